This design comes from an exercise in tuning for small area, a short achievable clock period and few clock cycles on the open sky130 flow, not from production work. Where RTL was checked, it was by simulation tests only, not by an equivalence proof against the original. Order is by start time. A run may have started before the one above it ended, and the first run may already hold edits. Some runs may be left out. An edit can pass the tests and still lose a function that they never use. No functional check of the RTL was part of runs 4 to 6, 9 and 11. In runs 14 to 23 the design's own scripts or RTL, not TritonCTS, make the clock network. The clock port is modelled as an ideal driver, which makes a skipped or thinned clock tree look cheaper than it is; a real chip needs a root buffer or a tree. Power is estimated from default activity; no workload was simulated.

[design/flow/run.sh]
#!/bin/bash
# synth_recipe.tcl (not shown) runs the flow's synth.tcl, then flattens the netlist and writes it again
# the make line also repeats each setting of config.mk as NAME=value (left out here)
make -C /OpenROAD-flow-scripts/flow DESIGN_CONFIG=/design/flow/config.mk WORK_HOME=/design/flow/orfs CLKGATE_MAP_FILE= SYNTH_SCRIPT=/design/flow/synth_recipe.tcl finish
[design/flow/config.mk]
export PLATFORM = sky130hd
export DESIGN_NAME = conv_window_gen
export DESIGN_NICKNAME = conv_window_gen
export VERILOG_FILES = /design/flow/design.v
export SDC_FILE = /design/flow/constraint.sdc
export NUM_CORES = 4
export LEC_CHECK = 0
export CAP_MARGIN = 20
export CORE_MARGIN = 2
export CORE_UTILIZATION = 40
export SLEW_MARGIN = 20
[design/flow/constraint.sdc]
create_clock -name core_clock -period 5.0 [get_ports {clk}]
set_input_delay 1.0000 -clock core_clock [delete_from_list [all_inputs] [get_ports {clk}]]
set_output_delay 1.0000 -clock core_clock [all_outputs]
set_load 0.01 [all_outputs]
[design/flow/design.v]
module conv_window_gen #(
  parameter int unsigned IMG_W  = 30,
  parameter int unsigned IMG_H  = 30,
  parameter int unsigned PIX_W  = 48,
  parameter int unsigned ADDR_W = 10
) (
  input  logic                 clk,
  input  logic                 rst,
  input  logic                 start,
  output logic                 rom_en,
  output logic [ADDR_W-1:0]    rom_addr,
  input  logic [PIX_W-1:0]     rom_data,
  output logic                 win_valid,
  input  logic                 win_ready,
  output logic [9*PIX_W-1:0]   win_data,
  output logic [4:0]           win_row,
  output logic [4:0]           win_col,
  output logic                 busy,
  output logic                 done
);
  localparam int unsigned NPix   = IMG_W * IMG_H;
  localparam int unsigned Depth  = 2 * IMG_W + 3;
  localparam int unsigned NPush  = NPix + IMG_W + 1;    
  localparam int unsigned CntW   = $clog2(NPush + 1);
  localparam logic [CntW-1:0]   LastPix  = CntW'(NPix - 1);
  localparam logic [CntW-1:0]   LastPush = CntW'(NPush - 1);
  localparam logic [CntW-1:0]   PreWin   = CntW'(IMG_W);
  localparam logic [ADDR_W-1:0] LastAddr = ADDR_W'(NPix - 1);
  localparam logic [4:0]        ColLast  = 5'(IMG_W - 1);
  localparam logic [4:0]        ColPre   = 5'(IMG_W - 2);
  localparam logic [4:0]        RowPre   = 5'(IMG_H - 2);
  logic              busy_q, done_q;
  logic              en_q, vld_q;
  logic [ADDR_W-1:0] addr_q;
  logic [CntW-1:0]   pix_q;             
  logic              ph_data_q;         
  logic              ph_flush_q;        
  logic              fin_q;             
  logic              win_on_q;          
  logic              win_valid_q;
  logic [4:0]        row_q, col_q;
  logic [8:0]        mask_q;            
  logic [PIX_W-1:0]  sr_q [Depth];
  logic can_push, push, lost, load_win, last_hs, accept;
  assign can_push = !win_valid_q || win_ready;
  assign push     = can_push && ((ph_data_q && vld_q) || ph_flush_q);
  assign lost     = ph_data_q && vld_q && !can_push;
  assign load_win = push && win_on_q;
  assign last_hs  = fin_q && win_valid_q && win_ready;
  assign accept   = start && !busy_q && !done_q;
  logic       top_n, bot_n, lft_n, rgt_n;
  logic [4:0] row_n, col_n;
  always_comb begin
    if (mask_q[5]) begin
      col_n = '0;
      row_n = row_q + 1'b1;
      top_n = (row_q == 5'h1f);
      bot_n = (row_q == RowPre);
    end else begin
      col_n = col_q + 1'b1;
      row_n = row_q;
      top_n = mask_q[1];
      bot_n = mask_q[7];
    end
    lft_n = mask_q[5];
    rgt_n = (col_q == ColPre);
  end
  always_ff @(posedge clk or posedge rst) begin
    if (rst) begin
      busy_q      <= 1'b0;
      done_q      <= 1'b0;
      en_q        <= 1'b0;
      vld_q       <= 1'b0;
      addr_q      <= '0;
      pix_q       <= '0;
      ph_data_q   <= 1'b0;
      ph_flush_q  <= 1'b0;
      fin_q       <= 1'b0;
      win_on_q    <= 1'b0;
      win_valid_q <= 1'b0;
      row_q       <= '0;
      col_q       <= '0;
      mask_q      <= '0;
    end else begin
      done_q <= last_hs;
      if (accept) begin
        busy_q     <= 1'b1;
        en_q       <= 1'b1;
        vld_q      <= 1'b0;
        addr_q     <= '0;
        pix_q      <= '0;
        ph_data_q  <= 1'b1;
        ph_flush_q <= 1'b0;
        fin_q      <= 1'b0;
        win_on_q   <= 1'b0;
        row_q      <= 5'h1f;
        col_q      <= ColLast;
        mask_q     <= 9'b000_100_000;
      end else begin
        if (last_hs) busy_q <= 1'b0;
        vld_q <= en_q && !lost;
        if (lost) begin
          en_q   <= 1'b1;
          addr_q <= pix_q[ADDR_W-1:0];
        end else if (en_q) begin
          en_q   <= (addr_q != LastAddr);
          addr_q <= addr_q + 1'b1;
        end
        if (push) begin
          pix_q <= pix_q + 1'b1;
          if (pix_q == LastPix) begin
            ph_data_q  <= 1'b0;
            ph_flush_q <= 1'b1;
          end
          if (pix_q == LastPush) begin
            ph_flush_q <= 1'b0;
            fin_q      <= 1'b1;
          end
          if (pix_q == PreWin) win_on_q <= 1'b1;
        end
        if (load_win) begin
          row_q  <= row_n;
          col_q  <= col_n;
          mask_q <= {bot_n | rgt_n, bot_n, bot_n | lft_n,
                     rgt_n,         1'b0,  lft_n,
                     top_n | rgt_n, top_n, top_n | lft_n};
        end
      end
      if (load_win) win_valid_q <= 1'b1;
      else if (win_ready) win_valid_q <= 1'b0;
    end
  end
  always_ff @(posedge clk) begin
    if (push) begin
      sr_q[0] <= ~rom_data;
      for (int t = 1; t < Depth; t++) sr_q[t] <= sr_q[t-1];
    end
  end
  for (genvar i = 0; i < 3; i++) begin : g_row
    for (genvar j = 0; j < 3; j++) begin : g_col
      localparam int unsigned TapIJ = 2 * IMG_W + 2 - i * IMG_W - j;
      assign win_data[PIX_W*(3*i+j) +: PIX_W] = ~(sr_q[TapIJ] | {PIX_W{mask_q[3*i+j]}});
    end
  end
  assign rom_en    = en_q;
  assign rom_addr  = addr_q;
  assign win_valid = win_valid_q;
  assign win_row   = row_q;
  assign win_col   = col_q;
  assign busy      = busy_q;
  assign done      = done_q;
endmodule
==> results.py, run 1 <==
metrics = {
    "routing": {
        "vias": 35300,
        "detail-route-antenna-nets": 0,
        "drt_wl_total_um": 124000,
        "vias_per_cell": 4.40,
        "route.detailed.wl_per_inst_um": 15.4,
        "drt-pass1-iter-count": 5,
        "drc_errors": 0,
        "drt_iter0_markers": 2702,
    },
    "place": {
        "place_ws_ns": 1.19,
        "gp_congestion": 0.787,
        "io_buffer_count": 507,
        "dp_hpwl_um": 67300,
    },
    "timing": {
        "fin_ws_ns": 1.21,
        "finalHoldViolCount": 0,
        "rsz0062_at_grt": "false",
        "final_max_slew_viol_count": 0,
        "tightest_slew_ns": 1.05,
        "fin_crit_sh_pct": 75.7,
        "tns_ns": 0,
        "skew_ns": 0.0671,
        "period_minus_slack_ns": 3.79,
        "final-setup-viol-count": 0,
        "relSlewSlack_pct": 29.9,
        "timing.hold.ws_ns": 0.369,
        "fmax_ghz": 0.264,
    },
    "pwr": {
        "p_per_area_mw_per_mm2": 611,
        "power_leakage_nw": 36.9,
        "vdd_ir_drop_max_mv": 0.390,
    },
    "synthesis": {
        "synthTopCellsByArea": "edfxtp_1 95%, nor2_1 1.6%, dfrtp_1 1.2%",
        "ys_seq_area_share_pct": 96.6,
        "yosysWarnings": 2,
        "synth-edff-count": 3024,
        "yosys.area.top_type_share_pct": 95.4,
        "synth_flop_cell": "edfxtp_1",
        "async_flop_share_pct": 1.53,
        "synthesis.nets": 3858,
        "syn_inst": 3798,
        "yosys.area.top_type": "edfxtp_1",
        "synth-seq-cells": 3071,
        "synth_area_sq_mm": 0.0952,
        "ys_types": 48,
        "synth_area_per_cell_sq_um": 25.1,
    },
    "setup_path": {
        "cp.arrival_ns": 2.79,
        "max_stage_delay_ns": 0.79,
        "cp_cell_sequence": "buf_4 -> nor2_1 -> clkdlybuf4s50_1",
        "crit_fanout": 36,
        "cp_data_required_time_ns": 4.00,
        "crit_buf_inv": 2,
        "cp-start-kind": "register",
        "crit_type": "reg -> out",
        "critical-path-top-delay-family": "buffers and inverters",
        "crit_path_end_kind": "output pin",
        "critPathSlowestCell": "dfrtp_2",
        "rrSetupSlack_ns": 2.32,
    },
    "cts": {
        "clkSlewWorstSetupHoldPaths_ns": 0.06,
        "cts_hold_buf": 0,
        "insertion_delay_ns": 0.91,
        "cts_setup_buffers": 0,
        "cts_buffers": 319,
        "clkSinkCount": 3071,
        "cts_resized": 0,
        "clockRootBuffer": "clkbuf_16",
        "h-tree-depth": 5,
        "cts_buffer_depth": 4,
        "tritoncts": "built",
    },
    "grt": {
        "antenna_found_initial": 2,
        "grt_usage_pct": 9.81,
        "grt_max_degree": 156,
        "grt_first_pass_wirelength_um": 190000,
        "grt_pass1_vias": 34900,
        "grt_overflow": 0,
    },
    "worst_hold_path": {
        "min_path_type": "reg -> reg",
    },
    "floorplan": {
        "num_io_pins": 508,
        "chipHeight_um": 492,
        "core_sq_mm": 0.237,
        "fp.dieW_um": 492,
        "row_count": 179,
        "start_util_pct": 40.1,
        "die-area_sq_mm": 0.242,
    },
    "cells_and_area": {
        "drive_above_1_share_pct": 10.0,
        "area_delta_synth_final_pct": 20.2,
        "fin_nets": 4694,
        "nFillCells": 19100,
    },
    "outcome": {
        "status": "finished clean",
    },
    "job": {
        "drv_cap": 0,
    },
}
## path summary, 6_finish.rpt
kind	startpoint	endpoint	depth (start not counted)
setup / recovery	mask_q[5]	win_data[271]	3
hold / removal	sr_q[11][42]	sr_q[12][42]	0
setup reg to reg	win_valid_q	sr_q[48][27]	5
hold reg to reg	sr_q[11][42]	sr_q[12][42]	0
max in group asynchronous	rst	mask_q[0]	2
min in group asynchronous	rst	row_q[3]	2
## placed cells by master (no fill, tap or decap), drive strengths merged, types with 2 or more instances in the layout
master / instances
bufinv: 19
inv: 108
and3: 7
mux2i: 4
or3: 3
clkdlybuf4s50: 507
o211ai: 2
nor4b: 2
nand2: 16
clkinvlp: 5
nor2: 415
nor3: 8
nand4: 10
o21ai: 13
edfxtp: 3024
clkbuf: 394
nand3: 11
dfrtp: 47
a21o: 2
buf: 67
nor4: 5
a31oi: 3
ha: 8
a211oi: 8
diode: 2
xnor2: 13
clkinv: 116
a21oi: 14
xor2: 5
## worst register-to-register path, delay by kind of cell (launching register included)
kind,cells,cell delay [ns]
buffers and inverters,3,1.08
and+or+nand+nor,2,0.73
DFF,1,0.43
## power breakdown
part | leakage (nW) | total (W) | internal [W] | switching, W
clock network | 4.68 | 0.0217 | 0.0128 | 0.00889
registers | 28.1 | 0.0410 | 0.0384 | 0.00262
logic | 4.18 | 0.00725 | 0.00246 | 0.00479
total | 36.9 | 0.0700 | 0.0537 | 0.0163
## layout make-up
type / count / area (sq um) / share of cell area, %
flip-flops and latches: 3071 / 92000 / 80.3
inverters: 103 / 388 / 0.339
well taps: 3167 / 3960 / 3.46
repair buffers: 574 / 5940 / 5.19
multi-input cells: 565 / 2620 / 2.29
diodes: 2 / 5.00 / 0.00437
clock buffers: 394 / 8400 / 7.34
clock inverters: 145 / 1180 / 1.03
## cell families after synthesis
kind of cell / count (synthesis) / share of synthesized area (%)
compound gates: 48 / 0.315
xor+xnor: 18 / 0.166
flops: 3071 / 96.6
simple gates: 487 / 2.12
fa+ha+maj: 8 / 0.105
mux: 4 / 0.0420
buf+inv: 162 / 0.657
## per-stage QoR
stage	util [%]	total power, W	cells	area, sq um
after floorplan	-	0.0357	3798	95200
after global placement	44.2	0.0486	7479	105000
after detailed placement	44.2	0.0490	7479	105000
after CTS	48.2	0.0711	8018	114000
after global routing	48.2	0.0732	8020	114000
final	48.2	0.0700	8021	114000
## synthesized netlist by cell type, types with 2 or more instances
library cell / n
nand3_1: 11
buf_1: 5
nor4_4: 2
dfrtp_1: 47
a31oi_1: 3
nor2_1: 415
inv_1: 103
a21oi_1: 13
a211oi_1: 8
nand4_1: 10
mux2i_1: 4
nor3_1: 7
nand2_1: 16
edfxtp_1: 3024
clkbuf_1: 45
xor2_1: 5
o21ai_0: 12
buf_2: 7
xnor2_1: 13
nor4_1: 3
and3_1: 7
ha_1: 8
a21o_1: 2
or3_1: 3
o211ai_1: 2
## routing by layer
metal	share of wire, %	GRT usage (%)
met1	42	12.1
met2	47	15.4
met3	6.5	3.22
met4	4.5	5.09
met5	0	0
## registers in the layout, summed over array words and instances (netlist names)
register / cells
vld_q: 1
win_valid_q: 1
ph_flush_q: 1
busy_q: 1
addr_q: 10
row_q: 5
pix_q: 10
en_q: 1
done_q: 1
sr_q: 3024
win_on_q: 1
col_q: 5
ph_data_q: 1
fin_q: 1
mask_q: 8
Testbench counts, summed over its fixed seeds: cycles 22,456.
==> run 2: changes to the inputs <==
--- a/design/flow/config.mk
+++ b/design/flow/config.mk
@@ -8,4 +8,7 @@
 export CAP_MARGIN = 20
 export CORE_MARGIN = 2
-export CORE_UTILIZATION = 40
+export CORE_UTILIZATION = 70
+export CTS_BUF_LIST = sky130_fd_sc_hd__clkbuf_8 sky130_fd_sc_hd__clkbuf_16
+export PLACE_DENSITY = 0.8
+export SETUP_SLACK_MARGIN = 2.5
 export SLEW_MARGIN = 20
==> run 2 against run 1 <==
  * The flow now stops in global routing (5_1_grt)
  * Area after synthesis unchanged
  * Synthesized cell count is the same
==> results.py, run 2 <==
metrics = {
    "synthesis": {
        "synth-seq-cells": 3071,
        "synth_common_cells": "3,024 x edfxtp_1, 415 x nor2_1, 103 x inv_1, 47 x dfrtp_1, 45 x clkbuf_1",
        "synth_flop_cell": "edfxtp_1",
        "yosys.area.top_type_share_pct": 95.4,
        "synthesis.nets": 3858,
        "synth-edff-count": 3024,
        "yosys.area.top_type": "edfxtp_1",
        "synth_area_per_cell_sq_um": 25.1,
        "yosysWarnings": 2,
        "ys_seq_area_share_pct": 96.6,
        "synthTopCellsByArea": "edfxtp_1 95%, nor2_1 1.6%, dfrtp_1 1.2%",
        "synth_area_sq_mm": 0.0952,
        "ys_types": 48,
        "synth_most_common_cell": "edfxtp_1",
        "syn_inst": 3798,
        "async_flop_share_pct": 1.53,
    },
    "place": {
        "io_buffer_count": 507,
        "gp_congestion": 0.796,
        "placed_area_sq_mm": 0.103,
        "dp_hpwl_um": 71900,
        "dp_cells": 6073,
        "place_ws_ns": 1.54,
    },
    "floorplan": {
        "chipHeight_um": 373,
        "fp.dieW_um": 373,
        "start_util_pct": 70.4,
        "num_io_pins": 508,
        "row_count": 135,
    },
    "cts": {
        "cts_buffer_depth": 4,
        "clockRootBuffer": "clkbuf_16",
        "clkSinkCount": 3071,
        "cts_buffers": 292,
        "h-tree-depth": 5,
    },
    "outcome": {
        "status": "did not finish",
        "failed_stage": "global routing (5_1_grt)",
        "error": "[ERROR DPL-0033] detailed placement checks failed during check placement.",
    },
    "timing": {
        "postGrtWorstEndpoint": "win_data[269]",
        "worst-ep-kind": "output port",
    },
    "grt": {
        "grt_max_degree": 223,
        "antenna_found_initial": 7,
    },
}
## run 2: cell counts after synthesis
Identical to the previous run, type by type.
## run 2: kinds of logic after synthesis
kind of cell	synth area share, %
xor+xnor	0.166
fa+ha+maj	0.105
simple gates	2.12
buf+inv	0.657
mux	0.0420
compound gates	0.315
flops	96.6
## run 2: timing repair
| item | in CTS |
|---|---|
| pin swaps | 105 |
| setup buffers | 134 |
| hold buffers | 0 |
| setup endpoints to repair | 1053 |
| cloned | 19 |
| gates resized for setup | 2181 |
## run 2: power by group through the flow
| stage | Clock [W] | Sequential [W] | Combinational [W] |
|---|---|---|---|
| 2_1_floorplan | 0 | 0.0338 | 0.00190 |
| 3_3_place_gp | 0 | 0.0413 | 0.00693 |
| 3_5_place_dp | 0 | 0.0418 | 0.00719 |
| 4_1_cts | 0.0215 | 0.0416 | 0.0105 |
## run 2: worst max path at each step
| stage | slack [ns] | to | cells past startpoint | start |
|---|---|---|---|---|
| after detailed placement | 1.54 | sr_q[47][9] | 5 | win_ready |
| after floorplan | -41.42 | sr_q[0][0] | 3 | win_ready |
| after CTS | 1.85 | win_data[269] | 5 | mask_q[5] |
| after global placement | 1.57 | sr_q[51][9] | 5 | win_ready |
## run 2: metrics by stage
step | total power (W) | utilization (%)
detailed placement | 0.0490 | 76.1
floorplan | 0.0357 | -
global placement | 0.0482 | 76.1
CTS | 0.0737 | 84.6
==> run 3: changes to the inputs <==
--- a/design/flow/config.mk
+++ b/design/flow/config.mk
@@ -9,6 +9,6 @@
 export CORE_MARGIN = 2
 export CORE_UTILIZATION = 70
-export CTS_BUF_LIST = sky130_fd_sc_hd__clkbuf_8 sky130_fd_sc_hd__clkbuf_16
+export CTS_BUF_LIST = sky130_fd_sc_hd__clkbuf_4 sky130_fd_sc_hd__clkbuf_8
+export CTS_CLUSTER_SIZE = 30
 export PLACE_DENSITY = 0.8
-export SETUP_SLACK_MARGIN = 2.5
 export SLEW_MARGIN = 20
==> run 3 against run 2 <==
  * The run now finishes clean
  * Synthesized cell count unchanged
  * Area after synthesis unchanged
==> results.py, run 3 <==
metrics = {
    "outcome": {
        "status": "finished clean",
    },
    "timing": {
        "finalHoldViolCount": 0,
        "final-setup-viol-count": 0,
        "fin_crit_sh_pct": 81.7,
        "tightest_slew_ns": 1.14,
        "relSlewSlack_pct": 24.0,
        "rsz0062_at_grt": "false",
        "skew_ns": 0.0727,
        "fin_ws_ns": 0.916,
        "fmax_ghz": 0.245,
        "period_minus_slack_ns": 4.08,
        "tns_ns": 0,
        "final_max_slew_viol_count": 0,
    },
    "worst_hold_path": {
        "whs_path_depth": 0,
        "holdPathEnd": "sr_q[16][21]",
        "min_from": "sr_q[15][21]",
        "min_path_type": "reg -> reg",
    },
    "setup_path": {
        "cp.arrival_ns": 3.08,
        "r2r_cells": 4,
        "cp_cell_sequence": "buf_4 -> nor2_1 -> clkdlybuf4s50_1",
        "cp_data_required_time_ns": 4.00,
        "cp-start-kind": "register",
        "crit_path_end_kind": "output pin",
        "crit_fanout": 35,
        "critPathSlowestCell": "dfrtp_2",
        "r2r_start": "mask_q[5]",
        "crit_type": "reg -> out",
        "rrSetupSlack_ns": 2.52,
        "reg2reg_to": "row_q[4]",
        "max_stage_delay_ns": 1.11,
    },
    "cts": {
        "clockRootBuffer": "clkbuf_8",
        "cts_setup_buffers": 0,
        "cts_resized": 0,
        "insertion_delay_ns": 1.02,
        "clkSinkCount": 3071,
        "clkSlewWorstSetupHoldPaths_ns": 0.06,
        "tritoncts": "built",
        "h-tree-depth": 5,
        "cts_buffer_depth": 4,
        "cts_buffers": 445,
        "cts_hold_buf": 0,
    },
    "grt": {
        "antenna_found_initial": 4,
        "grt_usage_pct": 19.8,
        "grt_max_degree": 223,
        "grt_first_pass_wirelength_um": 208000,
        "grt_pass1_vias": 37400,
        "grt_overflow": 0,
    },
    "pwr": {
        "p_per_area_mw_per_mm2": 603,
        "vdd_ir_drop_max_mv": 0.419,
        "power.internal_w": 0.0505,
        "power_leakage_nw": 36.5,
        "p_seq_share_pct": 61.9,
        "p_switching_w": 0.0165,
        "power_frac_comb_pct": 10.7,
        "switching_share_pct": 24.7,
        "pwr-share-clk_pct": 27.4,
    },
    "synthesis": {
        "synth_most_common_cell": "edfxtp_1",
        "yosys.area.top_type_share_pct": 95.4,
        "synth-seq-cells": 3071,
        "synthesis.nets": 3858,
        "synth-edff-count": 3024,
        "async_flop_share_pct": 1.53,
        "yosys.area.top_type": "edfxtp_1",
        "synth_area_per_cell_sq_um": 25.1,
        "synth_area_sq_mm": 0.0952,
        "synth_flop_cell": "edfxtp_1",
        "ys_types": 48,
        "ys_seq_area_share_pct": 96.6,
        "syn_inst": 3798,
        "synth_common_cells": "3,024 x edfxtp_1, 415 x nor2_1, 103 x inv_1, 47 x dfrtp_1, 45 x clkbuf_1",
        "synthTopCellsByArea": "edfxtp_1 95%, nor2_1 1.6%, dfrtp_1 1.2%",
        "yosysWarnings": 2,
    },
    "cells_and_area": {
        "fin_nets": 4801,
        "fin_area_sq_mm": 0.111,
        "instances_no_fill": 6847,
        "reg.largest.list": "sr_q x3024, addr_q x10, pix_q x10",
        "mostFrequentLayoutCell": "edfxtp_1",
        "drive_above_1_share_pct": 14.2,
        "layout.cells.most_common_list": "3,024 x edfxtp_1, 507 x clkdlybuf4s50_1, 449 x clkbuf_8",
        "nFillCells": 5494,
        "area_delta_synth_final_pct": 16.8,
        "final_core_util_pct": 82.2,
        "largest_register_ff_count": 3024,
        "largest_register": "sr_q",
    },
    "place": {
        "dp_hpwl_um": 71900,
        "io_buffer_count": 507,
        "placed_area_sq_mm": 0.103,
        "gp_congestion": 0.796,
        "place_ws_ns": 1.54,
        "dp_cells": 6073,
    },
    "floorplan": {
        "die-area_sq_mm": 0.139,
        "core_sq_mm": 0.135,
        "num_io_pins": 508,
        "start_util_pct": 70.4,
        "chipHeight_um": 373,
        "fp.dieW_um": 373,
        "row_count": 135,
    },
    "routing": {
        "detail-route-antenna-nets": 0,
        "vias": 36700,
        "drc_errors": 0,
        "route.detailed.wl_per_inst_um": 20.2,
        "drt-pass1-iter-count": 6,
        "vias_per_cell": 5.36,
        "drt_iter0_markers": 3460,
        "drt_wl_total_um": 139000,
    },
    "job": {
        "drv_cap": 0,
    },
}
## run 3: stage by stage
stage	hold slack [ns]	total power, W
2_1_floorplan	0.400	0.0357
3_3_place_gp	0.400	0.0482
3_5_place_dp	0.405	0.0490
4_1_cts	0.383	0.0678
5_1_grt	0.380	0.0699
6_report	0.364	0.0671
## run 3: how the worst max path moves through the flow
stage | slack (ns) | start | to
4_1_cts | 0.72 | mask_q[3] | win_data[145]
6_report | 0.92 | mask_q[3] | win_data[145]
2_1_floorplan | -41.42 | win_ready | sr_q[0][0]
3_3_place_gp | 1.57 | win_ready | sr_q[51][9]
3_5_place_dp | 1.54 | win_ready | sr_q[47][9]
5_1_grt | 0.76 | mask_q[3] | win_data[145]
## run 3: power groups by stage
stage	Clock (W)	Combinational, W	Sequential, W
finish	0.0184	0.00718	0.0415
global route	0.0200	0.00784	0.0421
CTS	0.0190	0.00726	0.0416
detailed placement	0	0.00719	0.0418
global placement	0	0.00693	0.0413
floorplan	0	0.00190	0.0338
## run 3: cell families after synthesis
logic type,share of synthesized area [%]
AO/OA/AOI/OAI,0.315
XOR/XNOR,0.166
adder cells (fa/ha/maj),0.105
flip-flops,96.6
multiplexers,0.0420
AND/OR/NAND/NOR,2.12
buffers and inverters,0.657
## run 3: area by class of cell
type	count	area, sq um	share of cell area [%]
antenna	1	2.50	0.00225
clock buffer	597	7290	6.56
clock inverter	174	895	0.805
inverter	103	388	0.349
multi-input combinational	565	2630	2.36
sequential	3071	92000	82.7
tap	1781	2230	2.00
timing repair buffer	555	5760	5.18
## run 3: critical path: cells and delay by family, from the launching register on
| family | cells | cell delay, ns |
|---|---|---|
| DFF | 1 | 1.11 |
| buffers and inverters | 2 | 0.86 |
| and+or+nand+nor | 1 | 0.10 |
## run 3: routing by layer
layer  vias to the layer above  track usage (%)  wire, um
met5                         -                0        13
met4                         2             7.52      3210
met3                       250             6.32     10900
met2                      1363             31.2     67400
met1                     18300             26.6     57000
li1                      16700                -         -
==> run 4: changes to the inputs <==
--- a/design/flow/design.v
+++ b/design/flow/design.v
@@ -23,4 +23,6 @@
   localparam int unsigned NPush  = NPix + IMG_W + 1;    
   localparam int unsigned CntW   = $clog2(NPush + 1);
+  localparam int unsigned NMask  = 4;                   
+  localparam int unsigned MaskW  = PIX_W / NMask;       
   localparam logic [CntW-1:0]   LastPix  = CntW'(NPix - 1);
   localparam logic [CntW-1:0]   LastPush = CntW'(NPush - 1);
@@ -40,5 +42,5 @@
   logic              win_valid_q;
   logic [4:0]        row_q, col_q;
-  logic [8:0]        mask_q;            
+  logic [8:0]        mask_q [NMask];    
   logic [PIX_W-1:0]  sr_q [Depth];
   logic can_push, push, lost, load_win, last_hs, accept;
@@ -49,20 +51,22 @@
   assign last_hs  = fin_q && win_valid_q && win_ready;
   assign accept   = start && !busy_q && !done_q;
-  logic       top_n, bot_n, lft_n, rgt_n;
   logic [4:0] row_n, col_n;
-  always_comb begin
-    if (mask_q[5]) begin
-      col_n = '0;
-      row_n = row_q + 1'b1;
-      top_n = (row_q == 5'h1f);
-      bot_n = (row_q == RowPre);
-    end else begin
-      col_n = col_q + 1'b1;
-      row_n = row_q;
-      top_n = mask_q[1];
-      bot_n = mask_q[7];
-    end
-    lft_n = mask_q[5];
-    rgt_n = (col_q == ColPre);
+  logic       row_end, col_pre, row_wrap, row_pre;
+  assign row_end  = (col_q == ColLast);
+  assign col_pre  = (col_q == ColPre);
+  assign row_wrap = (row_q == 5'h1f);
+  assign row_pre  = (row_q == RowPre);
+  assign col_n    = row_end ? 5'd0 : col_q + 1'b1;
+  assign row_n    = row_end ? row_q + 1'b1 : row_q;
+  logic [8:0] mask_n [NMask];
+  for (genvar c = 0; c < NMask; c++) begin : g_mask_n
+    logic top_n, bot_n, lft_n, rgt_n;
+    assign lft_n = mask_q[c][5];
+    assign rgt_n = !mask_q[c][5] && col_pre;
+    assign top_n = mask_q[c][5] ? row_wrap : mask_q[c][1];
+    assign bot_n = mask_q[c][5] ? row_pre  : mask_q[c][7];
+    assign mask_n[c] = {bot_n | rgt_n, bot_n, bot_n | lft_n,
+                        rgt_n,         1'b0,  lft_n,
+                        top_n | rgt_n, top_n, top_n | lft_n};
   end
   always_ff @(posedge clk or posedge rst) begin
@@ -81,5 +85,4 @@
       row_q       <= '0;
       col_q       <= '0;
-      mask_q      <= '0;
     end else begin
       done_q <= last_hs;
@@ -96,5 +99,4 @@
         row_q      <= 5'h1f;
         col_q      <= ColLast;
-        mask_q     <= 9'b000_100_000;
       end else begin
         if (last_hs) busy_q <= 1'b0;
@@ -122,11 +124,14 @@
           row_q  <= row_n;
           col_q  <= col_n;
-          mask_q <= {bot_n | rgt_n, bot_n, bot_n | lft_n,
-                     rgt_n,         1'b0,  lft_n,
-                     top_n | rgt_n, top_n, top_n | lft_n};
         end
       end
       if (load_win) win_valid_q <= 1'b1;
       else if (win_ready) win_valid_q <= 1'b0;
+    end
+  end
+  always_ff @(posedge clk) begin
+    for (int c = 0; c < NMask; c++) begin
+      if (accept) mask_q[c] <= 9'b000_100_000;
+      else if (load_win) mask_q[c] <= mask_n[c];
     end
   end
@@ -140,5 +145,8 @@
     for (genvar j = 0; j < 3; j++) begin : g_col
       localparam int unsigned TapIJ = 2 * IMG_W + 2 - i * IMG_W - j;
-      assign win_data[PIX_W*(3*i+j) +: PIX_W] = ~(sr_q[TapIJ] | {PIX_W{mask_q[3*i+j]}});
+      for (genvar c = 0; c < NMask; c++) begin : g_slice
+        assign win_data[PIX_W*(3*i+j) + MaskW*c +: MaskW] =
+            ~(sr_q[TapIJ][MaskW*c +: MaskW] | {MaskW{mask_q[c][3*i+j]}});
+      end
     end
   end
==> design/flow/config.mk (replaced) <==
export PLATFORM = sky130hd
export DESIGN_NAME = conv_window_gen
export DESIGN_NICKNAME = conv_window_gen
export VERILOG_FILES = /design/flow/design.v
export SDC_FILE = /design/flow/constraint.sdc
export NUM_CORES = 4
export LEC_CHECK = 0
export CAP_MARGIN = 20
export CORE_MARGIN = 2
export CORE_UTILIZATION = 55
export SETUP_SLACK_MARGIN = 2.0
export SLEW_MARGIN = 20
==> run 4 against run 3 <==
  * Non-clock buffer count increased by 126
  * Core utilization decreased by 16 points
  * Clock-buffer cell count decreased by 212
  * Sequential share of layout area decreased by 2.4 points
  * Area after synthesis increased by 0.81%
  * Largest cell class unchanged
  * Cell area increased by 3.6%
  * Synthesized cell count increased by 2.4%
  * Register-to-register slack got worse by 0.03 ns
==> results.py, run 4 <==
metrics = {
    "outcome": {
        "status": "finished clean",
    },
    "synthesis": {
        "ys_types": 40,
        "synth_most_common_cell": "edfxtp_1",
        "yosys.area.top_type": "edfxtp_1",
        "synth_compound_area_share_pct": 0.494,
        "syn_inst": 3890,
        "synthTopCellsByArea": "edfxtp_1 95%, nor2_1 1.6%, dfrtp_1 1.0%",
        "yosys.area.top_type_share_pct": 94.6,
        "synthXorXnorAreaFrac_pct": 0.137,
        "synth_comb_area_leader": "simple AND/OR/NAND/NOR gates",
        "synth_common_cells": "3,024 x edfxtp_1, 414 x nor2_1, 107 x inv_1, 46 x clkbuf_1, 45 x nand2_1",
        "synth-edff-count": 3024,
        "ys_seq_area_share_pct": 96.3,
        "async_flop_share_pct": 1.26,
        "synth_area_per_cell_sq_um": 24.7,
        "synthAdderAreaFrac_pct": 0.117,
        "yosysWarnings": 4,
        "synth_flop_cell": "edfxtp_1",
        "synth-simple-area-share_pct": 2.25,
        "synth_mux_area_share_pct": 0.0938,
        "synth_area_sq_mm": 0.0960,
        "synthesis.nets": 3951,
        "synth-seq-cells": 3095,
    },
    "timing": {
        "skew_ns": 0.0314,
        "tns_ns": 0,
        "fin_crit_sh_pct": 58.3,
        "period_minus_slack_ns": 2.91,
        "final-setup-viol-count": 0,
        "tightest_slew_ns": 0.867,
        "fmax_ghz": 0.343,
        "final_max_slew_viol_count": 0,
        "finalHoldViolCount": 0,
        "relSlewSlack_pct": 42.2,
        "timing.hold.ws_ns": 0.392,
        "rsz0062_at_grt": "true",
    },
    "grt": {
        "grt_overflow": 0,
        "grt_first_pass_wirelength_um": 205000,
        "grt_usage_pct": 15.0,
        "grt_max_degree": 131,
        "grt_pass1_vias": 36000,
        "antenna_found_initial": 12,
    },
    "cts": {
        "cts_buffers": 313,
        "cts_buffer_depth": 4,
        "insertion_delay_ns": 0.90,
        "h-tree-depth": 5,
        "cts_hold_buf": 0,
        "clkSinkCount": 3095,
        "clockRootBuffer": "clkbuf_16",
        "clkSlewWorstSetupHoldPaths_ns": 0.06,
        "tritoncts": "built",
    },
    "cells_and_area": {
        "final_core_util_pct": 66.3,
        "fin_nets": 4894,
        "drive_above_1_share_pct": 12.7,
        "largest_register": "sr_q",
        "instances_no_fill": 7377,
        "area_delta_synth_final_pct": 20.0,
        "largest_register_ff_count": 3024,
        "layout.cells.most_common_list": "3,024 x edfxtp_1, 409 x dlygate4sd2_1, 406 x nor2_1",
        "mostFrequentLayoutCell": "edfxtp_1",
        "reg.largest.list": "sr_q x3024, mask_q x32",
        "nFillCells": 11300,
    },
    "setup_path": {
        "crit_path_end_kind": "output pin",
        "crit_type": "reg -> out",
        "cp_data_required_time_ns": 4.00,
        "critical-path-top-delay-family": "buffers and inverters",
        "crit_fanout": 6,
        "crit_buf_inv": 3,
        "crit_top_cell": "buf_4",
        "critPathSlowestCell": "dfxtp_4",
        "max_stage_delay_ns": 0.39,
        "cp-start-kind": "register",
        "cp.arrival_ns": 1.91,
        "cp_cell_sequence": "buf_4 -> buf_4 -> nor2_1 -> clkbuf_2",
    },
    "routing": {
        "drt_wl_total_um": 136000,
        "vias_per_cell": 4.94,
        "route.detailed.wl_per_inst_um": 18.4,
        "drt_iter0_markers": 3157,
        "detail-route-antenna-nets": 0,
        "vias": 36500,
        "drt-pass1-iter-count": 5,
        "drc_errors": 0,
    },
    "floorplan": {
        "start_util_pct": 55.3,
        "core_sq_mm": 0.174,
        "fp.dieW_um": 422,
        "num_io_pins": 508,
        "die-area_sq_mm": 0.178,
        "row_count": 153,
        "chipHeight_um": 422,
    },
    "pwr": {
        "switching_share_pct": 22.7,
        "vdd_ir_drop_max_mv": 0.359,
        "p_seq_share_pct": 61.4,
        "power_frac_comb_pct": 10.1,
        "finalPower_w": 0.0767,
        "power.internal_w": 0.0594,
        "p_per_area_mw_per_mm2": 666,
        "power_leakage_nw": 42.0,
        "p_switching_w": 0.0174,
        "pwr-share-clk_pct": 28.5,
    },
    "place": {
        "dp_cells": 6750,
        "gp_congestion": 0.785,
        "io_buffer_count": 507,
        "dp_hpwl_um": 72300,
    },
    "worst_hold_path": {
        "min_path_type": "reg -> reg",
    },
    "job": {
        "drv_cap": 0,
    },
}
run 4: cell types whose count changed after synthesis, moves of 7 or more:
| cell | previous run | this run |
|---|---|---|
| a21oi_1 | 13 | 23 |
| dfrtp_1 | 47 | 39 |
| dfxtp_1 | 0 | 32 |
| nand2_1 | 16 | 45 |
| nand2b_1 | 1 | 8 |
| o211ai_1 | 2 | 9 |
run 4: cell type report:
type                    count  area, sq um  area share (%)
repair buffers            681         6650            5.78
clock inverters           148         1310            1.14
diodes                      1         2.50         0.00217
inverters                 107          402           0.349
well taps                2325         2910            2.53
multi-input cells         635         3020            2.62
clock buffers             385         8310            7.22
flip-flops and latches   3095        92500            80.4
run 4: final timing paths:
path                              start             to  slack [ns]  depth (start not counted)
min in group asynchronous           rst         busy_q        0.61                          2
max                        mask_q[0][5]  win_data[243]        2.09                          4
max in group asynchronous           rst      addr_q[4]        3.82                          2
min reg2reg                sr_q[14][33]   sr_q[15][33]        0.39                          0
max reg2reg                 win_valid_q    sr_q[3][27]        2.49                          5
min                        sr_q[14][33]   sr_q[15][33]        0.39                          0
run 4: timing repair:
item | 4_1_cts | 5_1_grt
resized for setup | 507 | 46
setup buffers | 92 | 1
endpoints found under the setup margin | 436 | 34
gates cloned | 0 | 0
run 4: worst register-to-register path, delay by kind of cell (launching register included):
| family | cells | cell delay, ns |
|---|---|---|
| buffers and inverters | 3 | 0.93 |
| and+or+nand+nor | 2 | 0.78 |
| DFF | 1 | 0.42 |
run 4: routing by layer:
layer | track usage (%) | part of all wire [%]
met1 | 20.1 | 43
met2 | 23.8 | 48
met3 | 4.09 | 6.0
met4 | 6.24 | 3.2
met5 | 0 | 0
run 4: power groups by stage:
| stage | logic (W) | registers [W] | clock network, W |
|---|---|---|---|
| 5_1_grt | 0.00848 | 0.0482 | 0.0236 |
| 3_5_place_dp | 0.00838 | 0.0478 | 0 |
| 4_1_cts | 0.00798 | 0.0473 | 0.0226 |
| 3_3_place_gp | 0.00823 | 0.0474 | 0 |
| 2_1_floorplan | 0.00155 | 0.0371 | 0 |
| 6_report | 0.00775 | 0.0471 | 0.0218 |
run 4: cells by family after synthesis:
family,count (synthesis)
compound gates,73
xor+xnor,15
flops,3095
fa+ha+maj,9
simple gates,529
buf+inv,160
mux,9
run 4: through the flow:
stage	worst slack (ns)	area, sq um
floorplan	-42.58	96000
global placement	1.43	105000
detailed placement	1.42	105000
CTS	1.90	115000
global route	1.99	115000
finish	2.09	115000
==> run 5: changes to the inputs <==
--- a/design/flow/config.mk
+++ b/design/flow/config.mk
@@ -9,4 +9,4 @@
 export CORE_MARGIN = 2
 export CORE_UTILIZATION = 55
-export SETUP_SLACK_MARGIN = 2.0
+export SETUP_SLACK_MARGIN = 2.4
 export SLEW_MARGIN = 20
==> run 5 against run 4 <==
  * Critical endpoint is now win_data[31]
  * Routed wire length rose by 4.6%
  * Maximum frequency rose by 6.1%
  * Largest cell class unchanged
  * Global-route usage rose by 0.44 points
  * Synthesized cell count did not move
  * Sequential share of layout area fell by 3.0 points
==> results.py, run 5 <==
metrics = {
    "routing": {
        "drc_errors": 0,
        "drt-pass1-iter-count": 5,
        "drt_iter0_markers": 3192,
        "vias": 37300,
        "detail-route-antenna-nets": 0,
        "vias_per_cell": 5.00,
        "drt_wl_total_um": 142000,
        "route.detailed.wl_per_inst_um": 19.1,
    },
    "synthesis": {
        "async_flop_share_pct": 1.26,
        "synth_area_per_cell_sq_um": 24.7,
        "yosys.area.top_type_share_pct": 94.6,
        "ys_types": 40,
        "ys_seq_area_share_pct": 96.3,
        "syn_inst": 3890,
        "synth-seq-cells": 3095,
        "synth_flop_cell": "edfxtp_1",
        "synthTopCellsByArea": "edfxtp_1 95%, nor2_1 1.6%, dfrtp_1 1.0%",
        "synth_common_cells": "3,024 x edfxtp_1, 414 x nor2_1, 107 x inv_1, 46 x clkbuf_1, 45 x nand2_1",
        "synth_most_common_cell": "edfxtp_1",
        "synthesis.nets": 3951,
        "synth-edff-count": 3024,
        "yosysWarnings": 4,
        "yosys.area.top_type": "edfxtp_1",
        "synth_area_sq_mm": 0.0960,
    },
    "grt": {
        "grt_overflow": 0,
        "antenna_found_initial": 8,
        "grt_first_pass_wirelength_um": 211000,
        "grt_usage_pct": 15.5,
        "grt_max_degree": 131,
        "grt_pass1_vias": 36800,
    },
    "timing": {
        "period_minus_slack_ns": 2.75,
        "relSlewSlack_pct": 41.0,
        "fmax_ghz": 0.364,
        "fin_crit_sh_pct": 54.9,
        "timing.hold.ws_ns": 0.390,
        "tightest_slew_ns": 0.885,
        "final-setup-viol-count": 0,
        "finalHoldViolCount": 0,
        "tns_ns": 0,
        "rsz0062_at_grt": "true",
        "skew_ns": 0.0303,
        "final_max_slew_viol_count": 0,
    },
    "pwr": {
        "power_leakage_nw": 42.8,
        "vdd_ir_drop_max_mv": 0.368,
        "finalPower_w": 0.0799,
        "p_per_area_mw_per_mm2": 668,
    },
    "setup_path": {
        "cp-start-kind": "register",
        "crit_fanout": 6,
        "crit_path_end_kind": "output pin",
        "crit_type": "reg -> out",
        "cp_data_required_time_ns": 4.00,
        "cp.arrival_ns": 1.75,
    },
    "floorplan": {
        "chipHeight_um": 422,
        "row_count": 153,
        "core_sq_mm": 0.174,
        "die-area_sq_mm": 0.178,
        "start_util_pct": 55.3,
        "num_io_pins": 508,
        "fp.dieW_um": 422,
    },
    "place": {
        "io_buffer_count": 507,
        "gp_congestion": 0.785,
        "dp_cells": 6750,
        "dp_hpwl_um": 72300,
    },
    "cells_and_area": {
        "final_core_util_pct": 68.9,
        "multi_input_comb_area_sq_mm": 0.00558,
        "layout.cells.most_common_list": "3,024 x edfxtp_1, 378 x buf_6, 338 x nor2_4",
        "reg.largest.list": "sr_q x3024, mask_q x32",
        "area_delta_synth_final_pct": 24.6,
        "mostFrequentLayoutCell": "edfxtp_1",
        "ff_latch_area_sq_mm": 0.0926,
        "largest_register": "sr_q",
        "instances_no_fill": 7463,
        "fin_nets": 4979,
        "nFillCells": 10700,
        "largest_register_ff_count": 3024,
        "drive_above_1_share_pct": 30.1,
    },
    "outcome": {
        "status": "finished clean",
    },
    "cts": {
        "cts_buffer_depth": 4,
        "h-tree-depth": 5,
        "clkSinkCount": 3095,
        "tritoncts": "built",
        "clockRootBuffer": "clkbuf_16",
        "cts_buffers": 313,
        "clkSlewWorstSetupHoldPaths_ns": 0.06,
        "insertion_delay_ns": 0.90,
    },
    "worst_hold_path": {
        "min_path_type": "reg -> reg",
    },
    "job": {
        "drv_cap": 0,
    },
}
[run 5: where the power goes]
part	switching, W	internal, W
clock network	0.00888	0.0130
registers	0.00381	0.0438
logic	0.00589	0.00449
[run 5: worst paths after layout]
path	endpoint	cells after the start	start	slack, ns
setup / recovery	win_data[31]	4	mask_q[2][0]	2.25
hold / removal	sr_q[15][33]	0	sr_q[14][33]	0.39
setup reg to reg	sr_q[62][19]	5	win_valid_q	2.85
hold reg to reg	sr_q[15][33]	0	sr_q[14][33]	0.39
max in group asynchronous	en_q	2	rst	3.75
min in group asynchronous	busy_q	2	rst	0.62
[run 5: through the flow]
stage / setup WS (ns) / area (sq um)
after global routing: 2.14 / 120000
after detailed placement: 1.42 / 105000
after floorplan: -42.58 / 96000
final: 2.25 / 120000
after CTS: 2.17 / 117000
after global placement: 1.43 / 105000
[run 5: kinds of logic (layout without fill, tap and decap cells)]
kind of cell	after synthesis	in the layout	synth area share, %
DFF	3095	3095	96.3
AOI/OAI and AO/OA	73	73	0.494
other	0	2	0
buffers and inverters	160	1406	0.633
adders and majority gates	9	9	0.117
muxes	9	9	0.0938
xor gates and xnor gates	15	15	0.137
and+or+nand+nor	529	529	2.25
[run 5: per-layer routing]
layer | global-route usage [%] | vias up | part of all wire, %
li1 | - | 17200 | -
met1 | 20.7 | 18900 | 42
met2 | 24.1 | 901 | 48
met3 | 4.22 | 325 | 5.8
met4 | 7.02 | 0 | 3.8
met5 | 0 | - | 0
[run 5: worst max-delay path, cell delays in order, from the launching register on]
cell     delay (ns)
dfxtp_4        0.36
buf_12         0.16
buf_6          0.13
nor2_2         0.07
buf_2          0.14
[run 5: area by class of cell]
class | count | share of cell area [%]
Antenna cell | 2 | 0.00418
Clock buffer | 385 | 6.95
Clock inverter | 148 | 1.10
Inverter | 107 | 0.336
Multi-Input combinational cell | 635 | 4.66
Sequential cell | 3095 | 77.4
Tap cell | 2325 | 2.43
Timing Repair Buffer | 766 | 7.14
[run 5: repair_timing]
action / 4_1_cts / 5_1_grt
pin swaps: 295 / 103
gates cloned: 1 / 3
hold buffers: 0 / 0
gates resized for setup: 2544 / 600
setup endpoints to repair: 459 / 896
setup buffers: 153 / 21
endpoints found under the hold margin: 0 / 0
==> run 6: changes to the inputs <==
--- a/design/flow/design.v
+++ b/design/flow/design.v
@@ -20,22 +20,16 @@
 );
   localparam int unsigned NPix   = IMG_W * IMG_H;
-  localparam int unsigned Depth  = 2 * IMG_W + 3;
-  localparam int unsigned NPush  = NPix + IMG_W + 1;    
-  localparam int unsigned CntW   = $clog2(NPush + 1);
-  localparam int unsigned NMask  = 4;                   
+  localparam int unsigned Depth  = 2 * IMG_W + 2;
+  localparam int unsigned NPush  = NPix + IMG_W;        
+  localparam int unsigned NMask  = 8;                   
   localparam int unsigned MaskW  = PIX_W / NMask;       
-  localparam logic [CntW-1:0]   LastPix  = CntW'(NPix - 1);
-  localparam logic [CntW-1:0]   LastPush = CntW'(NPush - 1);
-  localparam logic [CntW-1:0]   PreWin   = CntW'(IMG_W);
-  localparam logic [ADDR_W-1:0] LastAddr = ADDR_W'(NPix - 1);
+  localparam logic [ADDR_W-1:0] LastPush = ADDR_W'(NPush - 1);
+  localparam logic [ADDR_W-1:0] PreWin   = ADDR_W'(IMG_W - 1);
   localparam logic [4:0]        ColLast  = 5'(IMG_W - 1);
   localparam logic [4:0]        ColPre   = 5'(IMG_W - 2);
   localparam logic [4:0]        RowPre   = 5'(IMG_H - 2);
   logic              busy_q, done_q;
-  logic              en_q, vld_q;
-  logic [ADDR_W-1:0] addr_q;
-  logic [CntW-1:0]   pix_q;             
-  logic              ph_data_q;         
-  logic              ph_flush_q;        
+  logic              vld_q;             
+  logic [ADDR_W-1:0] pix_q;             
   logic              fin_q;             
   logic              win_on_q;          
@@ -44,8 +38,7 @@
   logic [8:0]        mask_q [NMask];    
   logic [PIX_W-1:0]  sr_q [Depth];
-  logic can_push, push, lost, load_win, last_hs, accept;
+  logic can_push, push, load_win, last_hs, accept;
   assign can_push = !win_valid_q || win_ready;
-  assign push     = can_push && ((ph_data_q && vld_q) || ph_flush_q);
-  assign lost     = ph_data_q && vld_q && !can_push;
+  assign push     = vld_q && !fin_q && can_push;
   assign load_win = push && win_on_q;
   assign last_hs  = fin_q && win_valid_q && win_ready;
@@ -74,10 +67,6 @@
       busy_q      <= 1'b0;
       done_q      <= 1'b0;
-      en_q        <= 1'b0;
       vld_q       <= 1'b0;
-      addr_q      <= '0;
       pix_q       <= '0;
-      ph_data_q   <= 1'b0;
-      ph_flush_q  <= 1'b0;
       fin_q       <= 1'b0;
       win_on_q    <= 1'b0;
@@ -87,36 +76,17 @@
     end else begin
       done_q <= last_hs;
+      vld_q  <= busy_q && !last_hs;
       if (accept) begin
-        busy_q     <= 1'b1;
-        en_q       <= 1'b1;
-        vld_q      <= 1'b0;
-        addr_q     <= '0;
-        pix_q      <= '0;
-        ph_data_q  <= 1'b1;
-        ph_flush_q <= 1'b0;
-        fin_q      <= 1'b0;
-        win_on_q   <= 1'b0;
-        row_q      <= 5'h1f;
-        col_q      <= ColLast;
+        busy_q   <= 1'b1;
+        pix_q    <= '0;
+        fin_q    <= 1'b0;
+        win_on_q <= 1'b0;
+        row_q    <= 5'h1f;
+        col_q    <= ColLast;
       end else begin
         if (last_hs) busy_q <= 1'b0;
-        vld_q <= en_q && !lost;
-        if (lost) begin
-          en_q   <= 1'b1;
-          addr_q <= pix_q[ADDR_W-1:0];
-        end else if (en_q) begin
-          en_q   <= (addr_q != LastAddr);
-          addr_q <= addr_q + 1'b1;
-        end
         if (push) begin
           pix_q <= pix_q + 1'b1;
-          if (pix_q == LastPix) begin
-            ph_data_q  <= 1'b0;
-            ph_flush_q <= 1'b1;
-          end
-          if (pix_q == LastPush) begin
-            ph_flush_q <= 1'b0;
-            fin_q      <= 1'b1;
-          end
+          if (pix_q == LastPush) fin_q <= 1'b1;
           if (pix_q == PreWin) win_on_q <= 1'b1;
         end
@@ -144,13 +114,23 @@
   for (genvar i = 0; i < 3; i++) begin : g_row
     for (genvar j = 0; j < 3; j++) begin : g_col
-      localparam int unsigned TapIJ = 2 * IMG_W + 2 - i * IMG_W - j;
-      for (genvar c = 0; c < NMask; c++) begin : g_slice
-        assign win_data[PIX_W*(3*i+j) + MaskW*c +: MaskW] =
-            ~(sr_q[TapIJ][MaskW*c +: MaskW] | {MaskW{mask_q[c][3*i+j]}});
+      if (i == 2 && j == 2) begin : g_rom
+        for (genvar c = 0; c < NMask; c++) begin : g_slice
+          assign win_data[PIX_W*8 + MaskW*c +: MaskW] =
+              rom_data[MaskW*c +: MaskW] & ~{MaskW{mask_q[c][8]}};
+        end
+      end else begin : g_sr
+        localparam int unsigned TapIJ = 2 * IMG_W + 1 - i * IMG_W - j;
+        for (genvar c = 0; c < NMask; c++) begin : g_slice
+          assign win_data[PIX_W*(3*i+j) + MaskW*c +: MaskW] =
+              ~(sr_q[TapIJ][MaskW*c +: MaskW] | {MaskW{mask_q[c][3*i+j]}});
+        end
       end
     end
   end
-  assign rom_en    = en_q;
-  assign rom_addr  = addr_q;
+  assign rom_en    = busy_q;
+  logic [ADDR_W-1:0] addr_go, addr_hold;
+  assign addr_go   = (vld_q && !fin_q) ? pix_q + 1'b1 : pix_q;
+  assign addr_hold = win_valid_q ? pix_q : addr_go;
+  assign rom_addr  = win_ready ? addr_go : addr_hold;
   assign win_valid = win_valid_q;
   assign win_row   = row_q;
==> design/flow/flow/run.sh (new file) <==
#!/bin/bash
# Layout flow: the standard ORFS flow (standard.sh, standard synthesis unchanged) with
#  - a leaner clock tree: larger sink clusters and no dummy loads, so fewer buffer levels;
#  - plain buffers (sky130 buf_1, upsized by timing repair where needed) on every port.
# make's full output goes to flow_make.log here; each ORFS step logs under orfs/logs/.
set -euo pipefail
export CTS_ARGS="-sink_clustering_enable -repair_clock_nets -dont_use_dummy_load -sink_clustering_size 20 -sink_clustering_max_diameter 80"
export BUFFER_PORTS_ARGS="-buffer_cell sky130_fd_sc_hd__buf_1"
bash standard.sh > flow_make.log 2>&1
==> design/flow/standard.sh (new file) <==
#!/bin/bash
# synth_recipe.tcl (not shown) runs the flow's synth.tcl, then flattens the netlist and writes it again
# the make line also repeats each setting of config.mk as NAME=value (left out here)
make -C /OpenROAD-flow-scripts/flow DESIGN_CONFIG=/design/flow/config.mk WORK_HOME=/design/flow/orfs CLKGATE_MAP_FILE= SYNTH_SCRIPT=/design/flow/synth_recipe.tcl "${@:-finish}"
--- a/design/flow/config.mk
+++ b/design/flow/config.mk
@@ -9,4 +9,4 @@
 export CORE_MARGIN = 2
 export CORE_UTILIZATION = 55
-export SETUP_SLACK_MARGIN = 2.4
+export SETUP_SLACK_MARGIN = 2.3
 export SLEW_MARGIN = 20
removed: design/flow/run.sh
==> run 6 against run 5 <==
  * Synthesized cell count barely moved
  * Maximum frequency fell by 14%
  * Sequential power is 4% lower
  * Global-route usage fell by 1.1 points
  * Via count decreased by 6.1%
  * Critical path depth increased by 2
  * Final cell count down 7.4%
  * Sequential cell count shrank 29
  * Setup slack got worse by 0.45 ns
  * Clock power down 39%
==> results.py, run 6 <==
metrics = {
    "timing": {
        "tightest_slew_ns": 0.987,
        "tns_ns": 0,
        "final_max_slew_viol_count": 0,
        "final-setup-viol-count": 0,
        "relSlewSlack_pct": 34.2,
        "period_minus_slack_ns": 3.19,
        "fmax_ghz": 0.313,
        "finalHoldViolCount": 0,
        "rsz0062_at_grt": "true",
        "fin_crit_sh_pct": 63.8,
        "skew_ns": 0.0381,
    },
    "cts": {
        "clockRootBuffer": "clkbuf_16",
        "cts_buffer_depth": 3,
        "cts_buffers": 172,
        "clkSinkCount": 3066,
        "insertion_delay_ns": 0.79,
        "clkSlewWorstSetupHoldPaths_ns": 0.07,
        "cts_hold_buf": 0,
        "tritoncts": "built",
        "h-tree-depth": 4,
    },
    "setup_path": {
        "cp_cell_sequence": "buf_1 -> nand2b_4 -> nand3_4 -> or4_4 -> nand2_2 -> buf_6",
        "cp.arrival_ns": 2.19,
        "r2r_cells": 6,
        "crit_type": "in -> out",
        "max_stage_delay_ns": 0.44,
        "cp_data_required_time_ns": 4.00,
        "critPathSlowestCell": "or4_4",
        "reg2reg_to": "sr_q[9][37]",
        "crit_path_end_kind": "output pin",
        "cp-start-kind": "primary input",
        "crit_fanout": 9,
        "r2r_start": "fin_q",
        "rrSetupSlack_ns": 2.25,
    },
    "floorplan": {
        "start_util_pct": 55.4,
        "fp.dieW_um": 420,
        "row_count": 152,
        "die-area_sq_mm": 0.176,
        "chipHeight_um": 420,
        "num_io_pins": 508,
        "core_sq_mm": 0.172,
    },
    "cells_and_area": {
        "drive_above_1_share_pct": 9.01,
        "largest_register": "sr_q",
        "reg.largest.list": "sr_q x2976, mask_q x64, pix_q x10",
        "largest_register_ff_count": 2976,
        "layout.cells.most_common_list": "2,976 x edfxtp_1, 467 x buf_1, 390 x nor2_1",
        "area_delta_synth_final_pct": 11.3,
        "mostFrequentLayoutCell": "edfxtp_1",
        "instances_no_fill": 6912,
        "fin_nets": 4659,
    },
    "grt": {
        "grt_usage_pct": 14.3,
        "grt_pass1_vias": 33300,
        "grt_max_degree": 192,
        "grt_overflow": 0,
        "grt_first_pass_wirelength_um": 191000,
        "antenna_found_initial": 16,
    },
    "routing": {
        "drc_errors": 0,
        "route.detailed.wl_per_inst_um": 18.7,
        "drt-pass1-iter-count": 5,
        "drt_wl_total_um": 129000,
        "vias": 35000,
        "vias_per_cell": 5.07,
        "drt_iter0_markers": 3453,
        "detail-route-antenna-nets": 0,
    },
    "synthesis": {
        "synthTopCellsByArea": "edfxtp_1 94%, nor2_1 1.6%, dfxtp_1 1.3%",
        "ys_seq_area_share_pct": 96.0,
        "synth_comb_area_leader": "simple AND/OR/NAND/NOR gates",
        "synth_compound_area_share_pct": 0.564,
        "synth_mux_area_share_pct": 0.179,
        "synth-edff-count": 2976,
        "synth_area_per_cell_sq_um": 24.4,
        "synth_most_common_cell": "edfxtp_1",
        "synthXorXnorAreaFrac_pct": 0.0645,
        "yosys.area.top_type_share_pct": 93.9,
        "synth_flop_cell": "edfxtp_1",
        "yosysWarnings": 4,
        "yosys.area.top_type": "edfxtp_1",
        "synthAdderAreaFrac_pct": 0.105,
        "synthesis.nets": 3951,
        "synth_area_sq_mm": 0.0951,
        "syn_inst": 3891,
        "synth-seq-cells": 3066,
        "synth_common_cells": "2,976 x edfxtp_1, 413 x nor2_1, 103 x inv_1, 65 x nand2_1, 64 x dfxtp_1",
        "ys_types": 49,
        "async_flop_share_pct": 0.848,
        "synth-simple-area-share_pct": 2.45,
    },
    "place": {
        "dp_cells": 6691,
        "gp_congestion": 0.776,
        "dp_hpwl_um": 71200,
        "io_buffer_count": 507,
    },
    "pwr": {
        "power_leakage_nw": 35.9,
        "p_per_area_mw_per_mm2": 612,
        "vdd_ir_drop_max_mv": 0.377,
    },
    "job": {
        "drv_cap": 0,
    },
    "outcome": {
        "status": "finished clean",
    },
    "worst_hold_path": {
        "min_path_type": "in -> async",
    },
}
[run 6: area by class of cell]
type / instances / area (sq um)
antenna: 5 / 12.5
fill: 11700 / 65900
inverter: 103 / 387
sequential: 3066 / 91400
tap: 2310 / 2890
clock buffer: 172 / 4300
timing repair buffer: 584 / 3350
multi-input combinational: 672 / 3470
[run 6: worst max path at each step]
stage | start | end | slack [ns] | cells after the start
detailed placement | win_ready | sr_q[57][19] | 1.44 | 6
CTS | pix_q[0] | rom_addr[9] | 1.73 | 5
finish | win_ready | rom_addr[9] | 1.81 | 6
global placement | win_ready | sr_q[60][19] | 1.47 | 6
floorplan | win_ready | pix_q[0] | -44.24 | 4
global route | pix_q[0] | rom_addr[9] | 1.71 | 5
[run 6: where the power goes]
group | switching [W] | leakage (nW) | internal (W)
logic | 0.00430 | 3.80 | 0.00152
clock network | 0.00715 | 2.12 | 0.00610
registers | 0.00359 | 30.0 | 0.0421
[run 6: per-stage QoR]
| step | area (sq um) | power (W) | setup slack (ns) | utilization (%) | hold slack [ns] |
|---|---|---|---|---|---|
| 5_1_grt | 106000 | 0.0679 | 1.71 | 61.6 | 0.282 |
| 4_1_cts | 106000 | 0.0657 | 1.73 | 61.5 | 0.232 |
| 3_5_place_dp | 100000 | 0.0517 | 1.44 | 58.3 | 0.405 |
| 2_1_floorplan | 95100 | 0.0410 | -44.24 | - | 0.400 |
| 3_3_place_gp | 100000 | 0.0511 | 1.47 | 58.3 | 0.400 |
| 6_report | 106000 | 0.0648 | 1.81 | 61.6 | 0.288 |
[run 6: repair_timing]
action                                   CTS  global route
endpoints found under the setup margin  2624          1037
resized for setup                        206            40
gates cloned                              12             5
setup buffers                             24             3
pin swaps                                 14             7
[run 6: cell families after synthesis]
logic type,Yosys count
simple gates,562
mux,17
fa+ha+maj,8
buf+inv,153
xor+xnor,7
flops,3066
compound gates,78
[run 6: routing by layer]
metal	routed length (um)	GRT usage (%)	share of wire, %
met5	0	0	0
met3	6520	3.03	5.0
met1	57800	20.4	45
met4	3930	5.35	3.0
met2	61000	22.3	47
[run 6: critical path: cells and delay by family]
kind / cells / cell delay (ns)
simple gates: 4 / 0.92
buf+inv: 2 / 0.27
==> run 7: changes to the inputs <==
--- a/design/flow/design.v
+++ b/design/flow/design.v
@@ -20,16 +20,22 @@
 );
   localparam int unsigned NPix   = IMG_W * IMG_H;
-  localparam int unsigned Depth  = 2 * IMG_W + 2;
-  localparam int unsigned NPush  = NPix + IMG_W;        
+  localparam int unsigned Depth  = 2 * IMG_W + 3;
+  localparam int unsigned NPush  = NPix + IMG_W + 1;    
+  localparam int unsigned CntW   = $clog2(NPush + 1);
   localparam int unsigned NMask  = 8;                   
   localparam int unsigned MaskW  = PIX_W / NMask;       
-  localparam logic [ADDR_W-1:0] LastPush = ADDR_W'(NPush - 1);
-  localparam logic [ADDR_W-1:0] PreWin   = ADDR_W'(IMG_W - 1);
+  localparam logic [CntW-1:0]   LastPix  = CntW'(NPix - 1);
+  localparam logic [CntW-1:0]   LastPush = CntW'(NPush - 1);
+  localparam logic [CntW-1:0]   PreWin   = CntW'(IMG_W);
+  localparam logic [ADDR_W-1:0] LastAddr = ADDR_W'(NPix - 1);
   localparam logic [4:0]        ColLast  = 5'(IMG_W - 1);
   localparam logic [4:0]        ColPre   = 5'(IMG_W - 2);
   localparam logic [4:0]        RowPre   = 5'(IMG_H - 2);
   logic              busy_q, done_q;
-  logic              vld_q;             
-  logic [ADDR_W-1:0] pix_q;             
+  logic              en_q, vld_q;
+  logic [ADDR_W-1:0] addr_q;
+  logic [CntW-1:0]   pix_q;             
+  logic              ph_data_q;         
+  logic              ph_flush_q;        
   logic              fin_q;             
   logic              win_on_q;          
@@ -38,7 +44,8 @@
   logic [8:0]        mask_q [NMask];    
   logic [PIX_W-1:0]  sr_q [Depth];
-  logic can_push, push, load_win, last_hs, accept;
+  logic can_push, push, lost, load_win, last_hs, accept;
   assign can_push = !win_valid_q || win_ready;
-  assign push     = vld_q && !fin_q && can_push;
+  assign push     = can_push && ((ph_data_q && vld_q) || ph_flush_q);
+  assign lost     = ph_data_q && vld_q && !can_push;
   assign load_win = push && win_on_q;
   assign last_hs  = fin_q && win_valid_q && win_ready;
@@ -67,6 +74,10 @@
       busy_q      <= 1'b0;
       done_q      <= 1'b0;
+      en_q        <= 1'b0;
       vld_q       <= 1'b0;
+      addr_q      <= '0;
       pix_q       <= '0;
+      ph_data_q   <= 1'b0;
+      ph_flush_q  <= 1'b0;
       fin_q       <= 1'b0;
       win_on_q    <= 1'b0;
@@ -76,17 +87,36 @@
     end else begin
       done_q <= last_hs;
-      vld_q  <= busy_q && !last_hs;
       if (accept) begin
-        busy_q   <= 1'b1;
-        pix_q    <= '0;
-        fin_q    <= 1'b0;
-        win_on_q <= 1'b0;
-        row_q    <= 5'h1f;
-        col_q    <= ColLast;
+        busy_q     <= 1'b1;
+        en_q       <= 1'b1;
+        vld_q      <= 1'b0;
+        addr_q     <= '0;
+        pix_q      <= '0;
+        ph_data_q  <= 1'b1;
+        ph_flush_q <= 1'b0;
+        fin_q      <= 1'b0;
+        win_on_q   <= 1'b0;
+        row_q      <= 5'h1f;
+        col_q      <= ColLast;
       end else begin
         if (last_hs) busy_q <= 1'b0;
+        vld_q <= en_q && !lost;
+        if (lost) begin
+          en_q   <= 1'b1;
+          addr_q <= pix_q[ADDR_W-1:0];
+        end else if (en_q) begin
+          en_q   <= (addr_q != LastAddr);
+          addr_q <= addr_q + 1'b1;
+        end
         if (push) begin
           pix_q <= pix_q + 1'b1;
-          if (pix_q == LastPush) fin_q <= 1'b1;
+          if (pix_q == LastPix) begin
+            ph_data_q  <= 1'b0;
+            ph_flush_q <= 1'b1;
+          end
+          if (pix_q == LastPush) begin
+            ph_flush_q <= 1'b0;
+            fin_q      <= 1'b1;
+          end
           if (pix_q == PreWin) win_on_q <= 1'b1;
         end
@@ -114,23 +144,13 @@
   for (genvar i = 0; i < 3; i++) begin : g_row
     for (genvar j = 0; j < 3; j++) begin : g_col
-      if (i == 2 && j == 2) begin : g_rom
-        for (genvar c = 0; c < NMask; c++) begin : g_slice
-          assign win_data[PIX_W*8 + MaskW*c +: MaskW] =
-              rom_data[MaskW*c +: MaskW] & ~{MaskW{mask_q[c][8]}};
-        end
-      end else begin : g_sr
-        localparam int unsigned TapIJ = 2 * IMG_W + 1 - i * IMG_W - j;
-        for (genvar c = 0; c < NMask; c++) begin : g_slice
-          assign win_data[PIX_W*(3*i+j) + MaskW*c +: MaskW] =
-              ~(sr_q[TapIJ][MaskW*c +: MaskW] | {MaskW{mask_q[c][3*i+j]}});
-        end
+      localparam int unsigned TapIJ = 2 * IMG_W + 2 - i * IMG_W - j;
+      for (genvar c = 0; c < NMask; c++) begin : g_slice
+        assign win_data[PIX_W*(3*i+j) + MaskW*c +: MaskW] =
+            ~(sr_q[TapIJ][MaskW*c +: MaskW] | {MaskW{mask_q[c][3*i+j]}});
       end
     end
   end
-  assign rom_en    = busy_q;
-  logic [ADDR_W-1:0] addr_go, addr_hold;
-  assign addr_go   = (vld_q && !fin_q) ? pix_q + 1'b1 : pix_q;
-  assign addr_hold = win_valid_q ? pix_q : addr_go;
-  assign rom_addr  = win_ready ? addr_go : addr_hold;
+  assign rom_en    = en_q;
+  assign rom_addr  = addr_q;
   assign win_valid = win_valid_q;
   assign win_row   = row_q;
--- a/design/flow/config.mk
+++ b/design/flow/config.mk
@@ -8,5 +8,5 @@
 export CAP_MARGIN = 20
 export CORE_MARGIN = 2
-export CORE_UTILIZATION = 55
-export SETUP_SLACK_MARGIN = 2.3
+export CORE_UTILIZATION = 65
+export SETUP_SLACK_MARGIN = 2.5
 export SLEW_MARGIN = 20
==> run 7 against run 6 <==
  * Still clean
  * Critical path depth is 4 lower
  * Area after synthesis increased by 2.2%
  * Sequential share of layout area decreased by 1.6 points
  * Critical path type is now reg -> out
  * Critical endpoint is now win_data[265]
==> results.py, run 7 <==
metrics = {
    "cells_and_area": {
        "fin_nets": 4872,
        "drive_above_1_share_pct": 23.0,
        "instances_no_fill": 6740,
        "largest_register_ff_count": 3024,
        "fin_area_sq_mm": 0.110,
        "area_delta_synth_final_pct": 13.2,
        "largest_register": "sr_q",
        "layout.cells.most_common_list": "3,024 x edfxtp_1, 281 x buf_2, 177 x clkbuf_16",
        "mostFrequentLayoutCell": "edfxtp_1",
        "reg.largest.list": "sr_q x3024, mask_q x64",
    },
    "pwr": {
        "switching_share_pct": 27.9,
        "p_seq_share_pct": 65.2,
        "power.internal_w": 0.0577,
        "pwr-share-clk_pct": 16.6,
        "power_frac_comb_pct": 18.2,
        "p_per_area_mw_per_mm2": 726,
        "power_leakage_nw": 37.4,
        "vdd_ir_drop_max_mv": 0.779,
        "p_switching_w": 0.0223,
        "finalPower_w": 0.0799,
    },
    "synthesis": {
        "async_flop_share_pct": 1.25,
        "yosysWarnings": 4,
        "syn_inst": 4006,
        "synth_most_common_cell": "edfxtp_1",
        "yosys.area.top_type_share_pct": 93.4,
        "ys_types": 50,
        "synth_flop_cell": "edfxtp_1",
        "synthesis.nets": 4067,
        "synth_common_cells": "3,024 x edfxtp_1, 427 x nor2_1, 104 x inv_1, 69 x nand2_1, 64 x dfxtp_1",
        "synth_area_sq_mm": 0.0972,
        "yosys.area.top_type": "edfxtp_1",
        "ys_seq_area_share_pct": 95.7,
        "synth_area_per_cell_sq_um": 24.3,
        "synth-seq-cells": 3127,
        "synthTopCellsByArea": "edfxtp_1 93%, nor2_1 1.6%, dfxtp_1 1.3%",
        "synth-edff-count": 3024,
    },
    "timing": {
        "fmax_ghz": 0.381,
        "tightest_slew_ns": 1.03,
        "final-setup-viol-count": 0,
        "period_minus_slack_ns": 2.63,
        "tns_ns": 0,
        "final_max_slew_viol_count": 0,
        "relSlewSlack_pct": 31.4,
        "finalHoldViolCount": 0,
        "skew_ns": 0.0482,
        "rsz0062_at_grt": "true",
        "fin_crit_sh_pct": 52.5,
    },
    "floorplan": {
        "core_sq_mm": 0.148,
        "die-area_sq_mm": 0.153,
        "row_count": 141,
        "start_util_pct": 65.6,
        "num_io_pins": 508,
        "fp.dieW_um": 391,
        "chipHeight_um": 391,
    },
    "job": {
        "drv_cap": 0,
    },
    "setup_path": {
        "rrSetupSlack_ns": 2.56,
        "crit_fanout": 2,
        "cp.arrival_ns": 1.63,
        "cp_data_required_time_ns": 4.00,
        "reg2reg_to": "sr_q[62][19]",
        "crit_path_end_kind": "output pin",
        "crit_type": "reg -> out",
        "r2r_cells": 5,
        "r2r_start": "ph_data_q",
        "cp-start-kind": "register",
    },
    "grt": {
        "grt_max_degree": 178,
        "grt_first_pass_wirelength_um": 193000,
        "grt_overflow": 0,
        "grt_pass1_vias": 33900,
        "antenna_found_initial": 5,
        "grt_usage_pct": 16.8,
    },
    "cts": {
        "clkSinkCount": 3127,
        "cts_buffers": 174,
        "clockRootBuffer": "clkbuf_16",
        "cts_hold_buf": 0,
        "insertion_delay_ns": 0.78,
        "cts_buffer_depth": 3,
        "h-tree-depth": 4,
        "clkSlewWorstSetupHoldPaths_ns": 0.07,
        "tritoncts": "built",
    },
    "routing": {
        "detail-route-antenna-nets": 0,
        "drt_iter0_markers": 3291,
        "vias_per_cell": 5.41,
        "drc_errors": 0,
        "drt_wl_total_um": 132000,
        "vias": 36500,
        "drt-pass1-iter-count": 5,
        "route.detailed.wl_per_inst_um": 19.7,
    },
    "place": {
        "dp_hpwl_um": 74300,
        "io_buffer_count": 507,
        "gp_congestion": 0.761,
        "dp_cells": 6441,
        "placed_area_sq_mm": 0.102,
    },
    "worst_hold_path": {
        "min_from": "sr_q[11][1]",
        "holdPathEnd": "sr_q[12][1]",
        "min_path_type": "reg -> reg",
        "whs_path_depth": 0,
    },
    "outcome": {
        "status": "finished clean",
    },
}
## run 7: final cells by class
type	count	area, sq um
sequential	3127	93300
fill	8171	38100
timing repair buffer	682	4890
multi-input combinational	722	4680
clock buffer	174	4350
tap	1930	2410
inverter	104	390
antenna	1	2.50
## run 7: cell families after synthesis
kind of cell / count (synthesis) / share of synthesized area (%)
DFF: 3127 / 95.7
AOI/OAI and AO/OA: 97 / 0.668
buffers and inverters: 157 / 0.656
and+or+nand+nor: 582 / 2.49
adders and majority gates: 9 / 0.116
muxes: 17 / 0.175
xor gates and xnor gates: 17 / 0.153
## run 7: worst max-delay path, stage by stage (launching register included)
cell	delay (ns)
edfxtp_1	0.53
nor2_4	0.20
buf_6	0.13
## run 7: routing by layer
| layer | vias to the layer above | global-route usage, % | part of all wire, % |
|---|---|---|---|
| met5 | - | 0 | 0.0098 |
| met4 | 2 | 4.70 | 2.1 |
| met3 | 187 | 3.78 | 6.6 |
| met2 | 903 | 24.1 | 45 |
| met1 | 18400 | 26.6 | 46 |
| li1 | 16900 | - | - |
## run 7: through the flow
| step | setup slack (ns) | hold WS [ns] | util [%] |
|---|---|---|---|
| 2_1_floorplan | -41.77 | 0.400 | - |
| 3_3_place_gp | 1.60 | 0.400 | 68.8 |
| 4_1_cts | 2.30 | 0.350 | 73.2 |
| 6_report | 2.37 | 0.376 | 74.3 |
| 5_1_grt | 2.29 | 0.353 | 74.3 |
| 3_5_place_dp | 1.54 | 0.405 | 68.8 |
## run 7: worst max-delay path by stage
stage                       from             to  slack, ns  cells after the start
global route        sr_q[30][19]  win_data[259]       2.29                      2
floorplan              win_ready       pix_q[1]     -41.77                      4
detailed placement     win_ready    sr_q[0][10]       1.54                      6
finish              sr_q[30][25]  win_data[265]       2.37                      2
global placement       win_ready     sr_q[0][6]       1.60                      6
CTS                 sr_q[30][27]  win_data[267]       2.30                      2
## run 7: power by group through the flow
stage	clock (W)	combinational (W)	sequential (W)
after CTS	0.0138	0.0139	0.0521
after global placement	0	0.0121	0.0519
final	0.0133	0.0145	0.0521
after detailed placement	0	0.0125	0.0525
after floorplan	0	0.00206	0.0358
after global routing	0.0146	0.0160	0.0532
## run 7: what timing repair did
item                                    in CTS  in global routing
hold endpoints to repair                     0                  0
cloned                                       3                  3
resized for setup                          763                298
endpoints found under the setup margin    1158               1370
setup buffers                               77                 41
pin swaps                                  223                 84
Testbench counts for the RTL of run 7, summed over its fixed seeds: cycles 22,456.
==> run 8: changes to the inputs <==
--- a/design/flow/config.mk
+++ b/design/flow/config.mk
@@ -8,5 +8,5 @@
 export CAP_MARGIN = 20
 export CORE_MARGIN = 2
-export CORE_UTILIZATION = 65
-export SETUP_SLACK_MARGIN = 2.5
+export CORE_UTILIZATION = 55
+export SETUP_SLACK_MARGIN = 2.3
 export SLEW_MARGIN = 20
==> run 8 against run 7 <==
  * Cell area is 1.9% lower
  * Highest routed layer is now met4
  * Largest cell class unchanged
  * First-iteration DRC count grew 0.94%
  * Largest power group unchanged
  * Via count decreased by 1.7%
  * Critical endpoint is now win_data[260]
  * Setup slack got worse by 0.065 ns
  * Critical path depth increased by 1
  * Still clean on timing, DRC and antenna
  * Register-to-register slack improved by 0.09 ns
  * Area after synthesis stayed put
  * Maximum frequency is 2.4% lower
==> results.py, run 8 <==
metrics = {
    "cts": {
        "insertion_delay_ns": 0.80,
        "clkSinkCount": 3127,
        "clkSlewWorstSetupHoldPaths_ns": 0.09,
        "tritoncts": "built",
        "clockRootBuffer": "clkbuf_16",
        "cts_buffers": 176,
        "cts_buffer_depth": 3,
        "h-tree-depth": 4,
    },
    "floorplan": {
        "start_util_pct": 55.3,
        "num_io_pins": 508,
        "fp.dieW_um": 424,
        "row_count": 154,
        "die-area_sq_mm": 0.180,
        "chipHeight_um": 424,
        "core_sq_mm": 0.176,
    },
    "timing": {
        "fin_ws_ns": 2.31,
        "fin_crit_sh_pct": 53.8,
        "finalHoldViolCount": 0,
        "final_max_slew_viol_count": 0,
        "rsz0062_at_grt": "true",
        "tns_ns": 0,
        "tightest_slew_ns": 0.987,
        "fmax_ghz": 0.372,
        "period_minus_slack_ns": 2.69,
        "relSlewSlack_pct": 34.2,
        "final-setup-viol-count": 0,
        "skew_ns": 0.0619,
    },
    "cells_and_area": {
        "layout.cells.most_common_list": "3,024 x edfxtp_1, 484 x buf_1, 389 x nor2_1",
        "reg.largest.list": "sr_q x3024, mask_q x64",
        "drive_above_1_share_pct": 8.80,
        "area_delta_synth_final_pct": 11.1,
        "fin_nets": 4800,
        "largest_register": "sr_q",
        "largest_register_ff_count": 3024,
        "mostFrequentLayoutCell": "edfxtp_1",
    },
    "routing": {
        "vias": 35800,
        "vias_per_cell": 5.06,
        "drt-pass1-iter-count": 5,
        "route.detailed.wl_per_inst_um": 18.4,
        "drc_errors": 0,
        "detail-route-antenna-nets": 0,
        "drt_iter0_markers": 3322,
        "drt_wl_total_um": 130000,
    },
    "pwr": {
        "power_leakage_nw": 35.8,
        "p_per_area_mw_per_mm2": 728,
        "vdd_ir_drop_max_mv": 0.653,
    },
    "synthesis": {
        "synth_flop_cell": "edfxtp_1",
        "async_flop_share_pct": 1.25,
        "synth_common_cells": "3,024 x edfxtp_1, 427 x nor2_1, 104 x inv_1, 69 x nand2_1, 64 x dfxtp_1",
        "synthTopCellsByArea": "edfxtp_1 93%, nor2_1 1.6%, dfxtp_1 1.3%",
        "yosys.area.top_type_share_pct": 93.4,
        "synth-edff-count": 3024,
        "synthesis.nets": 4067,
        "synth-seq-cells": 3127,
        "syn_inst": 4006,
        "synth_area_per_cell_sq_um": 24.3,
        "ys_seq_area_share_pct": 95.7,
        "ys_types": 50,
        "synth_most_common_cell": "edfxtp_1",
        "yosysWarnings": 4,
        "synth_area_sq_mm": 0.0972,
        "yosys.area.top_type": "edfxtp_1",
    },
    "setup_path": {
        "crit_type": "reg -> out",
        "crit_fanout": 5,
        "cp_data_required_time_ns": 4.00,
        "cp-start-kind": "register",
        "crit_path_end_kind": "output pin",
        "cp.arrival_ns": 1.69,
    },
    "grt": {
        "grt_usage_pct": 14.2,
        "grt_max_degree": 133,
        "grt_first_pass_wirelength_um": 196000,
        "grt_pass1_vias": 34700,
        "grt_overflow": 0,
        "antenna_found_initial": 14,
    },
    "place": {
        "gp_congestion": 0.781,
        "io_buffer_count": 507,
        "dp_hpwl_um": 76400,
        "place_ws_ns": 1.78,
    },
    "job": {
        "drv_cap": 0,
    },
    "worst_hold_path": {
        "min_path_type": "in -> async",
    },
    "outcome": {
        "status": "finished clean",
    },
}
## run 8: cell counts after synthesis
Identical to the previous run, type by type.
## run 8: metrics by stage
step	util (%)	hold slack [ns]	total power (W)	cell area [sq um]	cells
2_1_floorplan	-	0.400	0.0378	97200	4006
6_report	61.4	0.320	0.0786	108000	7085
4_1_cts	61.3	0.245	0.0799	108000	7076
3_3_place_gp	58.5	0.400	0.0649	103000	6884
3_5_place_dp	58.5	0.405	0.0658	103000	6885
5_1_grt	61.4	0.314	0.0828	108000	7078
## run 8: kinds of logic after synthesis
| kind of cell | share of synthesized area (%) |
|---|---|
| fa+ha+maj | 0.116 |
| simple gates | 2.49 |
| flops | 95.7 |
| compound gates | 0.668 |
| mux | 0.175 |
| xor+xnor | 0.153 |
| buf+inv | 0.656 |
## run 8: cell type report
type                    instances  area, sq um
multi-input cells             722         3740
well taps                    2340         2930
diodes                          8         20.0
clock buffers                 176         4400
repair buffers                608         3300
fillers                     12300        67900
inverters                     104          390
flip-flops and latches       3127        93200
## run 8: worst max-delay path, cell delays in order, from the launching register on
cell,delay (ns)
dfxtp_4,0.38
buf_12,0.15
nor2_4,0.21
buf_6,0.14
## run 8: layer usage
metal,GRT usage [%],vias to the layer above,part of all wire [%]
met2,21.9,708,46
met1,20.0,18100,45
li1,-,16800,-
met5,0,-,0
met4,6.27,0,4.0
met3,2.91,234,4.7
## run 8: where the power goes
part / switching (W) / leakage, nW / total, W / internal, W
Sequential: 0.00403 / 29.8 / 0.0516 / 0.0476
Combinational: 0.0106 / 3.81 / 0.0135 / 0.00295
Clock: 0.00725 / 2.17 / 0.0135 / 0.00624
Total: 0.0219 / 35.8 / 0.0786 / 0.0568
## run 8: timing repair
item	4_1_cts	5_1_grt
hold buffers	0	0
gates cloned	1	0
setup buffers	14	1
pin swaps	7	3
endpoints found under the hold margin	0	0
resized for setup	177	12
setup endpoints to repair	377	56
## run 8: worst paths after layout
check	startpoint	end	slack, ns	cells past startpoint
max	mask_q[3][5]	win_data[260]	2.31	3
min	rst	col_q[1]	0.32	3
max reg2reg	win_valid_q	pix_q[0]	2.65	8
min reg2reg	sr_q[47][22]	sr_q[48][22]	0.37	0
max in group asynchronous	rst	addr_q[4]	4.30	3
min in group core_clock	sr_q[47][22]	sr_q[48][22]	0.37	0
==> run 9: changes to the inputs <==
--- a/design/flow/design.v
+++ b/design/flow/design.v
@@ -20,22 +20,17 @@
 );
   localparam int unsigned NPix   = IMG_W * IMG_H;
-  localparam int unsigned Depth  = 2 * IMG_W + 3;
-  localparam int unsigned NPush  = NPix + IMG_W + 1;    
-  localparam int unsigned CntW   = $clog2(NPush + 1);
+  localparam int unsigned Depth  = 2 * IMG_W + 2;
+  localparam int unsigned NPush  = NPix + IMG_W;        
   localparam int unsigned NMask  = 8;                   
   localparam int unsigned MaskW  = PIX_W / NMask;       
-  localparam logic [CntW-1:0]   LastPix  = CntW'(NPix - 1);
-  localparam logic [CntW-1:0]   LastPush = CntW'(NPush - 1);
-  localparam logic [CntW-1:0]   PreWin   = CntW'(IMG_W);
-  localparam logic [ADDR_W-1:0] LastAddr = ADDR_W'(NPix - 1);
+  localparam logic [ADDR_W-1:0] LastPush = ADDR_W'(NPush - 1);
+  localparam logic [ADDR_W-1:0] PreWin   = ADDR_W'(IMG_W - 1);
   localparam logic [4:0]        ColLast  = 5'(IMG_W - 1);
   localparam logic [4:0]        ColPre   = 5'(IMG_W - 2);
   localparam logic [4:0]        RowPre   = 5'(IMG_H - 2);
   logic              busy_q, done_q;
-  logic              en_q, vld_q;
-  logic [ADDR_W-1:0] addr_q;
-  logic [CntW-1:0]   pix_q;             
-  logic              ph_data_q;         
-  logic              ph_flush_q;        
+  logic              vld_q;             
+  logic [ADDR_W-1:0] pix_q;             
+  logic [ADDR_W-1:0] pinc_q;            
   logic              fin_q;             
   logic              win_on_q;          
@@ -44,8 +39,7 @@
   logic [8:0]        mask_q [NMask];    
   logic [PIX_W-1:0]  sr_q [Depth];
-  logic can_push, push, lost, load_win, last_hs, accept;
+  logic can_push, push, load_win, last_hs, accept;
   assign can_push = !win_valid_q || win_ready;
-  assign push     = can_push && ((ph_data_q && vld_q) || ph_flush_q);
-  assign lost     = ph_data_q && vld_q && !can_push;
+  assign push     = vld_q && !fin_q && can_push;
   assign load_win = push && win_on_q;
   assign last_hs  = fin_q && win_valid_q && win_ready;
@@ -74,10 +68,7 @@
       busy_q      <= 1'b0;
       done_q      <= 1'b0;
-      en_q        <= 1'b0;
       vld_q       <= 1'b0;
-      addr_q      <= '0;
       pix_q       <= '0;
-      ph_data_q   <= 1'b0;
-      ph_flush_q  <= 1'b0;
+      pinc_q      <= 1;
       fin_q       <= 1'b0;
       win_on_q    <= 1'b0;
@@ -87,36 +78,19 @@
     end else begin
       done_q <= last_hs;
+      vld_q  <= busy_q && !last_hs;
       if (accept) begin
-        busy_q     <= 1'b1;
-        en_q       <= 1'b1;
-        vld_q      <= 1'b0;
-        addr_q     <= '0;
-        pix_q      <= '0;
-        ph_data_q  <= 1'b1;
-        ph_flush_q <= 1'b0;
-        fin_q      <= 1'b0;
-        win_on_q   <= 1'b0;
-        row_q      <= 5'h1f;
-        col_q      <= ColLast;
+        busy_q   <= 1'b1;
+        pix_q    <= '0;
+        pinc_q   <= 1;
+        fin_q    <= 1'b0;
+        win_on_q <= 1'b0;
+        row_q    <= 5'h1f;
+        col_q    <= ColLast;
       end else begin
         if (last_hs) busy_q <= 1'b0;
-        vld_q <= en_q && !lost;
-        if (lost) begin
-          en_q   <= 1'b1;
-          addr_q <= pix_q[ADDR_W-1:0];
-        end else if (en_q) begin
-          en_q   <= (addr_q != LastAddr);
-          addr_q <= addr_q + 1'b1;
-        end
         if (push) begin
-          pix_q <= pix_q + 1'b1;
-          if (pix_q == LastPix) begin
-            ph_data_q  <= 1'b0;
-            ph_flush_q <= 1'b1;
-          end
-          if (pix_q == LastPush) begin
-            ph_flush_q <= 1'b0;
-            fin_q      <= 1'b1;
-          end
+          pix_q  <= pinc_q;
+          pinc_q <= pinc_q + 1'b1;
+          if (pix_q == LastPush) fin_q <= 1'b1;
           if (pix_q == PreWin) win_on_q <= 1'b1;
         end
@@ -144,13 +118,23 @@
   for (genvar i = 0; i < 3; i++) begin : g_row
     for (genvar j = 0; j < 3; j++) begin : g_col
-      localparam int unsigned TapIJ = 2 * IMG_W + 2 - i * IMG_W - j;
-      for (genvar c = 0; c < NMask; c++) begin : g_slice
-        assign win_data[PIX_W*(3*i+j) + MaskW*c +: MaskW] =
-            ~(sr_q[TapIJ][MaskW*c +: MaskW] | {MaskW{mask_q[c][3*i+j]}});
+      if (i == 2 && j == 2) begin : g_rom
+        for (genvar c = 0; c < NMask; c++) begin : g_slice
+          assign win_data[PIX_W*8 + MaskW*c +: MaskW] =
+              rom_data[MaskW*c +: MaskW] & ~{MaskW{mask_q[c][8]}};
+        end
+      end else begin : g_sr
+        localparam int unsigned TapIJ = 2 * IMG_W + 1 - i * IMG_W - j;
+        for (genvar c = 0; c < NMask; c++) begin : g_slice
+          assign win_data[PIX_W*(3*i+j) + MaskW*c +: MaskW] =
+              ~(sr_q[TapIJ][MaskW*c +: MaskW] | {MaskW{mask_q[c][3*i+j]}});
+        end
       end
     end
   end
-  assign rom_en    = en_q;
-  assign rom_addr  = addr_q;
+  assign rom_en    = busy_q;
+  logic [ADDR_W-1:0] addr_go, addr_hold;
+  assign addr_go   = (vld_q && !fin_q) ? pinc_q : pix_q;
+  assign addr_hold = win_valid_q ? pix_q : addr_go;
+  assign rom_addr  = win_ready ? addr_go : addr_hold;
   assign win_valid = win_valid_q;
   assign win_row   = row_q;
==> run 9 against run 8 <==
  * Critical path depth increased by 4
  * Area after synthesis is 1.8% lower
  * Sequential power is 9.9% lower
  * Clock power about the same
  * Maximum frequency decreased by 13%
  * Power fell by 16%
  * Global-route usage increased by 0.14 points
  * Combinational power shrank 55%
==> results.py, run 9 <==
metrics = {
    "outcome": {
        "status": "finished clean",
    },
    "pwr": {
        "p_seq_share_pct": 70.6,
        "p_switching_w": 0.0155,
        "power_frac_comb_pct": 9.3,
        "p_per_area_mw_per_mm2": 623,
        "power.internal_w": 0.0504,
        "switching_share_pct": 23.5,
        "vdd_ir_drop_max_mv": 0.379,
        "power_leakage_nw": 35.7,
        "pwr-share-clk_pct": 20.1,
    },
    "synthesis": {
        "synthTopCellsByArea": "edfxtp_1 94%, nor2_1 1.7%, dfxtp_1 1.3%",
        "async_flop_share_pct": 1.17,
        "synth_area_per_cell_sq_um": 24.3,
        "yosysWarnings": 4,
        "synth_compound_area_share_pct": 0.619,
        "synth-seq-cells": 3076,
        "synth-simple-area-share_pct": 2.55,
        "synth-edff-count": 2976,
        "synthesis.nets": 3984,
        "ys_types": 52,
        "ys_seq_area_share_pct": 95.9,
        "synth_comb_area_leader": "simple AND/OR/NAND/NOR gates",
        "synth_common_cells": "2,976 x edfxtp_1, 421 x nor2_1, 101 x inv_1, 64 x dfxtp_1, 47 x nand2_1",
        "synth_mux_area_share_pct": 0.149,
        "synth_most_common_cell": "edfxtp_1",
        "synthAdderAreaFrac_pct": 0.0918,
        "synth_area_sq_mm": 0.0955,
        "yosys.area.top_type": "edfxtp_1",
        "synth_flop_cell": "edfxtp_1",
        "synthXorXnorAreaFrac_pct": 0.0551,
        "yosys.area.top_type_share_pct": 93.6,
        "syn_inst": 3925,
    },
    "worst_hold_path": {
        "min_path_type": "reg -> reg",
        "whs_path_depth": 0,
        "min_from": "sr_q[46][30]",
        "holdPathEnd": "sr_q[47][30]",
    },
    "grt": {
        "grt_usage_pct": 14.3,
        "antenna_found_initial": 9,
        "grt_overflow": 0,
        "grt_max_degree": 212,
        "grt_pass1_vias": 33600,
        "grt_first_pass_wirelength_um": 192000,
    },
    "cells_and_area": {
        "area_delta_synth_final_pct": 10.8,
        "layout.cells.most_common_list": "2,976 x edfxtp_1, 483 x buf_1, 385 x nor2_1",
        "mostFrequentLayoutCell": "edfxtp_1",
        "largest_register": "sr_q",
        "drive_above_1_share_pct": 8.42,
        "nFillCells": 11900,
        "largest_register_ff_count": 2976,
        "fin_nets": 4681,
        "instances_no_fill": 6931,
        "fin_area_sq_mm": 0.106,
        "ff_latch_area_sq_mm": 0.0917,
        "reg.largest.list": "sr_q x2976, mask_q x64",
        "multi_input_comb_area_sq_mm": 0.00359,
    },
    "timing": {
        "tightest_slew_ns": 0.935,
        "final_max_slew_viol_count": 0,
        "timing.hold.ws_ns": 0.390,
        "rsz0062_at_grt": "true",
        "tns_ns": 0,
        "final-setup-viol-count": 0,
        "finalHoldViolCount": 0,
        "period_minus_slack_ns": 3.11,
        "skew_ns": 0.0451,
        "fmax_ghz": 0.322,
        "relSlewSlack_pct": 37.7,
        "fin_crit_sh_pct": 62.2,
    },
    "floorplan": {
        "core_sq_mm": 0.172,
        "start_util_pct": 55.5,
        "row_count": 152,
        "die-area_sq_mm": 0.177,
        "chipHeight_um": 421,
        "num_io_pins": 508,
        "fp.dieW_um": 421,
    },
    "cts": {
        "h-tree-depth": 4,
        "clkSinkCount": 3076,
        "cts_buffer_depth": 3,
        "cts_buffers": 173,
        "clkSlewWorstSetupHoldPaths_ns": 0.08,
        "cts_hold_buf": 0,
        "insertion_delay_ns": 0.80,
        "tritoncts": "built",
        "clockRootBuffer": "clkbuf_16",
    },
    "place": {
        "placed_area_sq_mm": 0.101,
        "gp_congestion": 0.800,
        "io_buffer_count": 507,
        "dp_hpwl_um": 71500,
        "dp_cells": 6730,
    },
    "setup_path": {
        "setup.worst_path.start": "fin_q",
        "cp-start-kind": "register",
        "r2r_cells": 9,
        "max_stage_delay_ns": 0.41,
        "crit_path_end_kind": "output pin",
        "cp.arrival_ns": 2.11,
        "reg2reg_to": "sr_q[27][2]",
        "cp_cell_sequence": "nor2b_4 -> buf_12 -> nand2_8 -> buf_12 -> clkinv_16 -> mux2_4 -> buf_6",
        "crit_fanout": 3,
        "cp_data_required_time_ns": 4.00,
        "crit_buf_inv": 4,
        "critPathSlowestCell": "dfrtp_1",
        "r2r_start": "fin_q",
        "critical-path-top-delay-family": "buffers and inverters",
        "crit_top_cell": "buf_12",
        "crit_type": "reg -> out",
        "rrSetupSlack_ns": 2.42,
    },
    "routing": {
        "route.detailed.wl_per_inst_um": 18.7,
        "drc_errors": 0,
        "detail-route-antenna-nets": 0,
        "vias_per_cell": 5.07,
        "vias": 35100,
        "drt-pass1-iter-count": 5,
        "drt_iter0_markers": 3434,
        "drt_wl_total_um": 130000,
    },
    "job": {
        "drv_cap": 0,
    },
}
-- run 9: cell type report --
cell class              count  area share, %
diodes                      1        0.00237
clock buffers             173           4.09
inverters                 102          0.387
multi-input cells         695           3.39
flip-flops and latches   3076           86.6
well taps                2310           2.73
repair buffers            570           2.68
repair inverters            4         0.0615
-- run 9: how the worst max path moves through the flow --
stage	depth (start not counted)	to	slack [ns]
4_1_cts	7	rom_addr[9]	1.79
3_3_place_gp	6	rom_addr[9]	1.48
3_5_place_dp	6	rom_addr[9]	1.45
2_1_floorplan	4	rom_addr[9]	-4.44
6_report	7	rom_addr[9]	1.89
5_1_grt	7	rom_addr[9]	1.78
-- run 9: what timing repair did --
action,in CTS,in global routing
setup endpoints to repair,1674,797
pin swaps,4,2
gates cloned,5,2
resized for setup,188,15
setup buffers,19,1
-- run 9: metal layers --
| layer | GRT usage, % | wire [um] | vias up |
|---|---|---|---|
| met3 | 2.68 | 6060 | 185 |
| met1 | 20.1 | 57500 | 17800 |
| met2 | 22.9 | 62700 | 753 |
| met4 | 5.07 | 3560 | 0 |
| li1 | - | - | 16400 |
| met5 | 0 | 0 | - |
-- run 9: cell families (layout without fill, tap and decap cells) --
kind of cell / Yosys count / after routing
AOI/OAI and AO/OA: 94 / 94
and+or+nand+nor: 575 / 575
DFF: 3076 / 3076
buffers and inverters: 154 / 849
other: 0 / 1
adders and majority gates: 7 / 7
muxes: 13 / 13
xor gates and xnor gates: 6 / 6
-- run 9: power groups by stage --
stage,Combinational [W],Clock (W),Sequential [W]
2_1_floorplan,0.00364,0,0.0469
3_3_place_gp,0.00570,0,0.0466
3_5_place_dp,0.00584,0,0.0471
4_1_cts,0.00628,0.0139,0.0467
5_1_grt,0.00679,0.0147,0.0476
6_report,0.00614,0.0133,0.0465
-- run 9: stage by stage --
stage                     util [%]  setup slack [ns]  total power [W]
after floorplan                  -             -4.44           0.0505
after global placement        58.5              1.48           0.0523
after detailed placement      58.5              1.45           0.0529
after CTS                     61.5              1.79           0.0668
after global routing          61.5              1.78           0.0691
final                         61.5              1.89           0.0659
==> run 10: changes to the inputs <==
==> design/flow/design.v: back to that of run 7 <==
--- a/design/flow/flow/run.sh
+++ b/design/flow/flow/run.sh
@@ -5,5 +5,5 @@
 # make's full output goes to flow_make.log here; each ORFS step logs under orfs/logs/.
 set -euo pipefail
-export CTS_ARGS="-sink_clustering_enable -repair_clock_nets -dont_use_dummy_load -sink_clustering_size 20 -sink_clustering_max_diameter 80"
+export CTS_ARGS="-sink_clustering_enable -repair_clock_nets -dont_use_dummy_load -sink_clustering_size 25 -sink_clustering_max_diameter 80"
 export BUFFER_PORTS_ARGS="-buffer_cell sky130_fd_sc_hd__buf_1"
 bash standard.sh > flow_make.log 2>&1
--- a/design/flow/config.mk
+++ b/design/flow/config.mk
@@ -8,5 +8,5 @@
 export CAP_MARGIN = 20
 export CORE_MARGIN = 2
-export CORE_UTILIZATION = 55
+export CORE_UTILIZATION = 62
 export SETUP_SLACK_MARGIN = 2.3
 export SLEW_MARGIN = 20
==> run 10 against run 9 <==
  * Maximum frequency grew 16%
  * Core utilization grew 6.5 points
  * Synthesized cell count grew 2.1%
  * Combinational power grew 100%
  * Power grew 16%
  * Cell area grew 0.30%
  * Worst hold slack lost 0.064 ns
  * Final cell count shrank 2.8%
  * Area after synthesis grew 1.8%
  * Clock-buffer cell count shrank 28
  * Non-clock buffer count grew 9
  * Clock power shrank 8%
  * Largest cell class unchanged
  * Highest routed layer unchanged
==> results.py, run 10 <==
metrics = {
    "synthesis": {
        "synth_area_sq_mm": 0.0972,
        "synth-seq-cells": 3127,
        "synth_flop_cell": "edfxtp_1",
        "synth_most_common_cell": "edfxtp_1",
        "synth_common_cells": "3,024 x edfxtp_1, 427 x nor2_1, 104 x inv_1, 69 x nand2_1, 64 x dfxtp_1",
        "async_flop_share_pct": 1.25,
        "syn_inst": 4006,
        "ys_seq_area_share_pct": 95.7,
        "synth-edff-count": 3024,
        "synthesis.nets": 4067,
        "yosysWarnings": 4,
        "yosys.area.top_type_share_pct": 93.4,
        "ys_types": 50,
        "synth_area_per_cell_sq_um": 24.3,
        "synthTopCellsByArea": "edfxtp_1 93%, nor2_1 1.6%, dfxtp_1 1.3%",
        "yosys.area.top_type": "edfxtp_1",
    },
    "cells_and_area": {
        "layout.cells.most_common_list": "3,024 x edfxtp_1, 498 x buf_1, 420 x nor2_1",
        "area_delta_synth_final_pct": 9.16,
        "largest_register_ff_count": 3024,
        "largest_register": "sr_q",
        "drive_above_1_share_pct": 6.65,
        "reg.largest.list": "sr_q x3024, mask_q x64",
        "nFillCells": 9842,
        "diodes": 0,
        "final_core_util_pct": 68.0,
        "mostFrequentLayoutCell": "edfxtp_1",
        "fin_nets": 4740,
    },
    "place": {
        "io_buffer_count": 507,
        "dp_hpwl_um": 73800,
        "place_ws_ns": 1.59,
        "gp_congestion": 0.767,
    },
    "floorplan": {
        "start_util_pct": 62.3,
        "die-area_sq_mm": 0.160,
        "core_sq_mm": 0.156,
        "row_count": 145,
        "num_io_pins": 508,
        "fp.dieW_um": 400,
        "chipHeight_um": 400,
    },
    "routing": {
        "route.detailed.wl_per_inst_um": 18.8,
        "drt_wl_total_um": 127000,
        "drt_iter0_markers": 3776,
        "vias": 35800,
        "drt-pass1-iter-count": 5,
        "detail-route-antenna-nets": 0,
        "drc_errors": 0,
        "vias_per_cell": 5.31,
    },
    "pwr": {
        "power_frac_comb_pct": 16.3,
        "pwr-share-clk_pct": 15.9,
        "p_seq_share_pct": 67.8,
        "power.internal_w": 0.0551,
        "power_leakage_nw": 35.1,
        "p_switching_w": 0.0213,
        "p_per_area_mw_per_mm2": 720,
        "vdd_ir_drop_max_mv": 0.686,
        "switching_share_pct": 27.9,
    },
    "grt": {
        "grt_pass1_vias": 33100,
        "grt_usage_pct": 15.4,
        "antenna_found_initial": 9,
        "grt_max_degree": 162,
        "grt_overflow": 0,
        "grt_first_pass_wirelength_um": 188000,
    },
    "setup_path": {
        "setup.worst_path.start": "sr_q[30][21]",
        "rrSetupSlack_ns": 2.51,
        "r2r_cells": 4,
        "crit_fanout": 2,
        "crit_type": "reg -> out",
        "r2r_start": "win_valid_q",
        "crit_end": "win_data[261]",
        "cp-start-kind": "register",
        "crit_path_end_kind": "output pin",
        "reg2reg_to": "addr_q[7]",
        "cp.arrival_ns": 1.67,
        "cp_data_required_time_ns": 4.00,
    },
    "timing": {
        "finalHoldViolCount": 0,
        "fin_crit_sh_pct": 53.5,
        "rsz0062_at_grt": "true",
        "relSlewSlack_pct": 38.6,
        "tightest_slew_ns": 0.922,
        "fmax_ghz": 0.374,
        "skew_ns": 0.0530,
        "period_minus_slack_ns": 2.67,
        "fin_ws_ns": 2.33,
        "final_max_slew_viol_count": 0,
        "final-setup-viol-count": 0,
        "tns_ns": 0,
    },
    "cts": {
        "tritoncts": "built",
        "clkSinkCount": 3127,
        "clkSlewWorstSetupHoldPaths_ns": 0.09,
        "clockRootBuffer": "clkbuf_16",
        "cts_hold_buf": 0,
        "cts_buffers": 145,
        "cts_buffer_depth": 3,
        "insertion_delay_ns": 0.80,
        "h-tree-depth": 4,
    },
    "job": {
        "drv_cap": 0,
    },
    "outcome": {
        "status": "finished clean",
    },
    "worst_hold_path": {
        "min_path_type": "in -> async",
    },
}
[run 10: cell count changes after synthesis, sizes merged, moves of 10 or more]
cell / change
mux2i: +14
nand2: +25
o21ai: -12
mux2: -10
nand3: -10
edfxtp: +48
[run 10: how the worst min path moves through the flow]
| stage | startpoint | to | slack [ns] | cells after the start |
|---|---|---|---|---|
| finish | rst | done_q | 0.33 | 3 |
| CTS | rst | addr_q[8] | 0.26 | 3 |
| global route | rst | addr_q[8] | 0.33 | 3 |
| global placement | sr_q[23][12] | sr_q[24][12] | 0.40 | 0 |
| floorplan | sr_q[9][0] | sr_q[10][0] | 0.40 | 0 |
| detailed placement | sr_q[9][16] | sr_q[10][16] | 0.40 | 0 |
[run 10: power by group through the flow]
stage	combinational [W]	clock, W	sequential [W]
floorplan	0.00206	0	0.0358
global placement	0.0123	0	0.0519
detailed placement	0.0127	0	0.0524
CTS	0.0128	0.0127	0.0520
global route	0.0140	0.0136	0.0529
finish	0.0125	0.0122	0.0518
[run 10: routing by layer]
| layer | track usage, % | share of wire [%] |
|---|---|---|
| met2 | 21.8 | 44 |
| met4 | 4.51 | 2.1 |
| met5 | 0 | 0 |
| met3 | 3.86 | 6.6 |
| met1 | 24.5 | 48 |
[run 10: area by class of cell]
class	count	area, sq um	share of cell area [%]
sequential	3127	93200	87.8
clock buffer	145	3630	3.42
multi-input combinational	722	3560	3.35
timing repair buffer	579	2770	2.61
inverter	104	390	0.368
tap	2058	2570	2.43
[run 10: critical path: stages (launching register included)]
cell      delay (ns)
edfxtp_1        0.57
nor2_1          0.17
buf_2           0.16
[run 10: logic make-up after synthesis]
| kind of cell | share of synthesized area, % |
|---|---|
| adders and majority gates | 0.116 |
| and+or+nand+nor | 2.49 |
| xor gates and xnor gates | 0.153 |
| muxes | 0.175 |
| AOI/OAI and AO/OA | 0.668 |
| DFF | 95.7 |
| buffers and inverters | 0.656 |
[run 10: what timing repair did]
action	in CTS	in global routing
gates resized for setup	87	12
setup endpoints to repair	410	12
setup buffers	9	2
pin swaps	1	1
[run 10: stage by stage]
| step | hold slack, ns | cells | cell area [sq um] | power [W] |
|---|---|---|---|---|
| 2_1_floorplan | 0.400 | 4006 | 97200 | 0.0378 |
| 4_1_cts | 0.262 | 6733 | 106000 | 0.0775 |
| 3_5_place_dp | 0.405 | 6579 | 102000 | 0.0651 |
| 3_3_place_gp | 0.400 | 6579 | 102000 | 0.0642 |
| 5_1_grt | 0.334 | 6735 | 106000 | 0.0805 |
| 6_report | 0.325 | 6735 | 106000 | 0.0764 |
Testbench counts for the RTL of run 10, summed over its fixed seeds: cycles 22,456.
==> run 11: changes to the inputs <==
--- a/design/flow/design.v
+++ b/design/flow/design.v
@@ -20,22 +20,18 @@
 );
   localparam int unsigned NPix   = IMG_W * IMG_H;
-  localparam int unsigned Depth  = 2 * IMG_W + 3;
-  localparam int unsigned NPush  = NPix + IMG_W + 1;    
-  localparam int unsigned CntW   = $clog2(NPush + 1);
+  localparam int unsigned Depth  = 2 * IMG_W + 2;
+  localparam int unsigned NPush  = NPix + IMG_W;        
   localparam int unsigned NMask  = 8;                   
   localparam int unsigned MaskW  = PIX_W / NMask;       
-  localparam logic [CntW-1:0]   LastPix  = CntW'(NPix - 1);
-  localparam logic [CntW-1:0]   LastPush = CntW'(NPush - 1);
-  localparam logic [CntW-1:0]   PreWin   = CntW'(IMG_W);
-  localparam logic [ADDR_W-1:0] LastAddr = ADDR_W'(NPix - 1);
+  localparam logic [ADDR_W-1:0] LastPush = ADDR_W'(NPush - 1);
+  localparam logic [ADDR_W-1:0] PreWin   = ADDR_W'(IMG_W - 1);
   localparam logic [4:0]        ColLast  = 5'(IMG_W - 1);
   localparam logic [4:0]        ColPre   = 5'(IMG_W - 2);
   localparam logic [4:0]        RowPre   = 5'(IMG_H - 2);
   logic              busy_q, done_q;
-  logic              en_q, vld_q;
-  logic [ADDR_W-1:0] addr_q;
-  logic [CntW-1:0]   pix_q;             
-  logic              ph_data_q;         
-  logic              ph_flush_q;        
+  logic              vld_q;             
+  logic [ADDR_W-1:0] pix_q;             
+  logic [ADDR_W-1:0] addr_go_q;         
+  logic [ADDR_W-1:0] addr_hold_q;       
   logic              fin_q;             
   logic              win_on_q;          
@@ -44,8 +40,7 @@
   logic [8:0]        mask_q [NMask];    
   logic [PIX_W-1:0]  sr_q [Depth];
-  logic can_push, push, lost, load_win, last_hs, accept;
+  logic can_push, push, load_win, last_hs, accept;
   assign can_push = !win_valid_q || win_ready;
-  assign push     = can_push && ((ph_data_q && vld_q) || ph_flush_q);
-  assign lost     = ph_data_q && vld_q && !can_push;
+  assign push     = vld_q && !fin_q && can_push;
   assign load_win = push && win_on_q;
   assign last_hs  = fin_q && win_valid_q && win_ready;
@@ -74,10 +69,6 @@
       busy_q      <= 1'b0;
       done_q      <= 1'b0;
-      en_q        <= 1'b0;
       vld_q       <= 1'b0;
-      addr_q      <= '0;
       pix_q       <= '0;
-      ph_data_q   <= 1'b0;
-      ph_flush_q  <= 1'b0;
       fin_q       <= 1'b0;
       win_on_q    <= 1'b0;
@@ -87,36 +78,17 @@
     end else begin
       done_q <= last_hs;
+      vld_q  <= busy_q && !last_hs;
       if (accept) begin
-        busy_q     <= 1'b1;
-        en_q       <= 1'b1;
-        vld_q      <= 1'b0;
-        addr_q     <= '0;
-        pix_q      <= '0;
-        ph_data_q  <= 1'b1;
-        ph_flush_q <= 1'b0;
-        fin_q      <= 1'b0;
-        win_on_q   <= 1'b0;
-        row_q      <= 5'h1f;
-        col_q      <= ColLast;
+        busy_q   <= 1'b1;
+        pix_q    <= '0;
+        fin_q    <= 1'b0;
+        win_on_q <= 1'b0;
+        row_q    <= 5'h1f;
+        col_q    <= ColLast;
       end else begin
         if (last_hs) busy_q <= 1'b0;
-        vld_q <= en_q && !lost;
-        if (lost) begin
-          en_q   <= 1'b1;
-          addr_q <= pix_q[ADDR_W-1:0];
-        end else if (en_q) begin
-          en_q   <= (addr_q != LastAddr);
-          addr_q <= addr_q + 1'b1;
-        end
         if (push) begin
           pix_q <= pix_q + 1'b1;
-          if (pix_q == LastPix) begin
-            ph_data_q  <= 1'b0;
-            ph_flush_q <= 1'b1;
-          end
-          if (pix_q == LastPush) begin
-            ph_flush_q <= 1'b0;
-            fin_q      <= 1'b1;
-          end
+          if (pix_q == LastPush) fin_q <= 1'b1;
           if (pix_q == PreWin) win_on_q <= 1'b1;
         end
@@ -128,4 +100,31 @@
       if (load_win) win_valid_q <= 1'b1;
       else if (win_ready) win_valid_q <= 1'b0;
+    end
+  end
+  logic [ADDR_W-1:0] pix_d;
+  logic              vld_d, fin_d, win_valid_d, go_d;
+  always_comb begin
+    pix_d       = pix_q;
+    vld_d       = busy_q && !last_hs;
+    fin_d       = fin_q;
+    win_valid_d = win_valid_q;
+    if (accept) begin
+      pix_d = '0;
+      fin_d = 1'b0;
+    end else if (push) begin
+      pix_d = pix_q + 1'b1;
+      if (pix_q == LastPush) fin_d = 1'b1;
+    end
+    if (load_win) win_valid_d = 1'b1;
+    else if (win_ready) win_valid_d = 1'b0;
+    go_d = vld_d && !fin_d;
+  end
+  always_ff @(posedge clk or posedge rst) begin
+    if (rst) begin
+      addr_go_q   <= '0;
+      addr_hold_q <= '0;
+    end else begin
+      addr_go_q   <= go_d ? pix_d + 1'b1 : pix_d;
+      addr_hold_q <= (go_d && !win_valid_d) ? pix_d + 1'b1 : pix_d;
     end
   end
@@ -144,13 +143,20 @@
   for (genvar i = 0; i < 3; i++) begin : g_row
     for (genvar j = 0; j < 3; j++) begin : g_col
-      localparam int unsigned TapIJ = 2 * IMG_W + 2 - i * IMG_W - j;
-      for (genvar c = 0; c < NMask; c++) begin : g_slice
-        assign win_data[PIX_W*(3*i+j) + MaskW*c +: MaskW] =
-            ~(sr_q[TapIJ][MaskW*c +: MaskW] | {MaskW{mask_q[c][3*i+j]}});
+      if (i == 2 && j == 2) begin : g_rom
+        for (genvar c = 0; c < NMask; c++) begin : g_slice
+          assign win_data[PIX_W*8 + MaskW*c +: MaskW] =
+              rom_data[MaskW*c +: MaskW] & ~{MaskW{mask_q[c][8]}};
+        end
+      end else begin : g_sr
+        localparam int unsigned TapIJ = 2 * IMG_W + 1 - i * IMG_W - j;
+        for (genvar c = 0; c < NMask; c++) begin : g_slice
+          assign win_data[PIX_W*(3*i+j) + MaskW*c +: MaskW] =
+              ~(sr_q[TapIJ][MaskW*c +: MaskW] | {MaskW{mask_q[c][3*i+j]}});
+        end
       end
     end
   end
-  assign rom_en    = en_q;
-  assign rom_addr  = addr_q;
+  assign rom_en    = busy_q;
+  assign rom_addr  = win_ready ? addr_go_q : addr_hold_q;
   assign win_valid = win_valid_q;
   assign win_row   = row_q;
==> run 11 against run 10 <==
  * Still clean on timing, DRC and antenna
  * Setup slack lost 0.11 ns
  * Combinational power shrank 56%
  * Via count shrank 0.48%
  * Register-to-register slack lost 0.06 ns
  * Core utilization grew 0.39 points
  * Critical path depth grew 3
  * Worst hold slack gained 0.050 ns
  * Area after synthesis shrank 1.0%
  * Power shrank 16%
  * Critical endpoint is now rom_addr[3]
==> results.py, run 11 <==
metrics = {
    "routing": {
        "drc_errors": 0,
        "vias_per_cell": 5.30,
        "vias": 35600,
        "detail-route-antenna-nets": 0,
        "drt-pass1-iter-count": 5,
        "drt_wl_total_um": 128000,
        "top_layer": "met4",
        "route.met3.wl_um": 7620,
        "route.detailed.wl_per_inst_um": 19.1,
        "wl_met1_um": 60900,
        "drt_iter0_markers": 4044,
        "dr_wl_met2_um": 57000,
    },
    "cts": {
        "cts_buffers": 143,
        "cts_hold_buf": 0,
        "insertion_delay_ns": 0.78,
        "clockRootBuffer": "clkbuf_16",
        "cts_buffer_depth": 3,
        "clkSinkCount": 3086,
        "tritoncts": "built",
        "clkSlewWorstSetupHoldPaths_ns": 0.09,
        "h-tree-depth": 4,
    },
    "place": {
        "place_ws_ns": 1.31,
        "io_buffer_count": 507,
        "dp_hpwl_um": 75000,
        "placed_area_sq_mm": 0.101,
        "gp_congestion": 0.794,
    },
    "pwr": {
        "switching_share_pct": 23.0,
        "power_leakage_nw": 35.7,
        "p_seq_share_pct": 72.7,
        "p_switching_w": 0.0147,
        "pwr-share-clk_pct": 18.8,
        "vdd_ir_drop_max_mv": 0.393,
        "power.internal_w": 0.0492,
        "p_per_area_mw_per_mm2": 607,
        "power_frac_comb_pct": 8.5,
    },
    "setup_path": {
        "r2r_cells": 7,
        "cp-start-kind": "primary input",
        "cp.arrival_ns": 1.78,
        "rrSetupSlack_ns": 2.45,
        "critPathSlowestCell": "mux2_4",
        "cp_data_required_time_ns": 4.00,
        "crit_path_end_kind": "output pin",
        "crit_type": "in -> out",
        "crit_fanout": 5,
        "cp_cell_sequence": "buf_6 -> buf_8 -> buf_12 -> mux2_4 -> buf_6",
        "r2r_start": "pix_q[0]",
        "reg2reg_to": "addr_hold_q[9]",
        "max_stage_delay_ns": 0.29,
        "crit_top_cell": "buf_6",
    },
    "floorplan": {
        "core_sq_mm": 0.154,
        "fp.dieW_um": 398,
        "chipHeight_um": 398,
        "die-area_sq_mm": 0.158,
        "row_count": 144,
        "start_util_pct": 62.5,
        "num_io_pins": 508,
    },
    "synthesis": {
        "synth_flop_cell": "edfxtp_1",
        "synth_common_cells": "2,976 x edfxtp_1, 426 x nor2_1, 106 x inv_1, 73 x nand2_1, 64 x dfxtp_1",
        "synthTopCellsByArea": "edfxtp_1 93%, nor2_1 1.7%, dfxtp_1 1.3%",
        "synth-seq-cells": 3086,
        "yosys.area.top_type_share_pct": 92.9,
        "synth_area_sq_mm": 0.0962,
        "synth-edff-count": 2976,
        "yosys.area.top_type": "edfxtp_1",
        "ys_seq_area_share_pct": 95.4,
        "yosysWarnings": 4,
        "synth_area_per_cell_sq_um": 24.0,
        "ys_types": 57,
        "syn_inst": 4016,
        "synthesis.nets": 4077,
        "synth_most_common_cell": "edfxtp_1",
        "async_flop_share_pct": 1.49,
    },
    "grt": {
        "grt_max_degree": 202,
        "grt_pass1_vias": 33100,
        "grt_first_pass_wirelength_um": 190000,
        "antenna_found_initial": 10,
        "grt_overflow": 0,
        "grt_usage_pct": 15.8,
    },
    "cells_and_area": {
        "nFillCells": 9713,
        "fin_nets": 4728,
        "mostFrequentLayoutCell": "edfxtp_1",
        "largest_register": "sr_q",
        "area_delta_synth_final_pct": 9.49,
        "fin_area_sq_mm": 0.105,
        "drive_above_1_share_pct": 7.40,
        "largest_register_ff_count": 2976,
        "final_core_util_pct": 68.4,
        "multi_input_comb_area_sq_mm": 0.00388,
        "reg.largest.list": "sr_q x2976, mask_q x64",
        "ff_latch_area_sq_mm": 0.0919,
        "layout.cells.most_common_list": "2,976 x edfxtp_1, 483 x buf_1, 412 x nor2_1",
    },
    "outcome": {
        "status": "finished clean",
    },
    "timing": {
        "tns_ns": 0,
        "final_max_slew_viol_count": 0,
        "relSlewSlack_pct": 34.2,
        "final-setup-viol-count": 0,
        "fmax_ghz": 0.360,
        "fin_crit_sh_pct": 55.6,
        "skew_ns": 0.0565,
        "period_minus_slack_ns": 2.78,
        "rsz0062_at_grt": "true",
        "tightest_slew_ns": 0.986,
        "fin_ws_ns": 2.22,
        "finalHoldViolCount": 0,
    },
    "worst_hold_path": {
        "min_path_type": "in -> async",
    },
    "job": {
        "drv_cap": 0,
    },
}
==> run 11: repair_timing <==
action	4_1_cts	5_1_grt
gates resized for setup	134	17
setup endpoints to repair	2567	2033
setup buffers	5	3
pin swaps	1	3
cloned	3	1
==> run 11: critical path, delay by kind of cell <==
| family | cells | cell delay, ns |
|---|---|---|
| buf+inv | 4 | 0.49 |
| mux | 1 | 0.29 |
==> run 11: logic make-up after synthesis <==
kind of cell / count (synthesis) / synth area share [%]
adder cells (fa/ha/maj): 9 / 0.117
buffers and inverters: 174 / 0.719
AO/OA/AOI/OAI: 100 / 0.655
XOR/XNOR: 28 / 0.255
flip-flops: 3086 / 95.4
AND/OR/NAND/NOR: 604 / 2.68
multiplexers: 15 / 0.179
==> run 11: cell type report <==
| type | instances | area share, % |
|---|---|---|
| repair buffers | 574 | 2.89 |
| multi-input cells | 756 | 3.68 |
| flip-flops and latches | 3086 | 87.2 |
| diodes | 2 | 0.00475 |
| clock buffers | 143 | 3.40 |
| well taps | 2044 | 2.43 |
| inverters | 106 | 0.382 |
==> run 11: through the flow <==
stage,instances,power (W),hold WS [ns]
after CTS,6705,0.0647,0.369
after global routing,6709,0.0669,0.401
final,6711,0.0639,0.375
after detailed placement,6554,0.0524,0.405
after global placement,6554,0.0518,0.400
after floorplan,4016,0.0397,0.400
==> run 11: power groups by stage <==
stage	Sequential, W	Combinational, W	Clock (W)
detailed placement	0.0471	0.00533	0
global placement	0.0466	0.00522	0
global route	0.0475	0.00604	0.0134
floorplan	0.0380	0.00171	0
CTS	0.0467	0.00553	0.0125
finish	0.0465	0.00545	0.0120
==> run 11: worst max-delay path by stage <==
stage / start / cells after the start / end
after floorplan: win_ready / 4 / sr_q[0][0]
after global placement: win_ready / 7 / sr_q[31][47]
after detailed placement: win_ready / 7 / sr_q[47][25]
after CTS: sr_q[29][47] / 2 / win_data[287]
after global routing: win_ready / 5 / rom_addr[3]
final: win_ready / 5 / rom_addr[3]
==> run 11: metal layers <==
layer  GRT usage [%]  vias to the layer above
li1                -                    16500
met1            25.2                    18000
met2            22.7                      847
met3            3.11                      167
met4            4.55                        0
met5               0                        -
==> run 12: changes to the inputs <==
==> design/flow/design.v: back to that of run 7 <==
--- a/design/flow/config.mk
+++ b/design/flow/config.mk
@@ -7,4 +7,5 @@
 export LEC_CHECK = 0
 export CAP_MARGIN = 20
+export CORE_ASPECT_RATIO = 3.0
 export CORE_MARGIN = 2
 export CORE_UTILIZATION = 62
==> run 12 against run 11 <==
  * Register-to-register slack gained 0.06 ns
  * Critical path depth shrank 3
  * Still clean
  * Highest routed layer unchanged
  * Synthesized cell count shrank 0.25%
  * Via count grew 1.8%
  * Combinational power grew 130%
  * Sequential power grew 12%
  * Clock-buffer cell count grew 8
  * First-iteration DRC count shrank 19%
  * Die area grew 1.3%
==> results.py, run 12 <==
metrics = {
    "setup_path": {
        "crit_path_end_kind": "output pin",
        "setup.worst_path.start": "sr_q[30][16]",
        "cp-start-kind": "register",
        "rrSetupSlack_ns": 2.51,
        "cp.arrival_ns": 1.63,
        "r2r_cells": 4,
        "r2r_start": "win_valid_q",
        "crit_end": "win_data[256]",
        "reg2reg_to": "addr_q[3]",
        "crit_type": "reg -> out",
        "crit_fanout": 2,
        "cp_data_required_time_ns": 4.00,
    },
    "grt": {
        "grt_overflow": 0,
        "grt_max_degree": 220,
        "grt_pass1_vias": 35100,
        "grt_usage_pct": 16.5,
        "grt_first_pass_wirelength_um": 202000,
        "antenna_found_initial": 4,
    },
    "worst_hold_path": {
        "min_path_type": "in -> async",
    },
    "floorplan": {
        "die-area_sq_mm": 0.160,
        "num_io_pins": 508,
        "fp.dieW_um": 233,
        "row_count": 251,
        "chipHeight_um": 690,
        "start_util_pct": 62.4,
        "core_sq_mm": 0.156,
    },
    "cts": {
        "clockRootBuffer": "clkbuf_16",
        "cts_buffer_depth": 4,
        "clkSinkCount": 3127,
        "cts_buffers": 151,
        "insertion_delay_ns": 0.80,
        "clkSlewWorstSetupHoldPaths_ns": 0.10,
        "h-tree-depth": 4,
        "tritoncts": "built",
        "cts_hold_buf": 0,
    },
    "synthesis": {
        "syn_inst": 4006,
        "yosysWarnings": 4,
        "ys_seq_area_share_pct": 95.7,
        "ys_types": 50,
        "synth_area_sq_mm": 0.0972,
        "synth_area_per_cell_sq_um": 24.3,
        "synth_most_common_cell": "edfxtp_1",
        "synth-edff-count": 3024,
        "yosys.area.top_type": "edfxtp_1",
        "synth_common_cells": "3,024 x edfxtp_1, 427 x nor2_1, 104 x inv_1, 69 x nand2_1, 64 x dfxtp_1",
        "synthesis.nets": 4067,
        "synthTopCellsByArea": "edfxtp_1 93%, nor2_1 1.6%, dfxtp_1 1.3%",
        "synth_flop_cell": "edfxtp_1",
        "yosys.area.top_type_share_pct": 93.4,
        "synth-seq-cells": 3127,
        "async_flop_share_pct": 1.25,
    },
    "routing": {
        "route.detailed.wl_per_inst_um": 20.0,
        "drt-pass1-iter-count": 6,
        "drc_errors": 0,
        "drt_iter0_markers": 3280,
        "drt_wl_total_um": 134000,
        "vias_per_cell": 5.39,
        "detail-route-antenna-nets": 0,
        "vias": 36200,
    },
    "pwr": {
        "power_leakage_nw": 35.2,
        "vdd_ir_drop_max_mv": 0.927,
        "finalPower_w": 0.0771,
        "p_per_area_mw_per_mm2": 725,
    },
    "cells_and_area": {
        "largest_register": "sr_q",
        "mostFrequentLayoutCell": "edfxtp_1",
        "reg.largest.list": "sr_q x3024, mask_q x64",
        "final_core_util_pct": 68.3,
        "layout.cells.most_common_list": "3,024 x edfxtp_1, 485 x buf_1, 414 x nor2_1",
        "area_delta_synth_final_pct": 9.40,
        "instances_no_fill": 6710,
        "nFillCells": 9868,
        "largest_register_ff_count": 3024,
        "drive_above_1_share_pct": 7.05,
        "fin_nets": 4746,
    },
    "timing": {
        "rsz0062_at_grt": "true",
        "tightest_slew_ns": 1.07,
        "tns_ns": 0,
        "final_max_slew_viol_count": 0,
        "fmax_ghz": 0.380,
        "relSlewSlack_pct": 28.8,
        "fin_ws_ns": 2.37,
        "skew_ns": 0.0567,
        "finalHoldViolCount": 0,
        "fin_crit_sh_pct": 52.6,
        "final-setup-viol-count": 0,
        "period_minus_slack_ns": 2.63,
    },
    "job": {
        "drv_cap": 0,
    },
    "place": {
        "place_ws_ns": 1.65,
        "dp_hpwl_um": 75500,
        "io_buffer_count": 507,
        "gp_congestion": 0.727,
        "dp_cells": 6548,
    },
    "outcome": {
        "status": "finished clean",
    },
}
run 12: cell types whose count changed in the layout (fill, tap and decap cells not counted), moves of 15 or more:
cell	before	now
a21o_1	16	1
a22oi_1	24	0
buf_4	26	42
dfxtp_2	50	35
dfxtp_4	7	22
edfxtp_1	2976	3024
mux2i_1	1	17
run 12: worst max-delay path, stage by stage (launching register included):
cell	delay (ns)
edfxtp_1	0.49
nor2_2	0.19
buf_1	0.17
run 12: logic make-up (layout without fill, tap and decap cells):
family / Yosys count / in the layout / share of synthesized area [%]
xor+xnor: 17 / 17 / 0.153
buf+inv: 157 / 834 / 0.656
mux: 17 / 17 / 0.175
compound gates: 97 / 97 / 0.668
fa+ha+maj: 9 / 9 / 0.116
simple gates: 582 / 582 / 2.49
other cells: 0 / 3 / 0
flops: 3127 / 3127 / 95.7
run 12: how the worst min path moves through the flow:
stage                         to
finish                  row_q[2]
CTS                     row_q[2]
global placement     sr_q[38][3]
global route         sr_q[0][46]
detailed placement  sr_q[10][28]
floorplan            sr_q[10][0]
run 12: stage by stage:
stage | area, sq um | hold WS (ns)
global placement | 102000 | 0.400
floorplan | 97200 | 0.400
CTS | 106000 | 0.300
detailed placement | 102000 | 0.405
global route | 106000 | 0.367
finish | 106000 | 0.374
run 12: routing by layer:
layer  track usage [%]  vias to the layer above  part of all wire, %
met3              2.26                      178                  4.6
met1              24.9                    18500                   46
met5                 0                        -                    0
met4              5.18                        0                  2.6
li1                  -                    16600                    -
met2              25.7                      894                   47
run 12: report_power, final:
part | internal, W | switching, W | total [W]
clock | 0.00543 | 0.00715 | 0.0126
combinational | 0.00232 | 0.0102 | 0.0125
sequential | 0.0477 | 0.00435 | 0.0521
run 12: cell type report:
cell class	count	area [sq um]	share of cell area, %
Antenna cell	3	7.51	0.00706
Clock buffer	151	3780	3.55
Sequential cell	3127	93200	87.6
Tap cell	2024	2530	2.38
Multi-Input combinational cell	722	3580	3.37
Inverter	104	390	0.367
Timing Repair Buffer	579	2860	2.69
run 12: timing repair:
| item | in CTS | in global routing |
|---|---|---|
| setup buffers | 7 | 0 |
| gates resized for setup | 119 | 14 |
| setup endpoints to repair | 301 | 28 |
| pin swaps | 1 | 0 |
Testbench counts for the RTL of run 12, summed over its fixed seeds: cycles 22,456.
==> run 13: changes to the inputs <==
--- a/design/flow/config.mk
+++ b/design/flow/config.mk
@@ -7,7 +7,6 @@
 export LEC_CHECK = 0
 export CAP_MARGIN = 20
-export CORE_ASPECT_RATIO = 3.0
 export CORE_MARGIN = 2
-export CORE_UTILIZATION = 62
+export CORE_UTILIZATION = 70
 export SETUP_SLACK_MARGIN = 2.3
 export SLEW_MARGIN = 20
==> run 13 against run 12 <==
  * Critical endpoint is now busy
  * Sequential cell count unchanged
  * First-iteration DRC count grew 8.1%
  * Largest power group unchanged
  * Cell area fell by 0.46%
==> results.py, run 13 <==
metrics = {
    "cts": {
        "clockRootBuffer": "clkbuf_16",
        "clkSinkCount": 3127,
        "insertion_delay_ns": 0.77,
        "h-tree-depth": 4,
        "clkSlewWorstSetupHoldPaths_ns": 0.10,
        "cts_hold_buf": 0,
        "cts_buffers": 143,
        "cts_buffer_depth": 3,
        "tritoncts": "built",
    },
    "timing": {
        "final-setup-viol-count": 0,
        "finalHoldViolCount": 0,
        "final_max_slew_viol_count": 0,
        "fmax_ghz": 0.378,
        "period_minus_slack_ns": 2.65,
        "fin_crit_sh_pct": 52.9,
        "relSlewSlack_pct": 31.5,
        "tns_ns": 0,
        "skew_ns": 0.0425,
        "tightest_slew_ns": 1.03,
        "rsz0062_at_grt": "false",
    },
    "pwr": {
        "p_per_area_mw_per_mm2": 724,
        "power_leakage_nw": 35.1,
        "vdd_ir_drop_max_mv": 0.709,
    },
    "synthesis": {
        "yosys.area.top_type": "edfxtp_1",
        "synth_area_per_cell_sq_um": 24.3,
        "synth_most_common_cell": "edfxtp_1",
        "synth_flop_cell": "edfxtp_1",
        "synth-edff-count": 3024,
        "async_flop_share_pct": 1.25,
        "synthesis.nets": 4067,
        "yosys.area.top_type_share_pct": 93.4,
        "synth_area_sq_mm": 0.0972,
        "synth_common_cells": "3,024 x edfxtp_1, 427 x nor2_1, 104 x inv_1, 69 x nand2_1, 64 x dfxtp_1",
        "yosysWarnings": 4,
        "synth-seq-cells": 3127,
        "synthTopCellsByArea": "edfxtp_1 93%, nor2_1 1.6%, dfxtp_1 1.3%",
        "ys_types": 50,
        "ys_seq_area_share_pct": 95.7,
        "syn_inst": 4006,
    },
    "grt": {
        "grt_usage_pct": 17.9,
        "grt_pass1_vias": 33600,
        "grt_overflow": 0,
        "antenna_found_initial": 13,
        "grt_first_pass_wirelength_um": 191000,
        "grt_max_degree": 178,
    },
    "place": {
        "io_buffer_count": 507,
        "gp_congestion": 0.786,
        "dp_hpwl_um": 76300,
    },
    "floorplan": {
        "die-area_sq_mm": 0.142,
        "start_util_pct": 70.6,
        "num_io_pins": 508,
        "chipHeight_um": 377,
        "row_count": 136,
        "core_sq_mm": 0.138,
        "fp.dieW_um": 377,
    },
    "setup_path": {
        "crit_type": "reg -> out",
        "critical_path_depth": 1,
        "crit_path_end_kind": "output pin",
        "cp.arrival_ns": 1.65,
        "max_stage_delay_ns": 0.55,
        "cp-start-kind": "register",
        "cp_data_required_time_ns": 4.00,
        "critPathSlowestCell": "dfrtp_1",
        "critical-path-top-delay-family": "flip-flops",
        "crit_buf_inv": 1,
        "crit_fanout": 4,
        "r2r_cells": 6,
        "cp_cell_sequence": "buf_1",
    },
    "routing": {
        "route.detailed.wl_per_inst_um": 19.8,
        "drt_wl_total_um": 129000,
        "drt-pass1-iter-count": 5,
        "drt_iter0_markers": 3547,
        "vias_per_cell": 5.53,
        "vias": 35900,
        "detail-route-antenna-nets": 0,
        "drc_errors": 0,
    },
    "cells_and_area": {
        "fin_nets": 4749,
        "final_core_util_pct": 76.9,
        "mostFrequentLayoutCell": "edfxtp_1",
        "area_delta_synth_final_pct": 8.90,
        "largest_register": "sr_q",
        "largest_register_ff_count": 3024,
        "nFillCells": 7212,
        "multi_input_comb_area_sq_mm": 0.00356,
        "reg.largest.list": "sr_q x3024, mask_q x64",
        "ff_latch_area_sq_mm": 0.0932,
        "layout.cells.most_common_list": "3,024 x edfxtp_1, 497 x buf_1, 417 x nor2_1",
        "drive_above_1_share_pct": 6.96,
    },
    "job": {
        "drv_cap": 0,
    },
    "outcome": {
        "status": "finished clean",
    },
    "worst_hold_path": {
        "min_path_type": "in -> async",
    },
}
## run 13: logic make-up (layout without fill, tap and decap cells)
kind of cell	count (synthesis)	count (layout)	share of synthesized area, %
buffers and inverters	157	836	0.656
and+or+nand+nor	582	583	2.49
other	0	2	0
DFF	3127	3127	95.7
AOI/OAI and AO/OA	97	97	0.668
adders and majority gates	9	9	0.116
xor gates and xnor gates	17	17	0.153
muxes	17	17	0.175
## run 13: cell type report
| type | count | share of cell area [%] |
|---|---|---|
| flip-flops and latches | 3127 | 88.0 |
| clock buffers | 143 | 3.38 |
| multi-input cells | 723 | 3.37 |
| repair buffers | 589 | 2.75 |
| well taps | 1794 | 2.12 |
| inverters | 104 | 0.369 |
| diodes | 2 | 0.00473 |
## run 13: worst min-delay path: cells and delay by family
kind,cells,cell delay [ns]
buffers and inverters,3,0.56
## run 13: report_power, final
group          switching, W  internal (W)  total [W]
registers           0.00440        0.0476     0.0520
logic                0.0102       0.00246     0.0127
clock network       0.00683       0.00512     0.0119
## run 13: final timing paths
check                            startpoint            to  slack (ns)
max in group asynchronous               rst      col_q[4]        4.28
worst max register to register    ph_data_q  sr_q[35][38]        2.50
min in group core_clock         sr_q[4][11]   sr_q[5][11]        0.38
worst min register to register  sr_q[4][11]   sr_q[5][11]        0.38
worst min-delay path                    rst      pix_q[1]        0.32
worst max-delay path                 busy_q          busy        2.35
## run 13: layer usage
layer / track usage [%] / vias to the layer above / wire length, um
li1: - / 16600 / -
met3: 4.62 / 169 / 9510
met2: 25.9 / 967 / 56800
met5: 0 / - / 21
met1: 28.0 / 18100 / 59600
met4: 4.86 / 4 / 2650
## run 13: what timing repair did
item	CTS	global route
setup buffers	1	2
endpoints found under the setup margin	1076	936
resized for setup	80	12
gates cloned	1	0
pin swaps	1	1
## run 13: metrics by stage
stage | power [W] | hold slack, ns | worst slack [ns] | instances | area [sq um]
after floorplan | 0.0378 | 0.400 | -41.77 | 4006 | 97200
after global placement | 0.0644 | 0.400 | 1.63 | 6333 | 102000
after detailed placement | 0.0654 | 0.405 | 1.60 | 6333 | 102000
after CTS | 0.0775 | 0.281 | 2.24 | 6478 | 106000
after global routing | 0.0804 | 0.327 | 2.30 | 6480 | 106000
final | 0.0766 | 0.323 | 2.35 | 6482 | 106000
==> run 14: changes to the inputs <==
==> design/flow/flow/run.sh (replaced) <==
#!/bin/bash
# Layout flow: the standard ORFS flow (standard.sh, standard synthesis unchanged) with
#  - its own clock tree (flow/pre_cts.tcl, run as ORFS's PRE_CTS_TCL hook): a balanced tree of
#    clkbuf_16 built by recursive bisection of the flip-flops, with four roots on the clock
#    port, in place of TritonCTS's H-tree; ORFS's CTS step then legalizes and repairs timing
#    as usual;
#  - plain buffers (sky130 buf_1, upsized by timing repair where needed) on every port.
# make's full output goes to flow_make.log here; each ORFS step logs under orfs/logs/.
set -euo pipefail
export PRE_CTS_TCL="$PWD/flow/pre_cts.tcl"
export BUFFER_PORTS_ARGS="-buffer_cell sky130_fd_sc_hd__buf_1"
bash standard.sh > flow_make.log 2>&1
==> design/flow/flow/pre_cts.tcl (new file) <==
proc ctree_split {items maxn} {
  if {[llength $items] <= $maxn} { return [list $items] }
  set xs {}; set ys {}
  foreach it $items { lappend xs [lindex $it 1]; lappend ys [lindex $it 2] }
  set xs [lsort -real $xs]; set ys [lsort -real $ys]
  set dx [expr {[lindex $xs end] - [lindex $xs 0]}]
  set dy [expr {[lindex $ys end] - [lindex $ys 0]}]
  set k [expr {$dx >= $dy ? 1 : 2}]
  set s [lsort -real -index $k $items]
  set n [llength $s]
  # split sizes in multiples of maxn when possible, to keep groups full
  set ng [expr {int(ceil(double($n) / $maxn))}]
  set h [expr {int(round(double($ng) / 2.0)) * $n / $ng}]
  return [concat [ctree_split [lrange $s 0 [expr {$h - 1}]] $maxn] [ctree_split [lrange $s $h end] $maxn]]
}
proc ctree_centroid {items} {
  set sx 0.0; set sy 0.0
  foreach it $items { set sx [expr {$sx + [lindex $it 1]}]; set sy [expr {$sy + [lindex $it 2]}] }
  set n [llength $items]
  return [list [expr {int($sx / $n)}] [expr {int($sy / $n)}]]
}
proc ctree_level {block master nodes groupn tag} {
  # nodes: list of {iterm-or-inst x y}; returns list of {inst x y} of new buffers
  set groups [ctree_split $nodes $groupn]
  set out {}
  set i 0
  foreach g $groups {
    lassign [ctree_centroid $g] cx cy
    set inst [odb::dbInst_create $block $master "ctree_${tag}_$i"]
    $inst setLocation [expr {$cx - 2000}] [expr {$cy - 1360}]
    $inst setPlacementStatus PLACED
    set net [odb::dbNet_create $block "ctree_${tag}_net_$i"]
    $net setSigType CLOCK
    [$inst findITerm X] connect $net
    foreach s $g {
      set o [lindex $s 0]
      if {[string match "*dbITerm*" $o]} { $o disconnect; $o connect $net } else { [$o findITerm A] connect $net }
    }
    lappend out [list $inst $cx $cy]
    incr i
  }
  puts "ctree: level $tag: [llength $out] buffers"
  return $out
}
proc ctree_build {sizes nroot bufname} {
  # sizes: fanout of each buffer level from the leaves up; the top level is sized to give nroot buffers
  set db [ord::get_db]
  set block [ord::get_db_block]
  set master [$db findMaster $bufname]
  set clknet [$block findNet clk]
  set nodes {}
  foreach it [$clknet getITerms] {
    set inst [$it getInst]
    set bb [$inst getBBox]
    lappend nodes [list $it [expr {([$bb xMin] + [$bb xMax]) / 2}] [expr {([$bb yMin] + [$bb yMax]) / 2}]]
  }
  puts "ctree: [llength $nodes] sinks"
  set lv 0
  foreach n $sizes {
    set nodes [ctree_level $block $master $nodes $n "l$lv"]
    incr lv
  }
  set rn [expr {int(ceil(double([llength $nodes]) / $nroot))}]
  set nodes [ctree_level $block $master $nodes $rn "l$lv"]
  foreach r $nodes { [[lindex $r 0] findITerm A] connect $clknet }
}

ctree_build {24 6} 4 sky130_fd_sc_hd__clkbuf_16
set_propagated_clock [all_clocks]
rename clock_tree_synthesis ""
proc clock_tree_synthesis {args} { puts "clock tree built by flow/pre_cts.tcl; TritonCTS skipped" }
--- a/design/flow/config.mk
+++ b/design/flow/config.mk
@@ -7,6 +7,7 @@
 export LEC_CHECK = 0
 export CAP_MARGIN = 20
+export CORE_ASPECT_RATIO = 3.0
 export CORE_MARGIN = 2
-export CORE_UTILIZATION = 70
-export SETUP_SLACK_MARGIN = 2.3
+export CORE_UTILIZATION = 62
+export SETUP_SLACK_MARGIN = 2.65
 export SLEW_MARGIN = 20
==> run 14 against run 13 <==
  * Power up 2.7%
  * Routed wire length up 5.3%
  * First-iteration DRC count decreased by 9.0%
  * Setup slack improved by 0.25 ns
  * Cell area grew 2.2%
  * Final cell count grew 4.3%
  * Core utilization shrank 7.5 points
  * Critical path depth rose by 5
  * Area after synthesis stayed put
  * Via count rose by 1.7%
  * Largest power group unchanged
  * Still clean on timing, DRC and antenna
  * Sequential power about the same
  * Sequential cell count unchanged
==> results.py, run 14 <==
metrics = {
    "synthesis": {
        "ys_seq_area_share_pct": 95.7,
        "synth_flop_cell": "edfxtp_1",
        "yosysWarnings": 4,
        "yosys.area.top_type_share_pct": 93.4,
        "synth-edff-count": 3024,
        "synthTopCellsByArea": "edfxtp_1 93%, nor2_1 1.6%, dfxtp_1 1.3%",
        "async_flop_share_pct": 1.25,
        "yosys.area.top_type": "edfxtp_1",
        "synth_most_common_cell": "edfxtp_1",
        "synth_common_cells": "3,024 x edfxtp_1, 427 x nor2_1, 104 x inv_1, 69 x nand2_1, 64 x dfxtp_1",
        "synth-seq-cells": 3127,
        "ys_types": 50,
        "synth_area_per_cell_sq_um": 24.3,
        "syn_inst": 4006,
        "synth_area_sq_mm": 0.0972,
        "synthesis.nets": 4067,
    },
    "timing": {
        "relSlewSlack_pct": 39.6,
        "fin_ws_ns": 2.60,
        "tightest_slew_ns": 0.902,
        "fin_crit_sh_pct": 48.0,
        "period_minus_slack_ns": 2.40,
        "timing.hold.ws_ns": 0.394,
        "finalHoldViolCount": 0,
        "tns_ns": 0,
        "final-setup-viol-count": 0,
        "fmax_ghz": 0.416,
        "rsz0062_at_grt": "true",
        "skew_ns": 0.0541,
        "final_max_slew_viol_count": 0,
    },
    "setup_path": {
        "critical_path_depth": 6,
        "cp-start-kind": "primary input",
        "crit_fanout": 179,
        "cp_cell_sequence": "buf_1 -> nor2b_2 -> nor2_4 -> buf_12 -> buf_12 -> buf_16",
        "crit_path_end_kind": "register",
        "r2r_cells": 5,
        "crit_buf_inv": 4,
        "crit_end": "sr_q[52][21]",
        "reg2reg_to": "sr_q[52][21]",
        "crit_top_cell": "buf_12",
        "critPathSlowestCell": "buf_16",
        "r2r_start": "win_valid_q",
        "crit_type": "in -> reg",
        "cp_data_required_time_ns": 5.18,
        "cp.arrival_ns": 2.59,
        "max_stage_delay_ns": 0.56,
        "critical-path-top-delay-family": "buffers and inverters",
        "setup.worst_path.start": "win_ready",
        "rrSetupSlack_ns": 2.66,
    },
    "place": {
        "dp_cells": 6548,
        "gp_congestion": 0.727,
        "placed_area_sq_mm": 0.102,
        "place_ws_ns": 1.65,
        "io_buffer_count": 507,
        "dp_hpwl_um": 75500,
    },
    "worst_hold_path": {
        "min_path_type": "reg -> reg",
        "min_from": "sr_q[6][45]",
    },
    "cts": {
        "clkSlewWorstSetupHoldPaths_ns": 0.08,
        "insertion_delay_ns": 0.58,
    },
    "routing": {
        "vias": 36500,
        "drc_errors": 0,
        "drt_iter0_markers": 3229,
        "drt-pass1-iter-count": 7,
        "vias_per_cell": 5.40,
        "detail-route-antenna-nets": 0,
        "route.detailed.wl_per_inst_um": 20.0,
        "drt_wl_total_um": 135000,
    },
    "cells_and_area": {
        "area_delta_synth_final_pct": 11.3,
        "instances_no_fill": 6762,
        "drive_above_1_share_pct": 13.7,
        "reg.largest.list": "sr_q x3024, mask_q x64",
        "largest_register": "sr_q",
        "ff_latch_area_sq_mm": 0.0933,
        "mostFrequentLayoutCell": "edfxtp_1",
        "fin_area_sq_mm": 0.108,
        "nFillCells": 9688,
        "largest_register_ff_count": 3024,
        "layout.cells.most_common_list": "3,024 x edfxtp_1, 340 x nor2_1, 309 x buf_1",
        "multi_input_comb_area_sq_mm": 0.00401,
        "fin_nets": 4800,
    },
    "grt": {
        "grt_first_pass_wirelength_um": 199000,
        "grt_max_degree": 220,
        "grt_usage_pct": 16.0,
        "grt_pass1_vias": 34600,
        "grt_overflow": 0,
        "antenna_found_initial": 3,
    },
    "pwr": {
        "power_leakage_nw": 36.3,
        "vdd_ir_drop_max_mv": 0.716,
        "p_per_area_mw_per_mm2": 727,
    },
    "outcome": {
        "status": "finished clean",
    },
    "floorplan": {
        "fp.dieW_um": 233,
        "row_count": 251,
        "num_io_pins": 508,
        "die-area_sq_mm": 0.160,
        "chipHeight_um": 690,
        "core_sq_mm": 0.156,
        "start_util_pct": 62.4,
    },
    "job": {
        "drv_cap": 0,
    },
}
## run 14: cell count changes in the layout (fill, tap and decap cells not counted), sizes merged
cell / before / now
nor2: 429 / 428
nand3: 13 / 14
bufbuf: 0 / 1
and3: 6 / 7
buf: 584 / 504
clkbuf: 148 / 276
nor3b: 1 / 2
diode: 2 / 1
## run 14: cell type report
class                           count  share of cell area [%]
Sequential cell                  3127                    86.2
Timing Repair Buffer              624                    3.72
Multi-Input combinational cell    725                    3.71
Buffer                            157                    3.63
Tap cell                         2024                    2.34
Inverter                          104                   0.361
Antenna cell                        1                 0.00231
## run 14: timing repair
item                                    in CTS  in global routing
endpoints found under the hold margin        0                  0
gates cloned                                 2                 10
setup buffers                               27                 16
pin swaps                                   41                 18
hold buffers                                 0                  0
endpoints found under the setup margin    2775               2027
gates resized for setup                    289                250
## run 14: worst register-to-register path, stage by stage, from the launching register on
cell and delay [ns]:
dfrtp_1 0.41, nor2b_2 0.24, nor2_4 0.20, buf_12 0.13
buf_12 0.21, buf_16 0.57
## run 14: cell families (layout without fill, tap and decap cells)
family	Yosys count	count (layout)	share of synthesized area, %
fa+ha+maj	9	9	0.116
mux	17	17	0.175
buf+inv	157	885	0.656
xor+xnor	17	17	0.153
simple gates	582	585	2.49
other cells	0	1	0
flops	3127	3127	95.7
compound gates	97	97	0.668
## run 14: worst min-delay path by stage
stage / to / depth (start not counted)
final: sr_q[7][45] / 0
after global routing: sr_q[58][11] / 0
after CTS: sr_q[6][0] / 0
after detailed placement: sr_q[10][28] / 0
after global placement: sr_q[38][3] / 0
after floorplan: sr_q[10][0] / 0
## run 14: layer usage
| layer | part of all wire [%] | track usage, % |
|---|---|---|
| met5 | 0 | 0 |
| met3 | 4.9 | 2.19 |
| met1 | 46 | 25.1 |
| met4 | 2.6 | 3.33 |
| met2 | 46 | 24.8 |
## run 14: stage by stage
stage | total power (W) | utilization, %
detailed placement | 0.0651 | 65.6
floorplan | 0.0378 | -
finish | 0.0787 | 69.4
global placement | 0.0643 | 65.6
global route | 0.0827 | 69.4
CTS | 0.0788 | 68.8
## run 14: power by group
group          switching [W]  internal [W]
combinational         0.0106       0.00340
sequential           0.00439        0.0477
clock                0.00694       0.00564
==> run 15: changes to the inputs <==
--- a/design/flow/design.v
+++ b/design/flow/design.v
@@ -45,6 +45,8 @@
   logic [PIX_W-1:0]  sr_q [Depth];
   logic can_push, push, lost, load_win, last_hs, accept;
+  logic have_q;                         
+  logic hnv_q;                          
   assign can_push = !win_valid_q || win_ready;
-  assign push     = can_push && ((ph_data_q && vld_q) || ph_flush_q);
+  assign push     = hnv_q || (have_q && win_ready);
   assign lost     = ph_data_q && vld_q && !can_push;
   assign load_win = push && win_on_q;
@@ -87,7 +89,7 @@
     end else begin
       done_q <= last_hs;
-      if (accept) begin
-        busy_q     <= 1'b1;
-        en_q       <= 1'b1;
+      if (!busy_q) begin
+        busy_q     <= accept;
+        en_q       <= accept;
         vld_q      <= 1'b0;
         addr_q     <= '0;
@@ -130,7 +132,25 @@
     end
   end
+  logic vld_d, ph_data_d, ph_flush_d, win_valid_d, have_d;
+  always_comb begin
+    vld_d      = busy_q && en_q && !lost;
+    ph_data_d  = !busy_q || (ph_data_q && !(push && pix_q == LastPix));
+    ph_flush_d = busy_q && (push ? ((pix_q == LastPix) || (ph_flush_q && pix_q != LastPush))
+                                 : ph_flush_q);
+    win_valid_d = load_win || (win_valid_q && !win_ready);
+    have_d      = (ph_data_d && vld_d) || ph_flush_d;
+  end
+  always_ff @(posedge clk or posedge rst) begin
+    if (rst) begin
+      have_q <= 1'b0;
+      hnv_q  <= 1'b0;
+    end else begin
+      have_q <= have_d;
+      hnv_q  <= have_d && !win_valid_d;
+    end
+  end
   always_ff @(posedge clk) begin
     for (int c = 0; c < NMask; c++) begin
-      if (accept) mask_q[c] <= 9'b000_100_000;
+      if (!busy_q) mask_q[c] <= 9'b000_100_000;
       else if (load_win) mask_q[c] <= mask_n[c];
     end
--- a/design/flow/config.mk
+++ b/design/flow/config.mk
@@ -10,4 +10,4 @@
 export CORE_MARGIN = 2
 export CORE_UTILIZATION = 62
-export SETUP_SLACK_MARGIN = 2.65
+export SETUP_SLACK_MARGIN = 2.6
 export SLEW_MARGIN = 20
==> run 15 against run 14 <==
  * First-iteration DRC count decreased by 2.8%
  * Sequential cell count increased by 2
  * Maximum frequency decreased by 1.6%
  * Highest routed layer is now met5
  * Setup slack got worse by 0.038 ns
  * Core utilization decreased by 0.85 points
  * Worst hold slack got worse by 0.0072 ns
  * Synthesized cell count increased by 0.40%
  * Critical path type is now reg -> out
==> results.py, run 15 <==
metrics = {
    "outcome": {
        "status": "finished clean",
    },
    "floorplan": {
        "fp.dieW_um": 233,
        "num_io_pins": 508,
        "core_sq_mm": 0.156,
        "row_count": 251,
        "die-area_sq_mm": 0.160,
        "start_util_pct": 62.4,
        "chipHeight_um": 690,
    },
    "timing": {
        "relSlewSlack_pct": 41.2,
        "final-setup-viol-count": 0,
        "tns_ns": 0,
        "fmax_ghz": 0.410,
        "final_max_slew_viol_count": 0,
        "tightest_slew_ns": 0.882,
        "fin_ws_ns": 2.56,
        "period_minus_slack_ns": 2.44,
        "rsz0062_at_grt": "true",
        "finalHoldViolCount": 0,
        "timing.hold.ws_ns": 0.387,
        "fin_crit_sh_pct": 48.8,
        "skew_ns": 0.0483,
    },
    "place": {
        "place_ws_ns": 1.65,
        "io_buffer_count": 507,
        "gp_congestion": 0.765,
        "dp_hpwl_um": 73800,
        "dp_cells": 6548,
        "placed_area_sq_mm": 0.102,
    },
    "cells_and_area": {
        "layout.cells.most_common_list": "3,024 x edfxtp_1, 459 x buf_1, 424 x nor2_1",
        "area_delta_synth_final_pct": 9.98,
        "ff_latch_area_sq_mm": 0.0933,
        "multi_input_comb_area_sq_mm": 0.00353,
        "largest_register_ff_count": 3024,
        "nFillCells": 9834,
        "largest_register": "sr_q",
        "instances_no_fill": 6735,
        "fin_area_sq_mm": 0.107,
        "mostFrequentLayoutCell": "edfxtp_1",
        "fin_nets": 4774,
        "drive_above_1_share_pct": 8.21,
        "reg.largest.list": "sr_q x3024, mask_q x64",
        "diodes": 0,
    },
    "routing": {
        "vias_per_cell": 5.37,
        "route.detailed.wl_per_inst_um": 19.7,
        "drt_wl_total_um": 133000,
        "drt-pass1-iter-count": 5,
        "detail-route-antenna-nets": 0,
        "drc_errors": 0,
        "vias": 36200,
        "drt_iter0_markers": 3137,
    },
    "grt": {
        "grt_usage_pct": 15.7,
        "grt_pass1_vias": 34400,
        "grt_first_pass_wirelength_um": 196000,
        "antenna_found_initial": 5,
        "grt_overflow": 0,
        "grt_max_degree": 194,
    },
    "worst_hold_path": {
        "whs_path_depth": 0,
        "min_path_type": "reg -> reg",
        "min_from": "sr_q[5][38]",
        "holdPathEnd": "sr_q[6][38]",
    },
    "synthesis": {
        "ys_types": 45,
        "synth_area_per_cell_sq_um": 24.2,
        "yosys.area.top_type_share_pct": 93.5,
        "synth_most_common_cell": "edfxtp_1",
        "synthesis.nets": 4083,
        "synthTopCellsByArea": "edfxtp_1 93%, nor2_1 1.7%, dfxtp_1 1.3%",
        "yosysWarnings": 4,
        "async_flop_share_pct": 1.31,
        "yosys.area.top_type": "edfxtp_1",
        "synth_flop_cell": "edfxtp_1",
        "ys_seq_area_share_pct": 95.9,
        "synth_common_cells": "3,024 x edfxtp_1, 440 x nor2_1, 105 x inv_1, 69 x nand2_1, 64 x dfxtp_1",
        "synth-seq-cells": 3129,
        "syn_inst": 4022,
        "synth_area_sq_mm": 0.0971,
        "synth-edff-count": 3024,
    },
    "cts": {
        "cts_hold_buf": 0,
        "insertion_delay_ns": 0.60,
        "clkSlewWorstSetupHoldPaths_ns": 0.08,
    },
    "setup_path": {
        "rrSetupSlack_ns": 2.87,
        "cp_data_required_time_ns": 4.00,
        "reg2reg_to": "mask_q[5][7]",
        "crit_type": "reg -> out",
        "cp-start-kind": "register",
        "r2r_cells": 5,
        "cp.arrival_ns": 1.44,
        "crit_path_end_kind": "output pin",
        "crit_fanout": 2,
        "r2r_start": "row_q[0]",
    },
    "pwr": {
        "p_per_area_mw_per_mm2": 621,
        "power_frac_comb_pct": 9.3,
        "p_switching_w": 0.0158,
        "pwr-share-clk_pct": 18.9,
        "p_seq_share_pct": 71.8,
        "power.internal_w": 0.0505,
        "power_leakage_nw": 35.9,
        "switching_share_pct": 23.8,
        "vdd_ir_drop_max_mv": 0.381,
    },
    "job": {
        "drv_cap": 0,
    },
}
[run 15: changes by cell type after synthesis, moves of 8 or more]
cell and change:
a221oi_1 +8, o211ai_1 -10, xor2_1 +9, nor2_1 +13
a221o_1 -8, mux2i_1 -15, a21oi_1 +16, or2_2 +9
[run 15: worst max-delay path, cell delays in order, from the launching register on]
cell and delay (ns):
edfxtp_1 0.56, nor2_1 0.17, buf_2 0.15
[run 15: power by group through the flow]
| stage | registers [W] | clock network, W | logic [W] |
|---|---|---|---|
| 3_3_place_gp | 0.0477 | 0 | 0.00556 |
| 4_1_cts | 0.0479 | 0.0131 | 0.00601 |
| 5_1_grt | 0.0487 | 0.0139 | 0.00686 |
| 2_1_floorplan | 0.0474 | 0 | 0.00377 |
| 3_5_place_dp | 0.0481 | 0 | 0.00576 |
| 6_report | 0.0476 | 0.0126 | 0.00615 |
[run 15: routing by layer]
metal	track usage [%]	wire length [um]	up-vias
li1	-	-	16700
met1	24.6	61100	18400
met2	23.8	60700	914
met3	2.36	6820	182
met4	4.32	4060	2
met5	0	11	-
[run 15: final cells by class]
type | count | area share (%)
multi-input cells | 734 | 3.31
inverters | 107 | 0.403
repair buffers | 581 | 2.89
well taps | 2024 | 2.37
flip-flops and latches | 3129 | 87.3
repair inverters | 3 | 0.0246
plain buffers | 157 | 3.68
[run 15: what timing repair did]
| action | CTS | global route |
|---|---|---|
| resized for setup | 144 | 67 |
| cloned | 6 | 9 |
| setup buffers | 7 | 8 |
| pin swaps | 2 | 5 |
| endpoints found under the setup margin | 2454 | 1233 |
[run 15: logic make-up (layout without fill, tap and decap cells)]
kind of cell	count (synthesis)	after routing	synth area share, %
compound gates	107	107	0.694
xor+xnor	21	21	0.189
fa+ha+maj	9	9	0.116
buf+inv	162	848	0.652
flops	3129	3129	95.9
mux	2	2	0.0206
simple gates	592	595	2.48
[run 15: worst max path at each step]
| stage | depth (start not counted) | slack (ns) | from | end |
|---|---|---|---|---|
| 6_report | 2 | 2.56 | sr_q[30][17] | win_data[257] |
| 5_1_grt | 2 | 2.51 | sr_q[30][17] | win_data[257] |
| 4_1_cts | 2 | 2.54 | sr_q[30][17] | win_data[257] |
| 3_5_place_dp | 7 | 1.65 | win_ready | mask_q[6][7] |
| 3_3_place_gp | 7 | 1.70 | win_ready | mask_q[7][7] |
| 2_1_floorplan | 7 | -5.58 | win_ready | col_q[3] |
[run 15: metrics by stage]
stage / util, % / power [W]
final: 68.6 / 0.0663
after global placement: 65.5 / 0.0533
after detailed placement: 65.5 / 0.0538
after CTS: 68.3 / 0.0670
after global routing: 68.6 / 0.0695
after floorplan: - / 0.0512
Testbench counts for the RTL of run 15, summed over its fixed seeds: cycles 22,456.
==> run 16: changes to the inputs <==
--- a/design/flow/design.v
+++ b/design/flow/design.v
@@ -45,8 +45,6 @@
   logic [PIX_W-1:0]  sr_q [Depth];
   logic can_push, push, lost, load_win, last_hs, accept;
-  logic have_q;                         
-  logic hnv_q;                          
   assign can_push = !win_valid_q || win_ready;
-  assign push     = hnv_q || (have_q && win_ready);
+  assign push     = can_push && ((ph_data_q && vld_q) || ph_flush_q);
   assign lost     = ph_data_q && vld_q && !can_push;
   assign load_win = push && win_on_q;
@@ -132,22 +130,4 @@
     end
   end
-  logic vld_d, ph_data_d, ph_flush_d, win_valid_d, have_d;
-  always_comb begin
-    vld_d      = busy_q && en_q && !lost;
-    ph_data_d  = !busy_q || (ph_data_q && !(push && pix_q == LastPix));
-    ph_flush_d = busy_q && (push ? ((pix_q == LastPix) || (ph_flush_q && pix_q != LastPush))
-                                 : ph_flush_q);
-    win_valid_d = load_win || (win_valid_q && !win_ready);
-    have_d      = (ph_data_d && vld_d) || ph_flush_d;
-  end
-  always_ff @(posedge clk or posedge rst) begin
-    if (rst) begin
-      have_q <= 1'b0;
-      hnv_q  <= 1'b0;
-    end else begin
-      have_q <= have_d;
-      hnv_q  <= have_d && !win_valid_d;
-    end
-  end
   always_ff @(posedge clk) begin
     for (int c = 0; c < NMask; c++) begin
==> run 16 against run 15 <==
  * Still clean on timing, DRC and antenna
  * First-iteration DRC count rose by 7.7%
  * Die area barely moved
  * Core utilization rose by 0.42 points
  * Clock power barely moved
  * Critical path type unchanged
  * Critical path depth did not move
  * Highest routed layer is now met4
  * Synthesized cell count fell by 0.35%
  * Combinational power fell by 24%
  * Worst hold slack improved by 0.011 ns
  * Power fell by 16%
==> results.py, run 16 <==
metrics = {
    "timing": {
        "skew_ns": 0.0468,
        "period_minus_slack_ns": 2.42,
        "final-setup-viol-count": 0,
        "tightest_slew_ns": 0.820,
        "tns_ns": 0,
        "relSlewSlack_pct": 45.0,
        "final_max_slew_viol_count": 0,
        "rsz0062_at_grt": "true",
        "fin_crit_sh_pct": 48.4,
        "finalHoldViolCount": 0,
        "fmax_ghz": 0.413,
    },
    "routing": {
        "drt_iter0_markers": 3378,
        "detail-route-antenna-nets": 0,
        "route.detailed.wl_per_inst_um": 20.3,
        "vias_per_cell": 5.40,
        "drc_errors": 0,
        "vias": 36500,
        "drt_wl_total_um": 137000,
        "drt-pass1-iter-count": 5,
    },
    "job": {
        "drv_cap": 0,
    },
    "setup_path": {
        "crit_type": "reg -> out",
        "cp_cell_sequence": "nor2_4 -> buf_6",
        "critPathSlowestCell": "edfxtp_1",
        "cp.arrival_ns": 1.42,
        "rrSetupSlack_ns": 2.70,
        "r2r_start": "ph_data_q",
        "max_stage_delay_ns": 0.52,
        "critical-path-top-delay-family": "flip-flops",
        "cp_data_required_time_ns": 4.00,
        "crit_fanout": 2,
        "crit_buf_inv": 1,
        "setup.worst_path.start": "sr_q[30][18]",
        "crit_path_end_kind": "output pin",
        "cp-start-kind": "register",
    },
    "cells_and_area": {
        "drive_above_1_share_pct": 9.43,
        "largest_register": "sr_q",
        "mostFrequentLayoutCell": "edfxtp_1",
        "reg.largest.list": "sr_q x3024, mask_q x64",
        "largest_register_ff_count": 3024,
        "ff_latch_area_sq_mm": 0.0932,
        "multi_input_comb_area_sq_mm": 0.00363,
        "layout.cells.most_common_list": "3,024 x edfxtp_1, 448 x buf_1, 392 x nor2_1",
        "instances_no_fill": 6766,
        "final_core_util_pct": 69.0,
        "nFillCells": 9804,
        "fin_nets": 4804,
        "area_delta_synth_final_pct": 10.6,
    },
    "cts": {
        "insertion_delay_ns": 0.56,
        "clkSlewWorstSetupHoldPaths_ns": 0.10,
        "cts_hold_buf": 0,
    },
    "place": {
        "gp_congestion": 0.752,
        "io_buffer_count": 507,
        "dp_cells": 6562,
        "dp_hpwl_um": 77300,
    },
    "grt": {
        "grt_usage_pct": 16.4,
        "grt_overflow": 0,
        "grt_first_pass_wirelength_um": 202000,
        "grt_use_met2_pct": 25.2,
        "antenna_found_initial": 2,
        "grt_pass1_vias": 34800,
        "grt_use_met1_pct": 25.9,
        "grt_util_met3_pct": 2.26,
        "busiest_layer": "met1",
        "grt_max_degree": 197,
    },
    "synthesis": {
        "synth_common_cells": "3,024 x edfxtp_1, 421 x nor2_1, 102 x inv_1, 64 x dfxtp_1, 55 x nand2_1",
        "synth_area_sq_mm": 0.0972,
        "synth-edff-count": 3024,
        "synth_area_per_cell_sq_um": 24.2,
        "yosysWarnings": 4,
        "syn_inst": 4008,
        "synth-seq-cells": 3127,
        "synthesis.nets": 4069,
        "ys_seq_area_share_pct": 95.8,
        "async_flop_share_pct": 1.25,
        "synth_flop_cell": "edfxtp_1",
        "yosys.area.top_type": "edfxtp_1",
        "yosys.area.top_type_share_pct": 93.4,
        "synth_most_common_cell": "edfxtp_1",
        "synthTopCellsByArea": "edfxtp_1 93%, nor2_1 1.6%, dfxtp_1 1.3%",
        "ys_types": 53,
    },
    "floorplan": {
        "start_util_pct": 62.4,
        "core_sq_mm": 0.156,
        "row_count": 251,
        "num_io_pins": 508,
        "fp.dieW_um": 233,
        "chipHeight_um": 690,
        "die-area_sq_mm": 0.160,
    },
    "outcome": {
        "status": "finished clean",
    },
    "pwr": {
        "vdd_ir_drop_max_mv": 0.342,
        "p_per_area_mw_per_mm2": 519,
        "power_leakage_nw": 34.3,
    },
    "worst_hold_path": {
        "min_path_type": "in -> async",
    },
}
[run 16: final cells by class]
cell class                 count  share of cell area [%]
antenna                        1                 0.00233
multi-input combinational    723                    3.38
inverter                     103                   0.362
sequential                  3127                    86.7
buffer                       157                    3.65
timing repair buffer         631                    3.53
tap                         2024                    2.36
[run 16: timing repair]
action,4_1_cts,5_1_grt
cloned,2,12
endpoints found under the setup margin,3192,1397
resized for setup,173,57
pin swaps,7,4
setup buffers,25,7
[run 16: worst paths after layout]
path	endpoint	depth (start not counted)
setup / recovery	win_data[258]	2
hold / removal	col_q[1]	2
setup reg to reg	sr_q[49][2]	5
hold reg to reg	sr_q[55][47]	0
max in group asynchronous	busy_q	3
min in group core_clock	sr_q[55][47]	0
[run 16: kinds of logic after synthesis]
family	share of synthesized area [%]
AOI/OAI and AO/OA	0.806
xor gates and xnor gates	0.135
adders and majority gates	0.116
buffers and inverters	0.675
DFF	95.8
muxes	0.0103
and+or+nand+nor	2.50
[run 16: power breakdown]
part	switching (W)	internal, W
clock network	0.00696	0.00564
registers	0.00218	0.0364
logic	0.00341	0.00124
[run 16: metrics by stage]
step           setup slack [ns]  power (W)  instance area (sq um)  hold slack, ns
2_1_floorplan             -4.22     0.0425                  97200           0.400
3_3_place_gp               1.59     0.0431                 102000           0.400
3_5_place_dp               1.56     0.0435                 102000           0.405
4_1_cts                    2.52     0.0563                 107000           0.363
5_1_grt                    2.52     0.0582                 107000           0.377
6_report                   2.58     0.0558                 107000           0.398
[run 16: worst reg2reg max path: cells and delay by family, from the launching register on]
kind / cells / cell delay (ns)
AO/OA/AOI/OAI: 1 / 0.42
AND/OR/NAND/NOR: 1 / 0.31
buffers and inverters: 3 / 0.76
flip-flops: 1 / 0.39
[run 16: routing by layer]
metal	vias to the layer above	routed length [um]
met4	0	3130
li1	16800	-
met3	181	6600
met2	907	63400
met5	-	0
met1	18600	64100
Testbench counts for the RTL of run 16, summed over its fixed seeds: cycles 22,456.
==> run 17: changes to the inputs <==
--- a/design/flow/design.v
+++ b/design/flow/design.v
@@ -45,6 +45,8 @@
   logic [PIX_W-1:0]  sr_q [Depth];
   logic can_push, push, lost, load_win, last_hs, accept;
+  logic have_q;                         
+  logic hnv_q;                          
   assign can_push = !win_valid_q || win_ready;
-  assign push     = can_push && ((ph_data_q && vld_q) || ph_flush_q);
+  assign push     = hnv_q || (have_q && win_ready);
   assign lost     = ph_data_q && vld_q && !can_push;
   assign load_win = push && win_on_q;
@@ -130,4 +132,22 @@
     end
   end
+  logic vld_d, ph_data_d, ph_flush_d, win_valid_d, have_d;
+  always_comb begin
+    vld_d      = busy_q && en_q && !lost;
+    ph_data_d  = !busy_q || (ph_data_q && !(push && pix_q == LastPix));
+    ph_flush_d = busy_q && (push ? ((pix_q == LastPix) || (ph_flush_q && pix_q != LastPush))
+                                 : ph_flush_q);
+    win_valid_d = load_win || (win_valid_q && !win_ready);
+    have_d      = (ph_data_d && vld_d) || ph_flush_d;
+  end
+  always_ff @(posedge clk or posedge rst) begin
+    if (rst) begin
+      have_q <= 1'b0;
+      hnv_q  <= 1'b0;
+    end else begin
+      have_q <= have_d;
+      hnv_q  <= have_d && !win_valid_d;
+    end
+  end
   always_ff @(posedge clk) begin
     for (int c = 0; c < NMask; c++) begin
--- a/design/flow/flow/run.sh
+++ b/design/flow/flow/run.sh
@@ -5,8 +5,13 @@
 #    port, in place of TritonCTS's H-tree; ORFS's CTS step then legalizes and repairs timing
 #    as usual;
+#  - a fanout cap of 40 on every net (flow/fanout.tcl, run before global placement, resizing,
+#    CTS and global routing), so that high-fanout nets are split into small buffered nets;
 #  - plain buffers (sky130 buf_1, upsized by timing repair where needed) on every port.
 # make's full output goes to flow_make.log here; each ORFS step logs under orfs/logs/.
 set -euo pipefail
 export PRE_CTS_TCL="$PWD/flow/pre_cts.tcl"
+export PRE_GLOBAL_PLACE_TCL="$PWD/flow/fanout.tcl"
+export PRE_RESIZE_TCL="$PWD/flow/fanout.tcl"
+export PRE_GLOBAL_ROUTE_TCL="$PWD/flow/fanout.tcl"
 export BUFFER_PORTS_ARGS="-buffer_cell sky130_fd_sc_hd__buf_1"
 bash standard.sh > flow_make.log 2>&1
==> design/flow/flow/fanout.tcl (new file) <==
# Hook for ORFS's placement, resizing, CTS and global-route steps: cap net fanout at 40 so
# that repair_design splits the shift register's enable net into small nets.
set_max_fanout 40 [current_design]
--- a/design/flow/flow/pre_cts.tcl
+++ b/design/flow/flow/pre_cts.tcl
@@ -66,4 +66,5 @@
 }
 
+set_max_fanout 40 [current_design]
 ctree_build {24 6} 4 sky130_fd_sc_hd__clkbuf_16
 set_propagated_clock [all_clocks]
==> run 17 against run 16 <==
  * Largest cell class unchanged
  * Critical endpoint is now win_data[257]
  * Highest routed layer unchanged
  * Setup slack better by 0.045 ns
  * Worst hold slack worse by 0.012 ns
  * Core utilization down 0.19 points
  * Combinational power is 35% higher
  * Critical path depth did not move
  * Still clean on timing, DRC and antenna
  * First-iteration DRC count shrank 8.1%
  * Critical path type unchanged
  * Via count rose by 0.40%
==> results.py, run 17 <==
metrics = {
    "synthesis": {
        "synth_most_common_cell": "edfxtp_1",
        "ys_types": 45,
        "synthesis.nets": 4083,
        "yosys.area.top_type": "edfxtp_1",
        "syn_inst": 4022,
        "synth-seq-cells": 3129,
        "synth-edff-count": 3024,
        "async_flop_share_pct": 1.31,
        "synth_area_sq_mm": 0.0971,
        "synth_common_cells": "3,024 x edfxtp_1, 440 x nor2_1, 105 x inv_1, 69 x nand2_1, 64 x dfxtp_1",
        "yosys.area.top_type_share_pct": 93.5,
        "ys_seq_area_share_pct": 95.9,
        "synth_flop_cell": "edfxtp_1",
        "yosysWarnings": 4,
        "synth_area_per_cell_sq_um": 24.2,
        "synthTopCellsByArea": "edfxtp_1 93%, nor2_1 1.7%, dfxtp_1 1.3%",
    },
    "cells_and_area": {
        "area_delta_synth_final_pct": 10.3,
        "largest_register_ff_count": 3024,
        "mostFrequentLayoutCell": "edfxtp_1",
        "layout.cells.most_common_list": "3,024 x edfxtp_1, 474 x buf_1, 423 x nor2_1",
        "reg.largest.list": "sr_q x3024, mask_q x64",
        "nFillCells": 9750,
        "fin_area_sq_mm": 0.107,
        "drive_above_1_share_pct": 8.98,
        "largest_register": "sr_q",
        "fin_nets": 4831,
        "multi_input_comb_area_sq_mm": 0.00347,
        "diodes": 0,
        "ff_latch_area_sq_mm": 0.0933,
    },
    "setup_path": {
        "crit_path_end_kind": "output pin",
        "reg2reg_to": "mask_q[1][5]",
        "rrSetupSlack_ns": 2.76,
        "r2r_cells": 6,
        "crit_end": "win_data[257]",
        "crit_type": "reg -> out",
        "cp-start-kind": "register",
        "crit_fanout": 2,
        "cp_data_required_time_ns": 4.00,
        "setup.worst_path.start": "sr_q[30][17]",
        "cp.arrival_ns": 1.38,
        "r2r_start": "col_q[1]",
    },
    "floorplan": {
        "fp.dieW_um": 233,
        "num_io_pins": 508,
        "core_sq_mm": 0.156,
        "row_count": 251,
        "chipHeight_um": 690,
        "die-area_sq_mm": 0.160,
        "start_util_pct": 62.4,
    },
    "cts": {
        "insertion_delay_ns": 0.58,
        "cts_hold_buf": 0,
        "clkSlewWorstSetupHoldPaths_ns": 0.09,
    },
    "timing": {
        "skew_ns": 0.0623,
        "final-setup-viol-count": 0,
        "final_max_slew_viol_count": 0,
        "fin_ws_ns": 2.62,
        "tns_ns": 0,
        "period_minus_slack_ns": 2.38,
        "finalHoldViolCount": 0,
        "relSlewSlack_pct": 46.0,
        "rsz0062_at_grt": "true",
        "fmax_ghz": 0.421,
        "tightest_slew_ns": 0.808,
        "fin_crit_sh_pct": 47.5,
    },
    "grt": {
        "grt_pass1_vias": 35600,
        "grt_overflow": 0,
        "antenna_found_initial": 0,
        "grt_usage_pct": 16.4,
        "grt_max_degree": 41,
        "grt_first_pass_wirelength_um": 204000,
    },
    "pwr": {
        "power_leakage_nw": 36.1,
        "switching_share_pct": 23.9,
        "power.internal_w": 0.0506,
        "p_switching_w": 0.0159,
        "p_seq_share_pct": 71.6,
        "vdd_ir_drop_max_mv": 0.396,
        "p_per_area_mw_per_mm2": 620,
        "pwr-share-clk_pct": 18.9,
        "power_frac_comb_pct": 9.5,
    },
    "routing": {
        "drc_errors": 0,
        "drt-pass1-iter-count": 6,
        "drt_wl_total_um": 135000,
        "vias": 36700,
        "detail-route-antenna-nets": 0,
        "route.detailed.wl_per_inst_um": 19.9,
        "vias_per_cell": 5.40,
        "drt_iter0_markers": 3103,
    },
    "place": {
        "io_buffer_count": 507,
        "placed_area_sq_mm": 0.102,
        "gp_congestion": 0.755,
        "dp_hpwl_um": 79400,
        "place_ws_ns": 1.26,
    },
    "worst_hold_path": {
        "whs_path_depth": 0,
        "min_path_type": "reg -> reg",
    },
    "outcome": {
        "status": "finished clean",
    },
    "job": {
        "drv_cap": 0,
    },
}
-- run 17: cell count changes in the layout (fill, tap and decap cells not counted), moves of 14 or more --
cell,change
buf_1,+26
nor2_1,+31
buf_2,-20
buf_16,-14
buf_8,+14
-- run 17: worst min path at each step --
| stage | from | to | slack [ns] |
|---|---|---|---|
| floorplan | sr_q[9][0] | sr_q[10][0] | 0.40 |
| global placement | sr_q[27][42] | sr_q[28][42] | 0.40 |
| detailed placement | sr_q[9][1] | sr_q[10][1] | 0.40 |
| CTS | sr_q[17][38] | sr_q[18][38] | 0.38 |
| global route | sr_q[17][38] | sr_q[18][38] | 0.39 |
| finish | sr_q[13][17] | sr_q[14][17] | 0.39 |
-- run 17: power groups by stage --
stage	Clock (W)	Sequential, W	Combinational, W
after floorplan	0	0.0474	0.00377
after global placement	0	0.0477	0.00573
after detailed placement	0	0.0480	0.00599
after CTS	0.0131	0.0479	0.00628
after global routing	0.0139	0.0487	0.00701
final	0.0126	0.0476	0.00629
-- run 17: critical path, stage by stage, from the launching register on --
cell and delay [ns]:
edfxtp_1 0.51, nor2_2 0.14, buf_2 0.15
-- run 17: cells by family (layout without fill, tap and decap cells) --
group,count (synthesis),after routing,share of synthesized area (%)
AO/OA/AOI/OAI,107,107,0.694
AND/OR/NAND/NOR,592,592,2.48
multiplexers,2,2,0.0206
adder cells (fa/ha/maj),9,9,0.116
XOR/XNOR,21,21,0.189
flip-flops,3129,3129,95.9
buffers and inverters,162,908,0.652
-- run 17: through the flow --
step                      util [%]  power, W  hold WS [ns]  cells
final                         68.8    0.0665         0.386   6792
after global placement        65.7    0.0535         0.400   6622
after floorplan                  -    0.0512         0.400   4022
after global routing          68.8    0.0697         0.393   6792
after detailed placement      65.7    0.0540         0.405   6622
after CTS                     68.7    0.0673         0.381   6788
-- run 17: final cells by class --
type | instances | share of cell area [%]
flip-flops and latches | 3129 | 87.0
multi-input cells | 731 | 3.24
well taps | 2024 | 2.36
plain buffers | 157 | 3.67
inverters | 107 | 0.382
repair buffers | 644 | 3.33
-- run 17: what timing repair did --
item | in CTS | in global routing
setup endpoints to repair | 2431 | 1265
setup buffers | 8 | 3
cloned | 1 | 1
endpoints found under the hold margin | 0 | 0
gates resized for setup | 212 | 73
-- run 17: per-layer routing --
metal,vias to the layer above,wire [um],track usage [%]
met3,178,7150,2.33
met2,965,62100,25.3
met4,0,3310,3.63
met1,18700,62600,25.6
li1,16800,-,-
met5,-,0,0
Testbench counts for the RTL of run 17, summed over its fixed seeds: cycles 22,456.
==> run 18: changes to the inputs <==
--- a/design/flow/config.mk
+++ b/design/flow/config.mk
@@ -10,4 +10,4 @@
 export CORE_MARGIN = 2
 export CORE_UTILIZATION = 62
-export SETUP_SLACK_MARGIN = 2.6
+export SETUP_SLACK_MARGIN = 2.75
 export SLEW_MARGIN = 20
==> run 18 against run 17 <==
  * Worst hold slack better by 0.0024 ns
  * Area after synthesis stayed put
  * Clock skew is 0.0013 ns higher
  * Die area stayed put
  * Register-to-register slack better by 0.21 ns
  * Power is 3.3% higher
  * Largest cell class unchanged
  * Highest routed layer unchanged
==> results.py, run 18 <==
metrics = {
    "synthesis": {
        "synth-seq-cells": 3129,
        "syn_inst": 4022,
        "synthesis.nets": 4083,
        "synth_common_cells": "3,024 x edfxtp_1, 440 x nor2_1, 105 x inv_1, 69 x nand2_1, 64 x dfxtp_1",
        "synth_flop_cell": "edfxtp_1",
        "yosys.area.top_type": "edfxtp_1",
        "yosys.area.top_type_share_pct": 93.5,
        "ys_seq_area_share_pct": 95.9,
        "async_flop_share_pct": 1.31,
        "synth_most_common_cell": "edfxtp_1",
        "yosysWarnings": 4,
        "synth-edff-count": 3024,
        "synth_area_per_cell_sq_um": 24.2,
        "synth_area_sq_mm": 0.0971,
        "ys_types": 45,
        "synthTopCellsByArea": "edfxtp_1 93%, nor2_1 1.7%, dfxtp_1 1.3%",
    },
    "cts": {
        "insertion_delay_ns": 0.58,
        "clkSlewWorstSetupHoldPaths_ns": 0.09,
    },
    "timing": {
        "fin_crit_sh_pct": 47.5,
        "rsz0062_at_grt": "true",
        "period_minus_slack_ns": 2.38,
        "tns_ns": 0,
        "final_max_slew_viol_count": 0,
        "tightest_slew_ns": 0.647,
        "finalHoldViolCount": 0,
        "final-setup-viol-count": 0,
        "fmax_ghz": 0.421,
        "skew_ns": 0.0636,
        "relSlewSlack_pct": 56.6,
        "timing.hold.ws_ns": 0.389,
    },
    "setup_path": {
        "max_stage_delay_ns": 0.50,
        "r2r_cells": 6,
        "reg2reg_to": "sr_q[39][41]",
        "rrSetupSlack_ns": 2.97,
        "crit_type": "reg -> out",
        "cp_data_required_time_ns": 4.00,
        "setup.worst_path.start": "sr_q[30][17]",
        "crit_end": "win_data[257]",
        "critical-path-top-delay-family": "flip-flops",
        "crit_buf_inv": 1,
        "critPathSlowestCell": "edfxtp_1",
        "cp_cell_sequence": "nor2_2 -> buf_2",
        "cp-start-kind": "register",
        "cp.arrival_ns": 1.38,
        "crit_path_end_kind": "output pin",
        "r2r_start": "have_q",
        "crit_fanout": 2,
        "critical_path_depth": 2,
    },
    "routing": {
        "detail-route-antenna-nets": 0,
        "vias": 37300,
        "drc_errors": 0,
        "drt_wl_total_um": 139000,
        "drt-pass1-iter-count": 6,
        "vias_per_cell": 5.37,
        "route.detailed.wl_per_inst_um": 20.1,
        "drt_iter0_markers": 3095,
    },
    "grt": {
        "grt_util_met3_pct": 2.26,
        "grt_usage_pct": 16.7,
        "grt_use_met2_pct": 26.1,
        "grt_use_met1_pct": 26.1,
        "grt_pass1_vias": 36100,
        "grt_first_pass_wirelength_um": 208000,
        "grt_max_degree": 41,
        "busiest_layer": "met1",
        "grt_overflow": 0,
        "antenna_found_initial": 0,
    },
    "job": {
        "drv_cap": 0,
    },
    "pwr": {
        "power_leakage_nw": 38.4,
        "p_per_area_mw_per_mm2": 620,
        "vdd_ir_drop_max_mv": 0.432,
    },
    "outcome": {
        "status": "finished clean",
    },
    "cells_and_area": {
        "reg.largest.list": "sr_q x3024, mask_q x64",
        "mostFrequentLayoutCell": "edfxtp_1",
        "area_delta_synth_final_pct": 14.1,
        "layout.cells.most_common_list": "3,024 x edfxtp_1, 295 x buf_2, 212 x buf_4",
        "largest_register_ff_count": 3024,
        "nFillCells": 9339,
        "largest_register": "sr_q",
        "diodes": 0,
        "fin_nets": 4978,
        "instances_no_fill": 6939,
        "drive_above_1_share_pct": 24.9,
    },
    "floorplan": {
        "start_util_pct": 62.4,
        "row_count": 251,
        "num_io_pins": 508,
        "core_sq_mm": 0.156,
        "chipHeight_um": 690,
        "die-area_sq_mm": 0.160,
        "fp.dieW_um": 233,
    },
    "place": {
        "dp_cells": 6622,
        "io_buffer_count": 507,
        "dp_hpwl_um": 79400,
        "gp_congestion": 0.755,
    },
    "worst_hold_path": {
        "min_from": "sr_q[17][38]",
        "min_path_type": "reg -> reg",
    },
}
-- run 18: cell types whose count changed in the layout (fill, tap and decap cells not counted), sizes merged --
| cell | change |
|---|---|
| buf | +142 |
| bufbuf | +3 |
| inv | +1 |
| nand4b | +1 |
-- run 18: cell families (layout without fill, tap and decap cells) --
| group | count (synthesis) | after routing | share of synthesized area [%] |
|---|---|---|---|
| AO/OA/AOI/OAI | 107 | 107 | 0.694 |
| XOR/XNOR | 21 | 21 | 0.189 |
| adder cells (fa/ha/maj) | 9 | 9 | 0.116 |
| buffers and inverters | 162 | 1054 | 0.652 |
| flip-flops | 3129 | 3129 | 95.9 |
| multiplexers | 2 | 2 | 0.0206 |
| AND/OR/NAND/NOR | 592 | 593 | 2.48 |
-- run 18: layout make-up --
cell class              instances  area [sq um]  share of cell area, %
inverters                     107           409                  0.369
well taps                    2024          2530                   2.28
flip-flops and latches       3129         93400                   84.2
repair inverters                1          6.26                0.00564
plain buffers                 157          3930                   3.54
repair buffers                789          6030                   5.44
multi-input cells             732          4570                   4.12
-- run 18: metal layers --
layer,share of wire [%],wire length (um)
met2,47,65400
met4,2.2,3060
met1,46,63500
met3,5.3,7440
met5,0,0
-- run 18: how the worst min path moves through the flow --
stage / to / slack [ns] / depth (start not counted)
2_1_floorplan: sr_q[10][0] / 0.40 / 0
5_1_grt: sr_q[18][38] / 0.39 / 0
4_1_cts: sr_q[18][38] / 0.38 / 0
3_5_place_dp: sr_q[10][1] / 0.40 / 0
3_3_place_gp: sr_q[28][42] / 0.40 / 0
6_report: sr_q[18][38] / 0.39 / 0
-- run 18: what timing repair did --
item | CTS | global route
gates cloned | 5 | 1
hold buffers | 0 | 0
setup buffers | 97 | 57
pin swaps | 206 | 71
resized for setup | 885 | 319
setup endpoints to repair | 2671 | 576
-- run 18: stage by stage --
stage / util [%] / power [W] / worst slack (ns) / cell area (sq um)
6_report: 71.2 / 0.0687 / 2.62 / 111000
5_1_grt: 71.2 / 0.0719 / 2.56 / 111000
4_1_cts: 70.2 / 0.0687 / 2.56 / 109000
3_5_place_dp: 65.7 / 0.0540 / 1.26 / 102000
3_3_place_gp: 65.7 / 0.0535 / 1.37 / 102000
2_1_floorplan: - / 0.0512 / -5.58 / 97200
-- run 18: where the power goes --
group	internal [W]	switching, W
combinational	0.00319	0.00496
clock	0.00564	0.00696
sequential	0.0433	0.00467
==> run 19: changes to the inputs <==
--- a/design/flow/config.mk
+++ b/design/flow/config.mk
@@ -7,7 +7,7 @@
 export LEC_CHECK = 0
 export CAP_MARGIN = 20
-export CORE_ASPECT_RATIO = 3.0
+export CORE_ASPECT_RATIO = 4.0
 export CORE_MARGIN = 2
-export CORE_UTILIZATION = 62
-export SETUP_SLACK_MARGIN = 2.75
+export CORE_UTILIZATION = 70
+export SETUP_SLACK_MARGIN = 2.6
 export SLEW_MARGIN = 20
==> run 19 against run 18 <==
  * Final cell count down 5.5%
  * Still clean on timing, DRC and antenna
  * Die area down 11%
  * Register-to-register slack worse by 0.23 ns
  * Highest routed layer unchanged
  * Routed wire length down 1.2%
  * Global-route usage up 2.0 points
  * Power down 3.1%
  * Critical endpoint is now sr_q[39][24]
  * Sequential power about the same
  * Maximum frequency about the same
==> results.py, run 19 <==
metrics = {
    "timing": {
        "fin_ws_ns": 2.62,
        "skew_ns": 0.0447,
        "final_max_slew_viol_count": 0,
        "final-setup-viol-count": 0,
        "period_minus_slack_ns": 2.38,
        "tns_ns": 0,
        "fmax_ghz": 0.421,
        "fin_crit_sh_pct": 47.5,
        "tightest_slew_ns": 0.842,
        "relSlewSlack_pct": 43.6,
        "rsz0062_at_grt": "true",
        "finalHoldViolCount": 0,
    },
    "cells_and_area": {
        "reg.largest.list": "sr_q x3024, mask_q x64",
        "mostFrequentLayoutCell": "edfxtp_1",
        "fin_nets": 4832,
        "largest_register": "sr_q",
        "multi_input_comb_area_sq_mm": 0.00347,
        "layout.cells.most_common_list": "3,024 x edfxtp_1, 489 x buf_1, 431 x nor2_1",
        "area_delta_synth_final_pct": 9.96,
        "ff_latch_area_sq_mm": 0.0933,
        "largest_register_ff_count": 3024,
        "drive_above_1_share_pct": 8.49,
        "nFillCells": 7246,
    },
    "synthesis": {
        "async_flop_share_pct": 1.31,
        "synth_most_common_cell": "edfxtp_1",
        "synth-edff-count": 3024,
        "synth_area_per_cell_sq_um": 24.2,
        "yosys.area.top_type": "edfxtp_1",
        "synth_common_cells": "3,024 x edfxtp_1, 440 x nor2_1, 105 x inv_1, 69 x nand2_1, 64 x dfxtp_1",
        "yosysWarnings": 4,
        "syn_inst": 4022,
        "synth_area_sq_mm": 0.0971,
        "ys_seq_area_share_pct": 95.9,
        "synthTopCellsByArea": "edfxtp_1 93%, nor2_1 1.7%, dfxtp_1 1.3%",
        "synth_flop_cell": "edfxtp_1",
        "synthesis.nets": 4083,
        "synth-seq-cells": 3129,
        "ys_types": 45,
        "yosys.area.top_type_share_pct": 93.5,
    },
    "pwr": {
        "p_switching_w": 0.0160,
        "vdd_ir_drop_max_mv": 0.481,
        "switching_share_pct": 24.0,
        "power.internal_w": 0.0506,
        "power_frac_comb_pct": 9.3,
        "p_per_area_mw_per_mm2": 623,
        "power_leakage_nw": 36.0,
        "p_seq_share_pct": 71.9,
        "pwr-share-clk_pct": 18.8,
    },
    "grt": {
        "grt_pass1_vias": 35400,
        "grt_overflow": 0,
        "antenna_found_initial": 2,
        "grt_usage_pct": 18.7,
        "grt_max_degree": 41,
        "grt_first_pass_wirelength_um": 204000,
    },
    "routing": {
        "route.detailed.wl_per_inst_um": 21.0,
        "vias_per_cell": 5.58,
        "drt_wl_total_um": 138000,
        "top_layer": "met4",
        "vias": 36600,
        "route.met3.wl_um": 7170,
        "drc_errors": 0,
        "detail-route-antenna-nets": 0,
        "dr_wl_met2_um": 67200,
        "drt-pass1-iter-count": 6,
        "drt_iter0_markers": 3094,
        "wl_met1_um": 60200,
    },
    "worst_hold_path": {
        "min_path_type": "reg -> reg",
    },
    "setup_path": {
        "crit_path_end_kind": "register",
        "cp_data_required_time_ns": 5.26,
        "cp-start-kind": "primary input",
        "crit_type": "in -> reg",
        "cp.arrival_ns": 2.63,
        "rrSetupSlack_ns": 2.74,
        "crit_fanout": 38,
    },
    "cts": {
        "insertion_delay_ns": 0.58,
        "clkSlewWorstSetupHoldPaths_ns": 0.08,
    },
    "floorplan": {
        "start_util_pct": 70.4,
        "chipHeight_um": 749,
        "core_sq_mm": 0.138,
        "die-area_sq_mm": 0.143,
        "num_io_pins": 508,
        "row_count": 273,
        "fp.dieW_um": 190,
    },
    "place": {
        "gp_congestion": 0.745,
        "io_buffer_count": 507,
        "place_ws_ns": 1.01,
        "dp_hpwl_um": 77800,
    },
    "outcome": {
        "status": "finished clean",
    },
    "job": {
        "drv_cap": 0,
    },
}
## run 19: metrics by stage
step | util, % | total power [W] | area (sq um) | cells | hold slack [ns]
after floorplan | - | 0.0512 | 97200 | 4022 | 0.400
after global placement | 73.9 | 0.0534 | 102000 | 6382 | 0.400
after detailed placement | 73.9 | 0.0539 | 102000 | 6382 | 0.405
after CTS | 77.2 | 0.0670 | 107000 | 6548 | 0.402
after global routing | 77.4 | 0.0695 | 107000 | 6556 | 0.411
final | 77.4 | 0.0666 | 107000 | 6557 | 0.396
## run 19: area by class of cell
type | instances | share of cell area [%]
sequential | 3129 | 87.3
inverter | 107 | 0.401
antenna | 1 | 0.00234
timing repair buffer | 645 | 3.28
multi-input combinational | 731 | 3.25
buffer | 157 | 3.68
tap | 1787 | 2.09
## run 19: power by group through the flow
stage               clock [W]  combinational, W  sequential, W
finish                 0.0125           0.00620         0.0478
global route           0.0137           0.00691         0.0489
global placement            0           0.00561         0.0478
detailed placement          0           0.00587         0.0480
floorplan                   0           0.00377         0.0474
CTS                    0.0129           0.00612         0.0480
## run 19: timing repair
action / CTS / global route
resized for setup: 173 / 72
setup endpoints to repair: 2943 / 1123
hold buffers: 0 / 0
setup buffers: 8 / 8
pin swaps: 0 / 1
cloned: 1 / 0
## run 19: routing by layer
layer	up-vias	track usage, %
met5	-	0
met4	0	3.90
met3	181	2.19
met2	1088	30.4
met1	18500	28.4
li1	16800	-
## run 19: cells by family after synthesis
kind of cell,synth area share [%]
AND/OR/NAND/NOR,2.48
adder cells (fa/ha/maj),0.116
XOR/XNOR,0.189
buffers and inverters,0.652
AO/OA/AOI/OAI,0.694
flip-flops,95.9
multiplexers,0.0206
## run 19: path summary, 6_finish.rpt
kind                             start      endpoint  cells after the start
setup / recovery             win_ready  sr_q[39][24]                      7
hold / removal             sr_q[13][3]   sr_q[14][3]                      0
setup reg to reg              col_q[0]  mask_q[5][5]                      6
hold reg to reg            sr_q[13][3]   sr_q[14][3]                      0
max in group asynchronous          rst      pix_q[2]                      3
min in group asynchronous          rst     addr_q[5]                      2
## run 19: critical path, stage by stage
cell	delay, ns
buf_1	0.20
a21oi_4	0.12
bufinv_16	0.33
buf_16	0.21
buf_16	0.23
buf_8	0.25
buf_12	0.24
==> run 20: changes to the inputs <==
--- a/design/flow/flow/run.sh
+++ b/design/flow/flow/run.sh
@@ -5,5 +5,5 @@
 #    port, in place of TritonCTS's H-tree; ORFS's CTS step then legalizes and repairs timing
 #    as usual;
-#  - a fanout cap of 40 on every net (flow/fanout.tcl, run before global placement, resizing,
+#  - a fanout cap of 60 on every net (flow/fanout.tcl, run before global placement, resizing,
 #    CTS and global routing), so that high-fanout nets are split into small buffered nets;
 #  - plain buffers (sky130 buf_1, upsized by timing repair where needed) on every port.
==> design/flow/flow/fanout.tcl (replaced) <==
# Hook for ORFS's placement, resizing, CTS and global-route steps: cap net fanout at 60 so
# that repair_design splits the shift register's enable net into small nets.
set_max_fanout 60 [current_design]
--- a/design/flow/flow/pre_cts.tcl
+++ b/design/flow/flow/pre_cts.tcl
@@ -66,6 +66,6 @@
 }
 
-set_max_fanout 40 [current_design]
-ctree_build {24 6} 4 sky130_fd_sc_hd__clkbuf_16
+set_max_fanout 60 [current_design]
+ctree_build {28 6} 4 sky130_fd_sc_hd__clkbuf_16
 set_propagated_clock [all_clocks]
 rename clock_tree_synthesis ""
--- a/design/flow/config.mk
+++ b/design/flow/config.mk
@@ -7,7 +7,7 @@
 export LEC_CHECK = 0
 export CAP_MARGIN = 20
-export CORE_ASPECT_RATIO = 4.0
+export CORE_ASPECT_RATIO = 3.0
 export CORE_MARGIN = 2
-export CORE_UTILIZATION = 70
+export CORE_UTILIZATION = 62
 export SETUP_SLACK_MARGIN = 2.6
 export SLEW_MARGIN = 20
==> run 20 against run 19 <==
  * Setup slack got worse by 0.019 ns
  * Global-route usage decreased by 2.8 points
  * Routed wire length decreased by 3.8%
  * Sequential power about the same
  * Power decreased by 2.0%
  * Maximum frequency decreased by 0.80%
  * Critical path type is now reg -> out
  * Critical endpoint is now win_data[259]
  * Largest power group unchanged
  * Highest routed layer unchanged
==> results.py, run 20 <==
metrics = {
    "routing": {
        "vias": 36500,
        "drc_errors": 0,
        "drt_wl_total_um": 132000,
        "drt_iter0_markers": 3567,
        "vias_per_cell": 5.41,
        "detail-route-antenna-nets": 0,
        "route.detailed.wl_per_inst_um": 19.6,
        "drt-pass1-iter-count": 5,
    },
    "setup_path": {
        "crit_fanout": 2,
        "setup.worst_path.start": "sr_q[30][19]",
        "cp.arrival_ns": 1.39,
        "cp-start-kind": "register",
        "reg2reg_to": "mask_q[3][5]",
        "crit_path_end_kind": "output pin",
        "cp_data_required_time_ns": 4.00,
        "critPathSlowestCell": "edfxtp_1",
        "critical_path_depth": 2,
        "r2r_start": "have_q",
        "r2r_cells": 6,
        "cp_cell_sequence": "nor2_1 -> buf_2",
        "critical-path-top-delay-family": "flip-flops",
        "max_stage_delay_ns": 0.52,
        "crit_buf_inv": 1,
        "crit_end": "win_data[259]",
        "crit_type": "reg -> out",
        "rrSetupSlack_ns": 2.86,
    },
    "grt": {
        "grt_max_degree": 61,
        "grt_pass1_vias": 35100,
        "grt_usage_pct": 15.9,
        "antenna_found_initial": 1,
        "grt_overflow": 0,
        "grt_first_pass_wirelength_um": 199000,
    },
    "synthesis": {
        "synth-seq-cells": 3129,
        "yosys.area.top_type_share_pct": 93.5,
        "async_flop_share_pct": 1.31,
        "syn_inst": 4022,
        "ys_seq_area_share_pct": 95.9,
        "synth_area_sq_mm": 0.0971,
        "synth_common_cells": "3,024 x edfxtp_1, 440 x nor2_1, 105 x inv_1, 69 x nand2_1, 64 x dfxtp_1",
        "yosys.area.top_type": "edfxtp_1",
        "synth-edff-count": 3024,
        "synth_flop_cell": "edfxtp_1",
        "synthTopCellsByArea": "edfxtp_1 93%, nor2_1 1.7%, dfxtp_1 1.3%",
        "synth_area_per_cell_sq_um": 24.2,
        "synthesis.nets": 4083,
        "yosysWarnings": 4,
        "synth_most_common_cell": "edfxtp_1",
        "ys_types": 45,
    },
    "cells_and_area": {
        "reg.largest.list": "sr_q x3024, mask_q x64",
        "mostFrequentLayoutCell": "edfxtp_1",
        "layout.cells.most_common_list": "3,024 x edfxtp_1, 472 x buf_1, 422 x nor2_1",
        "fin_nets": 4783,
        "diodes": 0,
        "drive_above_1_share_pct": 8.07,
        "largest_register_ff_count": 3024,
        "largest_register": "sr_q",
        "area_delta_synth_final_pct": 9.31,
    },
    "floorplan": {
        "row_count": 251,
        "num_io_pins": 508,
        "chipHeight_um": 690,
        "start_util_pct": 62.4,
        "die-area_sq_mm": 0.160,
        "core_sq_mm": 0.156,
        "fp.dieW_um": 233,
    },
    "worst_hold_path": {
        "min_path_type": "reg -> reg",
    },
    "pwr": {
        "pwr-share-clk_pct": 17.9,
        "p_seq_share_pct": 72.8,
        "power.internal_w": 0.0496,
        "switching_share_pct": 23.9,
        "power_leakage_nw": 35.6,
        "p_switching_w": 0.0156,
        "power_frac_comb_pct": 9.4,
        "p_per_area_mw_per_mm2": 614,
        "vdd_ir_drop_max_mv": 0.406,
    },
    "cts": {
        "clkSlewWorstSetupHoldPaths_ns": 0.10,
        "insertion_delay_ns": 0.57,
    },
    "place": {
        "place_ws_ns": 1.40,
        "io_buffer_count": 507,
        "gp_congestion": 0.737,
        "dp_hpwl_um": 76000,
    },
    "timing": {
        "fin_crit_sh_pct": 47.9,
        "tns_ns": 0,
        "final_max_slew_viol_count": 0,
        "finalHoldViolCount": 0,
        "timing.hold.ws_ns": 0.398,
        "skew_ns": 0.0483,
        "rsz0062_at_grt": "true",
        "fin_ws_ns": 2.61,
        "final-setup-viol-count": 0,
        "period_minus_slack_ns": 2.39,
        "relSlewSlack_pct": 43.4,
        "tightest_slew_ns": 0.849,
        "fmax_ghz": 0.418,
    },
    "outcome": {
        "status": "finished clean",
    },
    "job": {
        "drv_cap": 0,
    },
}
[run 20: cell count changes in the layout (fill, tap and decap cells not counted), sizes merged]
cell    previous run  this run
clkbuf           168       157
and2               3         4
diode              1         0
inv              105       106
buf              633       594
bufinv             1         0
[run 20: kinds of logic (layout without fill, tap and decap cells)]
kind of cell             after synthesis  in the layout  synth area share [%]
AO/OA/AOI/OAI                        107            107                 0.694
XOR/XNOR                              21             21                 0.189
adder cells (fa/ha/maj)                9              9                 0.116
buffers and inverters                162            859                 0.652
flip-flops                          3129           3129                  95.9
multiplexers                           2              2                0.0206
AND/OR/NAND/NOR                      592            593                  2.48
[run 20: layout make-up]
type | count | area (sq um)
sequential | 3129 | 93300
buffer | 135 | 3380
fill | 9785 | 49600
tap | 2024 | 2530
timing repair buffer | 617 | 3120
multi-input combinational | 732 | 3490
inverter | 107 | 414
[run 20: how the worst min path moves through the flow]
stage | from | end | slack [ns] | depth (start not counted)
CTS | sr_q[8][1] | sr_q[9][1] | 0.40 | 0
detailed placement | sr_q[9][12] | sr_q[10][12] | 0.40 | 0
global route | sr_q[23][38] | sr_q[24][38] | 0.41 | 0
finish | sr_q[8][1] | sr_q[9][1] | 0.40 | 0
floorplan | sr_q[9][0] | sr_q[10][0] | 0.40 | 0
global placement | sr_q[27][1] | sr_q[28][1] | 0.40 | 0
[run 20: repair_timing]
item	4_1_cts	5_1_grt
setup endpoints to repair	2746	911
gates resized for setup	115	47
hold buffers	0	0
cloned	2	0
setup buffers	4	12
pin swaps	2	1
[run 20: through the flow]
stage	total power (W)	util (%)	std cells	area [sq um]
finish	0.0652	68.2	6744	106000
global route	0.0683	68.2	6744	106000
global placement	0.0534	65.7	6591	102000
CTS	0.0660	68.0	6732	106000
floorplan	0.0512	-	4022	97200
detailed placement	0.0539	65.7	6591	102000
[run 20: metal layers]
| layer | GRT usage, % | vias up | part of all wire [%] |
|---|---|---|---|
| li1 | - | 16700 | - |
| met5 | 0 | - | 0 |
| met4 | 3.50 | 0 | 2.5 |
| met2 | 23.9 | 941 | 45 |
| met3 | 2.13 | 191 | 5.5 |
| met1 | 25.6 | 18700 | 47 |
[run 20: power by group through the flow]
stage | clock [W] | sequential [W] | combinational, W
2_1_floorplan | 0 | 0.0474 | 0.00377
3_3_place_gp | 0 | 0.0476 | 0.00577
3_5_place_dp | 0 | 0.0479 | 0.00602
4_1_cts | 0.0122 | 0.0477 | 0.00612
5_1_grt | 0.0129 | 0.0486 | 0.00682
6_report | 0.0116 | 0.0475 | 0.00611
==> run 21: changes to the inputs <==
--- a/design/flow/flow/run.sh
+++ b/design/flow/flow/run.sh
@@ -5,5 +5,5 @@
 #    port, in place of TritonCTS's H-tree; ORFS's CTS step then legalizes and repairs timing
 #    as usual;
-#  - a fanout cap of 60 on every net (flow/fanout.tcl, run before global placement, resizing,
+#  - a fanout cap of 40 on every net (flow/fanout.tcl, run before global placement, resizing,
 #    CTS and global routing), so that high-fanout nets are split into small buffered nets;
 #  - plain buffers (sky130 buf_1, upsized by timing repair where needed) on every port.
==> design/flow/flow/fanout.tcl (replaced) <==
# Hook for ORFS's placement, resizing, CTS and global-route steps: cap net fanout at 40 so
# that repair_design splits the shift register's enable net into small nets.
set_max_fanout 40 [current_design]
--- a/design/flow/flow/pre_cts.tcl
+++ b/design/flow/flow/pre_cts.tcl
@@ -66,5 +66,5 @@
 }
 
-set_max_fanout 60 [current_design]
+set_max_fanout 40 [current_design]
 ctree_build {28 6} 4 sky130_fd_sc_hd__clkbuf_16
 set_propagated_clock [all_clocks]
==> run 21 against run 20 <==
  * Still clean
  * Sequential share of layout area shrank 0.41 points
  * Power grew 0.54%
  * Global-route usage grew 0.32 points
  * Cell area grew 0.50%
  * Register-to-register slack lost 0.08 ns
  * Core utilization grew 0.34 points
  * Final cell count grew 0.44%
  * Largest power group unchanged
  * Highest routed layer unchanged
==> results.py, run 21 <==
metrics = {
    "cells_and_area": {
        "area_delta_synth_final_pct": 9.85,
        "diodes": 0,
        "largest_register": "sr_q",
        "instances_no_fill": 6774,
        "multi_input_comb_area_sq_mm": 0.00348,
        "layout.cells.most_common_list": "3,024 x edfxtp_1, 470 x buf_1, 421 x nor2_1",
        "mostFrequentLayoutCell": "edfxtp_1",
        "drive_above_1_share_pct": 8.76,
        "largest_register_ff_count": 3024,
        "ff_latch_area_sq_mm": 0.0933,
        "nFillCells": 9796,
        "fin_nets": 4813,
        "reg.largest.list": "sr_q x3024, mask_q x64",
        "final_core_util_pct": 68.5,
    },
    "pwr": {
        "vdd_ir_drop_max_mv": 0.433,
        "power_leakage_nw": 35.9,
        "finalPower_w": 0.0656,
        "p_per_area_mw_per_mm2": 614,
    },
    "cts": {
        "insertion_delay_ns": 0.57,
        "clkSlewWorstSetupHoldPaths_ns": 0.09,
        "cts_hold_buf": 0,
    },
    "floorplan": {
        "start_util_pct": 62.4,
        "core_sq_mm": 0.156,
        "row_count": 251,
        "fp.dieW_um": 233,
        "num_io_pins": 508,
        "chipHeight_um": 690,
        "die-area_sq_mm": 0.160,
    },
    "setup_path": {
        "cp-start-kind": "register",
        "cp_data_required_time_ns": 4.00,
        "rrSetupSlack_ns": 2.78,
        "crit_type": "reg -> out",
        "cp.arrival_ns": 1.37,
        "crit_path_end_kind": "output pin",
        "crit_fanout": 2,
    },
    "timing": {
        "final-setup-viol-count": 0,
        "rsz0062_at_grt": "true",
        "finalHoldViolCount": 0,
        "skew_ns": 0.0524,
        "timing.hold.ws_ns": 0.390,
        "period_minus_slack_ns": 2.37,
        "tightest_slew_ns": 0.822,
        "final_max_slew_viol_count": 0,
        "tns_ns": 0,
        "fin_crit_sh_pct": 47.5,
        "fmax_ghz": 0.421,
        "relSlewSlack_pct": 44.9,
    },
    "routing": {
        "vias_per_cell": 5.40,
        "drt_iter0_markers": 3329,
        "drc_errors": 0,
        "detail-route-antenna-nets": 0,
        "drt_wl_total_um": 135000,
        "route.detailed.wl_per_inst_um": 19.9,
        "drt-pass1-iter-count": 5,
        "vias": 36600,
    },
    "grt": {
        "grt_first_pass_wirelength_um": 202000,
        "grt_max_degree": 41,
        "grt_usage_pct": 16.2,
        "grt_overflow": 0,
        "grt_pass1_vias": 35300,
        "antenna_found_initial": 1,
    },
    "synthesis": {
        "synth_common_cells": "3,024 x edfxtp_1, 440 x nor2_1, 105 x inv_1, 69 x nand2_1, 64 x dfxtp_1",
        "yosysWarnings": 4,
        "synth_area_sq_mm": 0.0971,
        "yosys.area.top_type": "edfxtp_1",
        "synth-seq-cells": 3129,
        "synth_flop_cell": "edfxtp_1",
        "synthesis.nets": 4083,
        "synthTopCellsByArea": "edfxtp_1 93%, nor2_1 1.7%, dfxtp_1 1.3%",
        "synth-edff-count": 3024,
        "synth_most_common_cell": "edfxtp_1",
        "ys_types": 45,
        "async_flop_share_pct": 1.31,
        "syn_inst": 4022,
        "ys_seq_area_share_pct": 95.9,
        "synth_area_per_cell_sq_um": 24.2,
        "yosys.area.top_type_share_pct": 93.5,
    },
    "place": {
        "dp_cells": 6622,
        "dp_hpwl_um": 79400,
        "io_buffer_count": 507,
        "gp_congestion": 0.755,
    },
    "outcome": {
        "status": "finished clean",
    },
    "job": {
        "drv_cap": 0,
    },
    "worst_hold_path": {
        "min_path_type": "reg -> reg",
    },
}
## run 21: cell types whose count changed in the layout (fill, tap and decap cells not counted), moves of 4 or more
cell | before | now
buf_12 | 16 | 23
buf_8 | 0 | 17
buf_2 | 13 | 20
clkbuf_2 | 22 | 18
dfxtp_2 | 40 | 35
buf_4 | 77 | 72
buf_6 | 12 | 20
dfxtp_4 | 23 | 29
## run 21: cell type report
cell class | instances | area share, %
buffer | 135 | 3.17
multi-input combinational | 731 | 3.26
timing repair buffer | 648 | 3.41
tap | 2024 | 2.37
inverter | 107 | 0.383
sequential | 3129 | 87.4
## run 21: final timing paths
kind / from / endpoint / cells past startpoint
max: sr_q[30][17] / win_data[257] / 2
min: sr_q[14][40] / sr_q[15][40] / 0
max reg2reg: col_q[1] / mask_q[1][5] / 6
min reg2reg: sr_q[14][40] / sr_q[15][40] / 0
max in group asynchronous: rst / col_q[2] / 3
min in group asynchronous: rst / addr_q[3] / 2
## run 21: metal layers
metal  global-route usage [%]  vias up  part of all wire [%]
met1                     25.3    18700                    47
li1                         -    16800                     -
met4                     3.81        0                   2.6
met3                     2.13      178                   5.0
met2                     25.0      948                    45
met5                        0        -                     0
## run 21: worst max-delay path, cell delays in order (launching register included)
cell and delay [ns]:
edfxtp_1 0.52, nor2_2 0.14, buf_2 0.15
## run 21: kinds of logic (layout without fill, tap and decap cells)
| group | count (synthesis) | in the layout | synth area share, % |
|---|---|---|---|
| buffers and inverters | 162 | 890 | 0.652 |
| xor gates and xnor gates | 21 | 21 | 0.189 |
| muxes | 2 | 2 | 0.0206 |
| and+or+nand+nor | 592 | 592 | 2.48 |
| DFF | 3129 | 3129 | 95.9 |
| adders and majority gates | 9 | 9 | 0.116 |
| AOI/OAI and AO/OA | 107 | 107 | 0.694 |
## run 21: timing repair
item	4_1_cts	5_1_grt
cloned	1	1
hold endpoints to repair	0	0
resized for setup	221	75
setup buffers	8	7
endpoints found under the setup margin	2440	1192
## run 21: per-stage QoR
step	cell area [sq um]	setup WS, ns
2_1_floorplan	97200	-5.58
3_3_place_gp	102000	1.37
3_5_place_dp	102000	1.26
4_1_cts	106000	2.52
5_1_grt	107000	2.56
6_report	107000	2.63
## run 21: where the power goes
part,internal (W),switching [W],leakage (nW)
clock network,0.00489,0.00676,1.66
logic,0.00179,0.00457,3.86
registers,0.0432,0.00439,30.3
==> run 22: changes to the inputs <==
--- a/design/flow/config.mk
+++ b/design/flow/config.mk
@@ -7,5 +7,5 @@
 export LEC_CHECK = 0
 export CAP_MARGIN = 20
-export CORE_ASPECT_RATIO = 3.0
+export CORE_ASPECT_RATIO = 2.0
 export CORE_MARGIN = 2
 export CORE_UTILIZATION = 62
==> run 22 against run 21 <==
  * Clock power is essentially flat
  * Combinational power is 5.2% higher
  * Power grew 0.53%
  * Sequential cell count stayed put
  * Area after synthesis unchanged
==> results.py, run 22 <==
metrics = {
    "floorplan": {
        "die-area_sq_mm": 0.160,
        "row_count": 205,
        "start_util_pct": 62.4,
        "chipHeight_um": 564,
        "fp.dieW_um": 284,
        "num_io_pins": 508,
        "core_sq_mm": 0.156,
    },
    "pwr": {
        "power.internal_w": 0.0500,
        "power_leakage_nw": 36.0,
        "power_frac_comb_pct": 10.1,
        "p_seq_share_pct": 72.2,
        "p_switching_w": 0.0159,
        "vdd_ir_drop_max_mv": 0.361,
        "p_per_area_mw_per_mm2": 616,
        "switching_share_pct": 24.2,
        "pwr-share-clk_pct": 17.7,
    },
    "grt": {
        "grt_usage_pct": 16.6,
        "grt_overflow": 0,
        "grt_first_pass_wirelength_um": 206000,
        "grt_max_degree": 41,
        "grt_pass1_vias": 35100,
        "antenna_found_initial": 6,
    },
    "job": {
        "drv_cap": 0,
    },
    "place": {
        "place_ws_ns": 1.37,
        "io_buffer_count": 507,
        "gp_congestion": 0.759,
        "dp_hpwl_um": 84500,
    },
    "worst_hold_path": {
        "min_path_type": "in -> async",
    },
    "synthesis": {
        "synth-edff-count": 3024,
        "synth_most_common_cell": "edfxtp_1",
        "synth_area_sq_mm": 0.0971,
        "synth-seq-cells": 3129,
        "synth_flop_cell": "edfxtp_1",
        "syn_inst": 4022,
        "ys_seq_area_share_pct": 95.9,
        "synth_area_per_cell_sq_um": 24.2,
        "yosysWarnings": 4,
        "synthesis.nets": 4083,
        "ys_types": 45,
        "synthTopCellsByArea": "edfxtp_1 93%, nor2_1 1.7%, dfxtp_1 1.3%",
        "async_flop_share_pct": 1.31,
        "synth_common_cells": "3,024 x edfxtp_1, 440 x nor2_1, 105 x inv_1, 69 x nand2_1, 64 x dfxtp_1",
        "yosys.area.top_type_share_pct": 93.5,
        "yosys.area.top_type": "edfxtp_1",
    },
    "routing": {
        "vias": 36600,
        "drt-pass1-iter-count": 5,
        "drc_errors": 0,
        "detail-route-antenna-nets": 0,
        "vias_per_cell": 5.35,
        "drt_wl_total_um": 138000,
        "route.detailed.wl_per_inst_um": 20.2,
        "drt_iter0_markers": 3320,
    },
    "timing": {
        "fmax_ghz": 0.411,
        "period_minus_slack_ns": 2.43,
        "tns_ns": 0,
        "fin_crit_sh_pct": 48.7,
        "relSlewSlack_pct": 45.0,
        "tightest_slew_ns": 0.820,
        "rsz0062_at_grt": "true",
        "final_max_slew_viol_count": 0,
        "final-setup-viol-count": 0,
        "finalHoldViolCount": 0,
        "fin_ws_ns": 2.57,
        "skew_ns": 0.0827,
    },
    "cells_and_area": {
        "nFillCells": 9747,
        "largest_register": "sr_q",
        "layout.cells.most_common_list": "3,024 x edfxtp_1, 442 x buf_1, 392 x nor2_1",
        "fin_nets": 4831,
        "drive_above_1_share_pct": 10.3,
        "ff_latch_area_sq_mm": 0.0933,
        "mostFrequentLayoutCell": "edfxtp_1",
        "area_delta_synth_final_pct": 10.1,
        "reg.largest.list": "sr_q x3024, mask_q x64",
        "multi_input_comb_area_sq_mm": 0.00369,
        "largest_register_ff_count": 3024,
    },
    "cts": {
        "cts_hold_buf": 0,
        "insertion_delay_ns": 0.59,
        "clkSlewWorstSetupHoldPaths_ns": 0.11,
    },
    "setup_path": {
        "cp_data_required_time_ns": 4.00,
        "r2r_start": "busy_q",
        "r2r_cells": 4,
        "rrSetupSlack_ns": 2.88,
        "crit_fanout": 2,
        "crit_path_end_kind": "output pin",
        "reg2reg_to": "hnv_q",
        "cp.arrival_ns": 1.43,
        "crit_type": "reg -> out",
        "cp-start-kind": "register",
        "setup.worst_path.start": "sr_q[30][37]",
    },
    "outcome": {
        "status": "finished clean",
    },
}
run 22: cell counts after synthesis:
No cell type changed its count.
run 22: worst max-delay path by stage:
| stage | depth (start not counted) | slack (ns) | endpoint |
|---|---|---|---|
| floorplan | 7 | -5.58 | col_q[3] |
| global placement | 6 | 1.46 | sr_q[32][33] |
| detailed placement | 6 | 1.37 | sr_q[32][30] |
| CTS | 2 | 2.47 | win_data[246] |
| global route | 2 | 2.50 | win_data[277] |
| finish | 2 | 2.57 | win_data[277] |
run 22: kinds of logic (layout without fill, tap and decap cells):
kind of cell / Yosys count / after routing / share of synthesized area [%]
AOI/OAI and AO/OA: 107 / 107 / 0.694
xor gates and xnor gates: 21 / 21 / 0.189
adders and majority gates: 9 / 9 / 0.116
buffers and inverters: 162 / 908 / 0.652
DFF: 3129 / 3129 / 95.9
muxes: 2 / 2 / 0.0206
other: 0 / 1 / 0
and+or+nand+nor: 592 / 592 / 2.48
run 22: area by class of cell:
class / instances / share of cell area [%]
antenna: 1 / 0.00234
buffer: 135 / 3.16
inverter: 107 / 0.382
multi-input combinational: 731 / 3.45
sequential: 3129 / 87.2
tap: 2070 / 2.42
timing repair buffer: 666 / 3.40
run 22: what timing repair did:
item | CTS | global route
resized for setup | 258 | 78
gates cloned | 1 | 1
setup endpoints to repair | 2325 | 1216
setup buffers | 17 | 14
pin swaps | 15 | 17
run 22: power by group through the flow:
stage / Sequential, W / Combinational, W / Clock (W)
4_1_cts: 0.0478 / 0.00662 / 0.0122
5_1_grt: 0.0487 / 0.00740 / 0.0129
6_report: 0.0476 / 0.00669 / 0.0116
3_5_place_dp: 0.0480 / 0.00619 / 0
2_1_floorplan: 0.0474 / 0.00377 / 0
3_3_place_gp: 0.0478 / 0.00601 / 0
run 22: per-layer routing:
metal,GRT usage (%),share of wire (%),vias to the layer above
li1,-,-,16800
met1,26.5,48,18700
met2,25.5,45,879
met3,2.16,4.9,177
met4,3.04,2.0,0
met5,0,0,-
run 22: stage by stage:
step / hold slack, ns / instance area, sq um / std cells / util [%] / total power, W
finish: 0.283 / 107000 / 6839 / 68.7 / 0.0659
global route: 0.292 / 107000 / 6838 / 68.7 / 0.0690
CTS: 0.250 / 107000 / 6823 / 68.5 / 0.0666
detailed placement: 0.405 / 102000 / 6670 / 65.8 / 0.0542
global placement: 0.400 / 102000 / 6670 / 65.8 / 0.0538
floorplan: 0.400 / 97200 / 4022 / - / 0.0512
run 22: worst max-delay path, stage by stage, from the launching register on:
cell      delay [ns]
edfxtp_1        0.55
nor2_2          0.18
buf_6           0.14
==> run 23: changes to the inputs <==
--- a/design/flow/config.mk
+++ b/design/flow/config.mk
@@ -7,7 +7,7 @@
 export LEC_CHECK = 0
 export CAP_MARGIN = 20
-export CORE_ASPECT_RATIO = 2.0
+export CORE_ASPECT_RATIO = 3.0
 export CORE_MARGIN = 2
-export CORE_UTILIZATION = 62
+export CORE_UTILIZATION = 66
 export SETUP_SLACK_MARGIN = 2.6
 export SLEW_MARGIN = 20
==> run 23 against run 22 <==
  * Still clean on timing, DRC and antenna
  * Die area down 5.8%
  * Setup slack better by 0.059 ns
  * Via count down 0.22%
  * Maximum frequency up 2.5%
  * First-iteration DRC count up 2.4%
  * Worst hold slack better by 0.11 ns
  * Final cell count down 3.5%
  * Clock power about the same
  * Power down 0.74%
  * Critical endpoint is now sr_q[14][25]
  * Largest cell class unchanged
==> results.py, run 23 <==
metrics = {
    "timing": {
        "tightest_slew_ns": 0.791,
        "relSlewSlack_pct": 47.0,
        "finalHoldViolCount": 0,
        "rsz0062_at_grt": "true",
        "period_minus_slack_ns": 2.38,
        "fmax_ghz": 0.421,
        "tns_ns": 0,
        "skew_ns": 0.0382,
        "final-setup-viol-count": 0,
        "fin_ws_ns": 2.62,
        "final_max_slew_viol_count": 0,
        "fin_crit_sh_pct": 47.5,
    },
    "outcome": {
        "status": "finished clean",
    },
    "grt": {
        "grt_usage_pct": 16.8,
        "grt_max_degree": 41,
        "grt_pass1_vias": 34600,
        "antenna_found_initial": 0,
        "grt_overflow": 0,
        "grt_first_pass_wirelength_um": 196000,
    },
    "setup_path": {
        "crit_path_end_kind": "register",
        "cp_data_required_time_ns": 5.25,
        "cp_cell_sequence": "buf_1 -> a21oi_4 -> inv_6 -> buf_16 -> buf_12 -> buf_8 -> buf_12",
        "cp.arrival_ns": 2.62,
        "rrSetupSlack_ns": 2.91,
        "max_stage_delay_ns": 0.25,
        "reg2reg_to": "mask_q[1][5]",
        "crit_type": "in -> reg",
        "r2r_cells": 10,
        "r2r_start": "have_q",
        "crit_fanout": 37,
        "crit_top_cell": "buf_12",
        "cp-start-kind": "primary input",
        "critPathSlowestCell": "buf_8",
    },
    "pwr": {
        "pwr-share-clk_pct": 17.7,
        "vdd_ir_drop_max_mv": 0.408,
        "power.internal_w": 0.0498,
        "power_frac_comb_pct": 9.6,
        "switching_share_pct": 23.9,
        "power_leakage_nw": 35.7,
        "p_per_area_mw_per_mm2": 615,
        "p_switching_w": 0.0157,
        "p_seq_share_pct": 72.6,
    },
    "place": {
        "placed_area_sq_mm": 0.102,
        "gp_congestion": 0.760,
        "dp_hpwl_um": 78000,
        "io_buffer_count": 507,
        "dp_cells": 6443,
        "place_ws_ns": 1.42,
    },
    "floorplan": {
        "row_count": 244,
        "die-area_sq_mm": 0.151,
        "core_sq_mm": 0.147,
        "fp.dieW_um": 226,
        "start_util_pct": 66.3,
        "num_io_pins": 508,
        "chipHeight_um": 668,
    },
    "routing": {
        "route.detailed.wl_per_inst_um": 20.0,
        "drt_wl_total_um": 132000,
        "detail-route-antenna-nets": 0,
        "drt_iter0_markers": 3399,
        "vias": 36500,
        "vias_per_cell": 5.53,
        "drc_errors": 0,
        "drt-pass1-iter-count": 5,
    },
    "cells_and_area": {
        "mostFrequentLayoutCell": "edfxtp_1",
        "reg.largest.list": "sr_q x3024, mask_q x64",
        "largest_register_ff_count": 3024,
        "instances_no_fill": 6597,
        "area_delta_synth_final_pct": 9.44,
        "layout.cells.most_common_list": "3,024 x edfxtp_1, 486 x buf_1, 423 x nor2_1",
        "ff_latch_area_sq_mm": 0.0933,
        "multi_input_comb_area_sq_mm": 0.00351,
        "diodes": 0,
        "fin_nets": 4815,
        "nFillCells": 8569,
        "largest_register": "sr_q",
        "fin_area_sq_mm": 0.106,
        "drive_above_1_share_pct": 8.31,
    },
    "synthesis": {
        "ys_seq_area_share_pct": 95.9,
        "synth-edff-count": 3024,
        "async_flop_share_pct": 1.31,
        "synth_area_per_cell_sq_um": 24.2,
        "synthesis.nets": 4083,
        "yosys.area.top_type_share_pct": 93.5,
        "syn_inst": 4022,
        "synth_flop_cell": "edfxtp_1",
        "synthTopCellsByArea": "edfxtp_1 93%, nor2_1 1.7%, dfxtp_1 1.3%",
        "synth-seq-cells": 3129,
        "synth_most_common_cell": "edfxtp_1",
        "synth_common_cells": "3,024 x edfxtp_1, 440 x nor2_1, 105 x inv_1, 69 x nand2_1, 64 x dfxtp_1",
        "yosysWarnings": 4,
        "ys_types": 45,
        "yosys.area.top_type": "edfxtp_1",
        "synth_area_sq_mm": 0.0971,
    },
    "worst_hold_path": {
        "min_path_type": "in -> async",
    },
    "cts": {
        "clkSlewWorstSetupHoldPaths_ns": 0.10,
        "insertion_delay_ns": 0.55,
        "cts_hold_buf": 0,
    },
    "job": {
        "drv_cap": 0,
    },
}
==> run 23: metrics by stage <==
step           utilization, %  hold slack [ns]  total power [W]
6_report                 72.6            0.398           0.0654
2_1_floorplan               -            0.400           0.0512
3_5_place_dp             69.7            0.405           0.0539
5_1_grt                  72.6            0.402           0.0684
4_1_cts                  72.3            0.379           0.0660
3_3_place_gp             69.7            0.400           0.0534
==> run 23: layout make-up <==
type,instances,area share [%]
sequential,3129,87.7
multi-input combinational,731,3.30
timing repair buffer,650,3.24
buffer,135,3.18
tap,1845,2.17
inverter,107,0.382
==> run 23: worst max-delay path, delay by kind of cell <==
| kind | cells | cell delay [ns] |
|---|---|---|
| compound gates | 1 | 0.11 |
| buf+inv | 6 | 1.38 |
==> run 23: metal layers <==
layer / part of all wire (%) / GRT usage, %
met2: 46 / 25.7
met3: 5.3 / 2.30
met1: 46 / 26.6
met5: 0 / 0
met4: 2.7 / 4.28
==> run 23: logic make-up (layout without fill, tap and decap cells) <==
logic type | count (synthesis) | count (layout) | share of synthesized area, %
buffers and inverters | 162 | 892 | 0.652
muxes | 2 | 2 | 0.0206
AOI/OAI and AO/OA | 107 | 107 | 0.694
adders and majority gates | 9 | 9 | 0.116
DFF | 3129 | 3129 | 95.9
xor gates and xnor gates | 21 | 21 | 0.189
and+or+nand+nor | 592 | 592 | 2.48
==> run 23: what timing repair did <==
action	4_1_cts	5_1_grt
endpoints found under the setup margin	2152	921
gates resized for setup	178	58
gates cloned	0	1
setup buffers	3	14
pin swaps	1	4
==> run 23: power by group through the flow <==
stage               logic (W)  clock network (W)  registers (W)
global route          0.00698             0.0129         0.0486
floorplan             0.00377                  0         0.0474
detailed placement    0.00604                  0         0.0479
finish                0.00630             0.0116         0.0475
CTS                   0.00620             0.0121         0.0478
global placement      0.00579                  0         0.0476
==> run 23: worst max path at each step <==
stage	from	endpoint	slack, ns
finish	win_ready	sr_q[14][25]	2.62
global route	win_ready	sr_q[13][25]	2.56
CTS	sr_q[30][33]	win_data[273]	2.58
detailed placement	win_ready	sr_q[57][27]	1.42
global placement	win_ready	sr_q[57][27]	1.48
floorplan	win_ready	col_q[3]	-5.58

## what the ideal ports hide
How much do the figures lean on ideal ports? The routed layouts below were timed once more, with nothing changed but the port constraints. Step 1, drivers: a clkbuf_16 drives clk and a buf_2 each remaining input, both assumed. Step 2, shift: input delay + t, output delay - t, t = (earliest + latest rising clock arrival at the registers) / 2. This alone moves slack from input paths to output paths. Slacks: ideal / step 1 / step 2; pairs: ideal / step 1.
run | t (ns) | slack for setup (ns) | worst setup path at the end
run 1 | 0.963 | 1.213 / 1.134 / 1.208 | input to register
run 3 | 1.064 | 0.916 / 0.839 / 1.317 | input to register
run 4 | 0.966 | 2.087 / 2.006 / 1.294 | input to register
run 5 | 0.972 | 2.254 / 2.169 / 1.673 | input to register
run 6 | 0.861 | 1.808 / 1.742 / 1.649 | input to register
run 7 | 0.847 | 2.374 / 2.286 / 1.957 | input to register
run 8 | 0.848 | 2.309 / 2.232 / 1.930 | input to register
run 9 | 0.863 | 1.890 / 1.808 / 1.730 | input to register
run 10 | 0.857 | 2.326 / 2.238 / 1.802 | input to register
run 11 | 0.835 | 2.219 / 2.184 / 1.573 | input to register
run 12 | 0.863 | 2.371 / 2.282 / 1.808 | input to register
run 13 | 0.841 | 2.353 / 2.266 / 1.794 | input to register
run 14 | 0.711 | 2.598 / 2.445 / 1.999 | input to register
run 15 | 0.713 | 2.560 / 2.407 / 2.027 | input to register
run 16 | 0.706 | 2.579 / 2.423 / 2.067 | input to register
run 17 | 0.706 | 2.624 / 2.467 / 2.085 | input to register
run 18 | 0.706 | 2.623 / 2.466 / 2.217 | input to register
run 19 | 0.730 | 2.624 / 2.461 / 2.008 | input to register
run 20 | 0.710 | 2.605 / 2.441 / 2.115 | input to register
run 21 | 0.704 | 2.627 / 2.467 / 2.097 | input to register
run 22 | 0.698 | 2.566 / 2.419 / 2.129 | input to register
run 23 | 0.694 | 2.625 / 2.499 / 2.022 | input to register
After both steps setup and hold are still met in every run listed. The setup slack of run 4, which loses most, moves by -0.081 ns with the drivers and by -0.793 ns with both steps.
